Background: an optimization exercise with open tools, aiming at a short achievable clock period and few clock cycles. Do not read the settings as production practice. In this exercise RTL edits were held to simulation tests only and were not proved equivalent to the original. The runs stand in the order in which they began. Some may have run side by side, so a run need not build on the results above it, and the first need not be the original design. Not every run is shown, and edits may drop behaviour that the tests do not exercise. No activity file was given, so power comes from the tool's default toggle rates.

File: config.mk
export PLATFORM = sky130hd
export DESIGN_NAME = grid_line_path_walker
export DESIGN_NICKNAME = grid_line_path_walker
export VERILOG_FILES = /design/flow/design.v
export SDC_FILE = /design/flow/constraint.sdc
export NUM_CORES = 4
export LEC_CHECK = 0
export CAP_MARGIN = 20
export CORE_MARGIN = 2
export CORE_UTILIZATION = 40
export SLEW_MARGIN = 20
File: constraint.sdc
create_clock -name core_clock -period 10.5 [get_ports {clock}]
set_input_delay 2.1000 -clock core_clock [delete_from_list [all_inputs] [get_ports {clock}]]
set_output_delay 2.1000 -clock core_clock [all_outputs]
set_load 0.01 [all_outputs]
File: design.v
`timescale 1ns / 1ps
package glpw_pkg;
   typedef enum logic {
      CMD_START    = 1'b0,
      CMD_CONTINUE = 1'b1
   } command_type;
   typedef enum logic [1:0] {
      AXIS_VERTICAL   = 2'd0,
      AXIS_HORIZONTAL = 2'd1,
      AXIS_DIAGONAL   = 2'd2
   } axis_mode_type;
   typedef struct packed {
      logic stop_at_occupant;
      logic info_mode;
      logic pass_through;
   } walk_flags_type;
   typedef struct packed {
      logic projectable;
      logic believed_wall;
      logic occupied;
   } cell_status_type;
   localparam int LEN_W = 8;
   localparam int             CSR_DATA_W          = 32;
   localparam int             CSR_ADDR_W          = 3;
   localparam logic           CSR_IDX_RANGE_LIMIT = 1'b0;
   localparam logic [LEN_W-1:0] RANGE_LIMIT_RESET = 8'd20;
   function automatic int entry_width(input int coord_bits);
      entry_width = 12 + 8 * coord_bits;
   endfunction
endpackage
`timescale 1ns / 1ps
module glpw_queue #(
   parameter int WIDTH = 76,
   parameter int DEPTH = 2
) (
   input  logic             clock,
   input  logic             reset,
   input  logic             push,
   input  logic [WIDTH-1:0] push_data,
   input  logic             pop,
   output logic [WIDTH-1:0] pop_data,
   output logic             empty,
   output logic             full
);
   localparam int PTR_W = (DEPTH > 1) ? $clog2(DEPTH) : 1;
   localparam int CNT_W = $clog2(DEPTH + 1);
   logic [WIDTH-1:0] data_ff [DEPTH];
   logic [PTR_W-1:0] wr_ptr_ff, wr_ptr_in;
   logic [PTR_W-1:0] rd_ptr_ff, rd_ptr_in;
   logic [CNT_W-1:0] count_ff, count_in;
   function automatic logic [PTR_W-1:0] next_ptr(input logic [PTR_W-1:0] p);
      next_ptr = (p == PTR_W'(DEPTH - 1)) ? '0 : p + PTR_W'(1);
   endfunction
   assign empty    = (count_ff == '0);
   assign full     = (count_ff == CNT_W'(DEPTH));
   assign pop_data = data_ff[rd_ptr_ff];
   always_comb begin
      wr_ptr_in = push ? next_ptr(wr_ptr_ff) : wr_ptr_ff;
      rd_ptr_in = pop ? next_ptr(rd_ptr_ff) : rd_ptr_ff;
      count_in  = count_ff;
      if (push && !pop) begin
         count_in = count_ff + CNT_W'(1);
      end else if (pop && !push) begin
         count_in = count_ff - CNT_W'(1);
      end
   end
   always_ff @(posedge clock) begin
      if (reset) begin
         wr_ptr_ff <= '0;
         rd_ptr_ff <= '0;
         count_ff  <= '0;
      end else begin
         wr_ptr_ff <= wr_ptr_in;
         rd_ptr_ff <= rd_ptr_in;
         count_ff  <= count_in;
      end
   end
   always_ff @(posedge clock) begin
      if (push) begin
         data_ff[wr_ptr_ff] <= push_data;
      end
   end
endmodule
`timescale 1ns / 1ps
module glpw_front #(
   parameter int COORD_BITS = 8
) (
   input  logic                  req_valid,
   output logic                  req_stall,
   input  logic                  req_command,
   input  logic [COORD_BITS-1:0] req_start_y,
   input  logic [COORD_BITS-1:0] req_start_x,
   input  logic [COORD_BITS-1:0] req_end_y,
   input  logic [COORD_BITS-1:0] req_end_x,
   input  logic                  req_pass_through,
   input  logic                  req_info_mode,
   input  logic                  req_stop_at_occupant,
   input  logic                  req_cell_projectable,
   input  logic                  req_cell_believed_wall,
   input  logic                  req_cell_occupied,
   input  logic                  queue_full,
   output logic                  queue_push,
   output logic [glpw_pkg::entry_width(COORD_BITS)-1:0] queue_data
);
   localparam int CB     = COORD_BITS;
   localparam int PROD_W = 2 * COORD_BITS;
   typedef struct packed {
      glpw_pkg::command_type     command;
      glpw_pkg::walk_flags_type  flags;
      glpw_pkg::cell_status_type status;
      logic                      same_cell;
      glpw_pkg::axis_mode_type   mode;
      logic                      row_neg;
      logic                      col_neg;
      logic [CB-1:0]             first_row;
      logic [CB-1:0]             first_col;
      logic [CB-1:0]             target_row;
      logic [CB-1:0]             target_col;
      logic [PROD_W-1:0]         half_unit;
      logic [PROD_W-1:0]         minor_sq;
   } entry_type;
   entry_type     ent;
   logic [CB-1:0] abs_y;
   logic [CB-1:0] abs_x;
   logic [CB-1:0] minor_len;
   function automatic logic [CB-1:0] step_coord(input logic [CB-1:0] v, input logic neg);
      step_coord = neg ? (v - CB'(1)) : (v + CB'(1));
   endfunction
   assign req_stall  = queue_full;
   assign queue_push = req_valid && !queue_full;
   assign queue_data = ent;
   always_comb begin
      ent.command                = glpw_pkg::command_type'(req_command);
      ent.flags.pass_through     = req_pass_through;
      ent.flags.info_mode        = req_info_mode;
      ent.flags.stop_at_occupant = req_stop_at_occupant;
      ent.status.projectable     = req_cell_projectable;
      ent.status.believed_wall   = req_cell_believed_wall;
      ent.status.occupied        = req_cell_occupied;
      ent.same_cell  = (req_start_y == req_end_y) && (req_start_x == req_end_x);
      ent.row_neg    = (req_end_y < req_start_y);
      ent.col_neg    = (req_end_x < req_start_x);
      ent.target_row = req_end_y;
      ent.target_col = req_end_x;
      abs_y = ent.row_neg ? (req_start_y - req_end_y) : (req_end_y - req_start_y);
      abs_x = ent.col_neg ? (req_start_x - req_end_x) : (req_end_x - req_start_x);
      ent.half_unit = PROD_W'(abs_y) * PROD_W'(abs_x);
      if (abs_y > abs_x) begin
         ent.mode  = glpw_pkg::AXIS_VERTICAL;
         minor_len = abs_x;
      end else if (abs_x > abs_y) begin
         ent.mode  = glpw_pkg::AXIS_HORIZONTAL;
         minor_len = abs_y;
      end else begin
         ent.mode  = glpw_pkg::AXIS_DIAGONAL;
         minor_len = '0;
      end
      ent.minor_sq = PROD_W'(minor_len) * PROD_W'(minor_len);
      ent.first_row = (ent.mode == glpw_pkg::AXIS_HORIZONTAL) ? req_start_y
                      : step_coord(req_start_y, ent.row_neg);
      ent.first_col = (ent.mode == glpw_pkg::AXIS_VERTICAL) ? req_start_x
                      : step_coord(req_start_x, ent.col_neg);
   end
endmodule
`timescale 1ns / 1ps
module glpw_back #(
   parameter int COORD_BITS = 8
) (
   input  logic                  clock,
   input  logic                  reset,
   input  logic                  queue_empty,
   input  logic [glpw_pkg::entry_width(COORD_BITS)-1:0] queue_data,
   output logic                  queue_pop,
   input  logic [glpw_pkg::LEN_W-1:0] range_limit,
   output logic                  rsp_valid,
   input  logic                  rsp_stall,
   output logic [COORD_BITS-1:0] rsp_grid_y,
   output logic [COORD_BITS-1:0] rsp_grid_x,
   output logic                  rsp_grid_valid,
   output logic                  rsp_path_done,
   output logic [glpw_pkg::LEN_W-1:0] rsp_path_length
);
   localparam int CB     = COORD_BITS;
   localparam int PROD_W = 2 * COORD_BITS;
   localparam int FRAC_W = 2 * COORD_BITS + 4;
   localparam int LW     = glpw_pkg::LEN_W;
   typedef struct packed {
      glpw_pkg::command_type     command;
      glpw_pkg::walk_flags_type  flags;
      glpw_pkg::cell_status_type status;
      logic                      same_cell;
      glpw_pkg::axis_mode_type   mode;
      logic                      row_neg;
      logic                      col_neg;
      logic [CB-1:0]             first_row;
      logic [CB-1:0]             first_col;
      logic [CB-1:0]             target_row;
      logic [CB-1:0]             target_col;
      logic [PROD_W-1:0]         half_unit;
      logic [PROD_W-1:0]         minor_sq;
   } entry_type;
   entry_type ent;
   logic                     active_ff, active_in;
   glpw_pkg::axis_mode_type  mode_ff, mode_in;
   glpw_pkg::walk_flags_type flags_ff, flags_in;
   logic [CB-1:0]            row_ff, row_in;
   logic [CB-1:0]            col_ff, col_in;
   logic [CB-1:0]            tgt_row_ff, tgt_row_in;
   logic [CB-1:0]            tgt_col_ff, tgt_col_in;
   logic                     row_neg_ff, row_neg_in;
   logic                     col_neg_ff, col_neg_in;
   logic signed [FRAC_W-1:0] frac_ff, frac_in;
   logic [PROD_W-1:0]        half_ff, half_in;
   logic [PROD_W:0]          slope_ff, slope_in;
   logic [LW-1:0]            cells_ff, cells_in;
   logic [LW-1:0]            minor_ff, minor_in;
   logic                     rsp_valid_ff, rsp_valid_in;
   logic [CB-1:0]            rsp_y_ff, rsp_y_in;
   logic [CB-1:0]            rsp_x_ff, rsp_x_in;
   logic                     rsp_gv_ff, rsp_gv_in;
   logic                     rsp_done_ff, rsp_done_in;
   logic [LW-1:0]            rsp_len_ff, rsp_len_in;
   logic                     advance;
   logic                     give;
   logic                     stop;
   logic                     take_minor;
   logic                     range_hit;
   logic                     target_hit;
   logic [LW-1:0]            range_k;
   logic signed [FRAC_W-1:0] frac_sum;
   logic signed [FRAC_W-1:0] half_ext;
   function automatic logic [CB-1:0] step_coord(input logic [CB-1:0] v, input logic neg);
      step_coord = neg ? (v - CB'(1)) : (v + CB'(1));
   endfunction
   assign ent       = queue_data;
   assign advance   = !queue_empty && (!rsp_valid_ff || !rsp_stall);
   assign queue_pop = advance;
   assign rsp_valid       = rsp_valid_ff;
   assign rsp_grid_y      = rsp_y_ff;
   assign rsp_grid_x      = rsp_x_ff;
   assign rsp_grid_valid  = rsp_gv_ff;
   assign rsp_path_done   = rsp_done_ff;
   assign rsp_path_length = rsp_len_ff;
   always_comb begin
      active_in  = active_ff;
      mode_in    = mode_ff;
      flags_in   = flags_ff;
      row_in     = row_ff;
      col_in     = col_ff;
      tgt_row_in = tgt_row_ff;
      tgt_col_in = tgt_col_ff;
      row_neg_in = row_neg_ff;
      col_neg_in = col_neg_ff;
      frac_in    = frac_ff;
      half_in    = half_ff;
      slope_in   = slope_ff;
      cells_in   = cells_ff;
      minor_in   = minor_ff;
      give       = 1'b0;
      take_minor = 1'b0;
      range_k    = '0;
      range_hit  = 1'b0;
      target_hit = 1'b0;
      half_ext = $signed(FRAC_W'(half_ff));
      frac_sum = frac_ff + $signed(FRAC_W'(slope_ff));
      stop = (flags_ff.info_mode ? ent.status.believed_wall : !ent.status.projectable)
             || (flags_ff.stop_at_occupant && ent.status.occupied);
      if (ent.command == glpw_pkg::CMD_START) begin
         flags_in   = ent.flags;
         tgt_row_in = ent.target_row;
         tgt_col_in = ent.target_col;
         cells_in   = '0;
         minor_in   = '0;
         frac_in    = '0;
         half_in    = '0;
         slope_in   = '0;
         if (ent.same_cell) begin
            active_in = 1'b0;
         end else begin
            active_in  = 1'b1;
            mode_in    = ent.mode;
            row_neg_in = ent.row_neg;
            col_neg_in = ent.col_neg;
            half_in    = ent.half_unit;
            frac_in    = $signed(FRAC_W'(ent.minor_sq));
            slope_in   = {ent.minor_sq, 1'b0};
            row_in     = ent.first_row;
            col_in     = ent.first_col;
            give       = 1'b1;
         end
      end else if (!active_ff) begin
         active_in = 1'b0;
      end else if (stop) begin
         active_in = 1'b0;
      end else begin
         give = 1'b1;
         if (mode_ff == glpw_pkg::AXIS_DIAGONAL) begin
            row_in = step_coord(row_ff, row_neg_ff);
            col_in = step_coord(col_ff, col_neg_ff);
         end else begin
            if (slope_ff != '0) begin
               frac_in = frac_sum;
               if (frac_sum >= half_ext) begin
                  frac_in    = frac_sum - (half_ext <<< 1);
                  take_minor = 1'b1;
                  minor_in   = minor_ff + LW'(1);
               end
            end
            if (mode_ff == glpw_pkg::AXIS_VERTICAL) begin
               row_in = step_coord(row_ff, row_neg_ff);
               if (take_minor) begin
                  col_in = step_coord(col_ff, col_neg_ff);
               end
            end else begin
               col_in = step_coord(col_ff, col_neg_ff);
               if (take_minor) begin
                  row_in = step_coord(row_ff, row_neg_ff);
               end
            end
         end
      end
      if (give) begin
         cells_in   = cells_in + LW'(1);
         range_k    = (mode_in == glpw_pkg::AXIS_DIAGONAL) ? cells_in : minor_in;
         range_hit  = ({1'b0, cells_in} + {2'b00, range_k[LW-1:1]}) >= {1'b0, range_limit};
         target_hit = !flags_in.pass_through && (row_in == tgt_row_in)
                      && (col_in == tgt_col_in);
         if (range_hit || target_hit) begin
            active_in = 1'b0;
         end
      end
      rsp_y_in    = give ? row_in : '0;
      rsp_x_in    = give ? col_in : '0;
      rsp_gv_in   = give;
      rsp_done_in = give ? (range_hit || target_hit) : 1'b1;
      rsp_len_in  = cells_in;
      if (advance) begin
         rsp_valid_in = 1'b1;
      end else begin
         rsp_valid_in = rsp_valid_ff && rsp_stall;
      end
   end
   always_ff @(posedge clock) begin
      if (reset) begin
         active_ff    <= 1'b0;
         mode_ff      <= glpw_pkg::AXIS_VERTICAL;
         flags_ff     <= '0;
         cells_ff     <= '0;
         minor_ff     <= '0;
         rsp_valid_ff <= 1'b0;
      end else begin
         rsp_valid_ff <= rsp_valid_in;
         if (advance) begin
            active_ff <= active_in;
            mode_ff   <= mode_in;
            flags_ff  <= flags_in;
            cells_ff  <= cells_in;
            minor_ff  <= minor_in;
         end
      end
   end
   always_ff @(posedge clock) begin
      if (advance) begin
         row_ff      <= row_in;
         col_ff      <= col_in;
         tgt_row_ff  <= tgt_row_in;
         tgt_col_ff  <= tgt_col_in;
         row_neg_ff  <= row_neg_in;
         col_neg_ff  <= col_neg_in;
         frac_ff     <= frac_in;
         half_ff     <= half_in;
         slope_ff    <= slope_in;
         rsp_y_ff    <= rsp_y_in;
         rsp_x_ff    <= rsp_x_in;
         rsp_gv_ff   <= rsp_gv_in;
         rsp_done_ff <= rsp_done_in;
         rsp_len_ff  <= rsp_len_in;
      end
   end
endmodule
`timescale 1ns / 1ps
module grid_line_path_walker #(
   parameter int COORD_BITS = 8
) (
   input  logic                  clock,
   input  logic                  reset,
   input  logic                  req_valid,
   output logic                  req_stall,
   input  logic                  req_command,
   input  logic [COORD_BITS-1:0] req_start_y,
   input  logic [COORD_BITS-1:0] req_start_x,
   input  logic [COORD_BITS-1:0] req_end_y,
   input  logic [COORD_BITS-1:0] req_end_x,
   input  logic                  req_pass_through,
   input  logic                  req_info_mode,
   input  logic                  req_stop_at_occupant,
   input  logic                  req_cell_projectable,
   input  logic                  req_cell_believed_wall,
   input  logic                  req_cell_occupied,
   output logic                  rsp_valid,
   input  logic                  rsp_stall,
   output logic [COORD_BITS-1:0] rsp_grid_y,
   output logic [COORD_BITS-1:0] rsp_grid_x,
   output logic                  rsp_grid_valid,
   output logic                  rsp_path_done,
   output logic [glpw_pkg::LEN_W-1:0] rsp_path_length,
   input  logic                  csr_psel,
   input  logic                  csr_penable,
   input  logic                  csr_pwrite,
   input  logic [glpw_pkg::CSR_ADDR_W-1:0] csr_paddr,
   input  logic [glpw_pkg::CSR_DATA_W-1:0] csr_pwdata,
   output logic [glpw_pkg::CSR_DATA_W-1:0] csr_prdata,
   output logic                  csr_pready
);
   localparam int ENTRY_W = glpw_pkg::entry_width(COORD_BITS);
   localparam int LW      = glpw_pkg::LEN_W;
   localparam int DW      = glpw_pkg::CSR_DATA_W;
   localparam int AW      = glpw_pkg::CSR_ADDR_W;
   logic [LW-1:0]      range_limit_ff, range_limit_in;
   logic               csr_hit;
   logic               queue_push;
   logic               queue_pop;
   logic               queue_empty;
   logic               queue_full;
   logic [ENTRY_W-1:0] push_data;
   logic [ENTRY_W-1:0] pop_data;
   assign csr_hit    = (csr_paddr[AW-1:2] == glpw_pkg::CSR_IDX_RANGE_LIMIT);
   assign csr_pready = 1'b1;
   assign csr_prdata = csr_hit ? DW'(range_limit_ff) : '0;
   always_comb begin
      range_limit_in = range_limit_ff;
      if (csr_psel && csr_penable && csr_pwrite && csr_pready && csr_hit) begin
         range_limit_in = csr_pwdata[LW-1:0];
      end
   end
   always_ff @(posedge clock) begin
      if (reset) begin
         range_limit_ff <= glpw_pkg::RANGE_LIMIT_RESET;
      end else begin
         range_limit_ff <= range_limit_in;
      end
   end
   glpw_front #(
      .COORD_BITS(COORD_BITS)
   ) u_front (
      .req_valid              (req_valid),
      .req_stall              (req_stall),
      .req_command            (req_command),
      .req_start_y            (req_start_y),
      .req_start_x            (req_start_x),
      .req_end_y              (req_end_y),
      .req_end_x              (req_end_x),
      .req_pass_through       (req_pass_through),
      .req_info_mode          (req_info_mode),
      .req_stop_at_occupant   (req_stop_at_occupant),
      .req_cell_projectable   (req_cell_projectable),
      .req_cell_believed_wall (req_cell_believed_wall),
      .req_cell_occupied      (req_cell_occupied),
      .queue_full             (queue_full),
      .queue_push             (queue_push),
      .queue_data             (push_data)
   );
   glpw_queue #(
      .WIDTH(ENTRY_W),
      .DEPTH(2)
   ) u_queue (
      .clock     (clock),
      .reset     (reset),
      .push      (queue_push),
      .push_data (push_data),
      .pop       (queue_pop),
      .pop_data  (pop_data),
      .empty     (queue_empty),
      .full      (queue_full)
   );
   glpw_back #(
      .COORD_BITS(COORD_BITS)
   ) u_back (
      .clock           (clock),
      .reset           (reset),
      .queue_empty     (queue_empty),
      .queue_data      (pop_data),
      .queue_pop       (queue_pop),
      .range_limit     (range_limit_ff),
      .rsp_valid       (rsp_valid),
      .rsp_stall       (rsp_stall),
      .rsp_grid_y      (rsp_grid_y),
      .rsp_grid_x      (rsp_grid_x),
      .rsp_grid_valid  (rsp_grid_valid),
      .rsp_path_done   (rsp_path_done),
      .rsp_path_length (rsp_path_length)
   );
endmodule
File: run.sh
#!/bin/bash
# synth_recipe.tcl (not shown) runs the flow's synth.tcl, then flattens the netlist and writes it again
# the make line also repeats each setting of config.mk as NAME=value (left out here)
make -C /OpenROAD-flow-scripts/flow DESIGN_CONFIG=/design/flow/config.mk WORK_HOME=/design/flow/orfs CLKGATE_MAP_FILE= SYNTH_SCRIPT=/design/flow/synth_recipe.tcl finish
==> reports/summary.txt, run 1 <==
STA
--------------------------------------------------------------------------------------------------------
Crit share post-route                                                                             95.78%
Unrepaired setup endpoints after global routing                                                    false
Setup violation total in the final timing report                                                       0
Clock Skew                                                                                    0.02350 ns
Fin. max-slew vios                                                                                     0
Final Hold Viols                                                                                       0
Upper clock frequency limit                                                                    99.43 MHz
Worst hold-check slack                                                                         0.4651 ns
Time the final worst path needs with I/O delays and setup                                       10.06 ns
Worst-case setup margin in the final layout                                                    0.4429 ns
Remaining max-slew budget at the tightest pin                                                     28.45%
Actual transition at the worst max-transition pin                                               1.072 ns

WORST SETUP PATH
--------------------------------------------------------------------------------------------------------
Crit path launch                                                                            req_end_y[0]
Startpoint type of the worst setup path                                                        input pin
Crit path capture type                                                                         flip-flop
Worst flop-to-flop path endpoint                                                            u_back.rsp_done_ff$_SDFFCE_PP1P_
Type of the worst setup path                                                                      in2reg
Worst stage delay on the critical path                                                           0.52 ns
Worst-path fanout max                                                                                  7
Arrival time of data at the critical path endpoint                                              10.32 ns
Crit-path most repeated cell                                                                sky130_fd_sc_hd__inv_1
Worst-path cell with the longest stage delay                                                sky130_fd_sc_hd__fa_1
Data required time of the critical path                                                         10.76 ns
Critical path capture point                                                                 u_queue.data_ff[1][15]$_DFFE_PP_
Number of cells on the worst reg-to-reg path                                                          33
Slack of the worst reg-to-reg path                                                               2.70 ns
Reg-to-Reg Start                                                                            u_back.slope_ff[1]$_SDFFCE_PP0P_

FLOORPLANNING
--------------------------------------------------------------------------------------------------------
Area of the die                                                                             0.05518 sq mm
DIE WIDTH                                                                                       234.9 um
Chip height                                                                                     234.9 um
Number of primary I/O pins                                                                           142
Effective utilization at floorplan                                                                40.50%
Core area                                                                                   0.05266 sq mm
Site Rows                                                                                             84

GRT
--------------------------------------------------------------------------------------------------------
Via count of the first global-routing pass                                                        15,380
Grt total ovfl                                                                                         0
Overall Global Routing Usage                                                                      18.59%
Antenna violations before repair                                                                       0
Maximum number of pins on one net before global-route repair                                          71
Global-route wire length before repair                                                         82,890 um

LOGIC SYNTHESIS
--------------------------------------------------------------------------------------------------------
Asr flop ratio synth                                                                                  0%
Share of the synthesized area in compound gates (AO/OA/AOI/OAI)                                   13.28%
Predominant post-synthesis flop cell                                                        sky130_fd_sc_hd__edfxtp_1
Area share of the largest cell type after synthesis                                               36.75%
Number of register bits inferred by synthesis                                                        297
Cell type contributing the most total cell area after synthesis                             sky130_fd_sc_hd__edfxtp_1
Number of different library cells in the post-synthesis netlist                                       87
Post-synth EDFFs                                                                                     261
Syn avg cell area                                                                            10.13 sq um
Share of synthesized cell area in full adder, half adder and majority cells                       18.52%
Area share of xor/xnor cells in the synthesized design                                            5.421%
Part of the Yosys area used for sequential elements                                               40.13%
Combinational family with the most area after synthesis                                      adder cells
Synthesized netlist cell count                                                                     2,105
Largest cells by area after synthesis                                                       sky130_fd_sc_hd__edfxtp_1 (37%), sky130_fd_sc_hd__ha_1 (12%), sky130_fd_sc_hd__fa_1 (6.7%)
Total standard cell area after synthesis                                                    0.02133 sq mm
Simple-gate portion of the synthesized area                                                       11.47%
YS warnings                                                                                            4
Multiplexer area fraction after synthesis                                                         5.022%

ROUTING
--------------------------------------------------------------------------------------------------------
Routed vias                                                                                       15,720
Routed wirelength normalized by instance count                                                  17.28 um
Overall routed net length                                                                      52,190 um
Number of iterations in the first detailed-routing pass                                                7
Number of antenna-violating nets in the routed design                                                  0
Detailed router's first-iteration violation count                                                    957
Number of vias per cell                                                                            5.204
DRC violations left                                                                                    0

CLOCKING
--------------------------------------------------------------------------------------------------------
Num CTS Buffers                                                                                       34
H-tree depth                                                                                           2
Clock Tree Buf Depth                                                                                   3
Clock root buffer                                                                           sky130_fd_sc_hd__clkbuf_16
Clock tree sinks                                                                                     297
TritonCTS clock tree                                                                                done
Post-CTS clock slew at the launch and capture registers of the worst setup and hold paths        0.06 ns
Insertion delay to the later sink of the worst-skew pair                                         0.53 ns
Post-cts hold buffer count                                                                             0

JOB
--------------------------------------------------------------------------------------------------------
Count of maximum capacitance violations                                                                0

FINISH
--------------------------------------------------------------------------------------------------------
Antenna Cells                                                                                          0
Synthesis-to-finish area growth                                                                   17.42%
Layout net count                                                                                   2,661
Non-Filler Instances                                                                               3,020
Commonest non-fill, non-tap cell in the layout                                              sky130_fd_sc_hd__edfxtp_1
Most frequent cells in the layout                                                           sky130_fd_sc_hd__edfxtp_1 (261), sky130_fd_sc_hd__inv_1 (229), sky130_fd_sc_hd__ha_1 (201)
Ratio of cells with drive above 1 in the final layout                                             10.46%

PLACEMENT
--------------------------------------------------------------------------------------------------------
Input/output buffers                                                                                  90
Instance count after placement with tap cells included                                             2,956
DP HPWL                                                                                        39,810 um
Setup slack after placement                                                                   -0.7139 ns
RD Place Congestion                                                                               0.9299

MIN PATH
--------------------------------------------------------------------------------------------------------
Kind of path behind the tightest hold check                                                      reg2reg

STATUS
--------------------------------------------------------------------------------------------------------
Outcome                                                                                     complete, no violations

==> synth_stat cells (4+ instances only) <==
library cell,number
sky130_fd_sc_hd__nand2_1,151
sky130_fd_sc_hd__o221ai_1,4
sky130_fd_sc_hd__edfxtp_1,261
sky130_fd_sc_hd__a211oi_1,33
sky130_fd_sc_hd__a2bb2oi_1,4
sky130_fd_sc_hd__a21boi_0,10
sky130_fd_sc_hd__o21a_1,11
sky130_fd_sc_hd__buf_4,25
sky130_fd_sc_hd__nor2_1,203
sky130_fd_sc_hd__nor3_1,20
sky130_fd_sc_hd__nand2b_1,12
sky130_fd_sc_hd__nor4_1,10
sky130_fd_sc_hd__nand4_1,14
sky130_fd_sc_hd__and3_1,10
sky130_fd_sc_hd__o21bai_1,25
sky130_fd_sc_hd__inv_1,229
sky130_fd_sc_hd__o211ai_1,9
sky130_fd_sc_hd__mux2_2,8
sky130_fd_sc_hd__o22ai_1,20
sky130_fd_sc_hd__ha_1,202
sky130_fd_sc_hd__nor2b_1,30
sky130_fd_sc_hd__a22oi_1,7
sky130_fd_sc_hd__a21o_1,36
sky130_fd_sc_hd__and2_1,23
sky130_fd_sc_hd__clkbuf_1,39
sky130_fd_sc_hd__or3_1,8
sky130_fd_sc_hd__buf_2,5
sky130_fd_sc_hd__xor2_1,51
sky130_fd_sc_hd__nand3_1,19
sky130_fd_sc_hd__xnor2_1,81
sky130_fd_sc_hd__a31oi_1,8
sky130_fd_sc_hd__buf_1,10
sky130_fd_sc_hd__fa_1,71
sky130_fd_sc_hd__o21ai_0,83
sky130_fd_sc_hd__a21oi_1,153
sky130_fd_sc_hd__or2_2,7
sky130_fd_sc_hd__and4_1,4
sky130_fd_sc_hd__dfxtp_1,36
sky130_fd_sc_hd__a211o_1,7
sky130_fd_sc_hd__mux2i_1,98
==> per-stage QoR <==
step / cell area [sq um] / util [%] / TNS (ns)
floorplan: 21420 / - / 0
global placement: 23800 / 45.20 / -3.158
detailed placement: 23800 / 45.20 / -5.732
CTS: 24920 / 47.33 / 0
global route: 25040 / 47.55 / 0
finish: 25040 / 47.55 / 0
==> cell families (layout without fill, tap and decap cells) <==
logic type / after synthesis / count (layout)
AND/OR/NAND/NOR: 532 / 532
AO/OA/AOI/OAI: 449 / 449
buffers and inverters: 314 / 518
flip-flops: 297 / 297
adder cells (fa/ha/maj): 273 / 273
XOR/XNOR: 132 / 132
multiplexers: 106 / 106
other: 2 / 25
==> registers in the layout (all words and copies together) (netlist names), 15 cells and up, named ones only <==
register / count
u_back.half_ff: 16
u_back.frac_ff: 20
u_back.slope_ff: 15
u_queue.data_ff: 150
==> worst min path at each step <==
| stage | start | to | slack, ns | cells past startpoint |
|---|---|---|---|---|
| after floorplan | range_limit_ff[1]$_SDFFE_PP0P_ | range_limit_ff[1]$_SDFFE_PP0P_ | 0.44 | 2 |
| after global placement | range_limit_ff[1]$_SDFFE_PP0P_ | range_limit_ff[1]$_SDFFE_PP0P_ | 0.45 | 2 |
| after detailed placement | range_limit_ff[7]$_SDFFE_PP0P_ | range_limit_ff[7]$_SDFFE_PP0P_ | 0.46 | 2 |
| after CTS | range_limit_ff[7]$_SDFFE_PP0P_ | range_limit_ff[7]$_SDFFE_PP0P_ | 0.46 | 2 |
| after global routing | range_limit_ff[3]$_SDFFE_PP0P_ | range_limit_ff[3]$_SDFFE_PP0P_ | 0.48 | 2 |
| final | range_limit_ff[5]$_SDFFE_PP0P_ | range_limit_ff[5]$_SDFFE_PP0P_ | 0.47 | 2 |
==> repair_timing <==
item	4_1_cts	5_1_grt
setup endpoints to repair	6	12
gates resized for setup	3	24
pin swaps	0	12
setup buffers	0	3
==> critical path: cells and delay by family <==
kind | cells | cell delay, ns
adders and majority gates | 8 | 2.80
AOI/OAI and AO/OA | 16 | 2.36
buffers and inverters | 13 | 1.54
and+or+nand+nor | 9 | 1.32
xor gates and xnor gates | 1 | 0.18
==> metal layers <==
metal / share of wire (%) / GRT usage [%] / vias up / routed length [um]
li1: - / - / 7753 / -
met1: 47 / 26.28 / 7533 / 24730
met2: 45 / 29.91 / 363 / 23700
met3: 5.0 / 2.538 / 66 / 2597
met4: 2.2 / 5.044 / 0 / 1162
met5: 0 / 0 / - / 0
==> layout make-up <==
| cell class | count | area, sq um |
|---|---|---|
| Clock buffer | 47 | 962.2 |
| Fill cell | 4797 | 27620 |
| Sequential cell | 297 | 8562 |
| Clock inverter | 14 | 137.6 |
| Inverter | 230 | 863.3 |
| Timing Repair Buffer | 227 | 1936 |
| Multi-Input combinational cell | 1517 | 11720 |
| Tap cell | 688 | 860.8 |
Testbench counts, summed over its fixed seeds: cycles 93,004.
Power of run 1 is not shown: default switching activity piles up to over one toggle a cycle in this logic, so the estimate is an artifact.
==> run 2, diff against run 1 <==
==> design.v (replaced) <==
`timescale 1ns / 1ps
package glpw_pkg;
   typedef enum logic {
      CMD_START    = 1'b0,
      CMD_CONTINUE = 1'b1
   } command_type;
   typedef enum logic [1:0] {
      AXIS_VERTICAL   = 2'd0,
      AXIS_HORIZONTAL = 2'd1,
      AXIS_DIAGONAL   = 2'd2
   } axis_mode_type;
   typedef struct packed {
      logic stop_at_occupant;
      logic info_mode;
      logic pass_through;
   } walk_flags_type;
   typedef struct packed {
      logic projectable;
      logic believed_wall;
      logic occupied;
   } cell_status_type;
   localparam int LEN_W = 8;
   localparam int             CSR_DATA_W          = 32;
   localparam int             CSR_ADDR_W          = 3;
   localparam logic           CSR_IDX_RANGE_LIMIT = 1'b0;
   localparam logic [LEN_W-1:0] RANGE_LIMIT_RESET = 8'd20;
   function automatic int entry_width(input int coord_bits);
      entry_width = 12 + 8 * coord_bits;
   endfunction
endpackage
`timescale 1ns / 1ps
`timescale 1ns / 1ps
`timescale 1ns / 1ps
`timescale 1ns / 1ps
module grid_line_path_walker #(
   parameter int COORD_BITS = 8
) (
   input  logic                  clock,
   input  logic                  reset,
   input  logic                  req_valid,
   output logic                  req_stall,
   input  logic                  req_command,
   input  logic [COORD_BITS-1:0] req_start_y,
   input  logic [COORD_BITS-1:0] req_start_x,
   input  logic [COORD_BITS-1:0] req_end_y,
   input  logic [COORD_BITS-1:0] req_end_x,
   input  logic                  req_pass_through,
   input  logic                  req_info_mode,
   input  logic                  req_stop_at_occupant,
   input  logic                  req_cell_projectable,
   input  logic                  req_cell_believed_wall,
   input  logic                  req_cell_occupied,
   output logic                  rsp_valid,
   input  logic                  rsp_stall,
   output logic [COORD_BITS-1:0] rsp_grid_y,
   output logic [COORD_BITS-1:0] rsp_grid_x,
   output logic                  rsp_grid_valid,
   output logic                  rsp_path_done,
   output logic [glpw_pkg::LEN_W-1:0] rsp_path_length,
   input  logic                  csr_psel,
   input  logic                  csr_penable,
   input  logic                  csr_pwrite,
   input  logic [glpw_pkg::CSR_ADDR_W-1:0] csr_paddr,
   input  logic [glpw_pkg::CSR_DATA_W-1:0] csr_pwdata,
   output logic [glpw_pkg::CSR_DATA_W-1:0] csr_prdata,
   output logic                  csr_pready
);
   localparam int CB = COORD_BITS;
   localparam int LW = glpw_pkg::LEN_W;
   localparam int DW = glpw_pkg::CSR_DATA_W;
   localparam int AW = glpw_pkg::CSR_ADDR_W;
   localparam int EW = CB + 3;    
   typedef struct packed {
      logic          cmd;         
      logic          pass;        
      logic          info;
      logic          soo;
      logic          st_p;        
      logic          st_w;
      logic          st_o;
      logic          same;        
      logic          ydn;         
      logic          xdn;
      logic [CB-1:0] ay;          
      logic [CB-1:0] ax;
      logic [CB-1:0] y0;          
      logic [CB-1:0] x0;
      logic [CB-1:0] y1;          
      logic [CB-1:0] x1;
      logic [CB-1:0] y2;
      logic [CB-1:0] x2;
   } item_type;
   function automatic logic [CB-1:0] step_coord(input logic [CB-1:0] v, input logic dn);
      step_coord = dn ? (v - CB'(1)) : (v + CB'(1));
   endfunction
   function automatic logic [CB-1:0] step2_coord(input logic [CB-1:0] v, input logic dn);
      step2_coord = dn ? (v - CB'(2)) : (v + CB'(2));
   endfunction
   logic [LW-1:0] range_limit_ff;
   logic          csr_hit;
   assign csr_hit    = (csr_paddr[AW-1:2] == glpw_pkg::CSR_IDX_RANGE_LIMIT);
   assign csr_pready = 1'b1;
   assign csr_prdata = csr_hit ? DW'(range_limit_ff) : '0;
   always_ff @(posedge clock) begin
      if (reset) begin
         range_limit_ff <= glpw_pkg::RANGE_LIMIT_RESET;
      end else if (csr_psel && csr_penable && csr_pwrite && csr_hit) begin
         range_limit_ff <= csr_pwdata[LW-1:0];
      end
   end
   item_type new_item;
   always_comb begin
      new_item.cmd  = req_command;
      new_item.pass = req_pass_through;
      new_item.info = req_info_mode;
      new_item.soo  = req_stop_at_occupant;
      new_item.st_p = req_cell_projectable;
      new_item.st_w = req_cell_believed_wall;
      new_item.st_o = req_cell_occupied;
      new_item.same = (req_start_y == req_end_y) && (req_start_x == req_end_x);
      new_item.ydn  = (req_end_y < req_start_y);
      new_item.xdn  = (req_end_x < req_start_x);
      new_item.ay   = new_item.ydn ? (req_start_y - req_end_y) : (req_end_y - req_start_y);
      new_item.ax   = new_item.xdn ? (req_start_x - req_end_x) : (req_end_x - req_start_x);
      new_item.y0   = req_start_y;
      new_item.x0   = req_start_x;
      new_item.y1   = step_coord(req_start_y, new_item.ydn);
      new_item.x1   = step_coord(req_start_x, new_item.xdn);
      new_item.y2   = step2_coord(req_start_y, new_item.ydn);
      new_item.x2   = step2_coord(req_start_x, new_item.xdn);
   end
   item_type cur_ff, wait_ff;
   logic     cur_valid_ff, wait_valid_ff;
   logic     accept, take;
   assign req_stall = wait_valid_ff;
   assign accept    = req_valid && !wait_valid_ff;
   assign take      = cur_valid_ff && !rsp_stall;
   always_ff @(posedge clock) begin
      if (reset) begin
         cur_valid_ff  <= 1'b0;
         wait_valid_ff <= 1'b0;
      end else begin
         if (!cur_valid_ff || take) begin
            cur_valid_ff  <= wait_valid_ff || accept;
            wait_valid_ff <= 1'b0;
         end else if (accept) begin
            wait_valid_ff <= 1'b1;
         end
      end
   end
   always_ff @(posedge clock) begin
      if (!cur_valid_ff || take) begin
         if (wait_valid_ff) begin
            cur_ff <= wait_ff;
         end else if (accept) begin
            cur_ff <= new_item;
         end
      end
      if (accept) begin
         wait_ff <= new_item;
      end
   end
   logic                 active_ff;
   logic                 pass_ff, info_ff, soo_ff;
   logic                 vert_ff, diag_ff;
   logic                 ydn_ff, xdn_ff;
   logic [CB-1:0]        cand_y_ff, cand_x_ff;    
   logic [LW-1:0]        cells_ff;                
   logic [LW-1:0]        cells1_ff;               
   logic [LW-1:0]        kc_ff;                   
   logic [LW:0]          rc_ff;                   
   logic                 tgtc_ff;                 
   logic [CB-1:0]        major_ff;                
   logic signed [EW-1:0] d_ff;                    
   logic signed [EW-1:0] incp_ff, incn_ff;        
   item_type             it;
   logic                 s_vert, s_horz, s_diag;
   logic [CB-1:0]        s_a, s_m;
   logic [CB-1:0]        s_y, s_x;
   logic                 s_done;
   logic signed [EW-1:0] s_d0;
   logic                 s_d0ge;
   logic [CB-1:0]        s_cy, s_cx;
   assign it = cur_ff;
   always_comb begin
      s_vert = (it.ay > it.ax);
      s_horz = (it.ax > it.ay);
      s_diag = !s_vert && !s_horz;
      s_a    = s_vert ? it.ay : it.ax;
      s_m    = s_vert ? it.ax : it.ay;
      s_y    = s_horz ? it.y0 : it.y1;
      s_x    = s_vert ? it.x0 : it.x1;
      s_done = (range_limit_ff <= LW'(1)) || (!it.pass && ((it.ay | it.ax) == CB'(1)));
      s_d0   = EW'(s_m) + EW'(s_m) + EW'(s_m) - EW'(s_a);
      s_d0ge = !s_d0[EW-1];
      s_cy   = (!s_horz) ? it.y2 : (s_d0ge ? it.y1 : it.y0);
      s_cx   = (!s_vert) ? it.x2 : (s_d0ge ? it.x1 : it.x0);
   end
   logic c_stop, c_give, c_done;
   always_comb begin
      c_stop = (info_ff ? it.st_w : !it.st_p) || (soo_ff && it.st_o);
      c_give = active_ff && !c_stop;
      c_done = (!pass_ff && tgtc_ff) || (rc_ff >= {1'b0, range_limit_ff});
   end
   always_comb begin
      rsp_valid = cur_valid_ff;
      if (it.cmd == glpw_pkg::CMD_START) begin
         rsp_grid_y      = it.same ? '0 : s_y;
         rsp_grid_x      = it.same ? '0 : s_x;
         rsp_grid_valid  = !it.same;
         rsp_path_done   = it.same || s_done;
         rsp_path_length = it.same ? LW'(0) : LW'(1);
      end else begin
         rsp_grid_y      = c_give ? cand_y_ff : '0;
         rsp_grid_x      = c_give ? cand_x_ff : '0;
         rsp_grid_valid  = c_give;
         rsp_path_done   = !c_give || c_done;
         rsp_path_length = c_give ? cells1_ff : cells_ff;
      end
   end
   logic signed [EW-1:0] n_d;
   logic                 n_dge;
   logic [LW-1:0]        n_kc;
   logic [LW-1:0]        n_cells1;
   logic                 n_ystep, n_xstep;
   always_comb begin
      n_d      = d_ff + (d_ff[EW-1] ? incn_ff : incp_ff);
      n_dge    = !n_d[EW-1];
      n_kc     = kc_ff + LW'(diag_ff || n_dge);
      n_cells1 = cells1_ff + LW'(1);
      n_ystep  = diag_ff || vert_ff || n_dge;
      n_xstep  = diag_ff || !vert_ff || n_dge;
   end
   always_ff @(posedge clock) begin
      if (reset) begin
         active_ff <= 1'b0;
         cells_ff  <= '0;
         cells1_ff <= LW'(1);
         pass_ff   <= 1'b0;
         info_ff   <= 1'b0;
         soo_ff    <= 1'b0;
      end else if (take) begin
         if (it.cmd == glpw_pkg::CMD_START) begin
            pass_ff <= it.pass;
            info_ff <= it.info;
            soo_ff  <= it.soo;
            if (it.same) begin
               active_ff <= 1'b0;
               cells_ff  <= '0;
               cells1_ff <= LW'(1);
            end else begin
               active_ff <= !s_done;
               cells_ff  <= LW'(1);
               cells1_ff <= LW'(2);
            end
         end else if (active_ff) begin
            if (c_stop) begin
               active_ff <= 1'b0;
            end else begin
               active_ff <= !c_done;
               cells_ff  <= cells1_ff;
               cells1_ff <= n_cells1;
            end
         end
      end
   end
   always_ff @(posedge clock) begin
      if (take) begin
         if (it.cmd == glpw_pkg::CMD_START) begin
            vert_ff   <= s_vert;
            diag_ff   <= s_diag;
            ydn_ff    <= it.ydn;
            xdn_ff    <= it.xdn;
            cand_y_ff <= s_cy;
            cand_x_ff <= s_cx;
            kc_ff     <= s_diag ? LW'(2) : LW'(s_d0ge);
            rc_ff     <= s_diag ? (LW+1)'(3) : (LW+1)'(2);
            tgtc_ff   <= (s_a == CB'(2));
            major_ff  <= s_a;
            d_ff      <= s_d0;
            incp_ff   <= EW'(s_m) + EW'(s_m) - EW'(s_a) - EW'(s_a);
            incn_ff   <= EW'(s_m) + EW'(s_m);
         end else if (c_give) begin
            if (n_ystep) cand_y_ff <= step_coord(cand_y_ff, ydn_ff);
            if (n_xstep) cand_x_ff <= step_coord(cand_x_ff, xdn_ff);
            kc_ff   <= n_kc;
            rc_ff   <= {1'b0, n_cells1} + {2'b00, n_kc[LW-1:1]};
            tgtc_ff <= (n_cells1 == major_ff);
            d_ff    <= n_d;
         end
      end
   end
endmodule
==> run 2 against run 1 <==
Effect of this change:
- still clean
- register-to-register slack better by 1.5 ns
- sequential share of layout area increased by 7.3 points
- via count shrank 35%
- die area shrank 29%
- worst setup slack gained 3.2 ns
- maximum frequency up 47%
- critical endpoint is now rsp_grid_y[2]
- largest cell class is now sequential cells
==> reports/summary.txt, run 2 <==
FLOORPLANNING
--------------------------------------------------------------------------------------------------------
Site Rows                                                                                             70
Area of the die                                                                             0.03900 sq mm
Effective utilization at floorplan                                                                40.81%
Number of primary I/O pins                                                                           142
DIE WIDTH                                                                                       197.5 um
Chip height                                                                                     197.5 um
Core area                                                                                   0.03670 sq mm

GRT
--------------------------------------------------------------------------------------------------------
Antenna violations before repair                                                                       0
Grt total ovfl                                                                                         0
Via count of the first global-routing pass                                                        10,030
Busiest metal layer after global routing                                                            met2
Met1 routing resource usage after global routing                                                  24.48%
Maximum number of pins on one net before global-route repair                                          95
Met2 layer usage reported by global route                                                         28.61%
Global-route wire length before repair                                                         53,740 um
Overall Global Routing Usage                                                                      17.34%
Met3 track utilization from global routing                                                        1.844%

LOGIC SYNTHESIS
--------------------------------------------------------------------------------------------------------
Number of register bits inferred by synthesis                                                        248
Cell type contributing the most total cell area after synthesis                             sky130_fd_sc_hd__edfxtp_1
Post-synth EDFFs                                                                                     218
Largest cells by area after synthesis                                                       sky130_fd_sc_hd__edfxtp_1 (44%), sky130_fd_sc_hd__ha_1 (9.4%), sky130_fd_sc_hd__dfxtp_1 (4.0%)
Cell types with the highest counts after synthesis                                          sky130_fd_sc_hd__edfxtp_1 (218), sky130_fd_sc_hd__inv_1 (114), sky130_fd_sc_hd__ha_1 (112), sky130_fd_sc_hd__o21ai_0 (108), sky130_fd_sc_hd__nand2_1 (107)
Number of different library cells in the post-synthesis netlist                                       80
Area share of the largest cell type after synthesis                                               43.71%
Syn avg cell area                                                                            10.92 sq um
Total standard cell area after synthesis                                                    0.01498 sq mm
Simple-gate portion of the synthesized area                                                       9.767%
Part of the Yosys area used for sequential elements                                               47.72%
Area share of xor/xnor cells in the synthesized design                                            5.731%
Combinational family with the most area after synthesis                                     compound AO/OA/AOI/OAI gates
Share of synthesized cell area in full adder, half adder and majority cells                       11.23%
Asr flop ratio synth                                                                                  0%
Predominant post-synthesis flop cell                                                        sky130_fd_sc_hd__edfxtp_1
Share of the synthesized area in compound gates (AO/OA/AOI/OAI)                                   12.82%
Leading cell type by number of instances after synthesis                                    sky130_fd_sc_hd__edfxtp_1
YS warnings                                                                                            1
Multiplexer area fraction after synthesis                                                         7.260%
Synthesized netlist cell count                                                                     1,372

CLOCKING
--------------------------------------------------------------------------------------------------------
Clock tree sinks                                                                                     248
Num CTS Buffers                                                                                       28
Clock Tree Buf Depth                                                                                   3
H-tree depth                                                                                           1
Clock root buffer                                                                           sky130_fd_sc_hd__clkbuf_16
Count of cells resized by post-cts repair                                                              0
Post-CTS Setup Repair Bufs                                                                             0
TritonCTS clock tree                                                                                done
Post-CTS clock slew at the launch and capture registers of the worst setup and hold paths        0.06 ns
Insertion delay to the later sink of the worst-skew pair                                         0.57 ns
Post-cts hold buffer count                                                                             0

ROUTING
--------------------------------------------------------------------------------------------------------
Overall routed net length                                                                      33,580 um
Number of iterations in the first detailed-routing pass                                                6
DRC violations left                                                                                    0
Routed wirelength normalized by instance count                                                  17.26 um
Detailed router's first-iteration violation count                                                    625
Number of antenna-violating nets in the routed design                                                  0
Routed vias                                                                                       10,160
Number of vias per cell                                                                            5.223

WORST SETUP PATH
--------------------------------------------------------------------------------------------------------
Worst-path fanout max                                                                                 25
Data required time of the critical path                                                          8.40 ns
Arrival time of data at the critical path endpoint                                               4.75 ns
Type of the worst setup path                                                                     reg2out
Startpoint type of the worst setup path                                                        flip-flop
Number of cells on the worst reg-to-reg path                                                          19
Crit path capture type                                                                        output pin

STA
--------------------------------------------------------------------------------------------------------
Post-route setup TNS                                                                                0 ns
Actual transition at the worst max-transition pin                                               1.055 ns
Worst hold-check slack                                                                         0.4285 ns
Clock Skew                                                                                    0.02260 ns
Unrepaired setup endpoints after global routing                                                    false
Crit share post-route                                                                             65.19%
Upper clock frequency limit                                                                    146.1 MHz
Fin. max-slew vios                                                                                     0
Final Hold Viols                                                                                       0
Time the final worst path needs with I/O delays and setup                                       6.845 ns
Setup violation total in the final timing report                                                       0
Remaining max-slew budget at the tightest pin                                                     29.01%

STATUS
--------------------------------------------------------------------------------------------------------
Outcome                                                                                     complete, no violations

MIN PATH
--------------------------------------------------------------------------------------------------------
Kind of path behind the tightest hold check                                                      reg2reg
Worst hold path stage count                                                                            0

FINISH
--------------------------------------------------------------------------------------------------------
Most frequent cells in the layout                                                           sky130_fd_sc_hd__edfxtp_1 (218), sky130_fd_sc_hd__inv_1 (114), sky130_fd_sc_hd__ha_1 (112)
Layout net count                                                                                   1,662
Registers with the most flip-flops                                                          cur_ff x72, wait_ff x72
Antenna Cells                                                                                          0
Ratio of cells with drive above 1 in the final layout                                             8.931%
Commonest non-fill, non-tap cell in the layout                                              sky130_fd_sc_hd__edfxtp_1
Synthesis-to-finish area growth                                                                   15.11%

POWER AND IR DROP
--------------------------------------------------------------------------------------------------------
Fraction of power consumed by combinational cells                                                  32.3%
Power share of the sequential group                                                                37.9%
Static leakage                                                                                  6.687 nW
Net switching fraction of the power                                                               31.92%
Switching power                                                                                 1.081 mW
Internal power summed over all cells                                                            2.306 mW
Worst vdd rail ir drop                                                                         0.1287 mV
Part of the power in the clock network                                                             29.9%
Power per standard cell area                                                                196.5 mW/mm^2

JOB
--------------------------------------------------------------------------------------------------------
Count of maximum capacitance violations                                                                0

PLACEMENT
--------------------------------------------------------------------------------------------------------
RD Place Congestion                                                                               0.8900
DP HPWL                                                                                        24,730 um
Input/output buffers                                                                                  90

[run 2: layout make-up]
| type | count | area [sq um] |
|---|---|---|
| multi-input combinational | 962 | 7131 |
| clock inverter | 17 | 217.7 |
| tap | 468 | 585.6 |
| inverter | 117 | 444.2 |
| timing repair buffer | 99 | 963.4 |
| fill | 3363 | 19460 |
| clock buffer | 35 | 747.0 |
| sequential | 248 | 7151 |
[run 2: power by group through the flow]
stage	clock network, mW	registers [mW]	logic [mW]
6_report	1.01	1.28	1.09
3_5_place_dp	0	1.30	1.09
4_1_cts	1.03	1.28	1.10
3_3_place_gp	0	1.30	1.07
2_1_floorplan	0	1.29	0.821
5_1_grt	1.07	1.29	1.22
[run 2: worst max-delay path, stage by stage (launching register included)]
cell and delay, ns:
sky130_fd_sc_hd__edfxtp_1 0.45, sky130_fd_sc_hd__inv_1 0.11, sky130_fd_sc_hd__ha_1 0.42, sky130_fd_sc_hd__nor4_4 0.52
sky130_fd_sc_hd__o21ai_4 0.21, sky130_fd_sc_hd__nand2_4 0.31, sky130_fd_sc_hd__clkinv_4 0.29, sky130_fd_sc_hd__nor2_2 0.75
sky130_fd_sc_hd__mux2i_1 0.17, sky130_fd_sc_hd__o21ai_0 0.33, sky130_fd_sc_hd__clkdlybuf4s50_1 0.60
[run 2: logic make-up after synthesis]
| family | count (synthesis) |
|---|---|
| fa+ha+maj | 127 |
| mux | 102 |
| flops | 248 |
| buf+inv | 185 |
| compound gates | 307 |
| simple gates | 303 |
| other cells | 2 |
| xor+xnor | 98 |
[run 2: path summary, 6_finish.rpt]
path	end	from	slack (ns)
worst max-delay path	rsp_grid_y[2]	cur_ff[62]$_DFFE_PP_	3.65
worst max register to register	cand_y_ff[0]$_DFFE_PP_	cur_ff[63]$_DFFE_PP_	4.24
worst min register to register	ydn_ff$_DFFE_PP_	cur_ff[65]$_DFFE_PP_	0.43
worst min-delay path	ydn_ff$_DFFE_PP_	cur_ff[65]$_DFFE_PP_	0.43
[run 2: per-stage QoR]
stage | power [mW] | std cells | instance area (sq um) | util [%] | setup slack, ns
final | 3.387 | 1946 | 17240 | 46.98 | 3.655
after global routing | 3.581 | 1946 | 17240 | 46.98 | 3.555
after CTS | 3.409 | 1946 | 17240 | 46.98 | 3.724
after detailed placement | 2.394 | 1894 | 16270 | 44.35 | 4.242
after global placement | 2.373 | 1894 | 16280 | 44.36 | 4.282
after floorplan | 2.110 | 1395 | 15060 | - | 4.306
[run 2: per-layer routing]
| layer | wire length, um | part of all wire (%) | vias up |
|---|---|---|---|
| met3 | 1324 | 3.9 | 48 |
| met5 | 0 | 0 | - |
| met2 | 15350 | 46 | 199 |
| li1 | - | - | 5052 |
| met4 | 717 | 2.1 | 0 |
| met1 | 16190 | 48 | 4865 |
Testbench counts for the RTL of run 2, summed over its fixed seeds: cycles 46,506.
==> run 3, diff against run 2 <==
--- a/config.mk
+++ b/config.mk
@@ -8,4 +8,5 @@
 export CAP_MARGIN = 20
 export CORE_MARGIN = 2
 export CORE_UTILIZATION = 40
+export SETUP_SLACK_MARGIN = 5
 export SLEW_MARGIN = 20
==> run 3 against run 2 <==
Effect of this change:
- via count is 2.2% higher
- worst setup slack better by 1.4 ns
- sequential cell count is the same
- still clean
- largest cell class is now multi-input combinational cells
- first-iteration DRC count rose by 2.6%
- die area unchanged
- power is 1.9% higher
- hold slack improved by 0.0031 ns
- register-to-register slack improved by 1.1 ns
- highest routed layer unchanged
- critical path type unchanged
- design area up 2.7%
- clock power barely moved
==> reports/summary.txt, run 3 <==
STATUS
--------------------------------------------------------------------------------------------------------
Outcome                                                                                     complete, no violations

WORST SETUP PATH
--------------------------------------------------------------------------------------------------------
Crit path launch                                                                            cur_ff[57]$_DFFE_PP_
Type of the worst setup path                                                                     reg2out
Reg-to-Reg Start                                                                            d_ff[10]$_DFFE_PP_
Worst-path fanout max                                                                                 26
Arrival time of data at the critical path endpoint                                               3.38 ns
Largest delay share family, worst path                                                      buffers and inverters
Startpoint type of the worst setup path                                                        flip-flop
Worst-path cell with the longest stage delay                                                sky130_fd_sc_hd__clkdlybuf4s50_1
Worst stage delay on the critical path                                                           0.52 ns
Sequence of cells on the critical path                                                      inv_1, ha_2, nor2_1, o311a_1, o21ai_4, nand2_8, clkinv_16, mux2i_1, o22ai_2, clkdlybuf4s50_1
Data required time of the critical path                                                          8.40 ns
Crit path capture type                                                                        output pin
Slack of the worst reg-to-reg path                                                               5.30 ns
Number of buffer and inverter instances along the worst setup path                                     3

CLOCKING
--------------------------------------------------------------------------------------------------------
TritonCTS clock tree                                                                                done
Clock root buffer                                                                           sky130_fd_sc_hd__clkbuf_16
Post-CTS clock slew at the launch and capture registers of the worst setup and hold paths        0.06 ns
Clock tree sinks                                                                                     248
Num CTS Buffers                                                                                       28
H-tree depth                                                                                           1
Clock Tree Buf Depth                                                                                   3
Post-cts hold buffer count                                                                             0
Insertion delay to the later sink of the worst-skew pair                                         0.57 ns

LOGIC SYNTHESIS
--------------------------------------------------------------------------------------------------------
Area share of the largest cell type after synthesis                                               43.71%
Cell type contributing the most total cell area after synthesis                             sky130_fd_sc_hd__edfxtp_1
Number of different library cells in the post-synthesis netlist                                       80
Asr flop ratio synth                                                                                  0%
YS warnings                                                                                            1
Predominant post-synthesis flop cell                                                        sky130_fd_sc_hd__edfxtp_1
Syn avg cell area                                                                            10.92 sq um
Part of the Yosys area used for sequential elements                                               47.72%
Cell types with the highest counts after synthesis                                          sky130_fd_sc_hd__edfxtp_1 (218), sky130_fd_sc_hd__inv_1 (114), sky130_fd_sc_hd__ha_1 (112), sky130_fd_sc_hd__o21ai_0 (108), sky130_fd_sc_hd__nand2_1 (107)
Leading cell type by number of instances after synthesis                                    sky130_fd_sc_hd__edfxtp_1
Synthesized netlist cell count                                                                     1,372
Total standard cell area after synthesis                                                    0.01498 sq mm
Largest cells by area after synthesis                                                       sky130_fd_sc_hd__edfxtp_1 (44%), sky130_fd_sc_hd__ha_1 (9.4%), sky130_fd_sc_hd__dfxtp_1 (4.0%)
Number of register bits inferred by synthesis                                                        248
Post-synth EDFFs                                                                                     218

ROUTING
--------------------------------------------------------------------------------------------------------
Routed wirelength normalized by instance count                                                  17.51 um
Overall routed net length                                                                      34,750 um
Number of vias per cell                                                                            5.232
DRC violations left                                                                                    0
Number of iterations in the first detailed-routing pass                                                5
Routed vias                                                                                       10,390
Detailed router's first-iteration violation count                                                    641
Number of antenna-violating nets in the routed design                                                  0

FINISH
--------------------------------------------------------------------------------------------------------
Ratio of cells with drive above 1 in the final layout                                             13.32%
Most frequent cells in the layout                                                           sky130_fd_sc_hd__edfxtp_1 (218), sky130_fd_sc_hd__inv_1 (113), sky130_fd_sc_hd__ha_1 (108)
Layout filler cell count                                                                           3,357
Synthesis-to-finish area growth                                                                   18.17%
Registers with the most flip-flops                                                          cur_ff x72, wait_ff x72
Antenna Cells                                                                                          0
Commonest non-fill, non-tap cell in the layout                                              sky130_fd_sc_hd__edfxtp_1
Layout net count                                                                                   1,701

STA
--------------------------------------------------------------------------------------------------------
Remaining max-slew budget at the tightest pin                                                     25.92%
Worst hold-check slack                                                                         0.4316 ns
Actual transition at the worst max-transition pin                                               1.101 ns
Post-route setup TNS                                                                                0 ns
Setup violation total in the final timing report                                                       0
Unrepaired setup endpoints after global routing                                                     true
Upper clock frequency limit                                                                    182.5 MHz
Crit share post-route                                                                             52.17%
Fin. max-slew vios                                                                                     0
Time the final worst path needs with I/O delays and setup                                       5.478 ns
Final Hold Viols                                                                                       0
Clock Skew                                                                                    0.03016 ns

GRT
--------------------------------------------------------------------------------------------------------
Met1 routing resource usage after global routing                                                  25.15%
Busiest metal layer after global routing                                                            met2
Maximum number of pins on one net before global-route repair                                          95
Antenna violations before repair                                                                       0
Via count of the first global-routing pass                                                        10,470
Global-route wire length before repair                                                         55,840 um
Met3 track utilization from global routing                                                        1.742%
Met2 layer usage reported by global route                                                         29.77%
Grt total ovfl                                                                                         0
Overall Global Routing Usage                                                                      18.04%

FLOORPLANNING
--------------------------------------------------------------------------------------------------------
Effective utilization at floorplan                                                                40.81%
Core area                                                                                   0.03670 sq mm
Area of the die                                                                             0.03900 sq mm
DIE WIDTH                                                                                       197.5 um
Number of primary I/O pins                                                                           142
Chip height                                                                                     197.5 um
Site Rows                                                                                             70

PLACEMENT
--------------------------------------------------------------------------------------------------------
Input/output buffers                                                                                  90
RD Place Congestion                                                                               0.8865
DP HPWL                                                                                        24,700 um

POWER AND IR DROP
--------------------------------------------------------------------------------------------------------
Worst vdd rail ir drop                                                                         0.1209 mV
Total power consumption of the routed design                                                    3.450 mW
Power per standard cell area                                                                195.0 mW/mm^2
Static leakage                                                                                  6.963 nW

MIN PATH
--------------------------------------------------------------------------------------------------------
Worst Min Path Start                                                                        cur_ff[64]$_DFFE_PP_
Kind of path behind the tightest hold check                                                      reg2reg

JOB
--------------------------------------------------------------------------------------------------------
Count of maximum capacitance violations                                                                0

-- run 3: layer usage --
layer / share of wire (%) / wire, um
met5: 0 / 0
met4: 2.5 / 871
met3: 3.8 / 1337
met2: 46 / 15880
met1: 48 / 16660
-- run 3: where the power goes --
group	switching, mW	leakage [nW]	internal, mW
clock network	0.423	0.452	0.571
registers	0.0426	2.32	1.24
logic	0.662	4.19	0.511
total	1.13	6.96	2.32
-- run 3: cell families after synthesis --
family / share of synthesized area (%)
XOR/XNOR: 5.731
multiplexers: 7.260
buffers and inverters: 5.414
adder cells (fa/ha/maj): 11.23
AND/OR/NAND/NOR: 9.767
AO/OA/AOI/OAI: 12.82
flip-flops: 47.72
other: 0.05015
-- run 3: metrics by stage --
stage          util, %  setup slack, ns  cell area, sq um  std cells
5_1_grt          48.22            4.905             17700       1985
3_5_place_dp     44.42            4.249             16300       1896
3_3_place_gp     44.38            4.339             16290       1895
6_report         48.22            5.022             17700       1985
2_1_floorplan        -            5.227             15070       1395
4_1_cts          47.79            4.917             17540       1970
-- run 3: worst paths after layout --
check                                         endpoint  depth (start not counted)
worst max register to register  rc_ff[7]$_SDFFCE_PN0P_                         24
worst min register to register        xdn_ff$_DFFE_PP_                          0
worst min-delay path                  xdn_ff$_DFFE_PP_                          0
worst max-delay path                     rsp_grid_x[0]                         10
-- run 3: layout make-up --
| type | instances | area [sq um] | area share, % |
|---|---|---|---|
| clock buffers | 30 | 708.2 | 4.002 |
| clock inverters | 22 | 236.5 | 1.336 |
| inverters | 117 | 465.4 | 2.630 |
| multi-input cells | 964 | 7297 | 41.23 |
| flip-flops and latches | 248 | 7151 | 40.41 |
| well taps | 468 | 585.6 | 3.309 |
| repair buffers | 136 | 1254 | 7.084 |
-- run 3: repair_timing --
item | CTS | global route
pin swaps | 8 | 5
hold endpoints to repair | 0 | 0
resized for setup | 37 | 25
endpoints found under the setup margin | 43 | 35
cloned | 2 | 0
setup buffers | 20 | 15
==> run 4, diff against run 3 <==
==> flow/run.sh (new file) <==
#!/bin/bash
set -euo pipefail
bash standard.sh SETUP_SLACK_MARGIN=6.0 finish > orfs_make.log 2>&1
==> standard.sh (new file) <==
#!/bin/bash
# synth_recipe.tcl (not shown) runs the flow's synth.tcl, then flattens the netlist and writes it again
# the make line also repeats each setting of config.mk as NAME=value (left out here)
make -C /OpenROAD-flow-scripts/flow DESIGN_CONFIG=/design/flow/config.mk WORK_HOME=/design/flow/orfs CLKGATE_MAP_FILE= SYNTH_SCRIPT=/design/flow/synth_recipe.tcl "${@:-finish}"
--- a/config.mk
+++ b/config.mk
@@ -8,5 +8,4 @@
 export CAP_MARGIN = 20
 export CORE_MARGIN = 2
 export CORE_UTILIZATION = 40
-export SETUP_SLACK_MARGIN = 5
 export SLEW_MARGIN = 20
removed: run.sh
==> run 4 against run 3 <==
Effect of this change:
- still clean
- design area is 8.1% higher
- clock-buffer cell count is 3 higher
- sequential power hardly changed
- first-iteration DRC count is 8.0% lower
- register-to-register slack better by 0.56 ns
- critical path type unchanged
==> reports/summary.txt, run 4 <==
STATUS
--------------------------------------------------------------------------------------------------------
Outcome                                                                                     complete, no violations

CLOCKING
--------------------------------------------------------------------------------------------------------
H-tree depth                                                                                           1
Clock root buffer                                                                           sky130_fd_sc_hd__clkbuf_16
TritonCTS clock tree                                                                                done
Num CTS Buffers                                                                                       30
Insertion delay to the later sink of the worst-skew pair                                         0.58 ns
Post-CTS clock slew at the launch and capture registers of the worst setup and hold paths        0.06 ns
Clock Tree Buf Depth                                                                                   3
Post-cts hold buffer count                                                                             0
Clock tree sinks                                                                                     248

WORST SETUP PATH
--------------------------------------------------------------------------------------------------------
Worst-path fanout max                                                                                  7
Worst stage delay on the critical path                                                           0.44 ns
Type of the worst setup path                                                                     reg2out
Number of buffer and inverter instances along the worst setup path                                     6
Crit path capture type                                                                        output pin
Worst-path cell with the longest stage delay                                                sky130_fd_sc_hd__edfxtp_1
Largest delay share family, worst path                                                      buffers and inverters
Startpoint type of the worst setup path                                                        flip-flop
Sequence of cells on the critical path                                                      inv_2, ha_4, buf_4, o31a_4, nand2_8, clkinv_16, nor2_4, buf_6, buf_12, mux2i_1, o21ai_1, buf_2
Arrival time of data at the critical path endpoint                                               2.99 ns
Data required time of the critical path                                                          8.40 ns

ROUTING
--------------------------------------------------------------------------------------------------------
Routed wirelength normalized by instance count                                                  17.88 um
DRC violations left                                                                                    0
Number of antenna-violating nets in the routed design                                                  0
Number of iterations in the first detailed-routing pass                                                8
Detailed router's first-iteration violation count                                                    590
Overall routed net length                                                                      36,610 um
Number of vias per cell                                                                            5.233
Routed vias                                                                                       10,720

PLACEMENT
--------------------------------------------------------------------------------------------------------
DP HPWL                                                                                        24,910 um
Placed standard-cell area                                                                   0.01662 sq mm
RD Place Congestion                                                                               0.9089
Input/output buffers                                                                                  90

GRT
--------------------------------------------------------------------------------------------------------
Antenna violations before repair                                                                       0
Grt total ovfl                                                                                         0
Via count of the first global-routing pass                                                        10,590
Global-route wire length before repair                                                         57,720 um
Maximum number of pins on one net before global-route repair                                          92
Overall Global Routing Usage                                                                      18.64%

FINISH
--------------------------------------------------------------------------------------------------------
Ratio of cells with drive above 1 in the final layout                                             26.39%
Layout filler cell count                                                                           3,124
Commonest non-fill, non-tap cell in the layout                                              sky130_fd_sc_hd__edfxtp_1
Fin area                                                                                    0.01914 sq mm
Layout net count                                                                                   1,762
Synthesis-to-finish area growth                                                                   27.80%
Antenna Cells                                                                                          0
Multi-input combinational cell area                                                         0.008092 sq mm
Registers with the most flip-flops                                                          cur_ff x72, wait_ff x72
Register Area                                                                               0.007151 sq mm
Most frequent cells in the layout                                                           sky130_fd_sc_hd__edfxtp_1 (218), sky130_fd_sc_hd__nand2_1 (104), sky130_fd_sc_hd__inv_1 (91)

FLOORPLANNING
--------------------------------------------------------------------------------------------------------
Core area                                                                                   0.03670 sq mm
Number of primary I/O pins                                                                           142
Site Rows                                                                                             70
Effective utilization at floorplan                                                                40.81%
Area of the die                                                                             0.03900 sq mm
Chip height                                                                                     197.5 um
DIE WIDTH                                                                                       197.5 um

STA
--------------------------------------------------------------------------------------------------------
Fin. max-slew vios                                                                                     0
Post-route setup TNS                                                                                0 ns
Upper clock frequency limit                                                                    196.6 MHz
Crit share post-route                                                                             48.45%
Setup violation total in the final timing report                                                       0
Actual transition at the worst max-transition pin                                               1.079 ns
Remaining max-slew budget at the tightest pin                                                     27.41%
Final Hold Viols                                                                                       0
Clock Skew                                                                                    0.01634 ns
Time the final worst path needs with I/O delays and setup                                       5.087 ns
Worst hold-check slack                                                                         0.4216 ns
Unrepaired setup endpoints after global routing                                                     true

LOGIC SYNTHESIS
--------------------------------------------------------------------------------------------------------
Post-synth EDFFs                                                                                     218
YS warnings                                                                                            1
Predominant post-synthesis flop cell                                                        sky130_fd_sc_hd__edfxtp_1
Leading cell type by number of instances after synthesis                                    sky130_fd_sc_hd__edfxtp_1
Asr flop ratio synth                                                                                  0%
Number of different library cells in the post-synthesis netlist                                       80
Total standard cell area after synthesis                                                    0.01498 sq mm
Syn avg cell area                                                                            10.92 sq um
Part of the Yosys area used for sequential elements                                               47.72%
Cell types with the highest counts after synthesis                                          sky130_fd_sc_hd__edfxtp_1 (218), sky130_fd_sc_hd__inv_1 (114), sky130_fd_sc_hd__ha_1 (112), sky130_fd_sc_hd__o21ai_0 (108), sky130_fd_sc_hd__nand2_1 (107)
Largest cells by area after synthesis                                                       sky130_fd_sc_hd__edfxtp_1 (44%), sky130_fd_sc_hd__ha_1 (9.4%), sky130_fd_sc_hd__dfxtp_1 (4.0%)
Synthesized netlist cell count                                                                     1,372
Area share of the largest cell type after synthesis                                               43.71%
Cell type contributing the most total cell area after synthesis                             sky130_fd_sc_hd__edfxtp_1
Number of register bits inferred by synthesis                                                        248

POWER AND IR DROP
--------------------------------------------------------------------------------------------------------
Static leakage                                                                                  7.572 nW
Power per standard cell area                                                                205.1 mW/mm^2
Internal power summed over all cells                                                            2.642 mW
Net switching fraction of the power                                                               32.71%
Part of the power in the clock network                                                             28.5%
Switching power                                                                                 1.284 mW
Worst vdd rail ir drop                                                                         0.1281 mV
Fraction of power consumed by combinational cells                                                  38.9%
Power share of the sequential group                                                                32.7%

JOB
--------------------------------------------------------------------------------------------------------
Count of maximum capacitance violations                                                                0

MIN PATH
--------------------------------------------------------------------------------------------------------
Kind of path behind the tightest hold check                                                      reg2reg

## run 4: layout make-up
type / count / area share [%]
flip-flops and latches: 248 / 37.36
clock buffers: 33 / 3.981
inverters: 117 / 2.530
well taps: 468 / 3.060
repair inverters: 1 / 0.08499
repair buffers: 193 / 9.035
multi-input cells: 965 / 42.28
clock inverters: 23 / 1.667
## run 4: worst reg2reg max path, cell delays in order, from the launching register on
cell,delay (ns)
sky130_fd_sc_hd__edfxtp_1,0.35
sky130_fd_sc_hd__buf_6,0.14
sky130_fd_sc_hd__mux2i_4,0.25
sky130_fd_sc_hd__inv_1,0.06
sky130_fd_sc_hd__ha_1,0.27
sky130_fd_sc_hd__a21o_1,0.17
sky130_fd_sc_hd__a21oi_2,0.16
sky130_fd_sc_hd__o21bai_2,0.12
sky130_fd_sc_hd__a2111oi_4,0.34
sky130_fd_sc_hd__o31ai_2,0.11
sky130_fd_sc_hd__xor2_1,0.15
sky130_fd_sc_hd__buf_4,0.17
sky130_fd_sc_hd__nor2_4,0.09
sky130_fd_sc_hd__inv_2,0.07
sky130_fd_sc_hd__ha_4,0.18
sky130_fd_sc_hd__nand2_4,0.08
sky130_fd_sc_hd__xor2_4,0.16
sky130_fd_sc_hd__inv_2,0.06
sky130_fd_sc_hd__ha_4,0.21
sky130_fd_sc_hd__a21o_1,0.18
sky130_fd_sc_hd__a21oi_2,0.14
sky130_fd_sc_hd__maj3_2,0.22
sky130_fd_sc_hd__o21bai_4,0.07
sky130_fd_sc_hd__maj3_2,0.30
sky130_fd_sc_hd__a21oi_2,0.13
sky130_fd_sc_hd__xor2_1,0.15
sky130_fd_sc_hd__nor2_1,0.05
## run 4: final timing paths
kind                   startpoint                     end  slack (ns)  cells after the start
min reg2reg  cur_ff[65]$_DFFE_PP_        ydn_ff$_DFFE_PP_        0.42                      0
max reg2reg    d_ff[10]$_DFFE_PP_  rc_ff[7]$_SDFFCE_PN0P_        5.86                     26
max          cur_ff[62]$_DFFE_PP_           rsp_grid_y[5]        5.41                     12
min          cur_ff[65]$_DFFE_PP_        ydn_ff$_DFFE_PP_        0.42                      0
## run 4: stage by stage
step	total power [mW]	utilization, %	cells	setup WS [ns]
after CTS	3.861	51.12	2025	5.403
after floorplan	2.156	-	1395	5.804
after detailed placement	2.425	45.30	1894	4.593
after global placement	2.407	45.30	1894	4.640
final	3.926	52.15	2048	5.413
after global routing	4.144	52.15	2048	5.318
## run 4: metal layers
| metal | vias up | part of all wire (%) | track usage [%] |
|---|---|---|---|
| li1 | 5263 | - | - |
| met1 | 5116 | 44 | 24.35 |
| met2 | 257 | 48 | 31.96 |
| met3 | 81 | 3.9 | 2.134 |
| met4 | 0 | 3.7 | 6.739 |
| met5 | - | 0 | 0 |
## run 4: power by group through the flow
stage | Sequential (mW) | Combinational [mW] | Clock (mW)
2_1_floorplan | 1.29 | 0.869 | 0
3_3_place_gp | 1.30 | 1.11 | 0
3_5_place_dp | 1.30 | 1.12 | 0
4_1_cts | 1.28 | 1.44 | 1.14
5_1_grt | 1.29 | 1.67 | 1.19
6_report | 1.28 | 1.53 | 1.12
## run 4: logic make-up after synthesis
logic type,Yosys count,synth area share (%)
adder cells (fa/ha/maj),127,11.23
AND/OR/NAND/NOR,303,9.767
flip-flops,248,47.72
AO/OA/AOI/OAI,307,12.82
buffers and inverters,185,5.414
other,2,0.05015
XOR/XNOR,98,5.731
multiplexers,102,7.260
## run 4: timing repair
item | in CTS | in global routing
cloned | 4 | 0
setup buffers | 71 | 23
pin swaps | 50 | 45
resized for setup | 250 | 97
setup endpoints to repair | 119 | 74
==> run 5, diff against run 4 <==
==> flow/run.sh (replaced) <==
#!/bin/bash
set -euo pipefail
bash standard.sh SETUP_SLACK_MARGIN=6.6 finish > orfs_make.log 2>&1
==> run 5 against run 4 <==
Effect of this change:
- critical path type unchanged
- combinational power grew 16%
- still clean on timing, DRC and antenna
- critical path depth grew 1
- global-route usage increased by 1.2 points
- utilization increased by 4.5 points
- sequential power about the same
- sequential cell count unchanged
==> reports/summary.txt, run 5 <==
STATUS
--------------------------------------------------------------------------------------------------------
Outcome                                                                                     complete, no violations

WORST SETUP PATH
--------------------------------------------------------------------------------------------------------
Crit path capture type                                                                        output pin
Startpoint type of the worst setup path                                                        flip-flop
Arrival time of data at the critical path endpoint                                               2.91 ns
Largest delay share family, worst path                                                      buffers and inverters
Worst stage delay on the critical path                                                           0.47 ns
Sequence of cells on the critical path                                                      inv_2, ha_4, nor4_4, buf_4, o21ai_4, nand2_8, clkinv_16, nor2_4, buf_12, buf_12, mux2i_2, o21ai_1, buf_2
Number of stages on the worst setup path                                                              13
Number of cells on the worst reg-to-reg path                                                          25
Type of the worst setup path                                                                     reg2out
Crit-path most repeated cell                                                                sky130_fd_sc_hd__buf_12
Data required time of the critical path                                                          8.40 ns
Worst-path cell with the longest stage delay                                                sky130_fd_sc_hd__edfxtp_1
Number of buffer and inverter instances along the worst setup path                                     6
Worst-path fanout max                                                                                  6

FINISH
--------------------------------------------------------------------------------------------------------
Ratio of cells with drive above 1 in the final layout                                             38.11%
Register Area                                                                               0.007151 sq mm
Layout net count                                                                                   1,853
Commonest non-fill, non-tap cell in the layout                                              sky130_fd_sc_hd__edfxtp_1
Non-Filler Instances                                                                               2,138
Fin area                                                                                    0.02079 sq mm
Most frequent cells in the layout                                                           sky130_fd_sc_hd__edfxtp_1 (218), sky130_fd_sc_hd__buf_4 (130), sky130_fd_sc_hd__nand2_1 (99)
Synthesis-to-finish area growth                                                                   38.83%
Registers with the most flip-flops                                                          cur_ff x72, wait_ff x72
Layout filler cell count                                                                           3,023
Multi-input combinational cell area                                                         0.008911 sq mm

PLACEMENT
--------------------------------------------------------------------------------------------------------
Placed standard-cell area                                                                   0.01683 sq mm
DP HPWL                                                                                        25,020 um
Input/output buffers                                                                                  90
Setup slack after placement                                                                     4.679 ns
Instance count after placement with tap cells included                                             1,894
RD Place Congestion                                                                               0.8768

CLOCKING
--------------------------------------------------------------------------------------------------------
H-tree depth                                                                                           1
Insertion delay to the later sink of the worst-skew pair                                         0.56 ns
Clock root buffer                                                                           sky130_fd_sc_hd__clkbuf_16
TritonCTS clock tree                                                                                done
Post-CTS clock slew at the launch and capture registers of the worst setup and hold paths        0.06 ns
Clock Tree Buf Depth                                                                                   3
Num CTS Buffers                                                                                       28
Clock tree sinks                                                                                     248

STA
--------------------------------------------------------------------------------------------------------
Actual transition at the worst max-transition pin                                               1.155 ns
Fin. max-slew vios                                                                                     0
Post-route setup TNS                                                                                0 ns
Remaining max-slew budget at the tightest pin                                                     22.98%
Time the final worst path needs with I/O delays and setup                                       5.014 ns
Final Hold Viols                                                                                       0
Clock Skew                                                                                    0.01501 ns
Crit share post-route                                                                             47.75%
Upper clock frequency limit                                                                    199.4 MHz
Unrepaired setup endpoints after global routing                                                     true
Worst-case setup margin in the final layout                                                     5.486 ns
Setup violation total in the final timing report                                                       0

FLOORPLANNING
--------------------------------------------------------------------------------------------------------
Effective utilization at floorplan                                                                40.81%
Site Rows                                                                                             70
Core area                                                                                   0.03670 sq mm
Number of primary I/O pins                                                                           142
Chip height                                                                                     197.5 um
DIE WIDTH                                                                                       197.5 um
Area of the die                                                                             0.03900 sq mm

GRT
--------------------------------------------------------------------------------------------------------
Overall Global Routing Usage                                                                      19.82%
Maximum number of pins on one net before global-route repair                                          93
Antenna violations before repair                                                                       0
Via count of the first global-routing pass                                                        11,180
Global-route wire length before repair                                                         61,140 um
Grt total ovfl                                                                                         0

LOGIC SYNTHESIS
--------------------------------------------------------------------------------------------------------
Synthesized netlist cell count                                                                     1,372
Total standard cell area after synthesis                                                    0.01498 sq mm
Leading cell type by number of instances after synthesis                                    sky130_fd_sc_hd__edfxtp_1
Asr flop ratio synth                                                                                  0%
Area share of the largest cell type after synthesis                                               43.71%
Number of different library cells in the post-synthesis netlist                                       80
Part of the Yosys area used for sequential elements                                               47.72%
Number of register bits inferred by synthesis                                                        248
Syn avg cell area                                                                            10.92 sq um
Cell type contributing the most total cell area after synthesis                             sky130_fd_sc_hd__edfxtp_1
Cell types with the highest counts after synthesis                                          sky130_fd_sc_hd__edfxtp_1 (218), sky130_fd_sc_hd__inv_1 (114), sky130_fd_sc_hd__ha_1 (112), sky130_fd_sc_hd__o21ai_0 (108), sky130_fd_sc_hd__nand2_1 (107)
Largest cells by area after synthesis                                                       sky130_fd_sc_hd__edfxtp_1 (44%), sky130_fd_sc_hd__ha_1 (9.4%), sky130_fd_sc_hd__dfxtp_1 (4.0%)
Post-synth EDFFs                                                                                     218
Predominant post-synthesis flop cell                                                        sky130_fd_sc_hd__edfxtp_1
YS warnings                                                                                            1

ROUTING
--------------------------------------------------------------------------------------------------------
Overall routed net length                                                                      39,410 um
Routed vias                                                                                       11,150
Number of antenna-violating nets in the routed design                                                  0
Number of vias per cell                                                                            5.214
DRC violations left                                                                                    0
Detailed router's first-iteration violation count                                                    628
Routed wirelength normalized by instance count                                                  18.43 um
Number of iterations in the first detailed-routing pass                                                5

POWER AND IR DROP
--------------------------------------------------------------------------------------------------------
Net switching fraction of the power                                                               32.82%
Power share of the sequential group                                                                31.5%
Static leakage                                                                                  8.159 nW
Worst vdd rail ir drop                                                                         0.1366 mV
Internal power summed over all cells                                                            2.741 mW
Part of the power in the clock network                                                             24.9%
Power per standard cell area                                                                196.2 mW/mm^2
Fraction of power consumed by combinational cells                                                  43.6%
Switching power                                                                                 1.339 mW

JOB
--------------------------------------------------------------------------------------------------------
Count of maximum capacitance violations                                                                0

MIN PATH
--------------------------------------------------------------------------------------------------------
Worst hold path stage count                                                                            0
Kind of path behind the tightest hold check                                                      reg2reg

[run 5: logic make-up after synthesis]
| group | synth area share, % |
|---|---|
| compound gates | 12.82 |
| simple gates | 9.767 |
| buf+inv | 5.414 |
| xor+xnor | 5.731 |
| mux | 7.260 |
| fa+ha+maj | 11.23 |
| flops | 47.72 |
| other cells | 0.05015 |
[run 5: cell type report]
class / count / share of cell area (%)
Antenna cell: 1 / 0.01204
Clock buffer: 36 / 3.821
Clock inverter: 16 / 0.8184
Inverter: 117 / 2.431
Multi-Input combinational cell: 964 / 42.86
Sequential cell: 248 / 34.39
Tap cell: 468 / 2.816
Timing Repair Buffer: 286 / 12.69
Timing Repair inverter: 2 / 0.1565
[run 5: worst paths after layout]
check,start,end,slack [ns]
worst max-delay path,cur_ff[61]$_DFFE_PP_,rsp_grid_y[7],5.49
worst min-delay path,cur_ff[64]$_DFFE_PP_,xdn_ff$_DFFE_PP_,0.42
worst max register to register,cur_ff[61]$_DFFE_PP_,cand_y_ff[0]$_DFFE_PP_,5.80
worst min register to register,cur_ff[64]$_DFFE_PP_,xdn_ff$_DFFE_PP_,0.42
[run 5: per-layer routing]
layer / track usage, % / vias to the layer above / wire, um
met5: 0 / - / 0
met4: 5.375 / 0 / 1109
met3: 2.168 / 70 / 1287
met2: 35.41 / 225 / 19720
met1: 25.44 / 5391 / 17290
li1: - / 5462 / -
[run 5: power groups by stage]
stage / combinational (mW) / clock [mW] / sequential [mW]
floorplan: 0.914 / 0 / 1.29
CTS: 1.61 / 1.04 / 1.28
global placement: 1.15 / 0 / 1.30
finish: 1.78 / 1.02 / 1.29
global route: 1.92 / 1.08 / 1.30
detailed placement: 1.16 / 0 / 1.30
[run 5: timing repair]
item / in CTS / in global routing
pin swaps: 123 / 99
gates cloned: 6 / 0
hold buffers: 0 / 0
gates resized for setup: 478 / 150
endpoints found under the hold margin: 0 / 0
setup endpoints to repair: 164 / 121
setup buffers: 142 / 43
[run 5: metrics by stage]
stage	hold slack, ns	power, mW	utilization [%]
after floorplan	0.4003	2.201	-
after global placement	0.4094	2.448	45.86
after detailed placement	0.4090	2.462	45.86
after CTS	0.4250	3.934	54.41
after global routing	0.4303	4.295	56.65
final	0.4247	4.080	56.66
==> run 6, diff against run 5 <==
==> design.v (replaced) <==
`timescale 1ns / 1ps
package glpw_pkg;
   typedef enum logic {
      CMD_START    = 1'b0,
      CMD_CONTINUE = 1'b1
   } command_type;
   typedef enum logic [1:0] {
      AXIS_VERTICAL   = 2'd0,
      AXIS_HORIZONTAL = 2'd1,
      AXIS_DIAGONAL   = 2'd2
   } axis_mode_type;
   typedef struct packed {
      logic stop_at_occupant;
      logic info_mode;
      logic pass_through;
   } walk_flags_type;
   typedef struct packed {
      logic projectable;
      logic believed_wall;
      logic occupied;
   } cell_status_type;
   localparam int LEN_W = 8;
   localparam int             CSR_DATA_W          = 32;
   localparam int             CSR_ADDR_W          = 3;
   localparam logic           CSR_IDX_RANGE_LIMIT = 1'b0;
   localparam logic [LEN_W-1:0] RANGE_LIMIT_RESET = 8'd20;
   function automatic int entry_width(input int coord_bits);
      entry_width = 12 + 8 * coord_bits;
   endfunction
endpackage
`timescale 1ns / 1ps
`timescale 1ns / 1ps
`timescale 1ns / 1ps
`timescale 1ns / 1ps
module grid_line_path_walker #(
   parameter int COORD_BITS = 8
) (
   input  logic                  clock,
   input  logic                  reset,
   input  logic                  req_valid,
   output logic                  req_stall,
   input  logic                  req_command,
   input  logic [COORD_BITS-1:0] req_start_y,
   input  logic [COORD_BITS-1:0] req_start_x,
   input  logic [COORD_BITS-1:0] req_end_y,
   input  logic [COORD_BITS-1:0] req_end_x,
   input  logic                  req_pass_through,
   input  logic                  req_info_mode,
   input  logic                  req_stop_at_occupant,
   input  logic                  req_cell_projectable,
   input  logic                  req_cell_believed_wall,
   input  logic                  req_cell_occupied,
   output logic                  rsp_valid,
   input  logic                  rsp_stall,
   output logic [COORD_BITS-1:0] rsp_grid_y,
   output logic [COORD_BITS-1:0] rsp_grid_x,
   output logic                  rsp_grid_valid,
   output logic                  rsp_path_done,
   output logic [glpw_pkg::LEN_W-1:0] rsp_path_length,
   input  logic                  csr_psel,
   input  logic                  csr_penable,
   input  logic                  csr_pwrite,
   input  logic [glpw_pkg::CSR_ADDR_W-1:0] csr_paddr,
   input  logic [glpw_pkg::CSR_DATA_W-1:0] csr_pwdata,
   output logic [glpw_pkg::CSR_DATA_W-1:0] csr_prdata,
   output logic                  csr_pready
);
   localparam int CB = COORD_BITS;
   localparam int LW = glpw_pkg::LEN_W;
   localparam int DW = glpw_pkg::CSR_DATA_W;
   localparam int AW = glpw_pkg::CSR_ADDR_W;
   localparam int EW = CB + 3;    
   typedef struct packed {
      logic [CB-1:0] y;
      logic [CB-1:0] x;
      logic          gv;
      logic          done;
      logic [LW-1:0] len;
   } result_type;
   function automatic logic [CB-1:0] step_coord(input logic [CB-1:0] v, input logic dn);
      step_coord = dn ? (v - CB'(1)) : (v + CB'(1));
   endfunction
   logic [LW-1:0] range_limit_ff;
   logic          csr_hit;
   assign csr_hit    = (csr_paddr[AW-1:2] == glpw_pkg::CSR_IDX_RANGE_LIMIT);
   assign csr_pready = 1'b1;
   assign csr_prdata = csr_hit ? DW'(range_limit_ff) : '0;
   always_ff @(posedge clock) begin
      if (reset) begin
         range_limit_ff <= glpw_pkg::RANGE_LIMIT_RESET;
      end else if (csr_psel && csr_penable && csr_pwrite && csr_hit) begin
         range_limit_ff <= csr_pwdata[LW-1:0];
      end
   end
   result_type res0_ff, res1_ff, res_new;
   logic       res0_valid_ff, res1_valid_ff;
   logic       accept, take, res0_free;
   assign req_stall = res1_valid_ff;
   assign accept    = req_valid && !res1_valid_ff;
   assign take      = res0_valid_ff && !rsp_stall;
   assign res0_free = !res0_valid_ff || take;
   assign rsp_valid       = res0_valid_ff;
   assign rsp_grid_y      = res0_ff.y;
   assign rsp_grid_x      = res0_ff.x;
   assign rsp_grid_valid  = res0_ff.gv;
   assign rsp_path_done   = res0_ff.done;
   assign rsp_path_length = res0_ff.len;
   always_ff @(posedge clock) begin
      if (reset) begin
         res0_valid_ff <= 1'b0;
         res1_valid_ff <= 1'b0;
      end else if (res0_free) begin
         res0_valid_ff <= res1_valid_ff || accept;
         res1_valid_ff <= 1'b0;
      end else if (accept) begin
         res1_valid_ff <= 1'b1;
      end
   end
   always_ff @(posedge clock) begin
      if (res0_free) begin
         if (res1_valid_ff) begin
            res0_ff <= res1_ff;
         end else if (accept) begin
            res0_ff <= res_new;
         end
      end
      if (accept) begin
         res1_ff <= res_new;
      end
   end
   logic                 active_ff;
   logic                 pass_ff, info_ff, soo_ff;
   logic                 vert_ff, diag_ff;
   logic                 ydn_ff, xdn_ff;
   logic [CB-1:0]        y_ff, x_ff;              
   logic [LW-1:0]        cells_ff;                
   logic [LW-1:0]        cells1_ff;               
   logic [LW-1:0]        minor_ff;                
   logic [CB-1:0]        major_ff;                
   logic signed [EW-1:0] d_ff;                    
   logic signed [EW-1:0] incp_ff, incn_ff;        
   logic                 s_same, s_ydn, s_xdn;
   logic [CB-1:0]        s_ay, s_ax;
   logic                 s_vert, s_horz, s_diag;
   logic [CB-1:0]        s_a, s_m;
   logic [CB-1:0]        s_y, s_x;
   logic                 s_done;
   always_comb begin
      s_same = (req_start_y == req_end_y) && (req_start_x == req_end_x);
      s_ydn  = (req_end_y < req_start_y);
      s_xdn  = (req_end_x < req_start_x);
      s_ay   = s_ydn ? (req_start_y - req_end_y) : (req_end_y - req_start_y);
      s_ax   = s_xdn ? (req_start_x - req_end_x) : (req_end_x - req_start_x);
      s_vert = (s_ay > s_ax);
      s_horz = (s_ax > s_ay);
      s_diag = !s_vert && !s_horz;
      s_a    = s_vert ? s_ay : s_ax;
      s_m    = s_vert ? s_ax : s_ay;
      s_y    = s_horz ? req_start_y : step_coord(req_start_y, s_ydn);
      s_x    = s_vert ? req_start_x : step_coord(req_start_x, s_xdn);
      s_done = (range_limit_ff <= LW'(1))
               || (!req_pass_through && ((s_ay | s_ax) == CB'(1)));
   end
   logic          c_stop, c_give, c_done, c_dge;
   logic [CB-1:0] c_y, c_x;
   logic [LW-1:0] c_minor, c_k;
   logic [LW:0]   c_range;
   always_comb begin
      c_stop  = (info_ff ? req_cell_believed_wall : !req_cell_projectable)
                || (soo_ff && req_cell_occupied);
      c_give  = active_ff && !c_stop;
      c_dge   = !d_ff[EW-1];
      c_y     = (diag_ff || vert_ff || c_dge) ? step_coord(y_ff, ydn_ff) : y_ff;
      c_x     = (diag_ff || !vert_ff || c_dge) ? step_coord(x_ff, xdn_ff) : x_ff;
      c_minor = minor_ff + LW'(!diag_ff && c_dge);
      c_k     = diag_ff ? cells1_ff : c_minor;
      c_range = {1'b0, cells1_ff} + {2'b00, c_k[LW-1:1]};
      c_done  = (!pass_ff && (cells1_ff == major_ff))
                || (c_range >= {1'b0, range_limit_ff});
   end
   always_comb begin
      if (req_command == glpw_pkg::CMD_START) begin
         res_new.y    = s_same ? '0 : s_y;
         res_new.x    = s_same ? '0 : s_x;
         res_new.gv   = !s_same;
         res_new.done = s_same || s_done;
         res_new.len  = s_same ? LW'(0) : LW'(1);
      end else begin
         res_new.y    = c_give ? c_y : '0;
         res_new.x    = c_give ? c_x : '0;
         res_new.gv   = c_give;
         res_new.done = !c_give || c_done;
         res_new.len  = c_give ? cells1_ff : cells_ff;
      end
   end
   always_ff @(posedge clock) begin
      if (reset) begin
         active_ff <= 1'b0;
         cells_ff  <= '0;
         cells1_ff <= LW'(1);
         pass_ff   <= 1'b0;
         info_ff   <= 1'b0;
         soo_ff    <= 1'b0;
      end else if (accept) begin
         if (req_command == glpw_pkg::CMD_START) begin
            pass_ff <= req_pass_through;
            info_ff <= req_info_mode;
            soo_ff  <= req_stop_at_occupant;
            if (s_same) begin
               active_ff <= 1'b0;
               cells_ff  <= '0;
               cells1_ff <= LW'(1);
            end else begin
               active_ff <= !s_done;
               cells_ff  <= LW'(1);
               cells1_ff <= LW'(2);
            end
         end else if (active_ff) begin
            if (c_stop) begin
               active_ff <= 1'b0;
            end else begin
               active_ff <= !c_done;
               cells_ff  <= cells1_ff;
               cells1_ff <= cells1_ff + LW'(1);
            end
         end
      end
   end
   always_ff @(posedge clock) begin
      if (accept) begin
         if (req_command == glpw_pkg::CMD_START) begin
            vert_ff  <= s_vert;
            diag_ff  <= s_diag;
            ydn_ff   <= s_ydn;
            xdn_ff   <= s_xdn;
            y_ff     <= s_y;
            x_ff     <= s_x;
            minor_ff <= '0;
            major_ff <= s_a;
            d_ff     <= EW'(s_m) + EW'(s_m) + EW'(s_m) - EW'(s_a);
            incp_ff  <= EW'(s_m) + EW'(s_m) - EW'(s_a) - EW'(s_a);
            incn_ff  <= EW'(s_m) + EW'(s_m);
         end else if (c_give) begin
            y_ff     <= c_y;
            x_ff     <= c_x;
            minor_ff <= c_minor;
            d_ff     <= d_ff + (c_dge ? incp_ff : incn_ff);
         end
      end
   end
endmodule
==> run 6 against run 5 <==
Effect of this change:
- clock power shrank 42%
- largest power group unchanged
- clock skew up 0.0031 ns
- non-clock buffer count is 58 lower
- critical path depth is 15 higher
- critical path type is now in2reg
- worst setup slack worse by 1.8 ns
- synthesized cell count decreased by 17%
- maximum frequency fell by 27%
- sequential share of layout area fell by 8.4 points
- clock-buffer cell count decreased by 19
- sequential cell count down 102
==> reports/summary.txt, run 6 <==
WORST SETUP PATH
--------------------------------------------------------------------------------------------------------
Data required time of the critical path                                                         10.67 ns
Worst stage delay on the critical path                                                           0.40 ns
Crit path capture type                                                                         flip-flop
Startpoint type of the worst setup path                                                        input pin
Type of the worst setup path                                                                      in2reg
Worst-path cell with the longest stage delay                                                sky130_fd_sc_hd__a211o_4
Worst-path fanout max                                                                                  6
Arrival time of data at the critical path endpoint                                               7.02 ns

MIN PATH
--------------------------------------------------------------------------------------------------------
Kind of path behind the tightest hold check                                                      reg2reg

CLOCKING
--------------------------------------------------------------------------------------------------------
Clock tree sinks                                                                                     146
Post-CTS clock slew at the launch and capture registers of the worst setup and hold paths        0.07 ns
Insertion delay to the later sink of the worst-skew pair                                         0.44 ns
Clock Tree Buf Depth                                                                                   2
TritonCTS clock tree                                                                                done
Num CTS Buffers                                                                                       17
Clock root buffer                                                                           sky130_fd_sc_hd__clkbuf_16
H-tree depth                                                                                           4

FINISH
--------------------------------------------------------------------------------------------------------
Layout net count                                                                                   1,550
Antenna Cells                                                                                          0
Layout filler cell count                                                                           2,234
Most frequent cells in the layout                                                           sky130_fd_sc_hd__edfxtp_1 (116), sky130_fd_sc_hd__buf_4 (110), sky130_fd_sc_hd__ha_1 (88)
Final core utilization                                                                            58.00%
Commonest non-fill, non-tap cell in the layout                                              sky130_fd_sc_hd__edfxtp_1
Registers with the most flip-flops                                                          res0_ff x26, res1_ff x26
Ratio of cells with drive above 1 in the final layout                                             34.51%
Non-Filler Instances                                                                               1,728
Synthesis-to-finish area growth                                                                   41.70%

ROUTING
--------------------------------------------------------------------------------------------------------
Detailed router's first-iteration violation count                                                    692
Number of antenna-violating nets in the routed design                                                  0
Routed vias                                                                                        9,103
DRC violations left                                                                                    0
Overall routed net length                                                                      29,590 um
Number of vias per cell                                                                            5.268
Routed wirelength normalized by instance count                                                  17.13 um
Number of iterations in the first detailed-routing pass                                                5

LOGIC SYNTHESIS
--------------------------------------------------------------------------------------------------------
Synthesized netlist cell count                                                                     1,134
Total standard cell area after synthesis                                                    0.01109 sq mm
Part of the Yosys area used for sequential elements                                               36.81%
Asr flop ratio synth                                                                                  0%
Number of register bits inferred by synthesis                                                        146
Predominant post-synthesis flop cell                                                        sky130_fd_sc_hd__edfxtp_1
Largest cells by area after synthesis                                                       sky130_fd_sc_hd__edfxtp_1 (31%), sky130_fd_sc_hd__ha_1 (13%), sky130_fd_sc_hd__dfxtp_1 (5.4%)
Leading cell type by number of instances after synthesis                                    sky130_fd_sc_hd__edfxtp_1
Number of different library cells in the post-synthesis netlist                                       77
Cell types with the highest counts after synthesis                                          sky130_fd_sc_hd__edfxtp_1 (116), sky130_fd_sc_hd__ha_1 (115), sky130_fd_sc_hd__nor2_1 (88), sky130_fd_sc_hd__inv_1 (86), sky130_fd_sc_hd__a21oi_1 (81)
Syn avg cell area                                                                            9.782 sq um
Cell type contributing the most total cell area after synthesis                             sky130_fd_sc_hd__edfxtp_1
YS warnings                                                                                            1
Area share of the largest cell type after synthesis                                               31.40%
Post-synth EDFFs                                                                                     116

FLOORPLANNING
--------------------------------------------------------------------------------------------------------
Core area                                                                                   0.02710 sq mm
Chip height                                                                                     170.5 um
DIE WIDTH                                                                                       170.5 um
Area of the die                                                                             0.02908 sq mm
Effective utilization at floorplan                                                                40.93%
Number of primary I/O pins                                                                           142
Site Rows                                                                                             60

PLACEMENT
--------------------------------------------------------------------------------------------------------
RD Place Congestion                                                                               0.8834
Instance count after placement with tap cells included                                             1,558
DP HPWL                                                                                        19,200 um
Input/output buffers                                                                                  90

POWER AND IR DROP
--------------------------------------------------------------------------------------------------------
Static leakage                                                                                  6.341 nW
Power per standard cell area                                                                246.1 mW/mm^2
Total power consumption of the routed design                                                    3.868 mW
Worst vdd rail ir drop                                                                         0.2378 mV

GRT
--------------------------------------------------------------------------------------------------------
Grt total ovfl                                                                                         0
Overall Global Routing Usage                                                                      20.12%
Maximum number of pins on one net before global-route repair                                          38
Global-route wire length before repair                                                         46,070 um
Via count of the first global-routing pass                                                         8,897
Antenna violations before repair                                                                       0

STA
--------------------------------------------------------------------------------------------------------
Remaining max-slew budget at the tightest pin                                                     44.40%
Fin. max-slew vios                                                                                     0
Crit share post-route                                                                             65.27%
Upper clock frequency limit                                                                    145.9 MHz
Clock Skew                                                                                    0.01808 ns
Post-route setup TNS                                                                                0 ns
Final Hold Viols                                                                                       0
Time the final worst path needs with I/O delays and setup                                       6.853 ns
Worst hold-check slack                                                                         0.4611 ns
Actual transition at the worst max-transition pin                                              0.8321 ns
Unrepaired setup endpoints after global routing                                                     true
Setup violation total in the final timing report                                                       0

STATUS
--------------------------------------------------------------------------------------------------------
Outcome                                                                                     complete, no violations

JOB
--------------------------------------------------------------------------------------------------------
Count of maximum capacitance violations                                                                0

run 6: cell types whose count changed in the layout (fill, tap and decap cells not counted), moves of 20 or more:
cell and change:
sky130_fd_sc_hd__inv_2 -21, sky130_fd_sc_hd__o21ai_0 -23, sky130_fd_sc_hd__buf_4 -20, sky130_fd_sc_hd__clkdlybuf4s50_1 +26
sky130_fd_sc_hd__buf_6 -33, sky130_fd_sc_hd__edfxtp_1 -102, sky130_fd_sc_hd__nand2_1 -35, sky130_fd_sc_hd__o21ai_1 -25
run 6: final cells by class:
class | count | area [sq um] | share of cell area, %
clock inverter | 15 | 138.9 | 0.8835
inverter | 89 | 392.9 | 2.499
multi-input combinational | 857 | 8064 | 51.30
tap | 372 | 465.4 | 2.961
sequential | 146 | 4085 | 25.99
timing repair inverter | 4 | 36.28 | 0.2308
timing repair buffer | 228 | 2111 | 13.43
clock buffer | 17 | 425.4 | 2.706
run 6: worst max-delay path, delay by kind of cell:
family,cells,cell delay [ns]
XOR/XNOR,2,0.30
multiplexers,1,0.31
AO/OA/AOI/OAI,10,1.86
adder cells (fa/ha/maj),5,1.38
buffers and inverters,4,0.38
AND/OR/NAND/NOR,6,0.69
run 6: repair_timing:
item	CTS	global route
setup buffers	95	33
pin swaps	86	64
hold endpoints to repair	0	0
cloned	9	1
hold buffers	0	0
setup endpoints to repair	151	147
gates resized for setup	366	101
run 6: kinds of logic after synthesis:
kind of cell	after synthesis	synth area share (%)
and+or+nand+nor	273	11.98
buffers and inverters	157	6.328
adders and majority gates	126	14.96
DFF	146	36.81
other	2	0.06770
muxes	80	7.647
AOI/OAI and AO/OA	268	15.67
xor gates and xnor gates	82	6.542
run 6: worst paths after layout:
check                                                     from                        endpoint  slack, ns  cells past startpoint
worst max-delay path                              req_end_x[0]               d_ff[8]$_DFFE_PP_       3.65                     28
worst min-delay path            range_limit_ff[7]$_SDFFE_PP0P_  range_limit_ff[7]$_SDFFE_PP0P_       0.46                      2
worst max register to register               diag_ff$_DFFE_PP_            res0_ff[8]$_DFFE_PP_       5.65                     19
worst min register to register  range_limit_ff[7]$_SDFFE_PP0P_  range_limit_ff[7]$_SDFFE_PP0P_       0.46                      2
run 6: power by group:
group          switching, mW  internal [mW]
Sequential            0.0381          0.796
Combinational           1.19           1.25
Clock                  0.279          0.314
Total                   1.50           2.36
run 6: routing by layer:
metal / GRT usage [%] / part of all wire, % / vias up
li1: - / - / 4449
met1: 27.26 / 47 / 4403
met2: 33.90 / 48 / 220
met3: 2.521 / 3.6 / 31
met4: 5.537 / 1.3 / 0
met5: 0 / 0 / -
run 6: through the flow:
step | setup slack (ns) | instance area [sq um]
floorplan | 3.212 | 11730
global route | 3.473 | 15720
CTS | 3.689 | 15020
detailed placement | 1.933 | 12660
global placement | 1.966 | 12660
finish | 3.647 | 15720
Testbench counts for the RTL of run 6, summed over its fixed seeds: cycles 46,506.
==> run 7, diff against run 6 <==
==> flow/run.sh (replaced) <==
#!/bin/bash
set -euo pipefail
bash standard.sh SETUP_SLACK_MARGIN=7.0 finish > orfs_make.log 2>&1
==> run 7 against run 6 <==
Effect of this change:
- still clean on timing, DRC and antenna
- cell count grew 1.0%
- synthesized area did not move
- utilization is 1.1 points higher
- clock-buffer cell count did not move
- register-to-register slack gained 0.27 ns
- maximum frequency decreased by 0.67%
- design area grew 1.9%
==> reports/summary.txt, run 7 <==
ROUTING
--------------------------------------------------------------------------------------------------------
Routed length on met2                                                                          14,490 um
DRC violations left                                                                                    0
Number of antenna-violating nets in the routed design                                                  0
Routed wire length on met3                                                                       1225 um
Highest signal layer in the routed design                                                           met4
Number of vias per cell                                                                            5.262
Detailed router's first-iteration violation count                                                    649
Overall routed net length                                                                      30,370 um
Routed vias                                                                                        9,187
Routed wirelength normalized by instance count                                                  17.40 um
Number of iterations in the first detailed-routing pass                                                5
Total routed wire length on the met1 layer                                                     14,070 um

CLOCKING
--------------------------------------------------------------------------------------------------------
Post-cts hold buffer count                                                                             0
H-tree depth                                                                                           4
TritonCTS clock tree                                                                                done
Clock root buffer                                                                           sky130_fd_sc_hd__clkbuf_16
Num CTS Buffers                                                                                       17
Clock tree sinks                                                                                     146
Post-CTS clock slew at the launch and capture registers of the worst setup and hold paths        0.07 ns
Insertion delay to the later sink of the worst-skew pair                                         0.43 ns
Clock Tree Buf Depth                                                                                   2

STA
--------------------------------------------------------------------------------------------------------
Worst-case setup margin in the final layout                                                     3.600 ns
Final Hold Viols                                                                                       0
Time the final worst path needs with I/O delays and setup                                       6.900 ns
Remaining max-slew budget at the tightest pin                                                     39.41%
Setup violation total in the final timing report                                                       0
Worst hold-check slack                                                                         0.4587 ns
Unrepaired setup endpoints after global routing                                                     true
Crit share post-route                                                                             65.71%
Post-route setup TNS                                                                                0 ns
Actual transition at the worst max-transition pin                                              0.9069 ns
Clock Skew                                                                                    0.01536 ns
Fin. max-slew vios                                                                                     0
Upper clock frequency limit                                                                    144.9 MHz

LOGIC SYNTHESIS
--------------------------------------------------------------------------------------------------------
Synthesized netlist cell count                                                                     1,134
Cell types with the highest counts after synthesis                                          sky130_fd_sc_hd__edfxtp_1 (116), sky130_fd_sc_hd__ha_1 (115), sky130_fd_sc_hd__nor2_1 (88), sky130_fd_sc_hd__inv_1 (86), sky130_fd_sc_hd__a21oi_1 (81)
Part of the Yosys area used for sequential elements                                               36.81%
Leading cell type by number of instances after synthesis                                    sky130_fd_sc_hd__edfxtp_1
Number of register bits inferred by synthesis                                                        146
Area share of the largest cell type after synthesis                                               31.40%
Predominant post-synthesis flop cell                                                        sky130_fd_sc_hd__edfxtp_1
Post-synth EDFFs                                                                                     116
Asr flop ratio synth                                                                                  0%
Total standard cell area after synthesis                                                    0.01109 sq mm
Syn avg cell area                                                                            9.782 sq um
YS warnings                                                                                            1
Number of different library cells in the post-synthesis netlist                                       77
Largest cells by area after synthesis                                                       sky130_fd_sc_hd__edfxtp_1 (31%), sky130_fd_sc_hd__ha_1 (13%), sky130_fd_sc_hd__dfxtp_1 (5.4%)
Cell type contributing the most total cell area after synthesis                             sky130_fd_sc_hd__edfxtp_1

GRT
--------------------------------------------------------------------------------------------------------
Antenna violations before repair                                                                       0
Via count of the first global-routing pass                                                         8,863
Maximum number of pins on one net before global-route repair                                          36
Global-route wire length before repair                                                         47,220 um
Grt total ovfl                                                                                         0
Overall Global Routing Usage                                                                      20.76%

FINISH
--------------------------------------------------------------------------------------------------------
Antenna Cells                                                                                          0
Most frequent cells in the layout                                                           sky130_fd_sc_hd__edfxtp_1 (116), sky130_fd_sc_hd__buf_4 (107), sky130_fd_sc_hd__ha_1 (89)
Registers with the most flip-flops                                                          res0_ff x26, res1_ff x26
Commonest non-fill, non-tap cell in the layout                                              sky130_fd_sc_hd__edfxtp_1
Multi-input combinational cell area                                                         0.007994 sq mm
Layout net count                                                                                   1,568
Register Area                                                                               0.004085 sq mm
Ratio of cells with drive above 1 in the final layout                                             35.81%
Fin area                                                                                    0.01602 sq mm
Layout filler cell count                                                                           2,173
Synthesis-to-finish area growth                                                                   44.43%

PLACEMENT
--------------------------------------------------------------------------------------------------------
Placed standard-cell area                                                                   0.01267 sq mm
RD Place Congestion                                                                               0.8410
DP HPWL                                                                                        19,140 um
Setup slack after placement                                                                     1.933 ns
Input/output buffers                                                                                  90

WORST SETUP PATH
--------------------------------------------------------------------------------------------------------
Type of the worst setup path                                                                      in2reg
Worst flop-to-flop path endpoint                                                            res0_ff[8]$_DFFE_PP_
Data required time of the critical path                                                         10.66 ns
Crit-path most repeated cell                                                                sky130_fd_sc_hd__a21oi_2
Arrival time of data at the critical path endpoint                                               7.06 ns
Worst-path cell with the longest stage delay                                                sky130_fd_sc_hd__fa_2
Reg-to-Reg Start                                                                            diag_ff$_DFFE_PP_
Crit path capture type                                                                         flip-flop
Slack of the worst reg-to-reg path                                                               5.92 ns
Startpoint type of the worst setup path                                                        input pin
Number of cells on the worst reg-to-reg path                                                          19
Critical path capture point                                                                 d_ff[10]$_DFFE_PP_
Crit path launch                                                                            req_end_y[0]
Worst-path fanout max                                                                                  5
Worst stage delay on the critical path                                                           0.40 ns

FLOORPLANNING
--------------------------------------------------------------------------------------------------------
Area of the die                                                                             0.02908 sq mm
DIE WIDTH                                                                                       170.5 um
Chip height                                                                                     170.5 um
Site Rows                                                                                             60
Effective utilization at floorplan                                                                40.93%
Core area                                                                                   0.02710 sq mm
Number of primary I/O pins                                                                           142

POWER AND IR DROP
--------------------------------------------------------------------------------------------------------
Total power consumption of the routed design                                                    3.883 mW
Worst vdd rail ir drop                                                                         0.2696 mV
Power per standard cell area                                                                242.3 mW/mm^2
Static leakage                                                                                  6.529 nW

MIN PATH
--------------------------------------------------------------------------------------------------------
Worst Min Path Start                                                                        range_limit_ff[5]$_SDFFE_PP0P_
Kind of path behind the tightest hold check                                                      reg2reg

JOB
--------------------------------------------------------------------------------------------------------
Count of maximum capacitance violations                                                                0

STATUS
--------------------------------------------------------------------------------------------------------
Outcome                                                                                     complete, no violations

-- run 7: final cells by class --
type,count,share of cell area (%)
Clock inverter,15,1.039
Clock buffer,17,2.655
Sequential cell,146,25.50
Multi-Input combinational cell,858,49.89
Timing Repair Buffer,244,15.24
Tap cell,372,2.905
Timing Repair inverter,5,0.3124
Inverter,89,2.460
-- run 7: what timing repair did --
| action | CTS | global route |
|---|---|---|
| gates resized for setup | 393 | 112 |
| pin swaps | 87 | 72 |
| gates cloned | 13 | 1 |
| setup buffers | 100 | 43 |
| endpoints found under the setup margin | 196 | 152 |
-- run 7: through the flow --
step / utilization [%] / std cells
2_1_floorplan: - / 1157
3_3_place_gp: 46.74 / 1557
5_1_grt: 59.12 / 1746
3_5_place_dp: 46.74 / 1557
6_report: 59.12 / 1746
4_1_cts: 56.38 / 1702
-- run 7: kinds of logic (layout without fill, tap and decap cells) --
group / Yosys count / after routing / share of synthesized area [%]
simple gates: 273 / 277 / 11.98
xor+xnor: 82 / 82 / 6.542
mux: 80 / 80 / 7.647
buf+inv: 157 / 370 / 6.328
flops: 146 / 146 / 36.81
compound gates: 268 / 268 / 15.67
fa+ha+maj: 126 / 126 / 14.96
other cells: 2 / 25 / 0.06770
-- run 7: routing by layer --
metal  GRT usage [%]  up-vias
met5               0        -
met4           6.466        0
met3           2.961       31
met2           34.34      225
met1           28.13     4439
li1                -     4492
-- run 7: worst min-delay path by stage --
stage,depth (start not counted),to
4_1_cts,2,range_limit_ff[5]$_SDFFE_PP0P_
3_5_place_dp,2,range_limit_ff[5]$_SDFFE_PP0P_
6_report,2,range_limit_ff[5]$_SDFFE_PP0P_
5_1_grt,2,range_limit_ff[6]$_SDFFE_PP0P_
2_1_floorplan,2,range_limit_ff[1]$_SDFFE_PP0P_
3_3_place_gp,2,range_limit_ff[5]$_SDFFE_PP0P_
-- run 7: power breakdown --
part / internal, mW / switching (mW) / total, mW
logic: 1.26 / 1.16 / 2.43
registers: 0.796 / 0.0374 / 0.834
clock network: 0.339 / 0.283 / 0.623
-- run 7: critical path, delay by kind of cell --
kind | cells | cell delay, ns
simple gates | 4 | 0.34
xor+xnor | 1 | 0.22
fa+ha+maj | 5 | 1.37
compound gates | 13 | 2.21
mux | 1 | 0.31
buf+inv | 5 | 0.50
==> run 8, diff against run 7 <==
--- a/design.v
+++ b/design.v
@@ -69,7 +69,8 @@
    localparam int LW = glpw_pkg::LEN_W;
    localparam int DW = glpw_pkg::CSR_DATA_W;
    localparam int AW = glpw_pkg::CSR_ADDR_W;
-   localparam int EW = CB + 3;    
+   localparam int KW = CB + 4;    
+   typedef logic [KW-1:0] word_type;
    typedef struct packed {
       logic [CB-1:0] y;
       logic [CB-1:0] x;
@@ -77,8 +78,50 @@
       logic          done;
       logic [LW-1:0] len;
    } result_type;
+   function automatic logic [KW:0] ks_add(input word_type a, input word_type b, input logic cin);
+      word_type g, p, gg, pp;
+      g  = a & b;
+      p  = a ^ b;
+      gg = g;
+      pp = p;
+      gg[0] = g[0] | (p[0] & cin);
+      for (int s = 1; s < KW; s = s * 2) begin
+         for (int i = KW - 1; i >= s; i--) begin
+            gg[i] = gg[i] | (pp[i] & gg[i-s]);
+            pp[i] = pp[i] & pp[i-s];
+         end
+      end
+      ks_add = {gg[KW-1], p ^ {gg[KW-2:0], cin}};
+   endfunction
+   function automatic word_type ks_sub(input word_type a, input word_type b);
+      logic [KW:0] r;
+      r = ks_add(a, ~b, 1'b1);
+      ks_sub = r[KW-1:0];
+   endfunction
+   function automatic logic ks_ge(input word_type a, input word_type b);
+      logic [KW:0] r;
+      r = ks_add(a, ~b, 1'b1);
+      ks_ge = !r[KW-1];
+   endfunction
+   function automatic word_type ks_add3(input word_type a, input word_type b, input word_type c,
+                                        input logic cin);
+      word_type s, k;
+      logic [KW:0] r;
+      s = a ^ b ^ c;
+      k = ((a & b) | (a & c) | (b & c)) << 1;
+      r = ks_add(s, k, cin);
+      ks_add3 = r[KW-1:0];
+   endfunction
+   function automatic logic [2*KW-1:0] csa(input word_type a, input word_type b, input word_type c);
+      csa = {((a & b) | (a & c) | (b & c)) << 1, a ^ b ^ c};
+   endfunction
+   function automatic word_type w(input logic [CB-1:0] v);
+      w = word_type'(v);
+   endfunction
    function automatic logic [CB-1:0] step_coord(input logic [CB-1:0] v, input logic dn);
-      step_coord = dn ? (v - CB'(1)) : (v + CB'(1));
+      logic [KW:0] r;
+      r = ks_add(w(v), dn ? '1 : word_type'(1), 1'b0);
+      step_coord = r[CB-1:0];
    endfunction
    logic [LW-1:0] range_limit_ff;
    logic          csr_hit;
@@ -92,91 +135,123 @@
          range_limit_ff <= csr_pwdata[LW-1:0];
       end
    end
-   result_type res0_ff, res1_ff, res_new;
-   logic       res0_valid_ff, res1_valid_ff;
-   logic       accept, take, res0_free;
-   assign req_stall = res1_valid_ff;
-   assign accept    = req_valid && !res1_valid_ff;
-   assign take      = res0_valid_ff && !rsp_stall;
-   assign res0_free = !res0_valid_ff || take;
-   assign rsp_valid       = res0_valid_ff;
-   assign rsp_grid_y      = res0_ff.y;
-   assign rsp_grid_x      = res0_ff.x;
-   assign rsp_grid_valid  = res0_ff.gv;
-   assign rsp_path_done   = res0_ff.done;
-   assign rsp_path_length = res0_ff.len;
+   result_type res_a_ff, res_b_ff, res_new;
+   logic       va_ff, vb_ff, wp_ff, rp_ff;
+   logic       accept, take;
+   assign req_stall = va_ff && vb_ff;
+   assign accept    = req_valid && !(va_ff && vb_ff);
+   assign rsp_valid = rp_ff ? vb_ff : va_ff;
+   assign take      = rsp_valid && !rsp_stall;
+   result_type res_out;
+   always_comb begin
+      res_out         = rp_ff ? res_b_ff : res_a_ff;
+      rsp_grid_y      = res_out.y;
+      rsp_grid_x      = res_out.x;
+      rsp_grid_valid  = res_out.gv;
+      rsp_path_done   = res_out.done;
+      rsp_path_length = res_out.len;
+   end
    always_ff @(posedge clock) begin
       if (reset) begin
-         res0_valid_ff <= 1'b0;
-         res1_valid_ff <= 1'b0;
-      end else if (res0_free) begin
-         res0_valid_ff <= res1_valid_ff || accept;
-         res1_valid_ff <= 1'b0;
-      end else if (accept) begin
-         res1_valid_ff <= 1'b1;
-      end
-   end
-   always_ff @(posedge clock) begin
-      if (res0_free) begin
-         if (res1_valid_ff) begin
-            res0_ff <= res1_ff;
-         end else if (accept) begin
-            res0_ff <= res_new;
-         end
-      end
-      if (accept) begin
-         res1_ff <= res_new;
-      end
-   end
-   logic                 active_ff;
-   logic                 pass_ff, info_ff, soo_ff;
-   logic                 vert_ff, diag_ff;
-   logic                 ydn_ff, xdn_ff;
-   logic [CB-1:0]        y_ff, x_ff;              
-   logic [LW-1:0]        cells_ff;                
-   logic [LW-1:0]        cells1_ff;               
-   logic [LW-1:0]        minor_ff;                
-   logic [CB-1:0]        major_ff;                
-   logic signed [EW-1:0] d_ff;                    
-   logic signed [EW-1:0] incp_ff, incn_ff;        
-   logic                 s_same, s_ydn, s_xdn;
-   logic [CB-1:0]        s_ay, s_ax;
-   logic                 s_vert, s_horz, s_diag;
-   logic [CB-1:0]        s_a, s_m;
-   logic [CB-1:0]        s_y, s_x;
-   logic                 s_done;
+         va_ff <= 1'b0;
+         vb_ff <= 1'b0;
+         wp_ff <= 1'b0;
+         rp_ff <= 1'b0;
+      end else begin
+         if (accept) begin
+            wp_ff <= !wp_ff;
+         end
+         if (take) begin
+            rp_ff <= !rp_ff;
+         end
+         if ((accept && !wp_ff) || (take && !rp_ff)) begin
+            va_ff <= accept && !wp_ff;
+         end
+         if ((accept && wp_ff) || (take && rp_ff)) begin
+            vb_ff <= accept && wp_ff;
+         end
+      end
+   end
+   always_ff @(posedge clock) begin
+      if (accept && !wp_ff) begin
+         res_a_ff <= res_new;
+      end
+      if (accept && wp_ff) begin
+         res_b_ff <= res_new;
+      end
+   end
+   logic          active_ff;
+   logic          pass_ff, info_ff, soo_ff;
+   logic          vert_ff, diag_ff;
+   logic          ydn_ff, xdn_ff;
+   logic          first_ff;               
+   logic [CB-1:0] y_ff, x_ff;             
+   logic [LW-1:0] cells_ff;               
+   logic [LW-1:0] cells1_ff;              
+   logic [LW-1:0] minor_ff;               
+   logic [CB-1:0] major_ff, minorlen_ff;  
+   word_type      r0_ff, r1_ff;           
+   word_type      d_ff;                   
+   word_type      incp_ff, incn_ff;       
+   logic          s_same, s_ydn, s_xdn;
+   logic [CB-1:0] s_ay, s_ax;
+   logic          s_vert, s_horz, s_diag;
+   logic [CB-1:0] s_y, s_x;
+   logic          s_done;
+   word_type      dyp, dyn, dxp, dxn;
    always_comb begin
+      dyp    = ks_sub(w(req_end_y), w(req_start_y));
+      dyn    = ks_sub(w(req_start_y), w(req_end_y));
+      dxp    = ks_sub(w(req_end_x), w(req_start_x));
+      dxn    = ks_sub(w(req_start_x), w(req_end_x));
       s_same = (req_start_y == req_end_y) && (req_start_x == req_end_x);
-      s_ydn  = (req_end_y < req_start_y);
-      s_xdn  = (req_end_x < req_start_x);
-      s_ay   = s_ydn ? (req_start_y - req_end_y) : (req_end_y - req_start_y);
-      s_ax   = s_xdn ? (req_start_x - req_end_x) : (req_end_x - req_start_x);
-      s_vert = (s_ay > s_ax);
-      s_horz = (s_ax > s_ay);
+      s_ydn  = dyp[KW-1];
+      s_xdn  = dxp[KW-1];
+      s_ay   = s_ydn ? dyn[CB-1:0] : dyp[CB-1:0];
+      s_ax   = s_xdn ? dxn[CB-1:0] : dxp[CB-1:0];
+      s_vert = !ks_ge(w(s_ax), w(s_ay));
+      s_horz = !ks_ge(w(s_ay), w(s_ax));
       s_diag = !s_vert && !s_horz;
-      s_a    = s_vert ? s_ay : s_ax;
-      s_m    = s_vert ? s_ax : s_ay;
       s_y    = s_horz ? req_start_y : step_coord(req_start_y, s_ydn);
       s_x    = s_vert ? req_start_x : step_coord(req_start_x, s_xdn);
-      s_done = (range_limit_ff <= LW'(1))
+      s_done = (range_limit_ff[LW-1:1] == '0)
                || (!req_pass_through && ((s_ay | s_ax) == CB'(1)));
    end
-   logic          c_stop, c_give, c_done, c_dge;
+   logic          c_stop, c_give, c_done, c_dge, c_half, c_inc2;
    logic [CB-1:0] c_y, c_x;
-   logic [LW-1:0] c_minor, c_k;
-   logic [LW:0]   c_range;
+   word_type      c_m, c_a, c_d, c_d0, c_d1p, c_d1n, c_dp, c_dn;
+   word_type      c_incp, c_r0, c_r1, c_cells1;
+   logic [2*KW-1:0] c_t1, c_t2, c_t3;
    always_comb begin
-      c_stop  = (info_ff ? req_cell_believed_wall : !req_cell_projectable)
-                || (soo_ff && req_cell_occupied);
-      c_give  = active_ff && !c_stop;
-      c_dge   = !d_ff[EW-1];
-      c_y     = (diag_ff || vert_ff || c_dge) ? step_coord(y_ff, ydn_ff) : y_ff;
-      c_x     = (diag_ff || !vert_ff || c_dge) ? step_coord(x_ff, xdn_ff) : x_ff;
-      c_minor = minor_ff + LW'(!diag_ff && c_dge);
-      c_k     = diag_ff ? cells1_ff : c_minor;
-      c_range = {1'b0, cells1_ff} + {2'b00, c_k[LW-1:1]};
-      c_done  = (!pass_ff && (cells1_ff == major_ff))
-                || (c_range >= {1'b0, range_limit_ff});
+      c_stop = (info_ff ? req_cell_believed_wall : !req_cell_projectable)
+               || (soo_ff && req_cell_occupied);
+      c_give = active_ff && !c_stop;
+      c_m    = w(minorlen_ff);
+      c_a    = w(major_ff);
+      c_d0   = ks_add3(c_m, c_m << 1, ~c_a, 1'b1);
+      c_d1n  = ks_add3(c_m << 2, c_m, ~c_a, 1'b1);
+      c_t1   = csa(c_m << 2, c_m, ~(c_a << 1));
+      c_t2   = csa(c_t1[KW-1:0], c_t1[2*KW-1:KW], ~c_a);
+      c_t3   = csa(c_t2[KW-1:0], c_t2[2*KW-1:KW], word_type'(1));
+      c_d1p  = ks_add(c_t3[KW-1:0], c_t3[2*KW-1:KW], 1'b1);
+      c_dp   = ks_add(d_ff, incp_ff, 1'b0);
+      c_dn   = ks_add(d_ff, incn_ff, 1'b0);
+      c_incp = ks_sub(c_m << 1, c_a << 1);
+      c_dge  = first_ff ? !c_d0[KW-1] : !d_ff[KW-1];
+      c_y    = (diag_ff || vert_ff || c_dge) ? step_coord(y_ff, ydn_ff) : y_ff;
+      c_x    = (diag_ff || !vert_ff || c_dge) ? step_coord(x_ff, xdn_ff) : x_ff;
+      c_half = diag_ff ? 1'b0 : (c_dge && minor_ff[0]);
+      c_done = (!pass_ff && (cells1_ff == major_ff))
+               || (c_half ? ks_ge(r1_ff, w(range_limit_ff)) : ks_ge(r0_ff, w(range_limit_ff)));
+      if (first_ff) begin
+         c_d = c_dge ? c_d1p : c_d1n;
+      end else begin
+         c_d = c_dge ? c_dp : c_dn;
+      end
+      c_inc2   = diag_ff ? cells1_ff[0] : (c_dge && minor_ff[0]);
+      c_r0     = c_inc2 ? ks_add(r1_ff, word_type'(1), 1'b0) : r1_ff;
+      c_r1     = ks_add(r1_ff, c_inc2 ? word_type'(2) : word_type'(1), 1'b0);
+      c_cells1 = ks_add(w(cells1_ff), word_type'(1), 1'b0);
    end
    always_comb begin
       if (req_command == glpw_pkg::CMD_START) begin
@@ -221,7 +296,7 @@
             end else begin
                active_ff <= !c_done;
                cells_ff  <= cells1_ff;
-               cells1_ff <= cells1_ff + LW'(1);
+               cells1_ff <= c_cells1[LW-1:0];
             end
          end
       end
@@ -229,22 +304,30 @@
    always_ff @(posedge clock) begin
       if (accept) begin
          if (req_command == glpw_pkg::CMD_START) begin
-            vert_ff  <= s_vert;
-            diag_ff  <= s_diag;
-            ydn_ff   <= s_ydn;
-            xdn_ff   <= s_xdn;
-            y_ff     <= s_y;
-            x_ff     <= s_x;
-            minor_ff <= '0;
-            major_ff <= s_a;
-            d_ff     <= EW'(s_m) + EW'(s_m) + EW'(s_m) - EW'(s_a);
-            incp_ff  <= EW'(s_m) + EW'(s_m) - EW'(s_a) - EW'(s_a);
-            incn_ff  <= EW'(s_m) + EW'(s_m);
+            vert_ff     <= s_vert;
+            diag_ff     <= s_diag;
+            ydn_ff      <= s_ydn;
+            xdn_ff      <= s_xdn;
+            first_ff    <= 1'b1;
+            y_ff        <= s_y;
+            x_ff        <= s_x;
+            minor_ff    <= '0;
+            major_ff    <= s_vert ? s_ay : s_ax;
+            minorlen_ff <= s_vert ? s_ax : s_ay;
+            r0_ff       <= s_diag ? word_type'(3) : word_type'(2);
+            r1_ff       <= s_diag ? word_type'(4) : word_type'(3);
          end else if (c_give) begin
+            first_ff <= 1'b0;
             y_ff     <= c_y;
             x_ff     <= c_x;
-            minor_ff <= c_minor;
-            d_ff     <= d_ff + (c_dge ? incp_ff : incn_ff);
+            minor_ff <= minor_ff + LW'(!diag_ff && c_dge);
+            r0_ff    <= c_r0;
+            r1_ff    <= c_r1;
+            d_ff     <= c_d;
+            if (first_ff) begin
+               incp_ff <= c_incp;
+               incn_ff <= c_m << 1;
+            end
          end
       end
    end
==> flow/run.sh (replaced) <==
#!/bin/bash
set -euo pipefail
bash standard.sh SETUP_SLACK_MARGIN=6.6 finish > orfs_make.log 2>&1
==> run 8 against run 7 <==
Effect of this change:
- still clean on timing, DRC and antenna
- sequential cell count up 30
- combinational power down 16%
- synthesized area up 28%
- die area up 27%
- critical endpoint is now res_b_ff[24]$_DFFE_PP_
==> reports/summary.txt, run 8 <==
ROUTING
--------------------------------------------------------------------------------------------------------
Number of antenna-violating nets in the routed design                                                  0
Number of iterations in the first detailed-routing pass                                                5
Overall routed net length                                                                      36,280 um
Detailed router's first-iteration violation count                                                    651
Number of vias per cell                                                                            5.277
Routed wirelength normalized by instance count                                                  16.90 um
DRC violations left                                                                                    0
Routed vias                                                                                       11,330

PLACEMENT
--------------------------------------------------------------------------------------------------------
Input/output buffers                                                                                  90
RD Place Congestion                                                                               0.8496
Instance count after placement with tap cells included                                             1,970
DP HPWL                                                                                        25,400 um
Setup slack after placement                                                                     3.034 ns

GRT
--------------------------------------------------------------------------------------------------------
Grt total ovfl                                                                                         0
Global-route wire length before repair                                                         56,550 um
Antenna violations before repair                                                                       0
Maximum number of pins on one net before global-route repair                                          29
Via count of the first global-routing pass                                                        11,150
Overall Global Routing Usage                                                                      19.40%

LOGIC SYNTHESIS
--------------------------------------------------------------------------------------------------------
YS warnings                                                                                            1
Part of the Yosys area used for sequential elements                                               34.92%
Cell type contributing the most total cell area after synthesis                             sky130_fd_sc_hd__edfxtp_1
Largest cells by area after synthesis                                                       sky130_fd_sc_hd__edfxtp_1 (30%), sky130_fd_sc_hd__ha_1 (14%), sky130_fd_sc_hd__fa_1 (5.6%)
Cell types with the highest counts after synthesis                                          sky130_fd_sc_hd__ha_1 (163), sky130_fd_sc_hd__edfxtp_1 (144), sky130_fd_sc_hd__inv_1 (144), sky130_fd_sc_hd__nor2_1 (127), sky130_fd_sc_hd__a21oi_1 (107)
Total standard cell area after synthesis                                                    0.01422 sq mm
Number of register bits inferred by synthesis                                                        176
Predominant post-synthesis flop cell                                                        sky130_fd_sc_hd__edfxtp_1
Synthesized netlist cell count                                                                     1,455
Syn avg cell area                                                                            9.771 sq um
Post-synth EDFFs                                                                                     144
Number of different library cells in the post-synthesis netlist                                       81
Leading cell type by number of instances after synthesis                                    sky130_fd_sc_hd__ha_1
Asr flop ratio synth                                                                                  0%
Area share of the largest cell type after synthesis                                               30.41%

WORST SETUP PATH
--------------------------------------------------------------------------------------------------------
Worst stage delay on the critical path                                                           0.42 ns
Crit path capture type                                                                         flip-flop
Startpoint type of the worst setup path                                                        input pin
Worst-path cell with the longest stage delay                                                sky130_fd_sc_hd__or3_4
Sequence of cells on the critical path                                                      buf_4, ha_4, or3_4, a2bb2oi_4, o31a_1, or3_4, a32oi_4, a21oi_2, xnor2_2, inv_2, ha_4, buf_4, a21oi_2, nor2_1, nor2_2, o21ai_4, buf_6, buf_6, a21oi_4, o22ai_2
Type of the worst setup path                                                                      in2reg
Worst-path fanout max                                                                                  6
Data required time of the critical path                                                         10.69 ns
Arrival time of data at the critical path endpoint                                               5.61 ns

STA
--------------------------------------------------------------------------------------------------------
Clock Skew                                                                                    0.02026 ns
Setup violation total in the final timing report                                                       0
Fin. max-slew vios                                                                                     0
Post-route setup TNS                                                                                0 ns
Unrepaired setup endpoints after global routing                                                     true
Final Hold Viols                                                                                       0
Actual transition at the worst max-transition pin                                               1.051 ns
Remaining max-slew budget at the tightest pin                                                     29.95%
Upper clock frequency limit                                                                    184.5 MHz
Time the final worst path needs with I/O delays and setup                                       5.421 ns
Crit share post-route                                                                             51.63%
Worst-case setup margin in the final layout                                                     5.079 ns

CLOCKING
--------------------------------------------------------------------------------------------------------
Clock root buffer                                                                           sky130_fd_sc_hd__clkbuf_16
Clock Tree Buf Depth                                                                                   2
Post-CTS clock slew at the launch and capture registers of the worst setup and hold paths        0.08 ns
Num CTS Buffers                                                                                       17
Insertion delay to the later sink of the worst-skew pair                                         0.45 ns
H-tree depth                                                                                           4
Clock tree sinks                                                                                     176
TritonCTS clock tree                                                                                done

FINISH
--------------------------------------------------------------------------------------------------------
Antenna Cells                                                                                          0
Synthesis-to-finish area growth                                                                   31.56%
Commonest non-fill, non-tap cell in the layout                                              sky130_fd_sc_hd__edfxtp_1
Non-Filler Instances                                                                               2,146
Ratio of cells with drive above 1 in the final layout                                             27.89%
Registers with the most flip-flops                                                          res_a_ff x26, res_b_ff x26
Layout net count                                                                                   1,956
Most frequent cells in the layout                                                           sky130_fd_sc_hd__edfxtp_1 (144), sky130_fd_sc_hd__ha_1 (133), sky130_fd_sc_hd__inv_1 (113)

MIN PATH
--------------------------------------------------------------------------------------------------------
Kind of path behind the tightest hold check                                                      reg2reg

POWER AND IR DROP
--------------------------------------------------------------------------------------------------------
Static leakage                                                                                  7.672 nW
Part of the power in the clock network                                                             17.8%
Net switching fraction of the power                                                               39.68%
Worst vdd rail ir drop                                                                         0.1292 mV
Total power consumption of the routed design                                                    3.582 mW
Switching power                                                                                 1.421 mW
Fraction of power consumed by combinational cells                                                  56.8%
Internal power summed over all cells                                                            2.161 mW
Power share of the sequential group                                                                25.4%
Power per standard cell area                                                                191.5 mW/mm^2

FLOORPLANNING
--------------------------------------------------------------------------------------------------------
Area of the die                                                                             0.03707 sq mm
DIE WIDTH                                                                                       192.5 um
Effective utilization at floorplan                                                                40.26%
Number of primary I/O pins                                                                           142
Site Rows                                                                                             69
Core area                                                                                   0.03531 sq mm
Chip height                                                                                     192.5 um

JOB
--------------------------------------------------------------------------------------------------------
Count of maximum capacitance violations                                                                0

STATUS
--------------------------------------------------------------------------------------------------------
Outcome                                                                                     complete, no violations

run 8: cell types whose count changed after synthesis, moves of 9 or more:
cell,change
sky130_fd_sc_hd__nand3_1,+12
sky130_fd_sc_hd__edfxtp_1,+28
sky130_fd_sc_hd__inv_1,+58
sky130_fd_sc_hd__fa_1,+29
sky130_fd_sc_hd__a211oi_1,+12
sky130_fd_sc_hd__nor3_1,+11
sky130_fd_sc_hd__nor2_1,+39
sky130_fd_sc_hd__and2_1,-9
sky130_fd_sc_hd__ha_1,+48
sky130_fd_sc_hd__nand2_1,+11
sky130_fd_sc_hd__o21ai_1,+9
sky130_fd_sc_hd__a21oi_1,+26
sky130_fd_sc_hd__xor2_1,+11
run 8: logic make-up after synthesis:
group / share of synthesized area, %
AOI/OAI and AO/OA: 15.08
and+or+nand+nor: 12.29
DFF: 34.92
buffers and inverters: 6.345
other: 0.05282
adders and majority gates: 19.98
xor gates and xnor gates: 5.967
muxes: 5.368
run 8: per-layer routing:
layer | up-vias | GRT usage (%) | routed length [um]
li1 | 5565 | - | -
met1 | 5524 | 25.20 | 16230
met2 | 186 | 33.02 | 18140
met3 | 50 | 2.546 | 952
met4 | 0 | 7.076 | 957
met5 | - | 0 | 0
run 8: power by group through the flow:
stage	combinational (mW)	clock, mW	sequential [mW]
after global placement	1.52	0	0.935
after detailed placement	1.55	0	0.938
after global routing	2.24	0.674	0.918
final	2.03	0.636	0.911
after CTS	1.81	0.644	0.910
after floorplan	1.22	0	0.913
run 8: critical path: cells and delay by family:
kind	cells	cell delay (ns)
XOR/XNOR	1	0.18
buffers and inverters	5	0.61
adder cells (fa/ha/maj)	2	0.40
AND/OR/NAND/NOR	4	1.07
AO/OA/AOI/OAI	8	1.25
run 8: per-stage QoR:
| stage | utilization [%] | hold WS [ns] | cell area [sq um] |
|---|---|---|---|
| 2_1_floorplan | - | 0.4363 | 14720 |
| 4_1_cts | 50.51 | 0.4636 | 17830 |
| 3_5_place_dp | 44.90 | 0.4522 | 15860 |
| 5_1_grt | 52.97 | 0.4862 | 18700 |
| 3_3_place_gp | 44.90 | 0.4467 | 15860 |
| 6_report | 52.97 | 0.4658 | 18700 |
run 8: path summary, 6_finish.rpt:
kind	slack (ns)	depth (start not counted)	endpoint	from
hold / removal	0.47	2	range_limit_ff[6]$_SDFFE_PP0P_	range_limit_ff[6]$_SDFFE_PP0P_
setup / recovery	5.08	20	res_b_ff[24]$_DFFE_PP_	req_end_x[4]
hold reg to reg	0.47	2	range_limit_ff[6]$_SDFFE_PP0P_	range_limit_ff[6]$_SDFFE_PP0P_
setup reg to reg	6.42	15	d_ff[11]$_DFFE_PP_	minorlen_ff[2]$_DFFE_PP_
run 8: timing repair:
item / 4_1_cts / 5_1_grt
gates resized for setup: 379 / 108
gates cloned: 10 / 1
pin swaps: 61 / 74
endpoints found under the setup margin: 216 / 167
hold buffers: 0 / 0
setup buffers: 86 / 47
run 8: cell type report:
cell class	instances	area, sq um
Tap cell	461	576.8
Clock buffer	17	425.4
Sequential cell	176	4969
Clock inverter	15	162.7
Inverter	146	608.1
Multi-Input combinational cell	1090	9701
Timing Repair Buffer	233	2191
Fill cell	3042	16610
Timing Repair inverter	8	71.32
Testbench counts for the RTL of run 8, summed over its fixed seeds: cycles 46,506.
==> run 9, diff against run 8 <==
==> flow/run.sh (replaced) <==
#!/bin/bash
set -euo pipefail
bash standard.sh SETUP_SLACK_MARGIN=7.2 finish > orfs_make.log 2>&1
==> run 9 against run 8 <==
Effect of this change:
- global-route usage increased by 1.3 points
- power is 4.5% higher
- register-to-register slack about the same
- sequential cell count unchanged
- critical endpoint unchanged
==> reports/summary.txt, run 9 <==
STATUS
--------------------------------------------------------------------------------------------------------
Outcome                                                                                     complete, no violations

STA
--------------------------------------------------------------------------------------------------------
Remaining max-slew budget at the tightest pin                                                     29.62%
Time the final worst path needs with I/O delays and setup                                       5.470 ns
Worst hold-check slack                                                                         0.4623 ns
Fin. max-slew vios                                                                                     0
Setup violation total in the final timing report                                                       0
Final Hold Viols                                                                                       0
Unrepaired setup endpoints after global routing                                                     true
Crit share post-route                                                                             52.10%
Clock Skew                                                                                    0.01436 ns
Upper clock frequency limit                                                                    182.8 MHz
Post-route setup TNS                                                                                0 ns
Actual transition at the worst max-transition pin                                               1.050 ns

LOGIC SYNTHESIS
--------------------------------------------------------------------------------------------------------
Number of register bits inferred by synthesis                                                        176
Area share of the largest cell type after synthesis                                               30.41%
Predominant post-synthesis flop cell                                                        sky130_fd_sc_hd__edfxtp_1
Total standard cell area after synthesis                                                    0.01422 sq mm
Part of the Yosys area used for sequential elements                                               34.92%
Largest cells by area after synthesis                                                       sky130_fd_sc_hd__edfxtp_1 (30%), sky130_fd_sc_hd__ha_1 (14%), sky130_fd_sc_hd__fa_1 (5.6%)
Cell types with the highest counts after synthesis                                          sky130_fd_sc_hd__ha_1 (163), sky130_fd_sc_hd__edfxtp_1 (144), sky130_fd_sc_hd__inv_1 (144), sky130_fd_sc_hd__nor2_1 (127), sky130_fd_sc_hd__a21oi_1 (107)
Leading cell type by number of instances after synthesis                                    sky130_fd_sc_hd__ha_1
Cell type contributing the most total cell area after synthesis                             sky130_fd_sc_hd__edfxtp_1
Post-synth EDFFs                                                                                     144
Number of different library cells in the post-synthesis netlist                                       81
Synthesized netlist cell count                                                                     1,455
Syn avg cell area                                                                            9.771 sq um
Asr flop ratio synth                                                                                  0%
YS warnings                                                                                            1

FINISH
--------------------------------------------------------------------------------------------------------
Fin area                                                                                    0.01951 sq mm
Layout net count                                                                                   2,008
Synthesis-to-finish area growth                                                                   37.22%
Ratio of cells with drive above 1 in the final layout                                             32.30%
Most frequent cells in the layout                                                           sky130_fd_sc_hd__edfxtp_1 (144), sky130_fd_sc_hd__ha_1 (129), sky130_fd_sc_hd__buf_4 (125)
Antenna Cells                                                                                          0
Registers with the most flip-flops                                                          res_a_ff x26, res_b_ff x26
Commonest non-fill, non-tap cell in the layout                                              sky130_fd_sc_hd__edfxtp_1

ROUTING
--------------------------------------------------------------------------------------------------------
DRC violations left                                                                                    0
Routed vias                                                                                       11,470
Number of vias per cell                                                                            5.219
Number of iterations in the first detailed-routing pass                                                5
Detailed router's first-iteration violation count                                                    560
Routed wirelength normalized by instance count                                                  17.43 um
Number of antenna-violating nets in the routed design                                                  0
Overall routed net length                                                                      38,320 um

WORST SETUP PATH
--------------------------------------------------------------------------------------------------------
Worst stage delay on the critical path                                                           0.31 ns
Type of the worst setup path                                                                      in2reg
Startpoint type of the worst setup path                                                        input pin
Arrival time of data at the critical path endpoint                                               5.62 ns
Worst-path cell with the longest stage delay                                                sky130_fd_sc_hd__o31ai_2
Crit path capture type                                                                         flip-flop
Worst-path fanout max                                                                                  7
Sequence of cells on the critical path                                                      buf_12, inv_8, ha_4, a21oi_4, a21oi_2, o31ai_2, buf_6, buf_4, mux2i_4, o21ai_0, a22oi_2, nand2_4, ha_4, nand4b_1, buf_4, o21ai_4, buf_12, buf_6, nor2_2, a21oi_2, o22ai_2
Data required time of the critical path                                                         10.65 ns

FLOORPLANNING
--------------------------------------------------------------------------------------------------------
Effective utilization at floorplan                                                                40.26%
Chip height                                                                                     192.5 um
Site Rows                                                                                             69
Area of the die                                                                             0.03707 sq mm
DIE WIDTH                                                                                       192.5 um
Core area                                                                                   0.03531 sq mm
Number of primary I/O pins                                                                           142

GRT
--------------------------------------------------------------------------------------------------------
Grt total ovfl                                                                                         0
Overall Global Routing Usage                                                                      20.71%
Antenna violations before repair                                                                       0
Global-route wire length before repair                                                         59,890 um
Via count of the first global-routing pass                                                        11,520
Maximum number of pins on one net before global-route repair                                          29

PLACEMENT
--------------------------------------------------------------------------------------------------------
Placed standard-cell area                                                                   0.01604 sq mm
RD Place Congestion                                                                               0.8515
DP HPWL                                                                                        25,640 um
Input/output buffers                                                                                  90

CLOCKING
--------------------------------------------------------------------------------------------------------
Clock Tree Buf Depth                                                                                   2
Clock root buffer                                                                           sky130_fd_sc_hd__clkbuf_16
Post-CTS clock slew at the launch and capture registers of the worst setup and hold paths        0.07 ns
Insertion delay to the later sink of the worst-skew pair                                         0.45 ns
H-tree depth                                                                                           4
TritonCTS clock tree                                                                                done
Num CTS Buffers                                                                                       17
Clock tree sinks                                                                                     176

POWER AND IR DROP
--------------------------------------------------------------------------------------------------------
Worst vdd rail ir drop                                                                         0.1372 mV
Power per standard cell area                                                                191.8 mW/mm^2
Static leakage                                                                                  8.087 nW
Total power consumption of the routed design                                                    3.742 mW

JOB
--------------------------------------------------------------------------------------------------------
Count of maximum capacitance violations                                                                0

MIN PATH
--------------------------------------------------------------------------------------------------------
Kind of path behind the tightest hold check                                                      reg2reg

[run 9: cell count changes in the layout (fill, tap and decap cells not counted), sizes merged]
| cell | previous run | this run |
|---|---|---|
| buf | 175 | 260 |
| clkinvlp | 10 | 8 |
| inv | 151 | 152 |
| clkdlybuf4s50 | 22 | 16 |
| clkdlybuf4s15 | 2 | 1 |
| clkbuf | 19 | 25 |
| clkinv | 8 | 3 |
| dlygate4sd2 | 27 | 3 |
| dlymetal6s2s | 4 | 0 |
| bufbuf | 1 | 0 |
| bufinv | 0 | 3 |
[run 9: power breakdown]
| part | leakage (nW) | internal [mW] | switching, mW | total (mW) |
|---|---|---|---|---|
| Sequential | 1.61 | 0.868 | 0.0454 | 0.913 |
| Clock | 0.295 | 0.381 | 0.292 | 0.672 |
| Combinational | 6.18 | 1.06 | 1.09 | 2.16 |
| Total | 8.09 | 2.31 | 1.43 | 3.74 |
[run 9: per-stage QoR]
stage / utilization, % / setup slack (ns) / cells
final: 55.25 / 5.030 / 2198
after global routing: 55.25 / 4.907 / 2198
after CTS: 53.07 / 5.209 / 2153
after detailed placement: 45.43 / 3.087 / 1970
after global placement: 45.43 / 3.233 / 1970
after floorplan: - / 5.010 / 1478
[run 9: layout make-up]
class,count,area (sq um)
fill,2960,15800
multi-input combinational,1090,9808
tap,461,576.8
timing repair inverter,7,56.30
timing repair buffer,286,2843
inverter,146,648.1
clock buffer,19,432.9
clock inverter,13,172.7
sequential,176,4971
[run 9: final timing paths]
check / startpoint / end / slack, ns / cells past startpoint
max: req_start_y[2] / res_b_ff[24]$_DFFE_PP_ / 5.03 / 21
min: range_limit_ff[5]$_SDFFE_PP0P_ / range_limit_ff[5]$_SDFFE_PP0P_ / 0.46 / 2
max reg2reg: minorlen_ff[0]$_DFFE_PP_ / d_ff[11]$_DFFE_PP_ / 6.41 / 14
min reg2reg: range_limit_ff[5]$_SDFFE_PP0P_ / range_limit_ff[5]$_SDFFE_PP0P_ / 0.46 / 2
[run 9: logic make-up (layout without fill, tap and decap cells)]
group                      after synthesis  in the layout  share of synthesized area, %
other                                    2             25                       0.05282
muxes                                   70             70                         5.368
DFF                                    176            176                         34.92
adders and majority gates              203            203                         19.98
buffers and inverters                  213            471                         6.345
AOI/OAI and AO/OA                      334            335                         15.08
xor gates and xnor gates                96             96                         5.967
and+or+nand+nor                        361            361                         12.29
[run 9: layer usage]
metal	global-route usage, %	vias up	share of wire [%]
met2	36.87	188	51
met3	2.564	40	2.7
met5	0	-	0
met4	5.050	0	2.1
met1	26.65	5565	45
li1	-	5679	-
[run 9: worst max-delay path: cells and delay by family]
family | cells | cell delay, ns
compound gates | 8 | 1.49
fa+ha+maj | 2 | 0.51
buf+inv | 7 | 0.92
mux | 1 | 0.25
simple gates | 3 | 0.31
[run 9: what timing repair did]
item,in CTS,in global routing
setup buffers,142,43
pin swaps,97,61
hold buffers,0,0
resized for setup,554,116
gates cloned,9,2
endpoints found under the setup margin,296,205
==> run 10, diff against run 9 <==
--- a/design.v
+++ b/design.v
@@ -115,6 +115,15 @@
    function automatic logic [2*KW-1:0] csa(input word_type a, input word_type b, input word_type c);
       csa = {((a & b) | (a & c) | (b & c)) << 1, a ^ b ^ c};
    endfunction
+   function automatic logic ks_ge4(input word_type p, input word_type q, input word_type r,
+                                   input word_type s);
+      logic [2*KW-1:0] t1, t2;
+      logic [KW:0]     u;
+      t1 = csa(p, q, ~r);
+      t2 = csa(t1[KW-1:0], t1[2*KW-1:KW], ~s);
+      u  = ks_add(t2[KW-1:0], t2[2*KW-1:KW] | word_type'(1), 1'b1);
+      ks_ge4 = !u[KW-1];
+   endfunction
    function automatic word_type w(input logic [CB-1:0] v);
       w = word_type'(v);
    endfunction
@@ -135,16 +144,18 @@
          range_limit_ff <= csr_pwdata[LW-1:0];
       end
    end
-   result_type res_a_ff, res_b_ff, res_new;
-   logic       va_ff, vb_ff, wp_ff, rp_ff;
-   logic       accept, take;
-   assign req_stall = va_ff && vb_ff;
-   assign accept    = req_valid && !(va_ff && vb_ff);
-   assign rsp_valid = rp_ff ? vb_ff : va_ff;
+   result_type res_new, res_f_ff, res_h0_ff, res_h1_ff, res_out;
+   logic       fv_ff, hv0_ff, hv1_ff, hwp_ff, hrp_ff;
+   logic       accept, take, hold_any, push, pop;
+   assign hold_any  = hv0_ff || hv1_ff;
+   assign req_stall = hold_any;
+   assign accept    = req_valid && !hold_any;
+   assign rsp_valid = hold_any || fv_ff;
    assign take      = rsp_valid && !rsp_stall;
-   result_type res_out;
+   assign push      = fv_ff && !(take && !hold_any);
+   assign pop       = take && hold_any;
    always_comb begin
-      res_out         = rp_ff ? res_b_ff : res_a_ff;
+      res_out         = !hold_any ? res_f_ff : (hrp_ff ? res_h1_ff : res_h0_ff);
       rsp_grid_y      = res_out.y;
       rsp_grid_x      = res_out.x;
       rsp_grid_valid  = res_out.gv;
@@ -152,32 +163,37 @@
       rsp_path_length = res_out.len;
    end
    always_ff @(posedge clock) begin
+      res_f_ff <= res_new;
+   end
+   always_ff @(posedge clock) begin
       if (reset) begin
-         va_ff <= 1'b0;
-         vb_ff <= 1'b0;
-         wp_ff <= 1'b0;
-         rp_ff <= 1'b0;
+         fv_ff  <= 1'b0;
+         hv0_ff <= 1'b0;
+         hv1_ff <= 1'b0;
+         hwp_ff <= 1'b0;
+         hrp_ff <= 1'b0;
       end else begin
-         if (accept) begin
-            wp_ff <= !wp_ff;
+         fv_ff <= accept;
+         if (push) begin
+            hwp_ff <= !hwp_ff;
          end
-         if (take) begin
-            rp_ff <= !rp_ff;
+         if (pop) begin
+            hrp_ff <= !hrp_ff;
          end
-         if ((accept && !wp_ff) || (take && !rp_ff)) begin
-            va_ff <= accept && !wp_ff;
+         if ((push && !hwp_ff) || (pop && !hrp_ff)) begin
+            hv0_ff <= push && !hwp_ff;
          end
-         if ((accept && wp_ff) || (take && rp_ff)) begin
-            vb_ff <= accept && wp_ff;
+         if ((push && hwp_ff) || (pop && hrp_ff)) begin
+            hv1_ff <= push && hwp_ff;
          end
       end
    end
    always_ff @(posedge clock) begin
-      if (accept && !wp_ff) begin
-         res_a_ff <= res_new;
+      if (push && !hwp_ff) begin
+         res_h0_ff <= res_f_ff;
       end
-      if (accept && wp_ff) begin
-         res_b_ff <= res_new;
+      if (push && hwp_ff) begin
+         res_h1_ff <= res_f_ff;
       end
    end
    logic          active_ff;
@@ -189,62 +205,91 @@
    logic [LW-1:0] cells_ff;               
    logic [LW-1:0] cells1_ff;              
    logic [LW-1:0] minor_ff;               
-   logic [CB-1:0] major_ff, minorlen_ff;  
+   logic [CB-1:0] ay_ff, ax_ff;           
    word_type      r0_ff, r1_ff;           
    word_type      d_ff;                   
    word_type      incp_ff, incn_ff;       
    logic          s_same, s_ydn, s_xdn;
    logic [CB-1:0] s_ay, s_ax;
    logic          s_vert, s_horz, s_diag;
+   logic [CB-1:0] s_y1, s_x1, s_ym, s_yp, s_xm, s_xp;
    logic [CB-1:0] s_y, s_x;
-   logic          s_done;
-   word_type      dyp, dyn, dxp, dxn;
+   logic          s_done, s_near;
+   logic [3:0]    s_vert4, s_horz4;
+   word_type      dyp, dyn, dxp, dxn, sy, sx, ey, ex;
    always_comb begin
-      dyp    = ks_sub(w(req_end_y), w(req_start_y));
-      dyn    = ks_sub(w(req_start_y), w(req_end_y));
-      dxp    = ks_sub(w(req_end_x), w(req_start_x));
-      dxn    = ks_sub(w(req_start_x), w(req_end_x));
+      sy     = w(req_start_y);
+      sx     = w(req_start_x);
+      ey     = w(req_end_y);
+      ex     = w(req_end_x);
+      dyp    = ks_sub(ey, sy);
+      dyn    = ks_sub(sy, ey);
+      dxp    = ks_sub(ex, sx);
+      dxn    = ks_sub(sx, ex);
       s_same = (req_start_y == req_end_y) && (req_start_x == req_end_x);
       s_ydn  = dyp[KW-1];
       s_xdn  = dxp[KW-1];
       s_ay   = s_ydn ? dyn[CB-1:0] : dyp[CB-1:0];
       s_ax   = s_xdn ? dxn[CB-1:0] : dxp[CB-1:0];
-      s_vert = !ks_ge(w(s_ax), w(s_ay));
-      s_horz = !ks_ge(w(s_ay), w(s_ax));
+      s_vert4[0] = !ks_ge4(ex, sy, sx, ey);    
+      s_vert4[2] = !ks_ge4(ex, ey, sx, sy);    
+      s_vert4[1] = !ks_ge4(sx, sy, ex, ey);    
+      s_vert4[3] = !ks_ge4(sx, ey, ex, sy);    
+      s_horz4[0] = !ks_ge4(ey, sx, sy, ex);    
+      s_horz4[2] = !ks_ge4(sy, sx, ey, ex);    
+      s_horz4[1] = !ks_ge4(ey, ex, sy, sx);    
+      s_horz4[3] = !ks_ge4(sy, ex, ey, sx);    
+      s_vert = s_vert4[{s_ydn, s_xdn}];
+      s_horz = s_horz4[{s_ydn, s_xdn}];
       s_diag = !s_vert && !s_horz;
-      s_y    = s_horz ? req_start_y : step_coord(req_start_y, s_ydn);
-      s_x    = s_vert ? req_start_x : step_coord(req_start_x, s_xdn);
-      s_done = (range_limit_ff[LW-1:1] == '0)
-               || (!req_pass_through && ((s_ay | s_ax) == CB'(1)));
+      s_yp   = step_coord(req_start_y, 1'b0);
+      s_ym   = step_coord(req_start_y, 1'b1);
+      s_xp   = step_coord(req_start_x, 1'b0);
+      s_xm   = step_coord(req_start_x, 1'b1);
+      s_y1   = s_ydn ? s_ym : s_yp;
+      s_x1   = s_xdn ? s_xm : s_xp;
+      s_y    = s_horz ? req_start_y : s_y1;
+      s_x    = s_vert ? req_start_x : s_x1;
+      s_near = ((req_end_y == req_start_y) || ((req_end_y == s_yp) && (req_start_y != '1))
+                || ((req_end_y == s_ym) && (req_start_y != '0)))
+               && ((req_end_x == req_start_x) || ((req_end_x == s_xp) && (req_start_x != '1))
+                   || ((req_end_x == s_xm) && (req_start_x != '0)))
+               && !s_same;
+      s_done = (range_limit_ff[LW-1:1] == '0) || (!req_pass_through && s_near);
    end
-   logic          c_stop, c_give, c_done, c_dge, c_half, c_inc2;
+   logic          c_stop, c_give, c_done, c_dge, c_half, c_inc2, c_tgt;
    logic [CB-1:0] c_y, c_x;
-   word_type      c_m, c_a, c_d, c_d0, c_d1p, c_d1n, c_dp, c_dn;
-   word_type      c_incp, c_r0, c_r1, c_cells1;
-   logic [2*KW-1:0] c_t1, c_t2, c_t3;
+   word_type      c_ay, c_ax, c_d, c_d1pv, c_d1nv, c_d1ph, c_d1nh, c_dp, c_dn;
+   word_type      c_r0, c_r1, c_cells1;
+   logic [2*KW-1:0] c_t1, c_t2, c_t3, c_t4, c_t5, c_t6;
+   word_type      c_d0v, c_d0h;
    always_comb begin
       c_stop = (info_ff ? req_cell_believed_wall : !req_cell_projectable)
                || (soo_ff && req_cell_occupied);
       c_give = active_ff && !c_stop;
-      c_m    = w(minorlen_ff);
-      c_a    = w(major_ff);
-      c_d0   = ks_add3(c_m, c_m << 1, ~c_a, 1'b1);
-      c_d1n  = ks_add3(c_m << 2, c_m, ~c_a, 1'b1);
-      c_t1   = csa(c_m << 2, c_m, ~(c_a << 1));
-      c_t2   = csa(c_t1[KW-1:0], c_t1[2*KW-1:KW], ~c_a);
-      c_t3   = csa(c_t2[KW-1:0], c_t2[2*KW-1:KW], word_type'(1));
-      c_d1p  = ks_add(c_t3[KW-1:0], c_t3[2*KW-1:KW], 1'b1);
+      c_ay   = w(ay_ff);
+      c_ax   = w(ax_ff);
+      c_d0v  = ks_add3(c_ax, c_ax << 1, ~c_ay, 1'b1);
+      c_d0h  = ks_add3(c_ay, c_ay << 1, ~c_ax, 1'b1);
+      c_d1nv = ks_add3(c_ax << 2, c_ax, ~c_ay, 1'b1);
+      c_d1nh = ks_add3(c_ay << 2, c_ay, ~c_ax, 1'b1);
+      c_t1   = csa(c_ax << 2, c_ax, ~(c_ay << 1));
+      c_t2   = csa(c_t1[KW-1:0], c_t1[2*KW-1:KW], ~c_ay);
+      c_d1pv = ks_add(c_t2[KW-1:0], c_t2[2*KW-1:KW] | word_type'(1), 1'b1);
+      c_t4   = csa(c_ay << 2, c_ay, ~(c_ax << 1));
+      c_t5   = csa(c_t4[KW-1:0], c_t4[2*KW-1:KW], ~c_ax);
+      c_d1ph = ks_add(c_t5[KW-1:0], c_t5[2*KW-1:KW] | word_type'(1), 1'b1);
       c_dp   = ks_add(d_ff, incp_ff, 1'b0);
       c_dn   = ks_add(d_ff, incn_ff, 1'b0);
-      c_incp = ks_sub(c_m << 1, c_a << 1);
-      c_dge  = first_ff ? !c_d0[KW-1] : !d_ff[KW-1];
+      c_dge  = first_ff ? !(vert_ff ? c_d0v[KW-1] : c_d0h[KW-1]) : !d_ff[KW-1];
       c_y    = (diag_ff || vert_ff || c_dge) ? step_coord(y_ff, ydn_ff) : y_ff;
       c_x    = (diag_ff || !vert_ff || c_dge) ? step_coord(x_ff, xdn_ff) : x_ff;
       c_half = diag_ff ? 1'b0 : (c_dge && minor_ff[0]);
-      c_done = (!pass_ff && (cells1_ff == major_ff))
+      c_tgt  = vert_ff ? (cells1_ff == ay_ff) : (cells1_ff == ax_ff);
+      c_done = (!pass_ff && c_tgt)
                || (c_half ? ks_ge(r1_ff, w(range_limit_ff)) : ks_ge(r0_ff, w(range_limit_ff)));
       if (first_ff) begin
-         c_d = c_dge ? c_d1p : c_d1n;
+         c_d = vert_ff ? (c_dge ? c_d1pv : c_d1nv) : (c_dge ? c_d1ph : c_d1nh);
       end else begin
          c_d = c_dge ? c_dp : c_dn;
       end
@@ -304,18 +349,18 @@
    always_ff @(posedge clock) begin
       if (accept) begin
          if (req_command == glpw_pkg::CMD_START) begin
-            vert_ff     <= s_vert;
-            diag_ff     <= s_diag;
-            ydn_ff      <= s_ydn;
-            xdn_ff      <= s_xdn;
-            first_ff    <= 1'b1;
-            y_ff        <= s_y;
-            x_ff        <= s_x;
-            minor_ff    <= '0;
-            major_ff    <= s_vert ? s_ay : s_ax;
-            minorlen_ff <= s_vert ? s_ax : s_ay;
-            r0_ff       <= s_diag ? word_type'(3) : word_type'(2);
-            r1_ff       <= s_diag ? word_type'(4) : word_type'(3);
+            vert_ff  <= s_vert;
+            diag_ff  <= s_diag;
+            ydn_ff   <= s_ydn;
+            xdn_ff   <= s_xdn;
+            first_ff <= 1'b1;
+            y_ff     <= s_y;
+            x_ff     <= s_x;
+            minor_ff <= '0;
+            ay_ff    <= s_ay;
+            ax_ff    <= s_ax;
+            r0_ff    <= s_diag ? word_type'(3) : word_type'(2);
+            r1_ff    <= s_diag ? word_type'(4) : word_type'(3);
          end else if (c_give) begin
             first_ff <= 1'b0;
             y_ff     <= c_y;
@@ -325,8 +370,8 @@
             r1_ff    <= c_r1;
             d_ff     <= c_d;
             if (first_ff) begin
-               incp_ff <= c_incp;
-               incn_ff <= c_m << 1;
+               incp_ff <= vert_ff ? ks_sub(c_ax << 1, c_ay << 1) : ks_sub(c_ay << 1, c_ax << 1);
+               incn_ff <= vert_ff ? (c_ax << 1) : (c_ay << 1);
             end
          end
       end
==> flow/run.sh (replaced) <==
#!/bin/bash
set -euo pipefail
bash standard.sh SETUP_SLACK_MARGIN=6.2 finish > orfs_make.log 2>&1
==> run 10 against run 9 <==
Effect of this change:
- sequential share of layout area fell by 4.8 points
- sequential power rose by 6.7%
- highest routed layer unchanged
- power rose by 0.42%
- clock power rose by 24%
- critical path depth fell by 5
- sequential cell count rose by 27
==> reports/summary.txt, run 10 <==
WORST SETUP PATH
--------------------------------------------------------------------------------------------------------
Arrival time of data at the critical path endpoint                                               5.57 ns
Crit path capture type                                                                         flip-flop
Type of the worst setup path                                                                      in2reg
Sequence of cells on the critical path                                                      buf_12, clkinvlp_4, buf_6, fa_1, inv_2, fa_1, ha_1, o21a_1, o21a_1, o21a_1, o211ai_1, a21oi_2, o32ai_4, o21ai_2, nor3b_4, o21bai_1
Startpoint type of the worst setup path                                                        input pin
Worst-path fanout max                                                                                  5
Worst-path cell with the longest stage delay                                                sky130_fd_sc_hd__fa_1
Number of buffer and inverter instances along the worst setup path                                     4
Data required time of the critical path                                                         10.76 ns
Crit-path most repeated cell                                                                sky130_fd_sc_hd__o21a_1
Worst stage delay on the critical path                                                           0.50 ns
Largest delay share family, worst path                                                      compound AO/OA/AOI/OAI gates

POWER AND IR DROP
--------------------------------------------------------------------------------------------------------
Static leakage                                                                                  11.02 nW
Part of the power in the clock network                                                             22.1%
Net switching fraction of the power                                                               38.35%
Power share of the sequential group                                                                25.9%
Internal power summed over all cells                                                            2.316 mW
Fraction of power consumed by combinational cells                                                  52.0%
Worst vdd rail ir drop                                                                        0.08458 mV
Power per standard cell area                                                                141.3 mW/mm^2
Switching power                                                                                 1.441 mW

FINISH
--------------------------------------------------------------------------------------------------------
Layout net count                                                                                   2,948
Most frequent cells in the layout                                                           sky130_fd_sc_hd__ha_1 (222), sky130_fd_sc_hd__inv_1 (205), sky130_fd_sc_hd__fa_1 (182)
Layout filler cell count                                                                           4,738
Fin area                                                                                    0.02659 sq mm
Commonest non-fill, non-tap cell in the layout                                              sky130_fd_sc_hd__ha_1
Ratio of cells with drive above 1 in the final layout                                             20.79%
Final core utilization                                                                            50.31%
Synthesis-to-finish area growth                                                                   23.73%
Antenna Cells                                                                                          0
Registers with the most flip-flops                                                          res_f_ff x26, res_h0_ff x26, res_h1_ff x26

LOGIC SYNTHESIS
--------------------------------------------------------------------------------------------------------
Cell types with the highest counts after synthesis                                          sky130_fd_sc_hd__inv_1 (264), sky130_fd_sc_hd__ha_1 (235), sky130_fd_sc_hd__fa_1 (187), sky130_fd_sc_hd__edfxtp_1 (144), sky130_fd_sc_hd__o21ai_0 (137)
Post-synth EDFFs                                                                                     144
Area share of the largest cell type after synthesis                                               20.12%
Asr flop ratio synth                                                                                  0%
Syn avg cell area                                                                            9.739 sq um
Predominant post-synthesis flop cell                                                        sky130_fd_sc_hd__edfxtp_1
YS warnings                                                                                            1
Synthesized netlist cell count                                                                     2,207
Number of register bits inferred by synthesis                                                        203
Leading cell type by number of instances after synthesis                                    sky130_fd_sc_hd__inv_1
Largest cells by area after synthesis                                                       sky130_fd_sc_hd__edfxtp_1 (20%), sky130_fd_sc_hd__fa_1 (17%), sky130_fd_sc_hd__ha_1 (14%)
Number of different library cells in the post-synthesis netlist                                       91
Cell type contributing the most total cell area after synthesis                             sky130_fd_sc_hd__edfxtp_1
Total standard cell area after synthesis                                                    0.02149 sq mm
Part of the Yosys area used for sequential elements                                               25.61%

PLACEMENT
--------------------------------------------------------------------------------------------------------
Placed standard-cell area                                                                   0.02331 sq mm
Setup slack after placement                                                                     2.653 ns
Input/output buffers                                                                                  90
RD Place Congestion                                                                               0.8761
DP HPWL                                                                                        42,690 um

STA
--------------------------------------------------------------------------------------------------------
Unrepaired setup endpoints after global routing                                                     true
Worst-case setup margin in the final layout                                                     5.184 ns
Crit share post-route                                                                             50.62%
Setup violation total in the final timing report                                                       0
Post-route setup TNS                                                                                0 ns
Actual transition at the worst max-transition pin                                               1.119 ns
Remaining max-slew budget at the tightest pin                                                     25.40%
Fin. max-slew vios                                                                                     0
Final Hold Viols                                                                                       0
Clock Skew                                                                                   0.009946 ns
Upper clock frequency limit                                                                    188.1 MHz
Time the final worst path needs with I/O delays and setup                                       5.316 ns

ROUTING
--------------------------------------------------------------------------------------------------------
DRC violations left                                                                                    0
Number of antenna-violating nets in the routed design                                                  0
Routed vias                                                                                       17,240
Overall routed net length                                                                      59,410 um
Detailed router's first-iteration violation count                                                  1,090
Number of iterations in the first detailed-routing pass                                                7
Routed wirelength normalized by instance count                                                  18.85 um
Number of vias per cell                                                                            5.471

FLOORPLANNING
--------------------------------------------------------------------------------------------------------
Core area                                                                                   0.05287 sq mm
Site Rows                                                                                             84
Area of the die                                                                             0.05561 sq mm
Effective utilization at floorplan                                                                40.66%
Number of primary I/O pins                                                                           142
DIE WIDTH                                                                                       235.8 um
Chip height                                                                                     235.8 um

CLOCKING
--------------------------------------------------------------------------------------------------------
Post-CTS clock slew at the launch and capture registers of the worst setup and hold paths        0.06 ns
Clock root buffer                                                                           sky130_fd_sc_hd__clkbuf_16
Post-cts hold buffer count                                                                             0
Num CTS Buffers                                                                                       24
TritonCTS clock tree                                                                                done
Insertion delay to the later sink of the worst-skew pair                                         0.52 ns
Clock Tree Buf Depth                                                                                   3
H-tree depth                                                                                           1
Clock tree sinks                                                                                     203

STATUS
--------------------------------------------------------------------------------------------------------
Outcome                                                                                     complete, no violations

GRT
--------------------------------------------------------------------------------------------------------
Via count of the first global-routing pass                                                        17,750
Grt total ovfl                                                                                         0
Maximum number of pins on one net before global-route repair                                          50
Overall Global Routing Usage                                                                      21.26%
Antenna violations before repair                                                                       1
Global-route wire length before repair                                                         94,940 um

JOB
--------------------------------------------------------------------------------------------------------
Count of maximum capacitance violations                                                                0

MIN PATH
--------------------------------------------------------------------------------------------------------
Kind of path behind the tightest hold check                                                      reg2reg

## run 10: cell types whose count changed in the layout (fill, tap and decap cells not counted), sizes merged, moves of 33 or more
cell / before / now
buf: 260 / 222
fa: 40 / 187
inv: 152 / 230
ha: 163 / 235
mux2i: 38 / 77
clkdlybuf4s50: 16 / 49
o21ai: 72 / 146
nand2: 84 / 130
## run 10: power by group through the flow
stage                     logic [mW]  registers (mW)  clock network, mW
after CTS                       1.86           0.974              0.848
after floorplan                 1.23           0.985                  0
final                           1.95           0.974              0.831
after global routing            2.16           0.980              0.879
after detailed placement        1.65            1.00                  0
after global placement          1.60            1.00                  0
## run 10: timing repair
action | 4_1_cts | 5_1_grt
endpoints found under the setup margin | 164 | 90
gates resized for setup | 425 | 76
setup buffers | 141 | 28
pin swaps | 68 | 63
gates cloned | 7 | 0
## run 10: metal layers
metal | track usage (%) | share of wire, % | up-vias
li1 | - | - | 8112
met1 | 27.20 | 42 | 8511
met2 | 37.43 | 50 | 500
met3 | 2.130 | 4.9 | 115
met4 | 7.392 | 3.3 | 0
met5 | 0 | 0 | -
## run 10: worst register-to-register path, stage by stage (launching register included)
cell and delay [ns]:
sky130_fd_sc_hd__edfxtp_1 0.43, sky130_fd_sc_hd__buf_4 0.21, sky130_fd_sc_hd__fa_1 0.53, sky130_fd_sc_hd__inv_1 0.05
sky130_fd_sc_hd__fa_1 0.45, sky130_fd_sc_hd__ha_1 0.33, sky130_fd_sc_hd__o21ai_0 0.17, sky130_fd_sc_hd__a311oi_2 0.38
sky130_fd_sc_hd__a21o_1 0.18, sky130_fd_sc_hd__a21oi_1 0.10, sky130_fd_sc_hd__o21ai_1 0.24, sky130_fd_sc_hd__a21oi_1 0.12
sky130_fd_sc_hd__a311o_1 0.35, sky130_fd_sc_hd__o311ai_0 0.16, sky130_fd_sc_hd__o311ai_1 0.18
## run 10: final timing paths
| kind | from | endpoint | slack [ns] | depth (start not counted) |
|---|---|---|---|---|
| setup / recovery | req_start_x[1] | r0_ff[0]$_DFFE_PP_ | 5.18 | 16 |
| setup reg to reg | ay_ff[1]$_DFFE_PP_ | d_ff[11]$_DFFE_PP_ | 6.34 | 14 |
| hold reg to reg | res_f_ff[2]$_SDFF_PN0_ | res_h0_ff[2]$_DFFE_PP_ | 0.45 | 0 |
| hold / removal | res_f_ff[2]$_SDFF_PN0_ | res_h0_ff[2]$_DFFE_PP_ | 0.45 | 0 |
## run 10: area by class of cell
type | instances | area (sq um) | share of cell area (%)
clock inverter | 9 | 76.32 | 0.2870
timing repair inverter | 1 | 8.758 | 0.03293
tap | 688 | 860.8 | 3.237
clock buffer | 35 | 715.7 | 2.691
multi-input combinational | 1670 | 15560 | 58.50
timing repair buffer | 278 | 2651 | 9.969
sequential | 203 | 5508 | 20.71
inverter | 267 | 1215 | 4.568
## run 10: through the flow
stage / power, mW / hold slack, ns / std cells
2_1_floorplan: 2.216 / 0.4254 / 2230
3_3_place_gp: 2.600 / 0.4361 / 2931
3_5_place_dp: 2.650 / 0.4390 / 2931
4_1_cts: 3.682 / 0.4539 / 3123
5_1_grt: 4.015 / 0.4641 / 3151
6_report: 3.757 / 0.4543 / 3151
## run 10: cells by family (layout without fill, tap and decap cells)
family / after synthesis / after routing / share of synthesized area [%]
XOR/XNOR: 139 / 139 / 5.664
adder cells (fa/ha/maj): 422 / 422 / 31.10
other: 2 / 25 / 0.03494
AND/OR/NAND/NOR: 496 / 500 / 11.21
multiplexers: 93 / 93 / 4.738
buffers and inverters: 361 / 590 / 6.892
flip-flops: 203 / 203 / 25.61
AO/OA/AOI/OAI: 491 / 491 / 14.76
Testbench counts for the RTL of run 10, summed over its fixed seeds: cycles 46,506.
==> run 11, diff against run 10 <==
==> flow/run.sh (replaced) <==
#!/bin/bash
set -euo pipefail
bash standard.sh SETUP_SLACK_MARGIN=6.6 finish > orfs_make.log 2>&1
==> run 11 against run 10 <==
Effect of this change:
- highest routed layer unchanged
- largest cell class unchanged
- first-iteration DRC count rose by 0.64%
- design area increased by 5.0%
- utilization up 2.5 points
- combinational power increased by 14%
- still clean on timing, DRC and antenna
- critical endpoint unchanged
- via count rose by 2.3%
- cell count increased by 1.8%
==> reports/summary.txt, run 11 <==
GRT
--------------------------------------------------------------------------------------------------------
Via count of the first global-routing pass                                                        18,290
Met1 routing resource usage after global routing                                                  27.91%
Antenna violations before repair                                                                       0
Global-route wire length before repair                                                         97,770 um
Maximum number of pins on one net before global-route repair                                          50
Overall Global Routing Usage                                                                      21.95%
Met3 track utilization from global routing                                                        1.931%
Busiest metal layer after global routing                                                            met2
Grt total ovfl                                                                                         0
Met2 layer usage reported by global route                                                         38.52%

FINISH
--------------------------------------------------------------------------------------------------------
Final core utilization                                                                            52.82%
Commonest non-fill, non-tap cell in the layout                                              sky130_fd_sc_hd__ha_1
Antenna Cells                                                                                          0
Synthesis-to-finish area growth                                                                   29.90%
Ratio of cells with drive above 1 in the final layout                                             25.09%
Registers with the most flip-flops                                                          res_f_ff x26, res_h0_ff x26, res_h1_ff x26
Most frequent cells in the layout                                                           sky130_fd_sc_hd__ha_1 (207), sky130_fd_sc_hd__inv_1 (200), sky130_fd_sc_hd__fa_1 (181)
Layout net count                                                                                   3,004

WORST SETUP PATH
--------------------------------------------------------------------------------------------------------
Startpoint type of the worst setup path                                                        input pin
Worst-path cell with the longest stage delay                                                sky130_fd_sc_hd__fa_1
Number of cells on the worst reg-to-reg path                                                          18
Crit path capture type                                                                         flip-flop
Slack of the worst reg-to-reg path                                                               6.35 ns
Worst-path fanout max                                                                                  4
Arrival time of data at the critical path endpoint                                               5.55 ns
Worst flop-to-flop path endpoint                                                            r1_ff[8]$_SDFFCE_PN0P_
Data required time of the critical path                                                         10.76 ns
Sequence of cells on the critical path                                                      buf_12, clkinvlp_4, buf_6, fa_1, inv_2, fa_1, ha_1, o21a_1, o21a_1, o21a_1, o211ai_1, a21oi_2, o32ai_4, buf_6, o21ai_4, nor3b_4, o21bai_1
Reg-to-Reg Start                                                                            ay_ff[1]$_DFFE_PP_
Crit path launch                                                                            req_start_x[1]
Crit-path most repeated cell                                                                sky130_fd_sc_hd__o21a_1
Type of the worst setup path                                                                      in2reg
Critical path capture point                                                                 r0_ff[0]$_DFFE_PP_
Worst stage delay on the critical path                                                           0.52 ns

FLOORPLANNING
--------------------------------------------------------------------------------------------------------
Core area                                                                                   0.05287 sq mm
DIE WIDTH                                                                                       235.8 um
Chip height                                                                                     235.8 um
Area of the die                                                                             0.05561 sq mm
Number of primary I/O pins                                                                           142
Site Rows                                                                                             84
Effective utilization at floorplan                                                                40.66%

LOGIC SYNTHESIS
--------------------------------------------------------------------------------------------------------
Post-synth EDFFs                                                                                     144
Part of the Yosys area used for sequential elements                                               25.61%
Number of register bits inferred by synthesis                                                        203
Number of different library cells in the post-synthesis netlist                                       91
Largest cells by area after synthesis                                                       sky130_fd_sc_hd__edfxtp_1 (20%), sky130_fd_sc_hd__fa_1 (17%), sky130_fd_sc_hd__ha_1 (14%)
Area share of the largest cell type after synthesis                                               20.12%
Leading cell type by number of instances after synthesis                                    sky130_fd_sc_hd__inv_1
Cell type contributing the most total cell area after synthesis                             sky130_fd_sc_hd__edfxtp_1
Predominant post-synthesis flop cell                                                        sky130_fd_sc_hd__edfxtp_1
YS warnings                                                                                            1
Cell types with the highest counts after synthesis                                          sky130_fd_sc_hd__inv_1 (264), sky130_fd_sc_hd__ha_1 (235), sky130_fd_sc_hd__fa_1 (187), sky130_fd_sc_hd__edfxtp_1 (144), sky130_fd_sc_hd__o21ai_0 (137)
Syn avg cell area                                                                            9.739 sq um
Asr flop ratio synth                                                                                  0%
Total standard cell area after synthesis                                                    0.02149 sq mm
Synthesized netlist cell count                                                                     2,207

POWER AND IR DROP
--------------------------------------------------------------------------------------------------------
Power share of the sequential group                                                                23.9%
Net switching fraction of the power                                                               38.29%
Total power consumption of the routed design                                                    4.078 mW
Static leakage                                                                                  11.63 nW
Part of the power in the clock network                                                             21.4%
Fraction of power consumed by combinational cells                                                  54.7%
Switching power                                                                                 1.562 mW
Internal power summed over all cells                                                            2.517 mW
Worst vdd rail ir drop                                                                         0.1028 mV
Power per standard cell area                                                                146.1 mW/mm^2

PLACEMENT
--------------------------------------------------------------------------------------------------------
DP HPWL                                                                                        43,150 um
RD Place Congestion                                                                               0.8800
Input/output buffers                                                                                  90

MIN PATH
--------------------------------------------------------------------------------------------------------
Kind of path behind the tightest hold check                                                      reg2reg

ROUTING
--------------------------------------------------------------------------------------------------------
Overall routed net length                                                                      63,480 um
Number of iterations in the first detailed-routing pass                                                5
DRC violations left                                                                                    0
Number of vias per cell                                                                            5.500
Number of antenna-violating nets in the routed design                                                  0
Routed vias                                                                                       17,640
Routed wirelength normalized by instance count                                                  19.79 um
Detailed router's first-iteration violation count                                                  1,097

CLOCKING
--------------------------------------------------------------------------------------------------------
Clock Tree Buf Depth                                                                                   3
H-tree depth                                                                                           1
Clock root buffer                                                                           sky130_fd_sc_hd__clkbuf_16
Num CTS Buffers                                                                                       24
TritonCTS clock tree                                                                                done
Clock tree sinks                                                                                     203
Insertion delay to the later sink of the worst-skew pair                                         0.52 ns
Post-CTS clock slew at the launch and capture registers of the worst setup and hold paths        0.06 ns

STA
--------------------------------------------------------------------------------------------------------
Fin. max-slew vios                                                                                     0
Crit share post-route                                                                             50.41%
Remaining max-slew budget at the tightest pin                                                     34.86%
Clock Skew                                                                                    0.01479 ns
Final Hold Viols                                                                                       0
Time the final worst path needs with I/O delays and setup                                       5.293 ns
Actual transition at the worst max-transition pin                                              0.9771 ns
Unrepaired setup endpoints after global routing                                                     true
Setup violation total in the final timing report                                                       0
Post-route setup TNS                                                                                0 ns
Worst hold-check slack                                                                         0.4534 ns
Upper clock frequency limit                                                                    188.9 MHz

STATUS
--------------------------------------------------------------------------------------------------------
Outcome                                                                                     complete, no violations

JOB
--------------------------------------------------------------------------------------------------------
Count of maximum capacitance violations                                                                0

-- run 11: cell counts after synthesis --
Identical to the previous run, type by type.
-- run 11: kinds of logic after synthesis --
family | share of synthesized area [%]
AND/OR/NAND/NOR | 11.21
AO/OA/AOI/OAI | 14.76
adder cells (fa/ha/maj) | 31.10
buffers and inverters | 6.892
flip-flops | 25.61
XOR/XNOR | 5.664
multiplexers | 4.738
other | 0.03494
-- run 11: what timing repair did --
item / in CTS / in global routing
setup buffers: 175 / 43
pin swaps: 109 / 121
gates resized for setup: 519 / 138
hold endpoints to repair: 0 / 0
hold buffers: 0 / 0
setup endpoints to repair: 212 / 165
gates cloned: 11 / 4
-- run 11: worst min path at each step --
stage               slack [ns]  cells past startpoint                      end                   start
finish                    0.45                      0  res_h0_ff[13]$_DFFE_PP_    res_f_ff[13]$_DFF_P_
global route              0.46                      0  res_h0_ff[13]$_DFFE_PP_    res_f_ff[13]$_DFF_P_
CTS                       0.45                      0  res_h0_ff[13]$_DFFE_PP_    res_f_ff[13]$_DFF_P_
detailed placement        0.44                      0  res_h0_ff[11]$_DFFE_PP_    res_f_ff[11]$_DFF_P_
global placement          0.44                      0   res_h1_ff[5]$_DFFE_PP_  res_f_ff[5]$_SDFF_PN0_
floorplan                 0.43                      0   res_h0_ff[0]$_DFFE_PP_     res_f_ff[0]$_DFF_P_
-- run 11: area by class of cell --
| type | count | area, sq um |
|---|---|---|
| fill | 4570 | 24940 |
| multi-input combinational | 1671 | 16080 |
| sequential | 203 | 5517 |
| timing repair buffer | 330 | 3400 |
| inverter | 267 | 1185 |
| tap | 688 | 860.8 |
| clock buffer | 37 | 784.5 |
| clock inverter | 7 | 63.81 |
| timing repair inverter | 4 | 31.28 |
-- run 11: layer usage --
metal / part of all wire, % / vias up
met5: 0 / -
met1: 42 / 8861
met3: 3.9 / 114
met4: 3.8 / 0
li1: - / 8233
met2: 51 / 431
-- run 11: critical path, delay by kind of cell --
kind                     cells  cell delay [ns]
adder cells (fa/ha/maj)      3             1.27
AO/OA/AOI/OAI                8             1.46
buffers and inverters        5             0.51
AND/OR/NAND/NOR              1             0.18
-- run 11: metrics by stage --
step                cells  cell area, sq um  setup WS (ns)
global route         3207             27920          5.110
detailed placement   2930             23380          2.585
floorplan            2230             22130          4.882
finish               3207             27920          5.207
global placement     2929             23370          2.654
CTS                  3160             26780          5.250
-- run 11: power by group through the flow --
stage,Combinational (mW),Sequential (mW),Clock [mW]
3_5_place_dp,1.66,1.01,0
6_report,2.23,0.976,0.872
4_1_cts,1.97,0.975,0.887
3_3_place_gp,1.60,1.00,0
2_1_floorplan,1.24,0.986,0
5_1_grt,2.43,0.982,0.918
==> run 12, diff against run 11 <==
==> design.v (replaced) <==
`timescale 1ns / 1ps
package glpw_pkg;
   typedef enum logic {
      CMD_START    = 1'b0,
      CMD_CONTINUE = 1'b1
   } command_type;
   typedef enum logic [1:0] {
      AXIS_VERTICAL   = 2'd0,
      AXIS_HORIZONTAL = 2'd1,
      AXIS_DIAGONAL   = 2'd2
   } axis_mode_type;
   typedef struct packed {
      logic stop_at_occupant;
      logic info_mode;
      logic pass_through;
   } walk_flags_type;
   typedef struct packed {
      logic projectable;
      logic believed_wall;
      logic occupied;
   } cell_status_type;
   localparam int LEN_W = 8;
   localparam int             CSR_DATA_W          = 32;
   localparam int             CSR_ADDR_W          = 3;
   localparam logic           CSR_IDX_RANGE_LIMIT = 1'b0;
   localparam logic [LEN_W-1:0] RANGE_LIMIT_RESET = 8'd20;
   function automatic int entry_width(input int coord_bits);
      entry_width = 12 + 8 * coord_bits;
   endfunction
endpackage
`timescale 1ns / 1ps
`timescale 1ns / 1ps
`timescale 1ns / 1ps
`timescale 1ns / 1ps
module grid_line_path_walker #(
   parameter int COORD_BITS = 8
) (
   input  logic                  clock,
   input  logic                  reset,
   input  logic                  req_valid,
   output logic                  req_stall,
   input  logic                  req_command,
   input  logic [COORD_BITS-1:0] req_start_y,
   input  logic [COORD_BITS-1:0] req_start_x,
   input  logic [COORD_BITS-1:0] req_end_y,
   input  logic [COORD_BITS-1:0] req_end_x,
   input  logic                  req_pass_through,
   input  logic                  req_info_mode,
   input  logic                  req_stop_at_occupant,
   input  logic                  req_cell_projectable,
   input  logic                  req_cell_believed_wall,
   input  logic                  req_cell_occupied,
   output logic                  rsp_valid,
   input  logic                  rsp_stall,
   output logic [COORD_BITS-1:0] rsp_grid_y,
   output logic [COORD_BITS-1:0] rsp_grid_x,
   output logic                  rsp_grid_valid,
   output logic                  rsp_path_done,
   output logic [glpw_pkg::LEN_W-1:0] rsp_path_length,
   input  logic                  csr_psel,
   input  logic                  csr_penable,
   input  logic                  csr_pwrite,
   input  logic [glpw_pkg::CSR_ADDR_W-1:0] csr_paddr,
   input  logic [glpw_pkg::CSR_DATA_W-1:0] csr_pwdata,
   output logic [glpw_pkg::CSR_DATA_W-1:0] csr_prdata,
   output logic                  csr_pready
);
   localparam int CB = COORD_BITS;
   localparam int LW = glpw_pkg::LEN_W;
   localparam int DW = glpw_pkg::CSR_DATA_W;
   localparam int AW = glpw_pkg::CSR_ADDR_W;
   localparam int KW = CB + 4;    
   typedef logic [KW-1:0] word_type;
   typedef struct packed {
      logic          cmd;         
      logic          pass;        
      logic          info;
      logic          soo;
      logic          st_p;        
      logic          st_w;
      logic          st_o;
      logic          same;        
      logic          sdone;       
      logic          ydn;         
      logic          xdn;
      logic          vert;        
      logic          horz;        
      logic [CB-1:0] ay;          
      logic [CB-1:0] ax;
      logic [CB-1:0] y0;          
      logic [CB-1:0] x0;
      logic [CB-1:0] y1;          
      logic [CB-1:0] x1;
   } item_type;
   function automatic logic [KW:0] ks_add(input word_type a, input word_type b, input logic cin);
      word_type g, p, gg, pp;
      g  = a & b;
      p  = a ^ b;
      gg = g;
      pp = p;
      gg[0] = g[0] | (p[0] & cin);
      for (int s = 1; s < KW; s = s * 2) begin
         for (int i = KW - 1; i >= s; i--) begin
            gg[i] = gg[i] | (pp[i] & gg[i-s]);
            pp[i] = pp[i] & pp[i-s];
         end
      end
      ks_add = {gg[KW-1], p ^ {gg[KW-2:0], cin}};
   endfunction
   function automatic logic ks_cout(input word_type a, input word_type b, input logic cin);
      word_type g, p, gg, pp;
      g  = a & b;
      p  = a | b;
      gg = g;
      pp = p;
      gg[0] = g[0] | (p[0] & cin);
      for (int s = 1; s < KW; s = s * 2) begin
         for (int i = KW - 1; i >= s; i--) begin
            gg[i] = gg[i] | (pp[i] & gg[i-s]);
            pp[i] = pp[i] & pp[i-s];
         end
      end
      ks_cout = gg[KW-1];
   endfunction
   function automatic logic ks_uge(input word_type a, input word_type b);
      ks_uge = ks_cout(a, ~b, 1'b1);
   endfunction
   function automatic word_type ks_sub(input word_type a, input word_type b);
      logic [KW:0] r;
      r = ks_add(a, ~b, 1'b1);
      ks_sub = r[KW-1:0];
   endfunction
   function automatic logic ks_ge(input word_type a, input word_type b);
      logic [KW:0] r;
      r = ks_add(a, ~b, 1'b1);
      ks_ge = !r[KW-1];
   endfunction
   function automatic word_type ks_add3(input word_type a, input word_type b, input word_type c,
                                        input logic cin);
      word_type s, k;
      logic [KW:0] r;
      s = a ^ b ^ c;
      k = ((a & b) | (a & c) | (b & c)) << 1;
      r = ks_add(s, k, cin);
      ks_add3 = r[KW-1:0];
   endfunction
   function automatic logic [2*KW-1:0] csa(input word_type a, input word_type b, input word_type c);
      csa = {((a & b) | (a & c) | (b & c)) << 1, a ^ b ^ c};
   endfunction
   function automatic word_type w(input logic [CB-1:0] v);
      w = word_type'(v);
   endfunction
   function automatic logic [CB-1:0] step_coord(input logic [CB-1:0] v, input logic dn);
      logic [KW:0] r;
      r = ks_add(w(v), dn ? '1 : word_type'(1), 1'b0);
      step_coord = r[CB-1:0];
   endfunction
   logic [LW-1:0] range_limit_ff;
   logic          csr_hit;
   assign csr_hit    = (csr_paddr[AW-1:2] == glpw_pkg::CSR_IDX_RANGE_LIMIT);
   assign csr_pready = 1'b1;
   assign csr_prdata = csr_hit ? DW'(range_limit_ff) : '0;
   always_ff @(posedge clock) begin
      if (reset) begin
         range_limit_ff <= glpw_pkg::RANGE_LIMIT_RESET;
      end else if (csr_psel && csr_penable && csr_pwrite && csr_hit) begin
         range_limit_ff <= csr_pwdata[LW-1:0];
      end
   end
   item_type new_item;
   word_type sy, sx, ey, ex, dyp, dyn, dxp, dxn;
   logic     n_ydn, n_xdn, n_near;
   logic [CB-1:0] n_ay, n_ax, n_yp, n_ym, n_xp, n_xm;
   always_comb begin
      sy     = w(req_start_y);
      sx     = w(req_start_x);
      ey     = w(req_end_y);
      ex     = w(req_end_x);
      dyp    = ks_sub(ey, sy);
      dyn    = ks_sub(sy, ey);
      dxp    = ks_sub(ex, sx);
      dxn    = ks_sub(sx, ex);
      n_ydn  = !ks_uge(ey, sy);
      n_xdn  = !ks_uge(ex, sx);
      n_ay   = n_ydn ? dyn[CB-1:0] : dyp[CB-1:0];
      n_ax   = n_xdn ? dxn[CB-1:0] : dxp[CB-1:0];
      n_yp   = step_coord(req_start_y, 1'b0);
      n_ym   = step_coord(req_start_y, 1'b1);
      n_xp   = step_coord(req_start_x, 1'b0);
      n_xm   = step_coord(req_start_x, 1'b1);
      n_near = ((req_end_y == req_start_y) || ((req_end_y == n_yp) && (req_start_y != '1))
                || ((req_end_y == n_ym) && (req_start_y != '0)))
               && ((req_end_x == req_start_x) || ((req_end_x == n_xp) && (req_start_x != '1))
                   || ((req_end_x == n_xm) && (req_start_x != '0)));
      new_item.cmd   = req_command;
      new_item.pass  = req_pass_through;
      new_item.info  = req_info_mode;
      new_item.soo   = req_stop_at_occupant;
      new_item.st_p  = req_cell_projectable;
      new_item.st_w  = req_cell_believed_wall;
      new_item.st_o  = req_cell_occupied;
      new_item.same  = (req_start_y == req_end_y) && (req_start_x == req_end_x);
      new_item.sdone = (range_limit_ff[LW-1:1] == '0) || (!req_pass_through && n_near);
      new_item.ydn   = n_ydn;
      new_item.xdn   = n_xdn;
      new_item.vert  = !ks_uge(w(n_ax), w(n_ay));
      new_item.horz  = !ks_uge(w(n_ay), w(n_ax));
      new_item.ay    = n_ay;
      new_item.ax    = n_ax;
      new_item.y0    = req_start_y;
      new_item.x0    = req_start_x;
      new_item.y1    = n_ydn ? n_ym : n_yp;
      new_item.x1    = n_xdn ? n_xm : n_xp;
   end
   item_type it_f_ff, it_h0_ff, it_h1_ff, it;
   logic     fv_ff, hv0_ff, hv1_ff, hwp_ff, hrp_ff;
   logic     accept, take, hold_any, push, pop;
   assign hold_any  = hv0_ff || hv1_ff;
   assign req_stall = hold_any;
   assign accept    = req_valid && !hold_any;
   assign rsp_valid = hold_any || fv_ff;
   assign take      = rsp_valid && !rsp_stall;
   assign push      = fv_ff && !(take && !hold_any);
   assign pop       = take && hold_any;
   assign it        = !hold_any ? it_f_ff : (hrp_ff ? it_h1_ff : it_h0_ff);
   always_ff @(posedge clock) begin
      it_f_ff <= new_item;
   end
   always_ff @(posedge clock) begin
      if (reset) begin
         fv_ff  <= 1'b0;
         hv0_ff <= 1'b0;
         hv1_ff <= 1'b0;
         hwp_ff <= 1'b0;
         hrp_ff <= 1'b0;
      end else begin
         fv_ff <= accept;
         if (push) begin
            hwp_ff <= !hwp_ff;
         end
         if (pop) begin
            hrp_ff <= !hrp_ff;
         end
         if ((push && !hwp_ff) || (pop && !hrp_ff)) begin
            hv0_ff <= push && !hwp_ff;
         end
         if ((push && hwp_ff) || (pop && hrp_ff)) begin
            hv1_ff <= push && hwp_ff;
         end
      end
   end
   always_ff @(posedge clock) begin
      if (fv_ff && !hwp_ff) begin
         it_h0_ff <= it_f_ff;
      end
      if (fv_ff && hwp_ff) begin
         it_h1_ff <= it_f_ff;
      end
   end
   logic          active_ff;
   logic          pass_ff, info_ff, soo_ff;
   logic          vert_ff, diag_ff;
   logic          ydn_ff, xdn_ff;
   logic [CB-1:0] cand_y_ff, cand_x_ff;    
   logic [LW-1:0] cells_ff;                
   logic [LW-1:0] cells1_ff;               
   logic [LW-1:0] kc_ff;                   
   word_type      rc_ff;                   
   logic          tgtc_ff;                 
   logic [CB-1:0] major_ff;                
   word_type      d_ff;                    
   word_type      incp_ff, incn_ff;        
   logic          c_stop, c_give, c_done;
   logic [CB-1:0] s_y, s_x;
   always_comb begin
      s_y    = it.horz ? it.y0 : it.y1;
      s_x    = it.vert ? it.x0 : it.x1;
      c_stop = (info_ff ? it.st_w : !it.st_p) || (soo_ff && it.st_o);
      c_give = active_ff && !c_stop;
      c_done = (!pass_ff && tgtc_ff) || ks_uge(rc_ff, w(range_limit_ff));
      if (it.cmd == glpw_pkg::CMD_START) begin
         rsp_grid_y      = it.same ? '0 : s_y;
         rsp_grid_x      = it.same ? '0 : s_x;
         rsp_grid_valid  = !it.same;
         rsp_path_done   = it.same || it.sdone;
         rsp_path_length = it.same ? LW'(0) : LW'(1);
      end else begin
         rsp_grid_y      = c_give ? cand_y_ff : '0;
         rsp_grid_x      = c_give ? cand_x_ff : '0;
         rsp_grid_valid  = c_give;
         rsp_path_done   = !c_give || c_done;
         rsp_path_length = c_give ? cells1_ff : cells_ff;
      end
   end
   logic          s_diag, s_d0ge;
   word_type      s_a, s_m, s_d0;
   logic [CB-1:0] s_y2, s_x2, s_cy, s_cx;
   word_type      n_d;
   logic          n_dge, n_e;
   logic [CB-1:0] n_cy, n_cx;
   word_type      n_cells1;
   always_comb begin
      s_diag = !it.vert && !it.horz;
      s_a    = it.vert ? w(it.ay) : w(it.ax);
      s_m    = it.vert ? w(it.ax) : w(it.ay);
      s_d0   = ks_add3(s_m, s_m << 1, ~s_a, 1'b1);
      s_d0ge = !s_d0[KW-1];
      s_y2   = step_coord(it.y1, it.ydn);
      s_x2   = step_coord(it.x1, it.xdn);
      s_cy   = !it.horz ? s_y2 : (s_d0ge ? it.y1 : it.y0);
      s_cx   = !it.vert ? s_x2 : (s_d0ge ? it.x1 : it.x0);
      n_d      = ks_add(d_ff, d_ff[KW-1] ? incn_ff : incp_ff, 1'b0);
      n_dge    = !n_d[KW-1];
      n_e      = diag_ff || n_dge;
      n_cy     = (diag_ff || vert_ff || n_dge) ? step_coord(cand_y_ff, ydn_ff) : cand_y_ff;
      n_cx     = (diag_ff || !vert_ff || n_dge) ? step_coord(cand_x_ff, xdn_ff) : cand_x_ff;
      n_cells1 = ks_add(w(cells1_ff), word_type'(1), 1'b0);
   end
   always_ff @(posedge clock) begin
      if (reset) begin
         active_ff <= 1'b0;
         cells_ff  <= '0;
         cells1_ff <= LW'(1);
         pass_ff   <= 1'b0;
         info_ff   <= 1'b0;
         soo_ff    <= 1'b0;
      end else if (take) begin
         if (it.cmd == glpw_pkg::CMD_START) begin
            pass_ff <= it.pass;
            info_ff <= it.info;
            soo_ff  <= it.soo;
            if (it.same) begin
               active_ff <= 1'b0;
               cells_ff  <= '0;
               cells1_ff <= LW'(1);
            end else begin
               active_ff <= !it.sdone;
               cells_ff  <= LW'(1);
               cells1_ff <= LW'(2);
            end
         end else if (active_ff) begin
            if (c_stop) begin
               active_ff <= 1'b0;
            end else begin
               active_ff <= !c_done;
               cells_ff  <= cells1_ff;
               cells1_ff <= n_cells1[LW-1:0];
            end
         end
      end
   end
   always_ff @(posedge clock) begin
      if (take) begin
         if (it.cmd == glpw_pkg::CMD_START) begin
            vert_ff   <= it.vert;
            diag_ff   <= s_diag;
            ydn_ff    <= it.ydn;
            xdn_ff    <= it.xdn;
            cand_y_ff <= s_cy;
            cand_x_ff <= s_cx;
            kc_ff     <= s_diag ? LW'(2) : LW'(s_d0ge);
            rc_ff     <= s_diag ? word_type'(3) : word_type'(2);
            tgtc_ff   <= (s_a == word_type'(2));
            major_ff  <= s_a[CB-1:0];
            d_ff      <= s_d0;
            incp_ff   <= ks_sub(s_m << 1, s_a << 1);
            incn_ff   <= s_m << 1;
         end else if (c_give) begin
            cand_y_ff <= n_cy;
            cand_x_ff <= n_cx;
            kc_ff     <= kc_ff + LW'(n_e);
            rc_ff     <= ks_add(rc_ff, word_type'(1), n_e && kc_ff[0]);
            tgtc_ff   <= (n_cells1[LW-1:0] == major_ff);
            d_ff      <= n_d;
         end
      end
   end
endmodule
==> run 12 against run 11 <==
Effect of this change:
- largest power group unchanged
- utilization rose by 3.0 points
- synthesized cell count fell by 27%
- combinational power rose by 41%
- non-clock buffer count fell by 13
- via count fell by 25%
==> reports/summary.txt, run 12 <==
STATUS
--------------------------------------------------------------------------------------------------------
Outcome                                                                                     complete, no violations

ROUTING
--------------------------------------------------------------------------------------------------------
Overall routed net length                                                                      47,120 um
Detailed router's first-iteration violation count                                                    865
Number of vias per cell                                                                            5.393
Number of iterations in the first detailed-routing pass                                                5
DRC violations left                                                                                    0
Routed wirelength normalized by instance count                                                  19.19 um
Routed vias                                                                                       13,250
Number of antenna-violating nets in the routed design                                                  0

FINISH
--------------------------------------------------------------------------------------------------------
Most frequent cells in the layout                                                           sky130_fd_sc_hd__edfxtp_1 (194), sky130_fd_sc_hd__buf_4 (136), sky130_fd_sc_hd__nor2_1 (130)
Multi-input combinational cell area                                                         0.009617 sq mm
Commonest non-fill, non-tap cell in the layout                                              sky130_fd_sc_hd__edfxtp_1
Synthesis-to-finish area growth                                                                   37.85%
Ratio of cells with drive above 1 in the final layout                                             32.38%
Layout net count                                                                                   2,093
Layout filler cell count                                                                           3,365
Antenna Cells                                                                                          0
Register Area                                                                               0.007721 sq mm
Registers with the most flip-flops                                                          it_f_ff x61, it_h0_ff x61, it_h1_ff x61

LOGIC SYNTHESIS
--------------------------------------------------------------------------------------------------------
Synthesized netlist cell count                                                                     1,618
Number of different library cells in the post-synthesis netlist                                       77
YS warnings                                                                                            1
Total standard cell area after synthesis                                                    0.01653 sq mm
Cell type contributing the most total cell area after synthesis                             sky130_fd_sc_hd__edfxtp_1
Largest cells by area after synthesis                                                       sky130_fd_sc_hd__edfxtp_1 (35%), sky130_fd_sc_hd__dfxtp_1 (11%), sky130_fd_sc_hd__ha_1 (7.1%)
Cell types with the highest counts after synthesis                                          sky130_fd_sc_hd__edfxtp_1 (194), sky130_fd_sc_hd__nor2_1 (169), sky130_fd_sc_hd__a21oi_1 (123), sky130_fd_sc_hd__inv_1 (121), sky130_fd_sc_hd__mux2i_1 (98)
Area share of the largest cell type after synthesis                                               35.24%
Syn avg cell area                                                                            10.22 sq um
Number of register bits inferred by synthesis                                                        288
Part of the Yosys area used for sequential elements                                               46.62%
Post-synth EDFFs                                                                                     194
Predominant post-synthesis flop cell                                                        sky130_fd_sc_hd__edfxtp_1
Leading cell type by number of instances after synthesis                                    sky130_fd_sc_hd__edfxtp_1
Asr flop ratio synth                                                                                  0%

STA
--------------------------------------------------------------------------------------------------------
Post-route setup TNS                                                                                0 ns
Clock Skew                                                                                    0.01885 ns
Fin. max-slew vios                                                                                     0
Remaining max-slew budget at the tightest pin                                                     30.66%
Unrepaired setup endpoints after global routing                                                     true
Crit share post-route                                                                             44.64%
Actual transition at the worst max-transition pin                                               1.038 ns
Final Hold Viols                                                                                       0
Upper clock frequency limit                                                                    213.3 MHz
Time the final worst path needs with I/O delays and setup                                       4.687 ns
Worst-case setup margin in the final layout                                                     5.813 ns
Setup violation total in the final timing report                                                       0

POWER AND IR DROP
--------------------------------------------------------------------------------------------------------
Worst vdd rail ir drop                                                                         0.2036 mV
Total power consumption of the routed design                                                    5.640 mW
Power per standard cell area                                                                247.5 mW/mm^2
Static leakage                                                                                  8.943 nW

GRT
--------------------------------------------------------------------------------------------------------
Via count of the first global-routing pass                                                        12,940
Maximum number of pins on one net before global-route repair                                          68
Antenna violations before repair                                                                       0
Global-route wire length before repair                                                         71,480 um
Grt total ovfl                                                                                         0
Overall Global Routing Usage                                                                      20.66%

CLOCKING
--------------------------------------------------------------------------------------------------------
Post-CTS clock slew at the launch and capture registers of the worst setup and hold paths        0.07 ns
Clock Tree Buf Depth                                                                                   3
Post-cts hold buffer count                                                                             0
Insertion delay to the later sink of the worst-skew pair                                         0.57 ns
Clock root buffer                                                                           sky130_fd_sc_hd__clkbuf_16
Num CTS Buffers                                                                                       29
Clock tree sinks                                                                                     288
TritonCTS clock tree                                                                                done
H-tree depth                                                                                           1

WORST SETUP PATH
--------------------------------------------------------------------------------------------------------
Data required time of the critical path                                                         10.81 ns
Crit-path most repeated cell                                                                sky130_fd_sc_hd__buf_6
Worst-path fanout max                                                                                  6
Worst stage delay on the critical path                                                           0.48 ns
Type of the worst setup path                                                                     reg2reg
Startpoint type of the worst setup path                                                        flip-flop
Crit path capture type                                                                         flip-flop
Arrival time of data at the critical path endpoint                                               5.00 ns
Worst-path cell with the longest stage delay                                                sky130_fd_sc_hd__fa_1

PLACEMENT
--------------------------------------------------------------------------------------------------------
Setup slack after placement                                                                     4.282 ns
Input/output buffers                                                                                  90
RD Place Congestion                                                                               0.8511
DP HPWL                                                                                        27,360 um

FLOORPLANNING
--------------------------------------------------------------------------------------------------------
Effective utilization at floorplan                                                                40.49%
Site Rows                                                                                             74
Core area                                                                                   0.04083 sq mm
DIE WIDTH                                                                                       207.3 um
Area of the die                                                                             0.04298 sq mm
Chip height                                                                                     207.3 um
Number of primary I/O pins                                                                           142

MIN PATH
--------------------------------------------------------------------------------------------------------
Kind of path behind the tightest hold check                                                      reg2reg

JOB
--------------------------------------------------------------------------------------------------------
Count of maximum capacitance violations                                                                0

run 12: changes by cell type in the layout (fill, tap and decap cells not counted), moves of 33 or more:
cell	change
sky130_fd_sc_hd__fa_1	-168
sky130_fd_sc_hd__ha_1	-134
sky130_fd_sc_hd__inv_1	-93
sky130_fd_sc_hd__o21ai_0	-65
sky130_fd_sc_hd__nand2_1	-52
sky130_fd_sc_hd__edfxtp_1	+50
sky130_fd_sc_hd__clkinvlp_4	-34
sky130_fd_sc_hd__dfxtp_1	+33
run 12: path summary, 6_finish.rpt:
check                                          from                     end  slack [ns]  depth (start not counted)
worst max-delay path            hv1_ff$_SDFFE_PP0P_  cand_x_ff[2]$_DFFE_PP_        5.81                         26
worst min-delay path            it_f_ff[58]$_DFF_P_  it_h1_ff[58]$_DFFE_PP_        0.46                          0
worst max register to register  hv1_ff$_SDFFE_PP0P_  cand_x_ff[2]$_DFFE_PP_        5.81                         26
worst min register to register  it_f_ff[58]$_DFF_P_  it_h1_ff[58]$_DFFE_PP_        0.46                          0
run 12: layout make-up:
type / instances / share of cell area, %
clock buffer: 40 / 3.771
clock inverter: 14 / 0.5050
inverter: 123 / 2.289
multi-input combinational: 1141 / 42.19
sequential: 288 / 33.88
tap: 532 / 2.921
timing repair buffer: 317 / 14.40
timing repair inverter: 1 / 0.03843
run 12: layer usage:
layer	vias to the layer above	part of all wire, %	GRT usage [%]
li1	6269	-	-
met1	6497	43	26.74
met2	366	49	34.91
met3	114	4.4	2.844
met4	0	3.6	8.300
met5	-	0	0
run 12: where the power goes:
part / switching (mW) / internal [mW] / total, mW
Combinational: 1.62 / 1.53 / 3.15
Clock: 0.449 / 0.600 / 1.05
Sequential: 0.0575 / 1.38 / 1.44
Total: 2.13 / 3.51 / 5.64
run 12: worst max-delay path, delay by kind of cell (launching register included):
kind / cells / cell delay [ns]
AOI/OAI and AO/OA: 8 / 1.55
buffers and inverters: 10 / 1.12
adders and majority gates: 2 / 0.79
and+or+nand+nor: 6 / 0.58
DFF: 1 / 0.35
run 12: through the flow:
stage                     std cells  hold WS [ns]  area (sq um)  utilization [%]
final                          2456        0.4625         22790            55.82
after global routing           2456        0.4738         22790            55.82
after CTS                      2401        0.4576         21790            53.37
after detailed placement       2182        0.4420         18100            44.32
after global placement         2182        0.4370         18090            44.30
after floorplan                1641        0.4254         17020                -
run 12: cell families (layout without fill, tap and decap cells):
| group | after synthesis | after routing | synth area share, % |
|---|---|---|---|
| simple gates | 407 | 408 | 11.49 |
| compound gates | 361 | 364 | 13.75 |
| flops | 288 | 288 | 46.62 |
| buf+inv | 216 | 495 | 5.683 |
| xor+xnor | 123 | 123 | 6.516 |
| fa+ha+maj | 114 | 114 | 9.354 |
| mux | 107 | 107 | 6.546 |
| other cells | 2 | 25 | 0.04542 |
run 12: what timing repair did:
action	4_1_cts	5_1_grt
endpoints found under the setup margin	152	104
setup buffers	147	53
resized for setup	538	139
pin swaps	107	86
cloned	18	2
Testbench counts for the RTL of run 12, summed over its fixed seeds: cycles 46,506.
==> run 13, diff against run 12 <==
--- a/design.v
+++ b/design.v
@@ -212,49 +212,25 @@
       new_item.y1    = n_ydn ? n_ym : n_yp;
       new_item.x1    = n_xdn ? n_xm : n_xp;
    end
-   item_type it_f_ff, it_h0_ff, it_h1_ff, it;
-   logic     fv_ff, hv0_ff, hv1_ff, hwp_ff, hrp_ff;
-   logic     accept, take, hold_any, push, pop;
-   assign hold_any  = hv0_ff || hv1_ff;
-   assign req_stall = hold_any;
-   assign accept    = req_valid && !hold_any;
-   assign rsp_valid = hold_any || fv_ff;
-   assign take      = rsp_valid && !rsp_stall;
-   assign push      = fv_ff && !(take && !hold_any);
-   assign pop       = take && hold_any;
-   assign it        = !hold_any ? it_f_ff : (hrp_ff ? it_h1_ff : it_h0_ff);
+   item_type it_ff, it;
+   logic     rv_ff;
+   logic     hold, accept, take;
+   assign hold      = rv_ff && rsp_stall;
+   assign req_stall = hold;
+   assign accept    = req_valid && !hold;
+   assign take      = rv_ff && !rsp_stall;
+   assign rsp_valid = rv_ff;
+   assign it        = it_ff;
    always_ff @(posedge clock) begin
-      it_f_ff <= new_item;
-   end
-   always_ff @(posedge clock) begin
-      if (reset) begin
-         fv_ff  <= 1'b0;
-         hv0_ff <= 1'b0;
-         hv1_ff <= 1'b0;
-         hwp_ff <= 1'b0;
-         hrp_ff <= 1'b0;
-      end else begin
-         fv_ff <= accept;
-         if (push) begin
-            hwp_ff <= !hwp_ff;
-         end
-         if (pop) begin
-            hrp_ff <= !hrp_ff;
-         end
-         if ((push && !hwp_ff) || (pop && !hrp_ff)) begin
-            hv0_ff <= push && !hwp_ff;
-         end
-         if ((push && hwp_ff) || (pop && hrp_ff)) begin
-            hv1_ff <= push && hwp_ff;
-         end
+      if (!hold) begin
+         it_ff <= new_item;
       end
    end
    always_ff @(posedge clock) begin
-      if (fv_ff && !hwp_ff) begin
-         it_h0_ff <= it_f_ff;
-      end
-      if (fv_ff && hwp_ff) begin
-         it_h1_ff <= it_f_ff;
+      if (reset) begin
+         rv_ff <= 1'b0;
+      end else if (!hold) begin
+         rv_ff <= accept;
       end
    end
    logic          active_ff;
@@ -293,7 +269,7 @@
       end
    end
    logic          s_diag, s_d0ge;
-   word_type      s_a, s_m, s_d0;
+   word_type      s_a, s_m, s_d0, s_d0v, s_d0h;
    logic [CB-1:0] s_y2, s_x2, s_cy, s_cx;
    word_type      n_d;
    logic          n_dge, n_e;
@@ -303,8 +279,10 @@
       s_diag = !it.vert && !it.horz;
       s_a    = it.vert ? w(it.ay) : w(it.ax);
       s_m    = it.vert ? w(it.ax) : w(it.ay);
-      s_d0   = ks_add3(s_m, s_m << 1, ~s_a, 1'b1);
-      s_d0ge = !s_d0[KW-1];
+      s_d0v  = ks_add3(w(it.ax), w(it.ax) << 1, ~w(it.ay), 1'b1);
+      s_d0h  = ks_add3(w(it.ay), w(it.ay) << 1, ~w(it.ax), 1'b1);
+      s_d0   = it.vert ? s_d0v : s_d0h;
+      s_d0ge = it.vert ? !s_d0v[KW-1] : !s_d0h[KW-1];
       s_y2   = step_coord(it.y1, it.ydn);
       s_x2   = step_coord(it.x1, it.xdn);
       s_cy   = !it.horz ? s_y2 : (s_d0ge ? it.y1 : it.y0);
==> run 13 against run 12 <==
Effect of this change:
- still clean on timing, DRC and antenna
- combinational power down 49%
- critical path depth is 23 lower
- hold slack better by 0.016 ns
- power shrank 45%
- clock power down about 40%
- cell count decreased by 23%
- synthesized cell count decreased by 17%
- sequential cell count down 126
- clock-buffer cell count is 22 lower
- utilization fell by 4.3 points
- routed wire length decreased by 31%
- critical path type is now in2out
- highest routed layer unchanged
==> reports/summary.txt, run 13 <==
STATUS
--------------------------------------------------------------------------------------------------------
Outcome                                                                                     complete, no violations

WORST SETUP PATH
--------------------------------------------------------------------------------------------------------
Data required time of the critical path                                                          8.40 ns
Worst-path fanout max                                                                                 10
Type of the worst setup path                                                                      in2out
Crit path capture type                                                                        output pin
Slack of the worst reg-to-reg path                                                               6.53 ns
Startpoint type of the worst setup path                                                        input pin
Arrival time of data at the critical path endpoint                                               2.45 ns

FINISH
--------------------------------------------------------------------------------------------------------
Most frequent cells in the layout                                                           sky130_fd_sc_hd__edfxtp_1 (133), sky130_fd_sc_hd__inv_1 (130), sky130_fd_sc_hd__ha_1 (89)
Synthesis-to-finish area growth                                                                   27.07%
Register with the most flip-flops                                                                  it_ff
Ratio of cells with drive above 1 in the final layout                                             23.20%
Registers with the most flip-flops                                                          it_ff x61, rc_ff x12
Number of flip-flops in the largest register                                                          61
Antenna Cells                                                                                          0
Non-Filler Instances                                                                               1,898
Layout net count                                                                                   1,697
Commonest non-fill, non-tap cell in the layout                                              sky130_fd_sc_hd__edfxtp_1

CLOCKING
--------------------------------------------------------------------------------------------------------
Post-cts hold buffer count                                                                             0
Clock Tree Buf Depth                                                                                   2
Num CTS Buffers                                                                                       17
Clock root buffer                                                                           sky130_fd_sc_hd__clkbuf_16
Post-CTS clock slew at the launch and capture registers of the worst setup and hold paths        0.07 ns
TritonCTS clock tree                                                                                done
Clock tree sinks                                                                                     162
H-tree depth                                                                                           4
Insertion delay to the later sink of the worst-skew pair                                         0.43 ns

ROUTING
--------------------------------------------------------------------------------------------------------
Overall routed net length                                                                      32,550 um
Routed wirelength normalized by instance count                                                  17.15 um
Number of iterations in the first detailed-routing pass                                                5
Number of vias per cell                                                                            5.225
Number of antenna-violating nets in the routed design                                                  0
Detailed router's first-iteration violation count                                                    682
Routed vias                                                                                        9,917
DRC violations left                                                                                    0

STA
--------------------------------------------------------------------------------------------------------
Unrepaired setup endpoints after global routing                                                     true
Final Hold Viols                                                                                       0
Post-route setup TNS                                                                                0 ns
Fin. max-slew vios                                                                                     0
Clock Skew                                                                                   0.008968 ns
Time the final worst path needs with I/O delays and setup                                       4.549 ns
Actual transition at the worst max-transition pin                                              0.9487 ns
Crit share post-route                                                                             43.32%
Setup violation total in the final timing report                                                       0
Remaining max-slew budget at the tightest pin                                                     36.60%
Upper clock frequency limit                                                                    219.9 MHz

LOGIC SYNTHESIS
--------------------------------------------------------------------------------------------------------
Predominant post-synthesis flop cell                                                        sky130_fd_sc_hd__edfxtp_1
Area share of the largest cell type after synthesis                                               31.31%
Cell type contributing the most total cell area after synthesis                             sky130_fd_sc_hd__edfxtp_1
Post-synth EDFFs                                                                                     133
Syn avg cell area                                                                            9.491 sq um
YS warnings                                                                                            1
Largest cells by area after synthesis                                                       sky130_fd_sc_hd__edfxtp_1 (31%), sky130_fd_sc_hd__ha_1 (11%), sky130_fd_sc_hd__xnor2_1 (6.0%)
Number of different library cells in the post-synthesis netlist                                       70
Cell types with the highest counts after synthesis                                          sky130_fd_sc_hd__inv_1 (144), sky130_fd_sc_hd__edfxtp_1 (133), sky130_fd_sc_hd__ha_1 (108), sky130_fd_sc_hd__nor2_1 (97), sky130_fd_sc_hd__xnor2_1 (88)
Part of the Yosys area used for sequential elements                                               35.86%
Leading cell type by number of instances after synthesis                                    sky130_fd_sc_hd__inv_1
Number of register bits inferred by synthesis                                                        162
Synthesized netlist cell count                                                                     1,344
Total standard cell area after synthesis                                                    0.01276 sq mm
Asr flop ratio synth                                                                                  0%

POWER AND IR DROP
--------------------------------------------------------------------------------------------------------
Worst vdd rail ir drop                                                                         0.1430 mV
Power per standard cell area                                                                191.7 mW/mm^2
Static leakage                                                                                  6.836 nW

PLACEMENT
--------------------------------------------------------------------------------------------------------
Input/output buffers                                                                                  90
DP HPWL                                                                                        22,870 um
RD Place Congestion                                                                               0.8917
Instance count after placement with tap cells included                                             1,795

GRT
--------------------------------------------------------------------------------------------------------
Global-route wire length before repair                                                         51,290 um
Overall Global Routing Usage                                                                      19.41%
Maximum number of pins on one net before global-route repair                                          62
Antenna violations before repair                                                                       0
Grt total ovfl                                                                                         0
Via count of the first global-routing pass                                                         9,735

FLOORPLANNING
--------------------------------------------------------------------------------------------------------
DIE WIDTH                                                                                       182.6 um
Area of the die                                                                             0.03333 sq mm
Site Rows                                                                                             65
Chip height                                                                                     182.6 um
Number of primary I/O pins                                                                           142
Effective utilization at floorplan                                                                40.53%
Core area                                                                                   0.03147 sq mm

MIN PATH
--------------------------------------------------------------------------------------------------------
Kind of path behind the tightest hold check                                                      reg2reg

JOB
--------------------------------------------------------------------------------------------------------
Count of maximum capacitance violations                                                                0

## run 13: cell types whose count changed in the layout (fill, tap and decap cells not counted), sizes merged, moves of 38 or more
cell	change
dfxtp	-65
mux2i	-38
edfxtp	-61
buf	-152
nor2	-74
a21oi	-41
## run 13: worst max-delay path, stage by stage
cell and delay, ns:
sky130_fd_sc_hd__buf_12 0.13, sky130_fd_sc_hd__nor2b_4 0.11, sky130_fd_sc_hd__buf_6 0.10
## run 13: cell type report
| type | instances | area [sq um] |
|---|---|---|
| clock buffer | 18 | 429.2 |
| clock inverter | 14 | 166.4 |
| fill | 2799 | 15260 |
| inverter | 145 | 590.6 |
| multi-input combinational | 993 | 8368 |
| sequential | 162 | 4581 |
| tap | 402 | 503.0 |
| timing repair buffer | 164 | 1572 |
## run 13: where the power goes
group | leakage [nW] | internal (mW) | switching (mW) | total [mW]
sequential | 1.53 | 0.819 | 0.0536 | 0.873
clock | 0.285 | 0.340 | 0.292 | 0.632
combinational | 5.02 | 0.719 | 0.884 | 1.60
## run 13: kinds of logic after synthesis
group / share of synthesized area (%)
compound gates: 14.64
xor+xnor: 8.916
fa+ha+maj: 14.76
buf+inv: 7.111
flops: 35.86
mux: 5.885
other cells: 0.05887
simple gates: 12.76
## run 13: through the flow
step	area [sq um]	setup WS, ns	power, mW	hold slack [ns]	utilization, %
finish	16210	5.951	3.108	0.4787	51.50
global route	16210	5.881	3.331	0.4987	51.50
CTS	15670	5.948	3.069	0.4772	49.78
detailed placement	14130	4.655	2.349	0.4640	44.91
global placement	14130	4.679	2.318	0.4539	44.91
floorplan	13110	5.760	2.003	0.4244	-
## run 13: routing by layer
metal,global-route usage [%],vias up,wire length [um],part of all wire (%)
met5,0,-,0,0
met4,6.903,0,806,2.5
met3,2.355,42,1155,3.5
met2,32.17,216,15430,47
met1,26.18,4712,15160,47
li1,-,4947,-,-
## run 13: worst paths after layout
kind                                                     start  depth (start not counted)                              to
worst max-delay path                              csr_paddr[2]                          3                   csr_prdata[1]
worst min-delay path            range_limit_ff[7]$_SDFFE_PP0P_                          2  range_limit_ff[7]$_SDFFE_PP0P_
worst max register to register              d_ff[11]$_DFFE_PP_                         20          rc_ff[6]$_SDFFCE_PN0P_
worst min register to register  range_limit_ff[7]$_SDFFE_PP0P_                          2  range_limit_ff[7]$_SDFFE_PP0P_
## run 13: timing repair
item / CTS / global route
resized for setup: 400 / 116
setup buffers: 47 / 19
pin swaps: 54 / 57
gates cloned: 5 / 0
setup endpoints to repair: 116 / 97
Testbench counts for the RTL of run 13, summed over its fixed seeds: cycles 46,506.
==> run 14, diff against run 13 <==
--- a/design.v
+++ b/design.v
@@ -156,15 +156,20 @@
       step_coord = r[CB-1:0];
    endfunction
    logic [LW-1:0] range_limit_ff;
+   logic [LW-1:0] range_limit_n_ff;    
    logic          csr_hit;
    assign csr_hit    = (csr_paddr[AW-1:2] == glpw_pkg::CSR_IDX_RANGE_LIMIT);
    assign csr_pready = 1'b1;
-   assign csr_prdata = csr_hit ? DW'(range_limit_ff) : '0;
+   logic [LW-1:0] csr_rd;
+   assign csr_rd     = ~({LW{!csr_hit}} | range_limit_n_ff);
+   assign csr_prdata = DW'(csr_rd);
    always_ff @(posedge clock) begin
       if (reset) begin
-         range_limit_ff <= glpw_pkg::RANGE_LIMIT_RESET;
+         range_limit_ff   <= glpw_pkg::RANGE_LIMIT_RESET;
+         range_limit_n_ff <= ~glpw_pkg::RANGE_LIMIT_RESET;
       end else if (csr_psel && csr_penable && csr_pwrite && csr_hit) begin
-         range_limit_ff <= csr_pwdata[LW-1:0];
+         range_limit_ff   <= csr_pwdata[LW-1:0];
+         range_limit_n_ff <= ~csr_pwdata[LW-1:0];
       end
    end
    item_type new_item;
==> run 14 against run 13 <==
Effect of this change:
- register-to-register slack worse by 0.03 ns
- critical path depth up 6
- clock-buffer cell count unchanged
- synthesized cell count is 3.6% higher
- sequential cell count is 8 higher
- via count increased by 4.1%
- power increased by 2.8%
- non-clock buffer count rose by 18
- clock power increased by 1%
- maximum frequency shrank 3.2%
- global-route usage up 0.071 points
- largest power group unchanged
==> reports/summary.txt, run 14 <==
POWER AND IR DROP
--------------------------------------------------------------------------------------------------------
Power per standard cell area                                                                189.3 mW/mm^2
Worst vdd rail ir drop                                                                         0.1146 mV
Static leakage                                                                                  7.081 nW

WORST SETUP PATH
--------------------------------------------------------------------------------------------------------
Arrival time of data at the critical path endpoint                                               2.60 ns
Worst-path fanout max                                                                                  4
Data required time of the critical path                                                          8.40 ns
Startpoint type of the worst setup path                                                        flip-flop
Number of cells on the worst reg-to-reg path                                                          21
Worst stage delay on the critical path                                                           0.43 ns
Crit path capture type                                                                        output pin
Worst flop-to-flop path endpoint                                                            rc_ff[8]$_SDFFCE_PN0P_
Worst-path cell with the longest stage delay                                                sky130_fd_sc_hd__edfxtp_1
Largest delay share family, worst path                                                       adder cells
Crit-path most repeated cell                                                                sky130_fd_sc_hd__maj3_2
Reg-to-Reg Start                                                                            d_ff[11]$_DFFE_PP_
Number of buffer and inverter instances along the worst setup path                                     1
Slack of the worst reg-to-reg path                                                               6.50 ns
Critical path capture point                                                                 rsp_path_done
Crit path launch                                                                            rc_ff[2]$_SDFFCE_PN0P_
Type of the worst setup path                                                                     reg2out
Number of stages on the worst setup path                                                               9
Sequence of cells on the critical path                                                      nor2b_1, a311oi_1, o221ai_1, nand2_1, maj3_2, maj3_2, maj3_2, o22a_1, buf_2

ROUTING
--------------------------------------------------------------------------------------------------------
Routed wirelength normalized by instance count                                                  16.82 um
Detailed router's first-iteration violation count                                                    595
DRC violations left                                                                                    0
Overall routed net length                                                                      33,590 um
Number of antenna-violating nets in the routed design                                                  0
Number of iterations in the first detailed-routing pass                                                5
Routed vias                                                                                       10,320
Number of vias per cell                                                                            5.170

GRT
--------------------------------------------------------------------------------------------------------
Maximum number of pins on one net before global-route repair                                          62
Antenna violations before repair                                                                       0
Overall Global Routing Usage                                                                      19.48%
Global-route wire length before repair                                                         52,000 um
Via count of the first global-routing pass                                                         9,896
Grt total ovfl                                                                                         0

STA
--------------------------------------------------------------------------------------------------------
Time the final worst path needs with I/O delays and setup                                       4.699 ns
Final Hold Viols                                                                                       0
Unrepaired setup endpoints after global routing                                                     true
Remaining max-slew budget at the tightest pin                                                     39.93%
Clock Skew                                                                                    0.01661 ns
Actual transition at the worst max-transition pin                                              0.8988 ns
Crit share post-route                                                                             44.75%
Post-route setup TNS                                                                                0 ns
Upper clock frequency limit                                                                    212.8 MHz
Setup violation total in the final timing report                                                       0
Fin. max-slew vios                                                                                     0

FINISH
--------------------------------------------------------------------------------------------------------
Layout filler cell count                                                                           2,930
Number of flip-flops in the largest register                                                          61
Commonest non-fill, non-tap cell in the layout                                              sky130_fd_sc_hd__edfxtp_1
Layout net count                                                                                   1,756
Register with the most flip-flops                                                                  it_ff
Synthesis-to-finish area growth                                                                   28.90%
Final core utilization                                                                            52.16%
Most frequent cells in the layout                                                           sky130_fd_sc_hd__edfxtp_1 (133), sky130_fd_sc_hd__inv_1 (122), sky130_fd_sc_hd__ha_1 (87)
Registers with the most flip-flops                                                          it_ff x61, rc_ff x12
Ratio of cells with drive above 1 in the final layout                                             25.34%
Antenna Cells                                                                                          0

JOB
--------------------------------------------------------------------------------------------------------
Count of maximum capacitance violations                                                                0

LOGIC SYNTHESIS
--------------------------------------------------------------------------------------------------------
Number of different library cells in the post-synthesis netlist                                       71
YS warnings                                                                                            1
Number of register bits inferred by synthesis                                                        170
Leading cell type by number of instances after synthesis                                    sky130_fd_sc_hd__inv_1
Syn avg cell area                                                                            9.411 sq um
Predominant post-synthesis flop cell                                                        sky130_fd_sc_hd__edfxtp_1
Part of the Yosys area used for sequential elements                                               36.14%
Synthesized netlist cell count                                                                     1,392
Asr flop ratio synth                                                                                  0%
Total standard cell area after synthesis                                                    0.01310 sq mm
Cell type contributing the most total cell area after synthesis                             sky130_fd_sc_hd__edfxtp_1
Post-synth EDFFs                                                                                     133
Cell types with the highest counts after synthesis                                          sky130_fd_sc_hd__inv_1 (140), sky130_fd_sc_hd__edfxtp_1 (133), sky130_fd_sc_hd__ha_1 (108), sky130_fd_sc_hd__nor2_1 (104), sky130_fd_sc_hd__nand2_1 (91)
Largest cells by area after synthesis                                                       sky130_fd_sc_hd__edfxtp_1 (30%), sky130_fd_sc_hd__ha_1 (10%), sky130_fd_sc_hd__xnor2_1 (6.0%)
Area share of the largest cell type after synthesis                                               30.49%

FLOORPLANNING
--------------------------------------------------------------------------------------------------------
Number of primary I/O pins                                                                           142
Area of the die                                                                             0.03421 sq mm
DIE WIDTH                                                                                       185.0 um
Chip height                                                                                     185.0 um
Effective utilization at floorplan                                                                40.47%
Core area                                                                                   0.03237 sq mm
Site Rows                                                                                             66

PLACEMENT
--------------------------------------------------------------------------------------------------------
DP HPWL                                                                                        23,300 um
RD Place Congestion                                                                               0.8550
Input/output buffers                                                                                  90

CLOCKING
--------------------------------------------------------------------------------------------------------
TritonCTS clock tree                                                                                done
H-tree depth                                                                                           4
Insertion delay to the later sink of the worst-skew pair                                         0.44 ns
Post-CTS clock slew at the launch and capture registers of the worst setup and hold paths        0.08 ns
Num CTS Buffers                                                                                       17
Clock Tree Buf Depth                                                                                   2
Clock tree sinks                                                                                     170
Clock root buffer                                                                           sky130_fd_sc_hd__clkbuf_16
Post-cts hold buffer count                                                                             0

STATUS
--------------------------------------------------------------------------------------------------------
Outcome                                                                                     complete, no violations

MIN PATH
--------------------------------------------------------------------------------------------------------
Kind of path behind the tightest hold check                                                      reg2reg

[run 14: cell count changes after synthesis, sizes merged, moves of 5 or more]
cell | previous run | this run
o21ai | 85 | 92
a211o | 2 | 7
nor2 | 99 | 106
dfxtp | 29 | 37
nand2 | 81 | 91
clkbuf | 37 | 44
[run 14: tightest hold or removal path: cells and delay by family (launching register included)]
kind	cells	cell delay, ns
AO/OA/AOI/OAI	1	0.05
AND/OR/NAND/NOR	1	0.06
flip-flops	1	0.32
[run 14: worst min-delay path by stage]
stage / cells past startpoint / from / end
floorplan: 0 / it_ff[49]$_DFFE_PN_ / vert_ff$_DFFE_PP_
global placement: 2 / soo_ff$_SDFFE_PP0P_ / soo_ff$_SDFFE_PP0P_
detailed placement: 2 / range_limit_ff[0]$_SDFFE_PP0P_ / range_limit_ff[0]$_SDFFE_PP0P_
CTS: 2 / range_limit_ff[0]$_SDFFE_PP0P_ / range_limit_ff[0]$_SDFFE_PP0P_
global route: 2 / range_limit_ff[6]$_SDFFE_PP0P_ / range_limit_ff[6]$_SDFFE_PP0P_
finish: 2 / range_limit_ff[0]$_SDFFE_PP0P_ / range_limit_ff[0]$_SDFFE_PP0P_
[run 14: logic make-up (layout without fill, tap and decap cells)]
group	Yosys count	count (layout)	synth area share [%]
other	2	25	0.05733
AND/OR/NAND/NOR	351	354	12.78
adder cells (fa/ha/maj)	137	137	14.48
flip-flops	170	170	36.14
AO/OA/AOI/OAI	309	309	15.00
multiplexers	76	76	5.960
buffers and inverters	220	357	7.039
XOR/XNOR	127	127	8.548
[run 14: layout make-up]
cell class,count,area (sq um),share of cell area (%)
multi-input combinational,1028,8623,51.07
sequential,170,4737,28.05
timing repair buffer,182,1752,10.37
inverter,142,600.6,3.557
tap,442,553.0,3.275
clock buffer,18,439.2,2.601
clock inverter,14,170.2,1.008
timing repair inverter,1,11.26,0.06669
[run 14: report_power, final]
part	switching [mW]	internal, mW	leakage, nW
Sequential	0.0528	0.849	1.59
Clock	0.309	0.331	0.300
Combinational	0.910	0.743	5.19
Total	1.27	1.92	7.08
[run 14: what timing repair did]
| action | CTS | global route |
|---|---|---|
| pin swaps | 61 | 36 |
| cloned | 6 | 1 |
| endpoints found under the setup margin | 110 | 82 |
| hold endpoints to repair | 0 | 0 |
| resized for setup | 407 | 152 |
| setup buffers | 63 | 19 |
[run 14: per-stage QoR]
stage	hold WS, ns	instances	instance area [sq um]	setup WS [ns]	power [mW]
floorplan	0.4244	1415	13490	5.778	2.039
global placement	0.4622	1876	14550	4.674	2.359
detailed placement	0.4687	1876	14550	4.640	2.397
CTS	0.4802	1977	16300	5.764	3.145
global route	0.5125	1997	16890	5.663	3.420
finish	0.4726	1997	16890	5.801	3.196
[run 14: routing by layer]
metal  global-route usage (%)  wire length, um  vias up
li1                         -                -     5146
met1                    26.20            15400     4918
met2                    33.02            16360      221
met3                    2.202             1150       39
met4                    5.746              675        0
met5                        0                0        -
Testbench counts for the RTL of run 14, summed over its fixed seeds: cycles 46,506.
==> run 15, diff against run 14 <==
--- a/design.v
+++ b/design.v
@@ -156,20 +156,15 @@
       step_coord = r[CB-1:0];
    endfunction
    logic [LW-1:0] range_limit_ff;
-   logic [LW-1:0] range_limit_n_ff;    
    logic          csr_hit;
    assign csr_hit    = (csr_paddr[AW-1:2] == glpw_pkg::CSR_IDX_RANGE_LIMIT);
    assign csr_pready = 1'b1;
-   logic [LW-1:0] csr_rd;
-   assign csr_rd     = ~({LW{!csr_hit}} | range_limit_n_ff);
-   assign csr_prdata = DW'(csr_rd);
+   assign csr_prdata = csr_hit ? DW'(range_limit_ff) : '0;
    always_ff @(posedge clock) begin
       if (reset) begin
-         range_limit_ff   <= glpw_pkg::RANGE_LIMIT_RESET;
-         range_limit_n_ff <= ~glpw_pkg::RANGE_LIMIT_RESET;
+         range_limit_ff <= glpw_pkg::RANGE_LIMIT_RESET;
       end else if (csr_psel && csr_penable && csr_pwrite && csr_hit) begin
-         range_limit_ff   <= csr_pwdata[LW-1:0];
-         range_limit_n_ff <= ~csr_pwdata[LW-1:0];
+         range_limit_ff <= csr_pwdata[LW-1:0];
       end
    end
    item_type new_item;
@@ -247,6 +242,7 @@
    logic [LW-1:0] cells1_ff;               
    logic [LW-1:0] kc_ff;                   
    word_type      rc_ff;                   
+   logic          rcge_ff;                 
    logic          tgtc_ff;                 
    logic [CB-1:0] major_ff;                
    word_type      d_ff;                    
@@ -258,7 +254,7 @@
       s_x    = it.vert ? it.x0 : it.x1;
       c_stop = (info_ff ? it.st_w : !it.st_p) || (soo_ff && it.st_o);
       c_give = active_ff && !c_stop;
-      c_done = (!pass_ff && tgtc_ff) || ks_uge(rc_ff, w(range_limit_ff));
+      c_done = (!pass_ff && tgtc_ff) || rcge_ff;
       if (it.cmd == glpw_pkg::CMD_START) begin
          rsp_grid_y      = it.same ? '0 : s_y;
          rsp_grid_x      = it.same ? '0 : s_x;
@@ -332,6 +328,33 @@
          end
       end
    end
+   logic     n_inc2, csr_wr;
+   word_type n_rc1, n_rc2;
+   logic     n_ge1, n_ge2;
+   always_comb begin
+      n_inc2 = n_e && kc_ff[0];
+      n_rc1  = ks_add(rc_ff, word_type'(1), 1'b0);
+      n_rc2  = ks_add(rc_ff, word_type'(2), 1'b0);
+      n_ge1  = ks_uge(n_rc1, w(range_limit_ff));
+      n_ge2  = ks_uge(n_rc2, w(range_limit_ff));
+      csr_wr = csr_psel && csr_penable && csr_pwrite && csr_hit;
+   end
+   always_ff @(posedge clock) begin
+      if (reset) begin
+         rc_ff   <= '0;
+         rcge_ff <= 1'b0;
+      end else if (csr_wr) begin
+         rcge_ff <= ks_uge(rc_ff, w(csr_pwdata[LW-1:0]));
+      end else if (take) begin
+         if (it.cmd == glpw_pkg::CMD_START) begin
+            rc_ff   <= s_diag ? word_type'(3) : word_type'(2);
+            rcge_ff <= s_diag ? (range_limit_ff <= LW'(3)) : (range_limit_ff <= LW'(2));
+         end else if (c_give) begin
+            rc_ff   <= n_inc2 ? n_rc2 : n_rc1;
+            rcge_ff <= n_inc2 ? n_ge2 : n_ge1;
+         end
+      end
+   end
    always_ff @(posedge clock) begin
       if (take) begin
          if (it.cmd == glpw_pkg::CMD_START) begin
@@ -342,7 +365,6 @@
             cand_y_ff <= s_cy;
             cand_x_ff <= s_cx;
             kc_ff     <= s_diag ? LW'(2) : LW'(s_d0ge);
-            rc_ff     <= s_diag ? word_type'(3) : word_type'(2);
             tgtc_ff   <= (s_a == word_type'(2));
             major_ff  <= s_a[CB-1:0];
             d_ff      <= s_d0;
@@ -352,7 +374,6 @@
             cand_y_ff <= n_cy;
             cand_x_ff <= n_cx;
             kc_ff     <= kc_ff + LW'(n_e);
-            rc_ff     <= ks_add(rc_ff, word_type'(1), n_e && kc_ff[0]);
             tgtc_ff   <= (n_cells1[LW-1:0] == major_ff);
             d_ff      <= n_d;
          end
==> run 15 against run 14 <==
Effect of this change:
- still clean
- clock skew barely moved
- die area rose by 3.5%
- non-clock buffer count rose by 57
- sequential share of layout area fell by 3.3 points
- critical path type is now in2reg
- highest routed layer unchanged
==> reports/summary.txt, run 15 <==
LOGIC SYNTHESIS
--------------------------------------------------------------------------------------------------------
Cell types with the highest counts after synthesis                                          sky130_fd_sc_hd__inv_1 (158), sky130_fd_sc_hd__edfxtp_1 (121), sky130_fd_sc_hd__a21oi_1 (114), sky130_fd_sc_hd__ha_1 (107)
Part of the Yosys area used for sequential elements                                               32.99%
Number of register bits inferred by synthesis                                                        163
Syn avg cell area                                                                            9.007 sq um
Multiplexer area fraction after synthesis                                                         5.332%
Share of the synthesized area in compound gates (AO/OA/AOI/OAI)                                   16.94%
Area share of xor/xnor cells in the synthesized design                                            8.652%
Total standard cell area after synthesis                                                    0.01356 sq mm
YS warnings                                                                                            1
Combinational family with the most area after synthesis                                     compound AO/OA/AOI/OAI gates
Largest cells by area after synthesis                                                       sky130_fd_sc_hd__edfxtp_1 (27%), sky130_fd_sc_hd__ha_1 (9.9%), sky130_fd_sc_hd__xnor2_1 (6.4%)
Asr flop ratio synth                                                                                  0%
Predominant post-synthesis flop cell                                                        sky130_fd_sc_hd__edfxtp_1
Leading cell type by number of instances after synthesis                                    sky130_fd_sc_hd__inv_1
Simple-gate portion of the synthesized area                                                       13.23%
Synthesized netlist cell count                                                                     1,506
Post-synth EDFFs                                                                                     121
Number of different library cells in the post-synthesis netlist                                       75
Share of synthesized cell area in full adder, half adder and majority cells                       15.21%
Cell type contributing the most total cell area after synthesis                             sky130_fd_sc_hd__edfxtp_1
Area share of the largest cell type after synthesis                                               26.79%

WORST SETUP PATH
--------------------------------------------------------------------------------------------------------
Critical path capture point                                                                 it_ff[49]$_DFFE_PN_
Worst-path fanout max                                                                                  5
Startpoint type of the worst setup path                                                        input pin
Number of stages on the worst setup path                                                              15
Data required time of the critical path                                                         10.75 ns
Number of cells on the worst reg-to-reg path                                                          21
Crit path launch                                                                            req_end_x[0]
Crit path capture type                                                                         flip-flop
Sequence of cells on the critical path                                                      buf_12, inv_12, ha_4, fa_2, nor3_4, o31ai_4, a21oi_4, inv_4, mux2i_2, maj3_2, maj3_2, maj3_2, or3_4, and4_1, o311ai_2
Worst-path cell with the longest stage delay                                                sky130_fd_sc_hd__fa_2
Crit-path most repeated cell                                                                sky130_fd_sc_hd__maj3_2
Worst stage delay on the critical path                                                           0.39 ns
Reg-to-Reg Start                                                                            d_ff[11]$_DFFE_PP_
Slack of the worst reg-to-reg path                                                               6.33 ns
Number of buffer and inverter instances along the worst setup path                                     3
Type of the worst setup path                                                                      in2reg
Largest delay share family, worst path                                                       adder cells
Arrival time of data at the critical path endpoint                                               5.21 ns
Worst flop-to-flop path endpoint                                                            rc_ff[10]$_SDFFE_PP0P_

FLOORPLANNING
--------------------------------------------------------------------------------------------------------
Number of primary I/O pins                                                                           142
Site Rows                                                                                             67
Chip height                                                                                     188.2 um
Area of the die                                                                             0.03540 sq mm
DIE WIDTH                                                                                       188.2 um
Effective utilization at floorplan                                                                40.55%
Core area                                                                                   0.03345 sq mm

GRT
--------------------------------------------------------------------------------------------------------
Busiest metal layer after global routing                                                            met2
Grt total ovfl                                                                                         0
Overall Global Routing Usage                                                                      20.21%
Maximum number of pins on one net before global-route repair                                          68
Met2 layer usage reported by global route                                                         33.96%
Global-route wire length before repair                                                         57,560 um
Met1 routing resource usage after global routing                                                  26.61%
Antenna violations before repair                                                                       0
Via count of the first global-routing pass                                                        11,280
Met3 track utilization from global routing                                                        3.013%

ROUTING
--------------------------------------------------------------------------------------------------------
Routed vias                                                                                       11,520
Number of antenna-violating nets in the routed design                                                  0
Number of vias per cell                                                                            5.328
DRC violations left                                                                                    0
Detailed router's first-iteration violation count                                                    703
Number of iterations in the first detailed-routing pass                                                5
Routed wirelength normalized by instance count                                                  17.25 um
Overall routed net length                                                                      37,300 um

PLACEMENT
--------------------------------------------------------------------------------------------------------
DP HPWL                                                                                        24,600 um
Input/output buffers                                                                                  90
RD Place Congestion                                                                               0.8773
Setup slack after placement                                                                     3.820 ns

CLOCKING
--------------------------------------------------------------------------------------------------------
Post-CTS clock slew at the launch and capture registers of the worst setup and hold paths        0.07 ns
Clock tree sinks                                                                                     163
Clock Tree Buf Depth                                                                                   2
Post-cts hold buffer count                                                                             0
Num CTS Buffers                                                                                       17
TritonCTS clock tree                                                                                done
H-tree depth                                                                                           4
Clock root buffer                                                                           sky130_fd_sc_hd__clkbuf_16
Insertion delay to the later sink of the worst-skew pair                                         0.43 ns

STA
--------------------------------------------------------------------------------------------------------
Upper clock frequency limit                                                                    201.7 MHz
Actual transition at the worst max-transition pin                                              0.9722 ns
Crit share post-route                                                                             47.21%
Worst-case setup margin in the final layout                                                     5.543 ns
Setup violation total in the final timing report                                                       0
Remaining max-slew budget at the tightest pin                                                     35.03%
Time the final worst path needs with I/O delays and setup                                       4.957 ns
Final Hold Viols                                                                                       0
Fin. max-slew vios                                                                                     0
Worst hold-check slack                                                                         0.4796 ns
Post-route setup TNS                                                                                0 ns
Clock Skew                                                                                    0.01643 ns
Unrepaired setup endpoints after global routing                                                     true

POWER AND IR DROP
--------------------------------------------------------------------------------------------------------
Net switching fraction of the power                                                               39.54%
Part of the power in the clock network                                                             18.9%
Fraction of power consumed by combinational cells                                                  53.4%
Worst vdd rail ir drop                                                                         0.1185 mV
Power share of the sequential group                                                                27.7%
Static leakage                                                                                  7.451 nW
Internal power summed over all cells                                                            1.899 mW
Switching power                                                                                 1.241 mW
Power per standard cell area                                                                173.5 mW/mm^2

FINISH
--------------------------------------------------------------------------------------------------------
Number of flip-flops in the largest register                                                          61
Antenna Cells                                                                                          0
Ratio of cells with drive above 1 in the final layout                                             27.95%
Registers with the most flip-flops                                                          it_ff x61, rc_ff x12
Synthesis-to-finish area growth                                                                   33.42%
Layout net count                                                                                   1,914
Most frequent cells in the layout                                                           sky130_fd_sc_hd__inv_1 (136), sky130_fd_sc_hd__edfxtp_1 (121), sky130_fd_sc_hd__a21oi_1 (97)
Commonest non-fill, non-tap cell in the layout                                              sky130_fd_sc_hd__inv_1
Register with the most flip-flops                                                                  it_ff

MIN PATH
--------------------------------------------------------------------------------------------------------
Worst Min Path Start                                                                        pass_ff$_SDFFE_PP0P_
Kind of path behind the tightest hold check                                                      reg2reg

JOB
--------------------------------------------------------------------------------------------------------
Count of maximum capacitance violations                                                                0

STATUS
--------------------------------------------------------------------------------------------------------
Outcome                                                                                     complete, no violations

-- run 15: tightest hold or removal path, stage by stage, from the launching register on --
cell and delay [ns]:
sky130_fd_sc_hd__dfxtp_1 0.31, sky130_fd_sc_hd__o21ai_0 0.06, sky130_fd_sc_hd__a21oi_1 0.06
-- run 15: worst min-delay path by stage --
stage	end	cells after the start	slack (ns)
after global placement	pass_ff$_SDFFE_PP0P_	2	0.47
final	pass_ff$_SDFFE_PP0P_	2	0.48
after floorplan	soo_ff$_SDFFE_PP0P_	2	0.45
after CTS	pass_ff$_SDFFE_PP0P_	2	0.48
after global routing	pass_ff$_SDFFE_PP0P_	2	0.50
after detailed placement	pass_ff$_SDFFE_PP0P_	2	0.47
-- run 15: area by class of cell --
cell class                      instances  area [sq um]
Sequential cell                       163          4474
Tap cell                              448         560.5
Timing Repair Buffer                  239          2470
Multi-Input combinational cell       1119          9402
Clock inverter                         15         120.1
Fill cell                            2992         15350
Inverter                              161         645.6
Clock buffer                           17         425.4
-- run 15: cell families (layout without fill, tap and decap cells) --
kind of cell,count (synthesis),after routing
xor gates and xnor gates,134,134
and+or+nand+nor,373,374
buffers and inverters,248,432
adders and majority gates,154,154
muxes,70,70
AOI/OAI and AO/OA,362,362
other,2,25
DFF,163,163
-- run 15: layer usage --
layer  up-vias  part of all wire, %
met5         -                    0
met3        49                  3.7
li1       5652                    -
met2       265                   49
met1      5554                   45
met4         0                  2.3
-- run 15: power by group through the flow --
stage | Sequential (mW) | Clock, mW | Combinational [mW]
2_1_floorplan | 0.856 | 0 | 1.12
3_3_place_gp | 0.882 | 0 | 1.40
3_5_place_dp | 0.884 | 0 | 1.43
4_1_cts | 0.867 | 0.602 | 1.57
5_1_grt | 0.876 | 0.629 | 1.87
6_report | 0.869 | 0.593 | 1.68
-- run 15: per-stage QoR --
stage               area (sq um)  utilization, %  total power [mW]  cells
CTS                        17040           50.94             3.039   2109
detailed placement         15040           44.97             2.315   1989
floorplan                  14010               -             1.980   1529
finish                     18100           54.11             3.140   2162
global placement           15040           44.97             2.282   1989
global route               18100           54.11             3.375   2162
-- run 15: repair_timing --
item | CTS | global route
setup endpoints to repair | 115 | 145
setup buffers | 84 | 46
resized for setup | 508 | 162
gates cloned | 4 | 7
pin swaps | 66 | 66
Testbench counts for the RTL of run 15, summed over its fixed seeds: cycles 46,506.
==> run 16, diff against run 15 <==
--- a/design.v
+++ b/design.v
@@ -30,6 +30,121 @@
 endpackage
 `timescale 1ns / 1ps
 `timescale 1ns / 1ps
+module glpw_andn (
+   input  logic a,
+   input  logic b,
+   output logic y
+);
+   assign y = a & ~b;
+endmodule
+module glpw_orn (
+   input  logic a,
+   input  logic b,
+   output logic y
+);
+   assign y = a | ~b;
+endmodule
+module glpw_xnor (
+   input  logic a,
+   input  logic b,
+   output logic y
+);
+   assign y = ~(a ^ b);
+endmodule
+module glpw_xor (
+   input  logic a,
+   input  logic b,
+   output logic y
+);
+   assign y = a ^ b;
+endmodule
+module glpw_pg (
+   input  logic g_hi,
+   input  logic p_hi,
+   input  logic g_lo,
+   input  logic p_lo,
+   output logic g,
+   output logic p
+);
+   assign g = g_hi | (p_hi & g_lo);
+   assign p = p_hi & p_lo;
+endmodule
+module glpw_gn (
+   input  logic g_hi,
+   input  logic p_hi,
+   input  logic g_lo,
+   output logic g
+);
+   assign g = g_hi | (p_hi & g_lo);
+endmodule
+module glpw_ks #(
+   parameter int N = 8
+) (
+   input  logic [N-1:0] g0,
+   input  logic [N-1:0] p0,
+   input  logic         cin,
+   output logic [N:0]   c
+);
+   localparam int L = $clog2(N);
+   logic [N-1:0] g [L+1];
+   logic [N-1:0] p [L+1];
+   glpw_gn u_c0 (.g_hi(g0[0]), .p_hi(p0[0]), .g_lo(cin), .g(g[0][0]));
+   assign p[0][0]     = 1'b0;
+   assign g[0][N-1:1] = g0[N-1:1];
+   assign p[0][N-1:1] = p0[N-1:1];
+   for (genvar l = 0; l < L; l++) begin : lv
+      for (genvar i = 0; i < N; i++) begin : nd
+         if (i >= (1 << l)) begin : m
+            if (i < 2 * (1 << l)) begin : gonly
+               glpw_gn u (.g_hi(g[l][i]), .p_hi(p[l][i]), .g_lo(g[l][i-(1<<l)]),
+                          .g(g[l+1][i]));
+               assign p[l+1][i] = 1'b0;
+            end else begin : full
+               glpw_pg u (.g_hi(g[l][i]), .p_hi(p[l][i]), .g_lo(g[l][i-(1<<l)]),
+                          .p_lo(p[l][i-(1<<l)]), .g(g[l+1][i]), .p(p[l+1][i]));
+            end
+         end else begin : pass
+            assign g[l+1][i] = g[l][i];
+            assign p[l+1][i] = p[l][i];
+         end
+      end
+   end
+   assign c = {g[L], cin};
+endmodule
+module glpw_sub #(
+   parameter int N = 8
+) (
+   input  logic [N-1:0] a,
+   input  logic [N-1:0] b,
+   output logic [N-1:0] d,
+   output logic         ge
+);
+   logic [N-1:0] g0, p0;
+   logic [N:0]   c;
+   for (genvar i = 0; i < N; i++) begin : bit_
+      glpw_andn u_g (.a(a[i]), .b(b[i]), .y(g0[i]));
+      glpw_xnor u_p (.a(a[i]), .b(b[i]), .y(p0[i]));
+      glpw_xor  u_s (.a(p0[i]), .b(c[i]), .y(d[i]));
+   end
+   glpw_ks #(.N(N)) u_ks (.g0(g0), .p0(p0), .cin(1'b1), .c(c));
+   assign ge = c[N];
+endmodule
+module glpw_ge #(
+   parameter int N = 8
+) (
+   input  logic [N-1:0] a,
+   input  logic [N-1:0] b,
+   output logic         ge
+);
+   logic [N-1:0] g0, p0;
+   logic [N:0]   c;
+   for (genvar i = 0; i < N; i++) begin : bit_
+      glpw_andn u_g (.a(a[i]), .b(b[i]), .y(g0[i]));
+      glpw_orn  u_p (.a(a[i]), .b(b[i]), .y(p0[i]));
+   end
+   glpw_ks #(.N(N)) u_ks (.g0(g0), .p0(p0), .cin(1'b1), .c(c));
+   assign ge = c[N];
+endmodule
 `timescale 1ns / 1ps
 `timescale 1ns / 1ps
 module grid_line_path_walker #(
@@ -168,22 +283,26 @@
       end
    end
    item_type new_item;
-   word_type sy, sx, ey, ex, dyp, dyn, dxp, dxn;
+   word_type sy, sx, ey, ex;
    logic     n_ydn, n_xdn, n_near;
    logic [CB-1:0] n_ay, n_ax, n_yp, n_ym, n_xp, n_xm;
+   logic [CB-1:0] dyp, dyn, dxp, dxn;
+   logic     ge_ey_sy, ge_sy_ey, ge_ex_sx, ge_sx_ex, ge_ax_ay, ge_ay_ax;
+   glpw_sub #(.N(CB)) u_dyp (.a(req_end_y),   .b(req_start_y), .d(dyp), .ge(ge_ey_sy));
+   glpw_sub #(.N(CB)) u_dyn (.a(req_start_y), .b(req_end_y),   .d(dyn), .ge(ge_sy_ey));
+   glpw_sub #(.N(CB)) u_dxp (.a(req_end_x),   .b(req_start_x), .d(dxp), .ge(ge_ex_sx));
+   glpw_sub #(.N(CB)) u_dxn (.a(req_start_x), .b(req_end_x),   .d(dxn), .ge(ge_sx_ex));
+   glpw_ge  #(.N(CB)) u_gev (.a(n_ax), .b(n_ay), .ge(ge_ax_ay));
+   glpw_ge  #(.N(CB)) u_geh (.a(n_ay), .b(n_ax), .ge(ge_ay_ax));
    always_comb begin
       sy     = w(req_start_y);
       sx     = w(req_start_x);
       ey     = w(req_end_y);
       ex     = w(req_end_x);
-      dyp    = ks_sub(ey, sy);
-      dyn    = ks_sub(sy, ey);
-      dxp    = ks_sub(ex, sx);
-      dxn    = ks_sub(sx, ex);
-      n_ydn  = !ks_uge(ey, sy);
-      n_xdn  = !ks_uge(ex, sx);
-      n_ay   = n_ydn ? dyn[CB-1:0] : dyp[CB-1:0];
-      n_ax   = n_xdn ? dxn[CB-1:0] : dxp[CB-1:0];
+      n_ydn  = !ge_ey_sy;
+      n_xdn  = !ge_ex_sx;
+      n_ay   = n_ydn ? dyn : dyp;
+      n_ax   = n_xdn ? dxn : dxp;
       n_yp   = step_coord(req_start_y, 1'b0);
       n_ym   = step_coord(req_start_y, 1'b1);
       n_xp   = step_coord(req_start_x, 1'b0);
@@ -203,8 +322,8 @@
       new_item.sdone = (range_limit_ff[LW-1:1] == '0) || (!req_pass_through && n_near);
       new_item.ydn   = n_ydn;
       new_item.xdn   = n_xdn;
-      new_item.vert  = !ks_uge(w(n_ax), w(n_ay));
-      new_item.horz  = !ks_uge(w(n_ay), w(n_ax));
+      new_item.vert  = !ge_ax_ay;
+      new_item.horz  = !ge_ay_ax;
       new_item.ay    = n_ay;
       new_item.ax    = n_ax;
       new_item.y0    = req_start_y;
--- a/config.mk
+++ b/config.mk
@@ -9,3 +9,4 @@
 export CORE_MARGIN = 2
 export CORE_UTILIZATION = 40
 export SLEW_MARGIN = 20
+export SYNTH_HIERARCHICAL = 1
==> run 16 against run 15 <==
Effect of this change:
- still clean on timing, DRC and antenna
- worst setup slack improved by 0.41 ns
- sequential power barely moved
- power up 5.3%
- non-clock buffer count is 45 lower
- critical path type is now in2out
- largest cell class unchanged
==> reports/summary.txt, run 16 <==
MIN PATH
--------------------------------------------------------------------------------------------------------
Kind of path behind the tightest hold check                                                      reg2reg

CLOCKING
--------------------------------------------------------------------------------------------------------
Post-CTS clock slew at the launch and capture registers of the worst setup and hold paths        0.06 ns
Clock Tree Buf Depth                                                                                   2
Post-cts hold buffer count                                                                             0
H-tree depth                                                                                           4
Clock root buffer                                                                           sky130_fd_sc_hd__clkbuf_16
Num CTS Buffers                                                                                       17
TritonCTS clock tree                                                                                done
Clock tree sinks                                                                                     163
Insertion delay to the later sink of the worst-skew pair                                         0.44 ns

FLOORPLANNING
--------------------------------------------------------------------------------------------------------
Site Rows                                                                                             70
Effective utilization at floorplan                                                                40.62%
Chip height                                                                                     196.6 um
DIE WIDTH                                                                                       196.6 um
Number of primary I/O pins                                                                           142
Area of the die                                                                             0.03864 sq mm
Core area                                                                                   0.03652 sq mm

WORST SETUP PATH
--------------------------------------------------------------------------------------------------------
Crit path capture type                                                                        output pin
Worst stage delay on the critical path                                                           0.13 ns
Sequence of cells on the critical path                                                      buf_16, nor2b_4, buf_6
Worst-path fanout max                                                                                  5
Data required time of the critical path                                                          8.40 ns
Startpoint type of the worst setup path                                                        input pin
Type of the worst setup path                                                                      in2out
Worst-path cell with the longest stage delay                                                sky130_fd_sc_hd__buf_16
Arrival time of data at the critical path endpoint                                               2.45 ns

GRT
--------------------------------------------------------------------------------------------------------
Maximum number of pins on one net before global-route repair                                          57
Antenna violations before repair                                                                       1
Grt total ovfl                                                                                         0
Via count of the first global-routing pass                                                        11,620
Global-route wire length before repair                                                         62,040 um
Overall Global Routing Usage                                                                      20.22%

ROUTING
--------------------------------------------------------------------------------------------------------
Routed vias                                                                                       11,880
Detailed router's first-iteration violation count                                                    644
Overall routed net length                                                                      39,350 um
Number of vias per cell                                                                            5.323
Number of antenna-violating nets in the routed design                                                  0
Routed wirelength normalized by instance count                                                  17.63 um
DRC violations left                                                                                    0
Number of iterations in the first detailed-routing pass                                                5

STA
--------------------------------------------------------------------------------------------------------
Actual transition at the worst max-transition pin                                              0.9850 ns
Time the final worst path needs with I/O delays and setup                                       4.550 ns
Remaining max-slew budget at the tightest pin                                                     34.18%
Fin. max-slew vios                                                                                     0
Clock Skew                                                                                    0.01771 ns
Crit share post-route                                                                             43.34%
Post-route setup TNS                                                                                0 ns
Unrepaired setup endpoints after global routing                                                     true
Setup violation total in the final timing report                                                       0
Upper clock frequency limit                                                                    219.8 MHz
Final Hold Viols                                                                                       0
Worst hold-check slack                                                                         0.4926 ns

FINISH
--------------------------------------------------------------------------------------------------------
Register with the most flip-flops                                                                  it_ff
Synthesis-to-finish area growth                                                                   22.80%
Commonest non-fill, non-tap cell in the layout                                              sky130_fd_sc_hd__edfxtp_1
Ratio of cells with drive above 1 in the final layout                                             22.79%
Most frequent cells in the layout                                                           sky130_fd_sc_hd__edfxtp_1 (121), sky130_fd_sc_hd__inv_1 (108), sky130_fd_sc_hd__nor2_1 (100)
Layout filler cell count                                                                           3,380
Multi-input combinational cell area                                                         0.01031 sq mm
Registers with the most flip-flops                                                          it_ff x61, rc_ff x12
Number of flip-flops in the largest register                                                          61
Register Area                                                                               0.004477 sq mm
Antenna Cells                                                                                          0
Layout net count                                                                                   1,929

LOGIC SYNTHESIS
--------------------------------------------------------------------------------------------------------
Synthesized netlist cell count                                                                     1,622
Total standard cell area after synthesis                                                    0.01483 sq mm
Syn avg cell area                                                                            9.146 sq um
YS warnings                                                                                           12

POWER AND IR DROP
--------------------------------------------------------------------------------------------------------
Static leakage                                                                                  7.996 nW
Power per standard cell area                                                                181.5 mW/mm^2
Worst vdd rail ir drop                                                                         0.1377 mV

PLACEMENT
--------------------------------------------------------------------------------------------------------
DP HPWL                                                                                        26,540 um
Input/output buffers                                                                                  90
RD Place Congestion                                                                               0.8756

STATUS
--------------------------------------------------------------------------------------------------------
Outcome                                                                                     complete, no violations

JOB
--------------------------------------------------------------------------------------------------------
Count of maximum capacitance violations                                                                0

[run 16: timing repair]
action                     in CTS  in global routing
setup endpoints to repair     118                 53
pin swaps                      30                 37
cloned                          6                  0
setup buffers                  62                 32
gates resized for setup       438                130
[run 16: worst max-delay path: cells and delay by family]
kind / cells / cell delay [ns]
buffers and inverters: 2 / 0.24
and+or+nand+nor: 1 / 0.12
[run 16: path summary, 6_finish.rpt]
check             cells after the start                      from  slack (ns)                       end
setup / recovery                      3              csr_paddr[2]        5.95             csr_prdata[3]
hold / removal                        2  cells_ff[0]$_SDFFE_PP0P_        0.49  cells_ff[0]$_SDFFE_PP0P_
setup reg to reg                     17        d_ff[11]$_DFFE_PP_        6.76    rc_ff[11]$_SDFFE_PP0P_
hold reg to reg                       2  cells_ff[0]$_SDFFE_PP0P_        0.49  cells_ff[0]$_SDFFE_PP0P_
[run 16: per-stage QoR]
| step | worst slack, ns | area [sq um] | power [mW] | utilization [%] | std cells |
|---|---|---|---|---|---|
| after CTS | 5.947 | 17560 | 3.240 | 48.08 | 2200 |
| final | 5.950 | 18220 | 3.307 | 49.88 | 2232 |
| after global placement | 4.615 | 15920 | 2.490 | 43.58 | 2100 |
| after global routing | 5.934 | 18220 | 3.552 | 49.88 | 2232 |
| after detailed placement | 4.582 | 15920 | 2.521 | 43.58 | 2100 |
| after floorplan | 5.957 | 15050 | 2.169 | - | 1649 |
[run 16: area by class of cell]
type | instances | share of cell area, %
clock buffer | 18 | 2.411
clock inverter | 14 | 0.7624
inverter | 113 | 2.383
multi-input combinational | 1262 | 56.58
sequential | 163 | 24.58
tap | 468 | 3.215
timing repair buffer | 194 | 10.08
[run 16: layer usage]
| layer | part of all wire, % | vias up | track usage, % | wire length [um] |
|---|---|---|---|---|
| li1 | - | 5869 | - | - |
| met3 | 4.1 | 47 | 2.070 | 1597 |
| met4 | 2.1 | 0 | 4.094 | 819 |
| met1 | 46 | 5676 | 27.59 | 18050 |
| met5 | 0 | - | 0 | 0 |
| met2 | 48 | 290 | 34.88 | 18880 |
[run 16: report_power, final]
group / internal [mW] / leakage (nW) / total, mW / switching (mW)
combinational: 0.836 / 6.19 / 1.82 / 0.979
clock: 0.322 / 0.288 / 0.621 / 0.298
sequential: 0.814 / 1.52 / 0.870 / 0.0559
total: 1.97 / 8.00 / 3.31 / 1.33
Testbench counts for the RTL of run 16, summed over its fixed seeds: cycles 46,506.
==> run 17, diff against run 16 <==
--- a/config.mk
+++ b/config.mk
@@ -7,6 +7,6 @@
 export LEC_CHECK = 0
 export CAP_MARGIN = 20
 export CORE_MARGIN = 2
-export CORE_UTILIZATION = 40
+export CORE_UTILIZATION = 70
 export SLEW_MARGIN = 20
 export SYNTH_HIERARCHICAL = 1
==> run 17 against run 16 <==
Effect of this change:
- still clean
- clock power fell by 1%
- via count rose by 7.6%
- synthesized cell count did not move
- clock skew fell by 0.0041 ns
- design area fell by 1.5%
- register-to-register slack got worse by 0.18 ns
- maximum frequency barely moved
- critical path type unchanged
- largest cell class unchanged
==> reports/summary.txt, run 17 <==
STATUS
--------------------------------------------------------------------------------------------------------
Outcome                                                                                     complete, no violations

WORST SETUP PATH
--------------------------------------------------------------------------------------------------------
Sequence of cells on the critical path                                                      buf_12, nor2b_4, buf_6
Largest delay share family, worst path                                                      buffers and inverters
Reg-to-Reg Start                                                                            d_ff[11]$_DFFE_PP_
Worst stage delay on the critical path                                                           0.14 ns
Worst-path fanout max                                                                                 10
Startpoint type of the worst setup path                                                        input pin
Slack of the worst reg-to-reg path                                                               6.58 ns
Number of buffer and inverter instances along the worst setup path                                     2
Data required time of the critical path                                                          8.40 ns
Arrival time of data at the critical path endpoint                                               2.45 ns
Worst flop-to-flop path endpoint                                                            rc_ff[2]$_SDFFE_PP0P_
Type of the worst setup path                                                                      in2out
Number of cells on the worst reg-to-reg path                                                          18
Worst-path cell with the longest stage delay                                                sky130_fd_sc_hd__buf_12
Crit path capture type                                                                        output pin

LOGIC SYNTHESIS
--------------------------------------------------------------------------------------------------------
Synthesized netlist cell count                                                                     1,622
Syn avg cell area                                                                            9.146 sq um
YS warnings                                                                                           12
Total standard cell area after synthesis                                                    0.01483 sq mm

FINISH
--------------------------------------------------------------------------------------------------------
Multi-input combinational cell area                                                         0.01039 sq mm
Register with the most flip-flops                                                                  it_ff
Number of flip-flops in the largest register                                                          61
Final core utilization                                                                            85.91%
Ratio of cells with drive above 1 in the final layout                                             22.69%
Registers with the most flip-flops                                                          it_ff x61, rc_ff x12
Layout filler cell count                                                                           1,106
Most frequent cells in the layout                                                           sky130_fd_sc_hd__edfxtp_1 (121), sky130_fd_sc_hd__inv_1 (108), sky130_fd_sc_hd__nor2_1 (100)
Register Area                                                                               0.004477 sq mm
Non-Filler Instances                                                                               2,038
Layout net count                                                                                   1,928
Antenna Cells                                                                                          0
Synthesis-to-finish area growth                                                                   20.97%
Commonest non-fill, non-tap cell in the layout                                              sky130_fd_sc_hd__edfxtp_1

FLOORPLANNING
--------------------------------------------------------------------------------------------------------
Site Rows                                                                                             53
Chip height                                                                                     149.6 um
Core area                                                                                   0.02089 sq mm
DIE WIDTH                                                                                       149.6 um
Number of primary I/O pins                                                                           142
Area of the die                                                                             0.02237 sq mm
Effective utilization at floorplan                                                                71.02%

STA
--------------------------------------------------------------------------------------------------------
Clock Skew                                                                                    0.01359 ns
Final Hold Viols                                                                                       0
Worst hold-check slack                                                                         0.4984 ns
Unrepaired setup endpoints after global routing                                                     true
Post-route setup TNS                                                                                0 ns
Fin. max-slew vios                                                                                     0
Remaining max-slew budget at the tightest pin                                                     34.07%
Upper clock frequency limit                                                                    219.6 MHz
Actual transition at the worst max-transition pin                                              0.9866 ns
Crit share post-route                                                                             43.36%
Setup violation total in the final timing report                                                       0
Time the final worst path needs with I/O delays and setup                                       4.553 ns

ROUTING
--------------------------------------------------------------------------------------------------------
Routed wirelength normalized by instance count                                                  20.03 um
Routed vias                                                                                       12,780
DRC violations left                                                                                    0
Overall routed net length                                                                      40,830 um
Number of vias per cell                                                                            6.271
Detailed router's first-iteration violation count                                                    897
Number of iterations in the first detailed-routing pass                                                5
Number of antenna-violating nets in the routed design                                                  0

MIN PATH
--------------------------------------------------------------------------------------------------------
Kind of path behind the tightest hold check                                                      reg2reg
Worst Min Path Start                                                                        pass_ff$_SDFFE_PP0P_
Worst hold path stage count                                                                            2
WHS Endpoint                                                                                pass_ff$_SDFFE_PP0P_

PLACEMENT
--------------------------------------------------------------------------------------------------------
RD Place Congestion                                                                               0.9406
Instance count after placement with tap cells included                                             1,905
DP HPWL                                                                                        24,940 um
Input/output buffers                                                                                  90

CLOCKING
--------------------------------------------------------------------------------------------------------
Insertion delay to the later sink of the worst-skew pair                                         0.44 ns
Post-CTS clock slew at the launch and capture registers of the worst setup and hold paths        0.06 ns
Clock Tree Buf Depth                                                                                   2
H-tree depth                                                                                           4
TritonCTS clock tree                                                                                done
Clock tree sinks                                                                                     163
Clock root buffer                                                                           sky130_fd_sc_hd__clkbuf_16
Num CTS Buffers                                                                                       17
Post-cts hold buffer count                                                                             0

POWER AND IR DROP
--------------------------------------------------------------------------------------------------------
Static leakage                                                                                  7.957 nW
Total power consumption of the routed design                                                    3.329 mW
Power per standard cell area                                                                185.5 mW/mm^2
Worst vdd rail ir drop                                                                         0.1385 mV

GRT
--------------------------------------------------------------------------------------------------------
Grt total ovfl                                                                                         0
Global-route wire length before repair                                                         60,860 um
Via count of the first global-routing pass                                                        12,170
Antenna violations before repair                                                                       0
Maximum number of pins on one net before global-route repair                                          57
Overall Global Routing Usage                                                                      34.45%

JOB
--------------------------------------------------------------------------------------------------------
Count of maximum capacitance violations                                                                0

[run 17: cell count changes in the layout (fill, tap and decap cells not counted), sizes merged, moves of 3 or more]
cell / previous run / this run
inv: 121 / 118
buf: 163 / 154
clkbuf: 25 / 40
clkinv: 5 / 1
[run 17: power breakdown]
group / leakage (nW) / switching [mW] / internal [mW] / total (mW)
combinational: 6.15 / 1.01 / 0.830 / 1.84
sequential: 1.52 / 0.0605 / 0.815 / 0.876
clock: 0.289 / 0.261 / 0.353 / 0.615
[run 17: worst max path at each step]
stage	slack, ns	depth (start not counted)	end	from
after floorplan	5.96	2	req_stall	rsp_stall
after global routing	5.93	3	csr_prdata[0]	csr_paddr[2]
after global placement	4.60	3	csr_prdata[0]	csr_paddr[2]
after detailed placement	4.58	3	csr_prdata[0]	csr_paddr[2]
after CTS	5.94	3	csr_prdata[0]	csr_paddr[2]
final	5.95	3	csr_prdata[0]	csr_paddr[2]
[run 17: routing by layer]
layer  vias to the layer above  GRT usage (%)  wire length (um)
met5                         -              0                 0
met4                         0          16.62              1587
met3                       148          5.366              2751
met2                       670          59.36             20590
met1                      6086          42.23             15910
li1                       5877              -                 -
[run 17: through the flow]
step,instance area (sq um),setup WS [ns]
floorplan,15050,5.957
global placement,15660,4.596
detailed placement,15660,4.582
CTS,17210,5.943
global route,17940,5.926
finish,17940,5.947
[run 17: timing repair]
action,in CTS,in global routing
gates resized for setup,409,158
pin swaps,31,60
cloned,7,1
setup buffers,62,31
setup endpoints to repair,113,69
[run 17: final cells by class]
type | count | area share (%)
clock buffers | 26 | 2.977
well taps | 275 | 1.917
multi-input cells | 1264 | 57.88
flip-flops and latches | 163 | 24.95
repair buffers | 191 | 9.671
inverters | 113 | 2.392
clock inverters | 6 | 0.2161
[run 17: worst min-delay path, cell delays in order (launching register included)]
cell and delay [ns]:
sky130_fd_sc_hd__dfxtp_1 0.31, sky130_fd_sc_hd__o21ai_0 0.07, sky130_fd_sc_hd__a21oi_1 0.07
==> run 18, diff against run 17 <==
==> design.v: back to that of run 13 <==
--- a/config.mk
+++ b/config.mk
@@ -9,4 +9,3 @@
 export CORE_MARGIN = 2
 export CORE_UTILIZATION = 70
 export SLEW_MARGIN = 20
-export SYNTH_HIERARCHICAL = 1
==> run 18 against run 17 <==
Effect of this change:
- still clean on timing, DRC and antenna
- utilization grew 4.2 points
- critical path depth grew 6
- via count shrank 9.1%
- register-to-register slack worse by 0.22 ns
- hold slack better by 0.019 ns
- die area down 14%
- clock skew is 0.0093 ns higher
- synthesized cell count is 17% lower
- largest cell class unchanged
- highest routed layer unchanged
==> reports/summary.txt, run 18 <==
LOGIC SYNTHESIS
--------------------------------------------------------------------------------------------------------
Number of register bits inferred by synthesis                                                        162
Synthesized netlist cell count                                                                     1,344
Syn avg cell area                                                                            9.491 sq um
Predominant post-synthesis flop cell                                                        sky130_fd_sc_hd__edfxtp_1
Cell type contributing the most total cell area after synthesis                             sky130_fd_sc_hd__edfxtp_1
Part of the Yosys area used for sequential elements                                               35.86%
Number of different library cells in the post-synthesis netlist                                       70
Asr flop ratio synth                                                                                  0%
Leading cell type by number of instances after synthesis                                    sky130_fd_sc_hd__inv_1
Post-synth EDFFs                                                                                     133
YS warnings                                                                                            1
Largest cells by area after synthesis                                                       sky130_fd_sc_hd__edfxtp_1 (31%), sky130_fd_sc_hd__ha_1 (11%), sky130_fd_sc_hd__xnor2_1 (6.0%)
Area share of the largest cell type after synthesis                                               31.31%
Total standard cell area after synthesis                                                    0.01276 sq mm
Cell types with the highest counts after synthesis                                          sky130_fd_sc_hd__inv_1 (144), sky130_fd_sc_hd__edfxtp_1 (133), sky130_fd_sc_hd__ha_1 (108), sky130_fd_sc_hd__nor2_1 (97), sky130_fd_sc_hd__xnor2_1 (88)

POWER AND IR DROP
--------------------------------------------------------------------------------------------------------
Power per standard cell area                                                                199.2 mW/mm^2
Static leakage                                                                                  6.887 nW
Worst vdd rail ir drop                                                                         0.1634 mV

FLOORPLANNING
--------------------------------------------------------------------------------------------------------
Area of the die                                                                             0.01932 sq mm
DIE WIDTH                                                                                       139.0 um
Core area                                                                                   0.01790 sq mm
Chip height                                                                                     139.0 um
Site Rows                                                                                             49
Effective utilization at floorplan                                                                71.25%
Number of primary I/O pins                                                                           142

WORST SETUP PATH
--------------------------------------------------------------------------------------------------------
Startpoint type of the worst setup path                                                        flip-flop
Arrival time of data at the critical path endpoint                                               2.52 ns
Worst-path fanout max                                                                                  3
Type of the worst setup path                                                                     reg2out
Data required time of the critical path                                                          8.40 ns
Crit path capture type                                                                        output pin

FINISH
--------------------------------------------------------------------------------------------------------
Register with the most flip-flops                                                                  it_ff
Antenna Cells                                                                                          0
Commonest non-fill, non-tap cell in the layout                                              sky130_fd_sc_hd__edfxtp_1
Synthesis-to-finish area growth                                                                   26.52%
Registers with the most flip-flops                                                          it_ff x61, rc_ff x12
Most frequent cells in the layout                                                           sky130_fd_sc_hd__edfxtp_1 (133), sky130_fd_sc_hd__inv_1 (128), sky130_fd_sc_hd__ha_1 (90)
Layout net count                                                                                   1,712
Final core utilization                                                                            90.15%
Number of flip-flops in the largest register                                                          61
Ratio of cells with drive above 1 in the final layout                                             24.62%

ROUTING
--------------------------------------------------------------------------------------------------------
Number of vias per cell                                                                            6.674
Routed vias                                                                                       11,610
Number of antenna-violating nets in the routed design                                                  0
Detailed router's first-iteration violation count                                                  1,591
Number of iterations in the first detailed-routing pass                                                9
DRC violations left                                                                                    0
Overall routed net length                                                                      42,280 um
Routed wirelength normalized by instance count                                                  24.30 um

CLOCKING
--------------------------------------------------------------------------------------------------------
Num CTS Buffers                                                                                       17
Post-CTS clock slew at the launch and capture registers of the worst setup and hold paths        0.07 ns
Clock Tree Buf Depth                                                                                   2
H-tree depth                                                                                           4
Clock root buffer                                                                           sky130_fd_sc_hd__clkbuf_16
TritonCTS clock tree                                                                                done
Insertion delay to the later sink of the worst-skew pair                                         0.46 ns
Post-cts hold buffer count                                                                             0
Clock tree sinks                                                                                     162

JOB
--------------------------------------------------------------------------------------------------------
Count of maximum capacitance violations                                                                0

STATUS
--------------------------------------------------------------------------------------------------------
Outcome                                                                                     complete, no violations

STA
--------------------------------------------------------------------------------------------------------
Time the final worst path needs with I/O delays and setup                                       4.617 ns
Unrepaired setup endpoints after global routing                                                     true
Actual transition at the worst max-transition pin                                               1.045 ns
Setup violation total in the final timing report                                                       0
Fin. max-slew vios                                                                                     0
Post-route setup TNS                                                                                0 ns
Remaining max-slew budget at the tightest pin                                                     30.14%
Final Hold Viols                                                                                       0
Crit share post-route                                                                             43.97%
Upper clock frequency limit                                                                    216.6 MHz
Clock Skew                                                                                    0.02292 ns

GRT
--------------------------------------------------------------------------------------------------------
Global-route wire length before repair                                                         56,400 um
Antenna violations before repair                                                                       0
Via count of the first global-routing pass                                                        10,670
Grt total ovfl                                                                                         0
Overall Global Routing Usage                                                                      36.71%
Maximum number of pins on one net before global-route repair                                          60

PLACEMENT
--------------------------------------------------------------------------------------------------------
Input/output buffers                                                                                  90
DP HPWL                                                                                        22,620 um
RD Place Congestion                                                                               0.9866

MIN PATH
--------------------------------------------------------------------------------------------------------
Kind of path behind the tightest hold check                                                      reg2reg

## run 18: cell types whose count changed in the layout (fill, tap and decap cells not counted), sizes merged, moves of 26 or more
| cell | delta |
|---|---|
| inv | +34 |
| nor2b | -39 |
| xnor2 | -28 |
| xor2 | -37 |
| buf | -26 |
| a21o | -77 |
| and2 | -45 |
| ha | +32 |
## run 18: layer usage
metal / global-route usage (%) / wire, um / vias up
met5: 0 / 0 / -
met4: 18.61 / 3205 / 0
met3: 4.489 / 3864 / 249
met2: 63.86 / 20910 / 848
met1: 45.20 / 14300 / 5542
li1: - / - / 4974
## run 18: worst max-delay path, cell delays in order, from the launching register on
cell	delay [ns]
sky130_fd_sc_hd__edfxtp_1	0.42
sky130_fd_sc_hd__nor2b_1	0.18
sky130_fd_sc_hd__a311oi_2	0.07
sky130_fd_sc_hd__a221oi_2	0.23
sky130_fd_sc_hd__o2bb2ai_2	0.11
sky130_fd_sc_hd__maj3_2	0.30
sky130_fd_sc_hd__maj3_2	0.32
sky130_fd_sc_hd__o21ai_2	0.11
sky130_fd_sc_hd__a31oi_4	0.14
sky130_fd_sc_hd__buf_2	0.18
## run 18: metrics by stage
step	hold WS (ns)	instances	setup slack, ns	cell area, sq um	total power [mW]
floorplan	0.4244	1367	5.760	13110	2.003
global placement	0.4512	1622	4.669	13920	2.274
detailed placement	0.4584	1622	4.651	13920	2.338
CTS	0.4784	1714	5.957	15430	3.012
global route	0.5259	1740	5.821	16140	3.354
finish	0.5171	1740	5.883	16140	3.216
## run 18: kinds of logic after synthesis
family          share of synthesized area [%]
mux                                     5.885
other cells                           0.05887
flops                                   35.86
xor+xnor                                8.916
simple gates                            12.76
fa+ha+maj                               14.76
compound gates                          14.64
buf+inv                                 7.111
## run 18: path summary, 6_finish.rpt
check	start	to	slack [ns]	cells after the start
hold / removal	it_ff[49]$_DFFE_PN_	vert_ff$_DFFE_PP_	0.52	0
setup / recovery	rc_ff[1]$_SDFFCE_PN1P_	rsp_path_done	5.88	9
setup reg to reg	d_ff[11]$_DFFE_PP_	rc_ff[6]$_SDFFCE_PN0P_	6.36	21
hold reg to reg	it_ff[49]$_DFFE_PN_	vert_ff$_DFFE_PP_	0.52	0
## run 18: where the power goes
group	internal (mW)	switching, mW	total, mW	leakage, nW
clock	0.317	0.297	0.614	0.282
combinational	0.721	0.987	1.71	5.08
sequential	0.820	0.0740	0.894	1.53
## run 18: area by class of cell
cell class	count	area (sq um)
Inverter	145	594.3
Tap cell	229	286.5
Clock buffer	18	439.2
Clock inverter	14	120.1
Sequential cell	162	4578
Timing Repair Buffer	178	1725
Fill cell	732	1763
Multi-Input combinational cell	994	8396
## run 18: timing repair
item	4_1_cts	5_1_grt
gates cloned	8	0
setup endpoints to repair	98	95
endpoints found under the hold margin	0	0
setup buffers	52	25
gates resized for setup	379	144
pin swaps	50	45
Testbench counts for the RTL of run 18, summed over its fixed seeds: cycles 46,506.
==> run 19, diff against run 18 <==
==> design.v: back to that of run 16 <==
==> flow/run.sh (replaced) <==
#!/bin/bash
set -euo pipefail
PINS='-group_pins {csr_prdata[0] csr_prdata[1] csr_prdata[2] csr_prdata[3] csr_paddr[2] csr_prdata[4] csr_prdata[5] csr_prdata[6] csr_prdata[7]} -group_pins {rsp_stall req_stall}'
bash standard.sh "PLACE_PINS_ARGS=$PINS" SETUP_SLACK_MARGIN=6.6 finish > orfs_make.log 2>&1
--- a/config.mk
+++ b/config.mk
@@ -7,5 +7,6 @@
 export LEC_CHECK = 0
 export CAP_MARGIN = 20
 export CORE_MARGIN = 2
-export CORE_UTILIZATION = 70
+export CORE_UTILIZATION = 40
 export SLEW_MARGIN = 20
+export SYNTH_HIERARCHICAL = 1
==> run 19 against run 18 <==
Effect of this change:
- maximum frequency rose by 1.4%
- synthesized area is 16% higher
- first-iteration DRC count is 54% lower
- via count rose by 3.3%
- sequential share of layout area down 4.1 points
- die area grew 100%
- still clean on timing, DRC and antenna
- clock power increased by 4.1%
- design area rose by 14%
- synthesized cell count grew 21%
- utilization is 40 points lower
- critical path depth fell by 6
==> reports/summary.txt, run 19 <==
WORST SETUP PATH
--------------------------------------------------------------------------------------------------------
Arrival time of data at the critical path endpoint                                               2.45 ns
Number of cells on the worst reg-to-reg path                                                          17
Worst-path fanout max                                                                                 10
Worst flop-to-flop path endpoint                                                            rc_ff[11]$_SDFFE_PP0P_
Reg-to-Reg Start                                                                            d_ff[11]$_DFFE_PP_
Startpoint type of the worst setup path                                                        input pin
Type of the worst setup path                                                                      in2out
Data required time of the critical path                                                          8.40 ns
Crit path capture type                                                                        output pin
Slack of the worst reg-to-reg path                                                               6.73 ns

FLOORPLANNING
--------------------------------------------------------------------------------------------------------
DIE WIDTH                                                                                       196.6 um
Area of the die                                                                             0.03864 sq mm
Core area                                                                                   0.03652 sq mm
Chip height                                                                                     196.6 um
Number of primary I/O pins                                                                           142
Effective utilization at floorplan                                                                40.62%
Site Rows                                                                                             70

STA
--------------------------------------------------------------------------------------------------------
Post-route setup TNS                                                                                0 ns
Remaining max-slew budget at the tightest pin                                                     38.02%
Time the final worst path needs with I/O delays and setup                                       4.553 ns
Crit share post-route                                                                             43.36%
Worst hold-check slack                                                                         0.4915 ns
Actual transition at the worst max-transition pin                                              0.9275 ns
Final Hold Viols                                                                                       0
Upper clock frequency limit                                                                    219.7 MHz
Setup violation total in the final timing report                                                       0
Clock Skew                                                                                    0.01075 ns
Fin. max-slew vios                                                                                     0
Unrepaired setup endpoints after global routing                                                     true

ROUTING
--------------------------------------------------------------------------------------------------------
Routed vias                                                                                       11,990
Number of iterations in the first detailed-routing pass                                                5
Detailed router's first-iteration violation count                                                    732
DRC violations left                                                                                    0
Number of antenna-violating nets in the routed design                                                  0
Routed wirelength normalized by instance count                                                  17.65 um
Number of vias per cell                                                                            5.356
Overall routed net length                                                                      39,510 um

POWER AND IR DROP
--------------------------------------------------------------------------------------------------------
Internal power summed over all cells                                                            2.029 mW
Worst vdd rail ir drop                                                                         0.1314 mV
Power per standard cell area                                                                182.7 mW/mm^2
Net switching fraction of the power                                                               39.70%
Switching power                                                                                 1.335 mW
Fraction of power consumed by combinational cells                                                  55.1%
Power share of the sequential group                                                                25.9%
Static leakage                                                                                  8.056 nW
Part of the power in the clock network                                                             19.0%

FINISH
--------------------------------------------------------------------------------------------------------
Antenna Cells                                                                                          0
Layout net count                                                                                   1,936
Registers with the most flip-flops                                                          it_ff x61, rc_ff x12
Number of flip-flops in the largest register                                                          61
Ratio of cells with drive above 1 in the final layout                                             22.98%
Synthesis-to-finish area growth                                                                   24.11%
Most frequent cells in the layout                                                           sky130_fd_sc_hd__edfxtp_1 (121), sky130_fd_sc_hd__inv_1 (108), sky130_fd_sc_hd__nor2_1 (100)
Commonest non-fill, non-tap cell in the layout                                              sky130_fd_sc_hd__edfxtp_1
Register with the most flip-flops                                                                  it_ff
Layout filler cell count                                                                           3,357

GRT
--------------------------------------------------------------------------------------------------------
Grt total ovfl                                                                                         0
Maximum number of pins on one net before global-route repair                                          43
Via count of the first global-routing pass                                                        11,740
Overall Global Routing Usage                                                                      20.37%
Antenna violations before repair                                                                       1
Global-route wire length before repair                                                         62,620 um

LOGIC SYNTHESIS
--------------------------------------------------------------------------------------------------------
Synthesized netlist cell count                                                                     1,622
YS warnings                                                                                           12
Total standard cell area after synthesis                                                    0.01483 sq mm
Syn avg cell area                                                                            9.146 sq um

PLACEMENT
--------------------------------------------------------------------------------------------------------
RD Place Congestion                                                                               0.8734
Input/output buffers                                                                                  90
DP HPWL                                                                                        26,600 um

STATUS
--------------------------------------------------------------------------------------------------------
Outcome                                                                                     complete, no violations

CLOCKING
--------------------------------------------------------------------------------------------------------
H-tree depth                                                                                           4
Post-CTS clock slew at the launch and capture registers of the worst setup and hold paths        0.06 ns
TritonCTS clock tree                                                                                done
Clock root buffer                                                                           sky130_fd_sc_hd__clkbuf_16
Insertion delay to the later sink of the worst-skew pair                                         0.44 ns
Clock tree sinks                                                                                     163
Clock Tree Buf Depth                                                                                   2
Num CTS Buffers                                                                                       17

MIN PATH
--------------------------------------------------------------------------------------------------------
Worst Min Path Start                                                                        cells_ff[0]$_SDFFE_PP0P_
WHS Endpoint                                                                                cells_ff[0]$_SDFFE_PP0P_
Kind of path behind the tightest hold check                                                      reg2reg
Worst hold path stage count                                                                            2

JOB
--------------------------------------------------------------------------------------------------------
Count of maximum capacitance violations                                                                0

==> run 19: critical path, stage by stage <==
cell	delay, ns
sky130_fd_sc_hd__buf_12	0.13
sky130_fd_sc_hd__nor2b_4	0.11
sky130_fd_sc_hd__buf_6	0.10
==> run 19: timing repair <==
action,in CTS,in global routing
hold buffers,0,0
endpoints found under the setup margin,118,63
gates resized for setup,457,130
pin swaps,32,40
cloned,9,0
setup buffers,71,28
==> run 19: power by group through the flow <==
stage          logic, mW  registers (mW)  clock network [mW]
2_1_floorplan       1.31           0.860                   0
3_3_place_gp        1.60           0.893                   0
3_5_place_dp        1.63           0.895                   0
4_1_cts             1.78           0.871               0.647
5_1_grt             2.06           0.880               0.672
6_report            1.85           0.872               0.639
==> run 19: layout make-up <==
cell class	instances	area (sq um)	share of cell area [%]
sequential	163	4476	24.31
clock buffer	19	454.2	2.467
clock inverter	13	136.4	0.7407
timing repair buffer	199	1961	10.65
inverter	113	435.4	2.365
tap	468	585.6	3.180
timing repair inverter	1	5.005	0.02718
multi-input combinational	1263	10360	56.26
==> run 19: how the worst max path moves through the flow <==
stage,start,end,slack (ns)
after CTS,csr_paddr[2],csr_prdata[3],5.94
final,csr_paddr[2],csr_prdata[3],5.95
after global placement,csr_paddr[2],csr_prdata[6],4.66
after global routing,csr_paddr[2],csr_prdata[3],5.93
after detailed placement,req_start_x[0],it_ff[49]$_DFFE_PN_,4.65
after floorplan,rsp_stall,req_stall,5.96
==> run 19: metal layers <==
metal | vias to the layer above | share of wire (%) | GRT usage, %
met2 | 289 | 48 | 35.11
li1 | 5896 | - | -
met3 | 40 | 4.1 | 2.122
met4 | 0 | 2.0 | 5.653
met5 | - | 0 | 0
met1 | 5766 | 45 | 27.22
==> run 19: per-stage QoR <==
step	setup WS (ns)	std cells	utilization, %	power, mW	cell area (sq um)
global route	5.929	2239	50.41	3.610	18410
floorplan	5.957	1649	-	2.169	15050
detailed placement	4.647	2099	43.56	2.524	15910
CTS	5.944	2211	48.59	3.293	17750
finish	5.947	2239	50.41	3.364	18410
global placement	4.662	2099	43.56	2.490	15910
Testbench counts for the RTL of run 19, summed over its fixed seeds: cycles 46,506.
==> run 20, diff against run 19 <==
==> design.v: back to that of run 13 <==
--- a/config.mk
+++ b/config.mk
@@ -9,4 +9,3 @@
 export CORE_MARGIN = 2
 export CORE_UTILIZATION = 40
 export SLEW_MARGIN = 20
-export SYNTH_HIERARCHICAL = 1
==> run 20 against run 19 <==
Effect of this change:
- still clean on timing, DRC and antenna
- sequential power barely moved
- global-route usage fell by 1.1 points
- critical path depth did not move
==> reports/summary.txt, run 20 <==
GRT
--------------------------------------------------------------------------------------------------------
Met3 track utilization from global routing                                                        1.916%
Antenna violations before repair                                                                       0
Busiest metal layer after global routing                                                            met2
Grt total ovfl                                                                                         0
Met2 layer usage reported by global route                                                         31.29%
Met1 routing resource usage after global routing                                                  26.93%
Via count of the first global-routing pass                                                         9,535
Maximum number of pins on one net before global-route repair                                          62
Global-route wire length before repair                                                         50,640 um
Overall Global Routing Usage                                                                      19.30%

LOGIC SYNTHESIS
--------------------------------------------------------------------------------------------------------
Cell type contributing the most total cell area after synthesis                             sky130_fd_sc_hd__edfxtp_1
Number of different library cells in the post-synthesis netlist                                       70
Cell types with the highest counts after synthesis                                          sky130_fd_sc_hd__inv_1 (144), sky130_fd_sc_hd__edfxtp_1 (133), sky130_fd_sc_hd__ha_1 (108), sky130_fd_sc_hd__nor2_1 (97), sky130_fd_sc_hd__xnor2_1 (88)
Largest cells by area after synthesis                                                       sky130_fd_sc_hd__edfxtp_1 (31%), sky130_fd_sc_hd__ha_1 (11%), sky130_fd_sc_hd__xnor2_1 (6.0%)
Synthesized netlist cell count                                                                     1,344
Syn avg cell area                                                                            9.491 sq um
Leading cell type by number of instances after synthesis                                    sky130_fd_sc_hd__inv_1
Number of register bits inferred by synthesis                                                        162
Post-synth EDFFs                                                                                     133
Asr flop ratio synth                                                                                  0%
YS warnings                                                                                            1
Part of the Yosys area used for sequential elements                                               35.86%
Predominant post-synthesis flop cell                                                        sky130_fd_sc_hd__edfxtp_1
Total standard cell area after synthesis                                                    0.01276 sq mm
Area share of the largest cell type after synthesis                                               31.31%

POWER AND IR DROP
--------------------------------------------------------------------------------------------------------
Power per standard cell area                                                                194.3 mW/mm^2
Worst vdd rail ir drop                                                                         0.1253 mV
Static leakage                                                                                  6.918 nW

STA
--------------------------------------------------------------------------------------------------------
Worst-case setup margin in the final layout                                                     5.948 ns
Upper clock frequency limit                                                                    219.7 MHz
Setup violation total in the final timing report                                                       0
Post-route setup TNS                                                                                0 ns
Clock Skew                                                                                    0.01353 ns
Actual transition at the worst max-transition pin                                              0.9621 ns
Final Hold Viols                                                                                       0
Fin. max-slew vios                                                                                     0
Unrepaired setup endpoints after global routing                                                     true
Crit share post-route                                                                             43.35%
Time the final worst path needs with I/O delays and setup                                       4.552 ns
Remaining max-slew budget at the tightest pin                                                     35.71%

WORST SETUP PATH
--------------------------------------------------------------------------------------------------------
Arrival time of data at the critical path endpoint                                               2.45 ns
Worst-path fanout max                                                                                 10
Sequence of cells on the critical path                                                      buf_12, nor2b_4, buf_6
Type of the worst setup path                                                                      in2out
Slack of the worst reg-to-reg path                                                               6.54 ns
Crit path capture type                                                                        output pin
Worst stage delay on the critical path                                                           0.13 ns
Reg-to-Reg Start                                                                            d_ff[11]$_DFFE_PP_
Data required time of the critical path                                                          8.40 ns
Number of cells on the worst reg-to-reg path                                                          20
Worst-path cell with the longest stage delay                                                sky130_fd_sc_hd__buf_12
Startpoint type of the worst setup path                                                        input pin
Worst flop-to-flop path endpoint                                                            rc_ff[6]$_SDFFCE_PN0P_

FLOORPLANNING
--------------------------------------------------------------------------------------------------------
Number of primary I/O pins                                                                           142
Area of the die                                                                             0.03333 sq mm
Core area                                                                                   0.03147 sq mm
Site Rows                                                                                             65
DIE WIDTH                                                                                       182.6 um
Chip height                                                                                     182.6 um
Effective utilization at floorplan                                                                40.53%

ROUTING
--------------------------------------------------------------------------------------------------------
Routed vias                                                                                       10,040
Number of iterations in the first detailed-routing pass                                                6
DRC violations left                                                                                    0
Overall routed net length                                                                      32,390 um
Detailed router's first-iteration violation count                                                    715
Routed wirelength normalized by instance count                                                  17.07 um
Number of vias per cell                                                                            5.289
Number of antenna-violating nets in the routed design                                                  0

CLOCKING
--------------------------------------------------------------------------------------------------------
TritonCTS clock tree                                                                                done
Clock root buffer                                                                           sky130_fd_sc_hd__clkbuf_16
Num CTS Buffers                                                                                       17
H-tree depth                                                                                           4
Post-CTS clock slew at the launch and capture registers of the worst setup and hold paths        0.07 ns
Clock tree sinks                                                                                     162
Clock Tree Buf Depth                                                                                   2
Insertion delay to the later sink of the worst-skew pair                                         0.43 ns

FINISH
--------------------------------------------------------------------------------------------------------
Number of flip-flops in the largest register                                                          61
Commonest non-fill, non-tap cell in the layout                                              sky130_fd_sc_hd__edfxtp_1
Registers with the most flip-flops                                                          it_ff x61, rc_ff x12
Antenna Cells                                                                                          0
Layout net count                                                                                   1,697
Most frequent cells in the layout                                                           sky130_fd_sc_hd__edfxtp_1 (133), sky130_fd_sc_hd__inv_1 (131), sky130_fd_sc_hd__ha_1 (90)
Fin area                                                                                    0.01631 sq mm
Final core utilization                                                                            51.82%
Ratio of cells with drive above 1 in the final layout                                             22.59%
Synthesis-to-finish area growth                                                                   27.86%
Register with the most flip-flops                                                                  it_ff

JOB
--------------------------------------------------------------------------------------------------------
Count of maximum capacitance violations                                                                0

MIN PATH
--------------------------------------------------------------------------------------------------------
Worst hold path stage count                                                                            2
Kind of path behind the tightest hold check                                                      reg2reg
Worst Min Path Start                                                                        range_limit_ff[7]$_SDFFE_PP0P_
WHS Endpoint                                                                                range_limit_ff[7]$_SDFFE_PP0P_

PLACEMENT
--------------------------------------------------------------------------------------------------------
Placed standard-cell area                                                                   0.01413 sq mm
RD Place Congestion                                                                               0.8614
Setup slack after placement                                                                     4.618 ns
DP HPWL                                                                                        23,090 um
Input/output buffers                                                                                  90

STATUS
--------------------------------------------------------------------------------------------------------
Outcome                                                                                     complete, no violations

-- run 20: per-layer routing --
layer	wire length [um]	vias up
met1	14530	4796
met5	0	-
met2	15560	273
met4	630	0
li1	-	4938
met3	1665	32
-- run 20: how the worst max path moves through the flow --
stage / start / to / cells after the start
3_5_place_dp: rsp_stall / req_stall / 4
2_1_floorplan: req_end_y[0] / it_ff[49]$_DFFE_PN_ / 12
6_report: csr_paddr[2] / csr_prdata[1] / 3
3_3_place_gp: rsp_stall / req_stall / 4
4_1_cts: csr_paddr[2] / csr_prdata[1] / 3
5_1_grt: rc_ff[1]$_SDFFCE_PN1P_ / rsp_path_done / 9
-- run 20: kinds of logic after synthesis --
family | after synthesis | synth area share [%]
XOR/XNOR | 129 | 8.916
adder cells (fa/ha/maj) | 136 | 14.76
multiplexers | 73 | 5.885
AO/OA/AOI/OAI | 290 | 14.64
flip-flops | 162 | 35.86
other | 2 | 0.05887
buffers and inverters | 215 | 7.111
AND/OR/NAND/NOR | 337 | 12.76
-- run 20: metrics by stage --
step | cells | total power, mW | hold slack (ns)
final | 1898 | 3.169 | 0.4792
after CTS | 1871 | 3.115 | 0.4831
after floorplan | 1367 | 2.003 | 0.4244
after global placement | 1795 | 2.317 | 0.4562
after detailed placement | 1795 | 2.357 | 0.4707
after global routing | 1898 | 3.381 | 0.5007
-- run 20: what timing repair did --
item / CTS / global route
endpoints found under the setup margin: 116 / 91
pin swaps: 40 / 52
gates cloned: 5 / 1
resized for setup: 372 / 139
hold buffers: 0 / 0
setup buffers: 39 / 26
-- run 20: where the power goes --
group | internal, mW | total, mW | switching, mW
Combinational | 0.724 | 1.62 | 0.892
Clock | 0.404 | 0.680 | 0.276
Sequential | 0.820 | 0.873 | 0.0538
Total | 1.95 | 3.17 | 1.22
-- run 20: area by class of cell --
| type | count | area [sq um] |
|---|---|---|
| tap | 402 | 503.0 |
| clock buffer | 21 | 504.2 |
| multi-input combinational | 993 | 8312 |
| clock inverter | 11 | 151.4 |
| inverter | 145 | 598.1 |
| sequential | 162 | 4578 |
| timing repair buffer | 164 | 1663 |
| fill | 2831 | 15160 |
-- run 20: critical path: cells and delay by family --
| kind | cells | cell delay [ns] |
|---|---|---|
| buffers and inverters | 2 | 0.23 |
| and+or+nand+nor | 1 | 0.11 |
Testbench counts for the RTL of run 20, summed over its fixed seeds: cycles 46,506.

-- afterwards: timing with drivers on the ports --
In the flow no input, the clock included, has a driving cell. The finished layouts below were timed again as built, in two steps. Step 1: set_driving_cell puts a clkbuf_16 on clock and a buf_2 on each other input, an assumption about the parent block. Step 2 also shifts input and output timing later by t, the mid clock arrival at the registers, as if the neighbouring blocks saw the same clock. Three values: no drivers, after step 1, after step 2; two values: the first two.
run | t, ns | setup slack, ns | hold WS [ns] | clock arrival spread, ns | pins driven straight from the clock port
run 1 | 0.574 | 0.443 / 0.468 / -0.106 | 0.465 / 0.465 / 0.465 | 0.023 / 0.023 | 1
run 2 | 0.603 | 3.655 / 3.608 / 4.211 | 0.429 / 0.429 / 0.429 | 0.023 / 0.024 | 1
run 3 | 0.603 | 5.022 / 4.976 / 4.679 | 0.432 / 0.432 / 0.432 | 0.032 / 0.032 | 1
run 4 | 0.616 | 5.413 / 5.363 / 5.497 | 0.422 / 0.422 / 0.422 | 0.020 / 0.020 | 1
run 5 | 0.597 | 5.486 / 5.439 / 5.638 | 0.425 / 0.425 / 0.425 | 0.015 / 0.015 | 1
run 6 | 0.478 | 3.647 / 3.644 / 3.167 | 0.461 / 0.461 / 0.461 | 0.023 / 0.023 | 1
run 7 | 0.471 | 3.600 / 3.598 / 3.128 | 0.459 / 0.459 / 0.459 | 0.020 / 0.019 | 1
run 8 | 0.488 | 5.079 / 5.066 / 4.577 | 0.466 / 0.466 / 0.466 | 0.021 / 0.021 | 1
run 9 | 0.490 | 5.030 / 5.021 / 4.531 | 0.462 / 0.462 / 0.462 | 0.015 / 0.015 | 1
run 10 | 0.574 | 5.184 / 5.176 / 4.602 | 0.454 / 0.454 / 0.454 | 0.010 / 0.010 | 1
run 11 | 0.567 | 5.207 / 5.178 / 4.611 | 0.453 / 0.453 / 0.453 | 0.018 / 0.018 | 1
run 12 | 0.615 | 5.813 / 5.813 / 5.619 | 0.463 / 0.463 / 0.463 | 0.020 / 0.020 | 1
run 13 | 0.476 | 5.951 / 5.903 / 5.531 | 0.479 / 0.479 / 0.479 | 0.013 / 0.013 | 1
run 14 | 0.474 | 5.801 / 5.757 / 5.422 | 0.473 / 0.473 / 0.473 | 0.019 / 0.019 | 1
run 15 | 0.478 | 5.543 / 5.533 / 5.055 | 0.480 / 0.480 / 0.480 | 0.016 / 0.016 | 1
run 16 | 0.483 | 5.950 / 5.835 / 5.835 | 0.493 / 0.493 / 0.493 | 0.018 / 0.018 | 1
run 17 | 0.486 | 5.947 / 5.899 / 5.899 | 0.498 / 0.498 / 0.498 | 0.014 / 0.013 | 1
run 18 | 0.508 | 5.883 / 5.825 / 5.502 | 0.517 / 0.517 / 0.517 | 0.023 / 0.023 | 1
run 19 | 0.487 | 5.947 / 5.900 / 5.900 | 0.492 / 0.492 / 0.492 | 0.011 / 0.011 | 1
run 20 | 0.473 | 5.948 / 5.899 / 5.485 | 0.479 / 0.479 / 0.479 | 0.016 / 0.016 | 1
With both steps, setup timing fails in run 1, where it was met with ideal ports. The setup slack of run 11, which loses most, moves by -0.029 ns with the drivers and by -0.596 ns with both steps.
